What follows belongs to an exercise in optimizing a design on an open flow for small area, a short achievable clock period and few clock cycles; a production flow would make more cautious choices. RTL that was checked went through simulation tests only; none was proved equivalent to the original. The runs stand in the order in which they began. Some may have run side by side, so a run need not build on the results above it, and the first need not be the original design. Some runs may be left out. An edit can pass the tests and still lose a function that they never use. For runs 4, 5, 10 to 15, 18 and 19, only the layout was checked, not whether the RTL still works.

==> run.sh <==
#!/bin/bash
# synth_recipe.tcl (not shown) runs the flow's synth.tcl, then flattens the netlist and writes it again
# the make line also repeats each setting of config.mk as NAME=value (left out here)
make -C /OpenROAD-flow-scripts/flow DESIGN_CONFIG=/design/flow/config.mk WORK_HOME=/design/flow/orfs CLKGATE_MAP_FILE= SYNTH_SCRIPT=/design/flow/synth_recipe.tcl finish
==> config.mk <==
export PLATFORM = sky130hd
export DESIGN_NAME = sssp_accel
export DESIGN_NICKNAME = sssp_accel
export VERILOG_FILES = /design/flow/design.v
export SDC_FILE = /design/flow/constraint.sdc
export NUM_CORES = 4
export LEC_CHECK = 0
export CAP_MARGIN = 20
export CELL_PAD_IN_SITES_DETAIL_PLACEMENT = 1
export CELL_PAD_IN_SITES_GLOBAL_PLACEMENT = 2
export CORE_MARGIN = 2
export CORE_UTILIZATION = 35
export SLEW_MARGIN = 20
==> constraint.sdc <==
create_clock -name core_clock -period 8.0 [get_ports {clk}]
set_input_delay 1.6000 -clock core_clock [delete_from_list [all_inputs] [get_ports {clk}]]
set_output_delay 1.6000 -clock core_clock [all_outputs]
set_load 0.01 [all_outputs]
==> design.v <==
package wb_pkg;
    typedef struct packed {
        logic                    cyc;
        logic                    stb;
        logic                    we;
        logic [32-1:0] adr;
        logic [32-1:0] dat;
    } wb_m2s_t;
    typedef struct packed {
        logic                    ack;
        logic [32-1:0] dat;
    } wb_s2m_t;
    typedef struct packed {
        logic                    valid;
        logic                    write;
        logic [32-1:0] addr;
        logic [32-1:0] data;
    } mem_req_t;
    typedef struct packed {
        logic                    done;
        logic [32-1:0] data;
    } mem_rsp_t;
endpackage
package sssp_pkg;
    typedef struct packed {
        logic [32-1:0]                next_addr;
        logic [32-1:0]                vertex_addr;
        logic [32-1:0]                vertex_count;
        logic [32-1:0]                edge_addr;
        logic [32-1:0]                edge_count;
        logic [32-1:0]                update_addr;
        logic [32-1:0]                status_addr;
        logic [32-16-1:0] rsvd;
        logic [16-1:0]               level;
    } desc_t;
    typedef struct packed {
        logic [7:0]               rsvd_hi;
        logic [8-1:0] src;
        logic [7:0]               rsvd_lo;
        logic [8-1:0] dst;
    } edge_t;
    typedef struct packed {
        logic [16-1:0]                              level;
        logic [32-16-8-1:0] rsvd;
        logic [8-1:0]                              dst;
    } update_t;
    typedef struct packed {
        logic done;
        logic busy;
    } csr_status_t;
    typedef enum logic [2:0] {
        ST_IDLE,
        ST_READ_DESC,
        ST_CONFIG,
        ST_READ_VERTEX,
        ST_PROCESS_EDGE,
        ST_WRITE_STATUS,
        ST_FINISH
    } seq_state_t;
endpackage
`timescale 1ns/1ns
module sssp_accel (
    input  logic        clk,
    input  logic        reset,
    input  logic        csr_cyc,
    input  logic        csr_stb,
    input  logic        csr_we,
    input  logic [31:0] csr_adr,
    input  logic [31:0] csr_dat_w,
    output logic        csr_ack,
    output logic [31:0] csr_dat_r,
    output logic        mem_cyc,
    output logic        mem_stb,
    output logic        mem_we,
    output logic [31:0] mem_adr,
    output logic [31:0] mem_dat_w,
    input  logic        mem_ack,
    input  logic [31:0] mem_dat_r
);
    localparam logic [3:0] S_IDLE = 4'd0;
    localparam logic [3:0] S_V    = 4'd1;    
    localparam logic [3:0] S_E    = 4'd2;    
    localparam logic [3:0] S_EC   = 4'd3;    
    localparam logic [3:0] S_U    = 4'd4;    
    localparam logic [3:0] S_L    = 4'd5;    
    localparam logic [3:0] S_ED   = 4'd6;    
    localparam logic [3:0] S_VS   = 4'd7;    
    localparam logic [3:0] S_VD   = 4'd8;    
    localparam logic [3:0] S_W    = 4'd9;    
    localparam logic [3:0] S_S    = 4'd10;   
    localparam logic [3:0] S_SW   = 4'd11;   
    localparam logic [3:0] S_N    = 4'd12;   
    logic        ack, busy, done, sel_ctrl, sel_total, kick;
    logic        access, accept;
    logic [3:0]  state;
    logic        cyc, we, ack_q, fl;
    logic [31:0] adr, d, v, e, u, total;
    logic [15:0] ec, lp1, k;
    logic [7:0]  src, dst;
    logic [2:0]  doff;
    logic [31:0] dsum, vsum;
    logic        ec_zero, trig;
    assign access = csr_cyc && csr_stb && !ack;
    assign accept = access && csr_we && (csr_adr == 32'd0) && !busy;
    assign csr_ack   = ack;
    assign csr_dat_r = sel_total ? total : {30'b0, sel_ctrl & done, sel_ctrl & busy};
    always_ff @(posedge clk) begin
        if (reset) begin
            ack  <= 1'b0;
            kick <= 1'b0;
        end else begin
            ack  <= access;
            kick <= accept;
        end
        sel_ctrl  <= (csr_adr == 32'd0);
        sel_total <= (csr_adr == 32'd1);
    end
    assign mem_cyc   = cyc;
    assign mem_stb   = cyc;
    assign mem_we    = we;
    assign mem_adr   = adr;
    assign mem_dat_w = (state == S_SW) ? {16'b0, k} : {lp1, 8'b0, dst};
    always_comb begin
        case (state)
            S_V:     doff = 3'd3;
            S_E:     doff = 3'd4;
            S_EC:    doff = 3'd5;
            S_U:     doff = 3'd7;
            S_SW:    doff = 3'd0;
            S_IDLE,
            S_N:     doff = 3'd1;
            default: doff = 3'd6;
        endcase
    end
    assign dsum    = d + {29'b0, doff};
    assign vsum    = v + {24'b0, (state == S_ED) ? src : dst};
    assign ec_zero = (ec == 16'd0);
    assign trig    = ack_q || kick;
    function automatic logic plus1_eq(input logic [15:0] a, input logic [15:0] b);
        plus1_eq = a[0] ^ b[0];
        for (int i = 1; i < 16; i++) begin
            plus1_eq = plus1_eq & ((a[i] ^ b[i]) == (a[i-1] & ~b[i-1]));
        end
    endfunction
    always_ff @(posedge clk) begin
        if (reset) begin
            state <= S_IDLE;
            cyc   <= 1'b0;
            ack_q <= 1'b0;
            busy  <= 1'b0;
            done  <= 1'b0;
            total <= 32'd0;
        end else begin
            ack_q <= cyc && mem_ack;
            if (mem_ack) begin
                cyc <= 1'b0;
            end
            if (accept) begin
                busy  <= 1'b1;
                done  <= 1'b0;
                total <= 32'd0;
            end
            if (trig) begin
                cyc <= 1'b1;
                we  <= 1'b0;
                case (state)
                    S_IDLE, S_N: begin
                        if (state == S_N && d == 32'd0) begin
                            cyc   <= 1'b0;
                            busy  <= 1'b0;
                            done  <= 1'b1;
                            state <= S_IDLE;
                        end else begin
                            adr   <= dsum;
                            k     <= 16'd0;
                            state <= S_V;
                        end
                    end
                    S_V:  begin adr <= dsum; state <= S_E;  end
                    S_E:  begin adr <= dsum; state <= S_EC; end
                    S_EC: begin adr <= dsum; state <= S_U;  end
                    S_U:  begin adr <= dsum; state <= S_L;  end
                    S_ED: begin adr <= vsum; state <= S_VS; end
                    S_S: begin
                        adr   <= u;
                        we    <= 1'b1;
                        state <= S_SW;
                    end
                    S_SW: begin adr <= dsum; state <= S_N; end
                    default: begin
                        if (state == S_VS && fl) begin
                            adr   <= vsum;
                            state <= S_VD;
                        end else if (state == S_VD && fl) begin
                            adr   <= u;
                            we    <= 1'b1;
                            u     <= u + 32'd1;
                            k     <= k + 16'd1;
                            total <= total + 32'd1;
                            state <= S_W;
                        end else if (ec_zero) begin
                            adr   <= dsum;
                            state <= S_S;
                        end else begin
                            adr   <= e;
                            e     <= e + 32'd1;
                            ec    <= ec - 16'd1;
                            state <= S_ED;
                        end
                    end
                endcase
            end
        end
        if (!busy) begin
            d <= csr_dat_w;
        end
        if (cyc) begin
            case (state)
                S_V:  v   <= mem_dat_r;
                S_E:  e   <= mem_dat_r;
                S_EC: ec  <= mem_dat_r[15:0];
                S_U:  u   <= mem_dat_r;
                S_L:  lp1 <= mem_dat_r[15:0];
                S_ED: begin
                    src <= mem_dat_r[23:16];
                    dst <= mem_dat_r[7:0];
                end
                S_VS: fl  <= plus1_eq(mem_dat_r[15:0], lp1);
                S_VD: fl  <= (mem_dat_r[15:0] == 16'hffff);
                S_S:  u   <= mem_dat_r;
                S_N:  d   <= mem_dat_r;
                default: ;
            endcase
        end
        if (state == S_L && ack_q) begin
            lp1 <= lp1 + 16'd1;
        end
    end
endmodule
==> impl_metrics.toml, run 1 <==
[worst_hold_path]
min_path_type = "reg2reg"

[timing]
maxSlewHeadroom_pct = 34.0
tns_ps = 0
finalCritPeriodShare_pct = 58.2
period_minus_slack_ps = 4650
setup_viol = 0
fmax_mhz = 215
rsz0062_at_grt = "no"
slew_violations = 0
hold_violations = 0
finClkSkew_ps = 36.1
tightest_slew_ps = 982

[final_layout]
nNetsFinal = 2144
fillers = 5246
syn_to_final_growth_pct = 23.2
drive_above_1_share_pct = 6.84
antenna_cells = 0

[critical_path]
critPathMaxFanout = 32
reg2reg_slack_ps = 3400
cp-start-kind = "register"
arrival_ps = 3050
crit_required_ps = 6400
path_class = "reg2out"
endpoint_kind = "output port"

[synthesis]
synth_cells = 1838
synth.distinct_cells = 78
synth_top_flop_cell = "dfxtp_1"
synth-seq-area-share_pct = 41.0
syn_nets = 1974
ys_ff_latch = 270
syn_area_per_cell_um2 = 8.69
yosys.area.top_type = "edfxtp_1"
synth.area.top_cells = "edfxtp_1 21%, dfxtp_1 20%, xnor2_1 5.2%"
async_reset_ff_share_pct = 0
syn_area_um2 = 16000
synth_edf_count = 114
synth.top_cell.area_share_pct = 21.4
yosysWarnings = 1

[grt]
antenna_found_initial = 1
grt_util_all_layers_pct = 26.0
grt_pass1_vias = 14335
grt_start_max_net_pins = 65
gr-total-overflow = 0
grt_pass1_wl_um = 92100

[die]
die_width_um = 218
die_area_um2 = 47400
rows = 78
start_util_pct = 35.4
fp.dieH_um = 218
core-area_um2 = 45200
io_pins = 202

[flow_run]
cap_violations = 0

[routing]
vias = 14580
routed_wl_um = 62500
ant_nets = 0
drc = 0
drt_pass1_iterations = 7
viasPerCell = 5.54
post_drt_wl_per_cell_um = 23.7
drtIter0Drc = 1084

[cts]
post_cts_resized = 0
cts_root_buffer = "clkbuf_16"
hold_buffers = 0
insertion_delay_ps = 560
cts_max_path_buffers = 3
tritoncts = "built"
cts_max_level = 2
cts_made_buffers = 35
post-cts-setup-buffers = 0
path_clk_slew_ps = 60
cts.sinks = 270

[outcome]
status = "finished clean"

[placed_design]
hpwl_um = 46100
gp_congestion = 0.865
io_buffers = 201
[synth_stat cells (all sizes together) (25+ instances only)]
| library cell | n |
|---|---|
| a21oi | 137 |
| a221oi | 25 |
| and2 | 50 |
| and3 | 38 |
| clkbuf | 75 |
| dfxtp | 156 |
| edfxtp | 114 |
| ha | 32 |
| inv | 43 |
| mux2i | 33 |
| nand2 | 202 |
| nand3 | 82 |
| nand4 | 51 |
| nor2 | 221 |
| nor3 | 33 |
| nor4 | 31 |
| o21ai | 104 |
| xnor2 | 95 |
| xor2 | 93 |
[area by class of cell]
type,instances,area (µm²),area share [%]
multi-input cells,1429,8910,45.3
flip-flops and latches,270,6550,33.3
repair buffers,229,2240,11.4
clock buffers,51,1020,5.17
well taps,600,751,3.81
inverters,43,161,0.820
clock inverters,10,56.3,0.286
[worst paths after layout]
path | startpoint | endpoint | cells after the start
setup / recovery | state[2]$_SDFFE_PP0N_ | mem_dat_w[2] | 6
hold reg to reg | total[31]$_SDFF_PP0_ | total[31]$_SDFF_PP0_ | 2
setup reg to reg | state[2]$_SDFFE_PP0N_ | adr[23]$_DFFE_PP_ | 12
hold / removal | total[31]$_SDFF_PP0_ | total[31]$_SDFF_PP0_ | 2
[layer usage]
metal  global-route usage, %  vias to the layer above  wire [µm]
li1                        -                     6931          -
met1                    38.4                     7193      30200
met2                    38.6                      399      26500
met3                    5.68                       57       4750
met4                    5.48                        0        953
met5                       0                        -          0
[sequential cells by signal (all words and copies together) (netlist names), 16 cells and up]
register,flops
adr,32
d,32
e,32
total,32
u,32
v,32
ec,16
k,16
lp1,16
[worst max-delay path, cell delays in order (launching register included)]
cell,delay [ps]
dfxtp_1,500
inv_1,290
nand2_1,250
nor2_2,210
buf_4,360
mux2_2,380
clkdlybuf4s50_1,490
[per-stage QoR]
stage                     instance area, µm²  hold WS (ps)  setup slack [ps]  utilization [%]  cells
after detailed placement               18600           488              3410             41.1   2570
after CTS                              19700           496              3300             43.5   2631
after global routing                   19700           512              3190             43.6   2632
final                                  19700           496              3350             43.6   2632
after floorplan                        16000           454              3550                -   1838
after global placement                 18600           474              3470             41.1   2569
[placed cells by master, fill, tap and decap left out, drive strengths merged, types with 12 or more instances in the layout]
master	instances
o21ai	104
nand2	202
and4	15
inv	44
dfxtp	156
or3	14
a221oi	25
and3	38
nand4	51
a21oi	137
mux2	17
and2	50
xnor2	95
ha	32
a211oi	12
o21a	15
clkbuf	51
edfxtp	114
nor4	31
nor3	33
nand3	82
nor2	221
mux2i	33
buf	28
clkdlybuf4s50	201
xor2	93
[logic make-up after synthesis]
logic type,count (synthesis),synth area share [%]
simple gates,782,24.4
buf+inv,139,3.60
fa+ha+maj,34,2.76
flops,270,41.0
compound gates,375,14.7
xor+xnor,188,10.3
mux,50,3.27
Testbench counts, summed over its fixed seeds: cycles 95,428.
Power of run 1 is not shown: the default activity estimate is doubtful for this run.
==> inputs of run 2 (changes only) <==
--- a/design.v
+++ b/design.v
@@ -79,30 +79,35 @@
 );
     localparam logic [3:0] S_IDLE = 4'd0;
-    localparam logic [3:0] S_V    = 4'd1;    
-    localparam logic [3:0] S_E    = 4'd2;    
-    localparam logic [3:0] S_EC   = 4'd3;    
-    localparam logic [3:0] S_U    = 4'd4;    
-    localparam logic [3:0] S_L    = 4'd5;    
-    localparam logic [3:0] S_ED   = 4'd6;    
-    localparam logic [3:0] S_VS   = 4'd7;    
-    localparam logic [3:0] S_VD   = 4'd8;    
-    localparam logic [3:0] S_W    = 4'd9;    
-    localparam logic [3:0] S_S    = 4'd10;   
-    localparam logic [3:0] S_SW   = 4'd11;   
-    localparam logic [3:0] S_N    = 4'd12;   
+    localparam logic [3:0] S_PRE  = 4'd1;    
+    localparam logic [3:0] S_V    = 4'd2;    
+    localparam logic [3:0] S_E    = 4'd3;    
+    localparam logic [3:0] S_EC   = 4'd4;    
+    localparam logic [3:0] S_U    = 4'd5;    
+    localparam logic [3:0] S_L    = 4'd6;    
+    localparam logic [3:0] S_ED   = 4'd7;    
+    localparam logic [3:0] S_VS   = 4'd8;    
+    localparam logic [3:0] S_VD   = 4'd9;    
+    localparam logic [3:0] S_W    = 4'd10;   
+    localparam logic [3:0] S_UR   = 4'd11;   
+    localparam logic [3:0] S_S    = 4'd12;   
+    localparam logic [3:0] S_SW   = 4'd13;   
+    localparam logic [3:0] S_N    = 4'd14;   
     logic        ack, busy, done, sel_ctrl, sel_total, kick;
     logic        access, accept;
     logic [3:0]  state;
-    logic        cyc, we, ack_q, fl;
+    logic        cyc, we, ack_q, iss, fl;
     logic [31:0] adr, d, v, e, u, total;
-    logic [15:0] ec, lp1, k;
-    logic [7:0]  src, dst;
-    logic [2:0]  doff;
-    logic [31:0] dsum, vsum;
-    logic        ec_zero, trig;
+    logic [15:0] ec, lp1;
+    logic [7:0]  src, mid, lo;
+    logic [31:0] dstep;
+    logic [8:0]  vlo;
+    logic [23:0] vhi1;
+    logic [31:0] vsum;
+    logic        ec_zero, trig, dwalk;
     assign access = csr_cyc && csr_stb && !ack;
     assign accept = access && csr_we && (csr_adr == 32'd0) && !busy;
     assign csr_ack   = ack;
-    assign csr_dat_r = sel_total ? total : {30'b0, sel_ctrl & done, sel_ctrl & busy};
+    assign csr_dat_r = {total[31:2] & {30{sel_total}},
+                        sel_total ? total[1:0] : {sel_ctrl & done, sel_ctrl & busy}};
     always_ff @(posedge clk) begin
         if (reset) begin
@@ -120,21 +125,23 @@
     assign mem_we    = we;
     assign mem_adr   = adr;
-    assign mem_dat_w = (state == S_SW) ? {16'b0, k} : {lp1, 8'b0, dst};
+    assign mem_dat_w = {lp1, mid, lo};
     always_comb begin
         case (state)
-            S_V:     doff = 3'd3;
-            S_E:     doff = 3'd4;
-            S_EC:    doff = 3'd5;
-            S_U:     doff = 3'd7;
-            S_SW:    doff = 3'd0;
-            S_IDLE,
-            S_N:     doff = 3'd1;
-            default: doff = 3'd6;
+            S_V:     dstep = 32'd2;
+            S_U:     dstep = 32'd2;
+            S_L:     dstep = -32'd2;
+            S_S:     dstep = -32'd6;
+            default: dstep = 32'd1;    
         endcase
     end
-    assign dsum    = d + {29'b0, doff};
-    assign vsum    = v + {24'b0, (state == S_ED) ? src : dst};
+    assign vlo     = {1'b0, v[7:0]} + {1'b0, (state == S_ED) ? src : lo};
+    assign vhi1    = v[31:8] + 24'd1;
+    assign vsum    = {vlo[8] ? vhi1 : v[31:8], vlo[7:0]};
     assign ec_zero = (ec == 16'd0);
-    assign trig    = ack_q || kick;
+    assign trig    = ack_q || kick || (state == S_PRE);
+    assign dwalk   = (iss && (state == S_V || state == S_E || state == S_EC ||
+                              state == S_U || state == S_L || state == S_UR ||
+                              state == S_S)) ||
+                     (trig && (state == S_IDLE || (state == S_N && d != 32'd0)));
     function automatic logic plus1_eq(input logic [15:0] a, input logic [15:0] b);
         plus1_eq = a[0] ^ b[0];
@@ -148,4 +155,5 @@
             cyc   <= 1'b0;
             ack_q <= 1'b0;
+            iss   <= 1'b0;
             busy  <= 1'b0;
             done  <= 1'b0;
@@ -153,40 +161,64 @@
         end else begin
             ack_q <= cyc && mem_ack;
+            iss   <= 1'b0;
             if (mem_ack) begin
                 cyc <= 1'b0;
             end
             if (accept) begin
-                busy  <= 1'b1;
-                done  <= 1'b0;
+                busy <= 1'b1;
+                done <= 1'b0;
+            end
+            if (kick) begin
                 total <= 32'd0;
             end
             if (trig) begin
                 cyc <= 1'b1;
+                iss <= 1'b1;
                 we  <= 1'b0;
+                adr <= d;
                 case (state)
-                    S_IDLE, S_N: begin
-                        if (state == S_N && d == 32'd0) begin
-                            cyc   <= 1'b0;
+                    S_IDLE: begin
+                        cyc   <= 1'b0;
+                        iss   <= 1'b0;
+                        state <= S_PRE;
+                    end
+                    S_PRE: begin
+                        mid   <= 8'd0;
+                        state <= S_V;
+                    end
+                    S_V:  state <= S_E;
+                    S_E:  state <= S_EC;
+                    S_EC: state <= S_U;
+                    S_U:  state <= S_L;
+                    S_ED: begin
+                        adr   <= vsum;
+                        state <= S_VS;
+                    end
+                    S_UR: begin
+                        {mid, lo} <= u[15:0] - v[15:0];
+                        lp1       <= 16'd0;
+                        state     <= S_S;
+                    end
+                    S_S: begin
+                        adr   <= u;
+                        we    <= 1'b1;
+                        state <= S_SW;
+                    end
+                    S_SW: state <= S_N;
+                    S_N: begin
+                        cyc   <= 1'b0;
+                        iss   <= 1'b0;
+                        if (d == 32'd0) begin
                             busy  <= 1'b0;
                             done  <= 1'b1;
                             state <= S_IDLE;
                         end else begin
-                            adr   <= dsum;
-                            k     <= 16'd0;
-                            state <= S_V;
+                            state <= S_PRE;
                         end
                     end
-                    S_V:  begin adr <= dsum; state <= S_E;  end
-                    S_E:  begin adr <= dsum; state <= S_EC; end
-                    S_EC: begin adr <= dsum; state <= S_U;  end
-                    S_U:  begin adr <= dsum; state <= S_L;  end
-                    S_ED: begin adr <= vsum; state <= S_VS; end
-                    S_S: begin
-                        adr   <= u;
-                        we    <= 1'b1;
-                        state <= S_SW;
-                    end
-                    S_SW: begin adr <= dsum; state <= S_N; end
                     default: begin
+                        if (state == S_L) begin
+                            lp1 <= lp1 + 16'd1;
+                        end
                         if (state == S_VS && fl) begin
                             adr   <= vsum;
@@ -196,10 +228,8 @@
                             we    <= 1'b1;
                             u     <= u + 32'd1;
-                            k     <= k + 16'd1;
                             total <= total + 32'd1;
                             state <= S_W;
                         end else if (ec_zero) begin
-                            adr   <= dsum;
-                            state <= S_S;
+                            state <= S_UR;
                         end else begin
                             adr   <= e;
@@ -214,4 +244,6 @@
         if (!busy) begin
             d <= csr_dat_w;
+        end else if (dwalk) begin
+            d <= d + dstep;
         end
         if (cyc) begin
@@ -224,8 +256,9 @@
                 S_ED: begin
                     src <= mem_dat_r[23:16];
-                    dst <= mem_dat_r[7:0];
+                    lo  <= mem_dat_r[7:0];
                 end
                 S_VS: fl  <= plus1_eq(mem_dat_r[15:0], lp1);
                 S_VD: fl  <= (mem_dat_r[15:0] == 16'hffff);
+                S_UR: v   <= mem_dat_r;
                 S_S:  u   <= mem_dat_r;
                 S_N:  d   <= mem_dat_r;
@@ -233,7 +266,4 @@
             endcase
         end
-        if (state == S_L && ack_q) begin
-            lp1 <= lp1 + 16'd1;
-        end
     end
 endmodule
==> run 2 against run 1 <==
Against the previous run:
- still clean
- clock-buffer cell count decreased by 5
- global-route usage increased by 0.40 points
- clock skew decreased by 17 ps
- non-clock buffer count decreased by 1
- core utilization about the same
- maximum frequency decreased by 11%
- synthesized cell count increased by 16%
==> impl_metrics.toml, run 2 <==
[timing]
slew_violations = 0
period_minus_slack_ps = 5220
maxSlewHeadroom_pct = 28.5
fmax_mhz = 191
tightest_slew_ps = 1070
finalCritPeriodShare_pct = 65.3
tns_ps = 0
rsz0062_at_grt = "no"
finClkSkew_ps = 18.9
setup_viol = 0
hold_violations = 0

[die]
core-area_um2 = 47900
rows = 80
fp.dieH_um = 225
die_area_um2 = 50600
io_pins = 202
start_util_pct = 35.6
die_width_um = 225

[final_layout]
mostFrequentLayoutCell = "nand2_1"
drive_above_1_share_pct = 5.21
seqCellArea_um2 = 6090
layout_common_cells = "280 x nand2_1, 200 x clkdlybuf4s50_1, 195 x nor2_1, 191 x o21ai_0, 180 x dfxtp_1"
multi_input_area_um2 = 10300
fillers = 5692
antenna_cells = 0
nNetsFinal = 2460
syn_to_final_growth_pct = 22.4

[synthesis]
synth.distinct_cells = 74
synth.area.top_cells = "dfxtp_1 21%, edfxtp_1 14%, nand2_1 6.2%"
synth_cells = 2124
syn_nets = 2304
async_reset_ff_share_pct = 0
ys_ff_latch = 263
synth_top_flop_cell = "dfxtp_1"
synth-seq-area-share_pct = 35.6
syn_area_per_cell_um2 = 8.04
synth_edf_count = 82
synth.top_cell.area_share_pct = 21.2
synth.top_cells.by_count = "280 x nand2_1, 198 x nor2_1, 191 x o21ai_0, 181 x dfxtp_1, 145 x a21oi_1"
yosys.area.top_type = "dfxtp_1"
syn_area_um2 = 17100
yosysWarnings = 1
post-synth-top-count-cell = "nand2_1"

[routing]
vias = 16636
viasPerCell = 5.70
drc = 0
drtIter0Drc = 1521
ant_nets = 0
routed_wl_um = 67600
drt_pass1_iterations = 8
post_drt_wl_per_cell_um = 23.1

[critical_path]
cpPeakStageDelay_ps = 1020
arrival_ps = 5660
cp-start-kind = "register"
path_buf_inv = 1
cp_top_family = "compound AO/OA/AOI/OAI gates"
endpoint_kind = "register"
crit_required_ps = 8440
critPathMaxFanout = 31
slowest_stage = "dfxtp_1"
rr_startpoint = "state[1]$_SDFFE_PP0N_"
path_class = "reg2reg"
cp.depth = 14
reg2reg_slack_ps = 2780
worst_r2r_endpoint = "d[29]$_DFF_P_"
cp_common_cell = "nand2_1"
path_cells = "nor2b_1 -> nand2_1 -> nand2_1 -> buf_4 -> ha_1 -> a2111oi_0 -> o21ai_0 -> nand4_1 -> a21oi_1 -> o41ai_2 -> nor2_1 -> o41ai_1 -> mux2i_1 -> o21ai_1"
r2r_cells = 14

[cts]
hold_buffers = 0
cts_made_buffers = 36
tritoncts = "built"
cts_max_path_buffers = 3
insertion_delay_ps = 560
post-cts-setup-buffers = 0
path_clk_slew_ps = 60
cts.sinks = 263
cts_max_level = 2
post_cts_resized = 0
cts_root_buffer = "clkbuf_16"

[placed_design]
io_buffers = 201
gp_congestion = 0.850
hpwl_um = 49500

[grt]
gr-total-overflow = 0
grt_pass1_wl_um = 102000
grt_start_max_net_pins = 65
grt_util_all_layers_pct = 26.4
antenna_found_initial = 0
grt_pass1_vias = 16220

[worst_hold_path]
min_path_type = "reg2reg"
hold_start = "ack$_SDFF_PP0_"
min_to = "ack$_SDFF_PP0_"
whs_path_depth = 1

[outcome]
status = "finished clean"

[flow_run]
cap_violations = 0
==> run 2: worst max-delay path by stage <==
stage / from / endpoint / slack (ps)
after floorplan: state[2]$_SDFFE_PP0N_ / adr[22]$_DFFE_PP_ / 3730
after global placement: state[1]$_SDFFE_PP0N_ / d[29]$_DFF_P_ / 3070
after detailed placement: state[2]$_SDFFE_PP0N_ / adr[24]$_DFFE_PP_ / 2840
after CTS: state[2]$_SDFFE_PP0N_ / adr[24]$_DFFE_PP_ / 2850
after global routing: state[2]$_SDFFE_PP0N_ / adr[29]$_DFFE_PP_ / 2200
final: state[1]$_SDFFE_PP0N_ / d[29]$_DFF_P_ / 2780
==> run 2: final cells by class <==
type	instances	area share [%]
inverter	78	1.40
timing repair buffer	228	10.6
multi-input combinational	1673	49.4
clock inverter	17	1.07
clock buffer	46	4.78
tap	615	3.68
sequential	263	29.1
==> run 2: logic make-up (layout without fill, tap and decap cells) <==
kind of cell	Yosys count	in the layout	synth area share [%]
buffers and inverters	188	369	4.20
adders and majority gates	78	78	5.84
xor gates and xnor gates	152	152	7.79
DFF	263	263	35.6
and+or+nand+nor	838	838	23.3
AOI/OAI and AO/OA	555	555	20.2
muxes	50	50	3.00
==> run 2: per-stage QoR <==
stage | utilization [%] | setup WS (ps) | hold slack [ps] | std cells | cell area, µm²
finish | 43.6 | 2780 | 472 | 2920 | 20900
global route | 43.6 | 2200 | 514 | 2920 | 20900
CTS | 43.6 | 2850 | 474 | 2920 | 20900
detailed placement | 41.0 | 2840 | 461 | 2857 | 19700
global placement | 41.0 | 3070 | 471 | 2857 | 19700
floorplan | - | 3730 | 453 | 2124 | 17100
==> run 2: routing by layer <==
metal  GRT usage (%)  wire (µm)  up-vias
li1                -          -     7972
met1            40.3      34300     8141
met2            39.3      28500      452
met3            3.74       3600       71
met4            5.40       1200        0
met5               0          0        -
Testbench counts for the RTL of run 2, summed over its fixed seeds: cycles 95,636.
Power of run 2 is not shown: the default activity estimate is doubtful for this run.
==> inputs of run 3 (changes only) <==
--- a/config.mk
+++ b/config.mk
@@ -6,4 +6,5 @@
 export NUM_CORES = 4
 export LEC_CHECK = 0
+export ABC_CLOCK_PERIOD_IN_PS = 2500
 export CAP_MARGIN = 20
 export CELL_PAD_IN_SITES_DETAIL_PLACEMENT = 1
==> run 3 against run 2 <==
Against the previous run:
- register-to-register slack about the same
- synthesized area did not move
- routed wire length is the same
- global-route usage is the same
- worst setup slack did not move
- die area unchanged
- largest cell class unchanged
- non-clock buffer count stayed put
- via count did not move
- design area stayed put
- sequential share of layout area did not move
- flip-flop and latch count is the same
- core utilization is the same
==> impl_metrics.toml, run 3 <==
[synthesis]
synth.top_cells.by_count = "280 x nand2_1, 198 x nor2_1, 191 x o21ai_0, 181 x dfxtp_1, 145 x a21oi_1"
syn_nets = 2304
yosysWarnings = 1
synth_top_flop_cell = "dfxtp_1"
synth_edf_count = 82
synth-seq-area-share_pct = 35.6
synth.area.top_cells = "dfxtp_1 21%, edfxtp_1 14%, nand2_1 6.2%"
post-synth-top-count-cell = "nand2_1"
ys_ff_latch = 263
syn_area_um2 = 17100
synth_cells = 2124
synth.distinct_cells = 74
async_reset_ff_share_pct = 0
synth.top_cell.area_share_pct = 21.2
syn_area_per_cell_um2 = 8.04
yosys.area.top_type = "dfxtp_1"

[die]
core-area_um2 = 47900
fp.dieH_um = 225
rows = 80
die_area_um2 = 50600
io_pins = 202
start_util_pct = 35.6
die_width_um = 225

[critical_path]
endpoint_kind = "register"
crit_required_ps = 8440
cp-start-kind = "register"
critPathMaxFanout = 31
arrival_ps = 5660
path_class = "reg2reg"

[cts]
cts_max_path_buffers = 3
insertion_delay_ps = 560
tritoncts = "built"
cts_root_buffer = "clkbuf_16"
path_clk_slew_ps = 60
post-cts-setup-buffers = 0
post_cts_resized = 0
cts_max_level = 2
hold_buffers = 0
cts.sinks = 263
cts_made_buffers = 36

[final_layout]
antenna_cells = 0
layout_common_cells = "280 x nand2_1, 200 x clkdlybuf4s50_1, 195 x nor2_1, 191 x o21ai_0, 180 x dfxtp_1"
final_cell_area_um2 = 20900
syn_to_final_growth_pct = 22.4
nNetsFinal = 2460
fin_cells = 2920
mostFrequentLayoutCell = "nand2_1"
fin_util_pct = 43.6
drive_above_1_share_pct = 5.21
fillers = 5692

[outcome]
status = "finished clean"

[grt]
grt_start_max_net_pins = 65
gr-total-overflow = 0
grt_pass1_vias = 16220
grt_pass1_wl_um = 102000
grt_util_all_layers_pct = 26.4
antenna_found_initial = 0

[flow_run]
cap_violations = 0

[timing]
period_minus_slack_ps = 5220
slew_violations = 0
maxSlewHeadroom_pct = 28.5
setup_viol = 0
finalCritPeriodShare_pct = 65.3
finClkSkew_ps = 18.9
hold_violations = 0
tns_ps = 0
tightest_slew_ps = 1070
rsz0062_at_grt = "no"
fmax_mhz = 191

[placed_design]
hpwl_um = 49500
dp.cells = 2857
io_buffers = 201
gp_congestion = 0.850
dpl-instance-area_um2 = 19700

[routing]
vias = 16636
ant_nets = 0
routed_wl_um = 67600
drc = 0
post_drt_wl_per_cell_um = 23.1
drtIter0Drc = 1521
drt_pass1_iterations = 8
viasPerCell = 5.70

[worst_hold_path]
min_path_type = "reg2reg"
==> run 3: path summary, 6_finish.rpt <==
path                                        to  cells after the start                  start  slack [ps]
worst max-delay path             d[29]$_DFF_P_                     14  state[1]$_SDFFE_PP0N_        2780
worst min-delay path            ack$_SDFF_PP0_                      1         ack$_SDFF_PP0_         470
worst max register to register   d[29]$_DFF_P_                     14  state[1]$_SDFFE_PP0N_        2780
worst min register to register  ack$_SDFF_PP0_                      1         ack$_SDFF_PP0_         470
==> run 3: routing by layer <==
metal,routed length [µm],GRT usage [%]
met1,34300,40.3
met2,28500,39.3
met3,3600,3.74
met4,1200,5.40
met5,0,0
==> run 3: critical path, cell delays in order (launching register included) <==
cell and delay, ps:
dfxtp_1 1020, nor2b_1 400, nand2_1 350, nand2_1 170, buf_4 360, ha_1 380, a2111oi_0 380, o21ai_0 190
nand4_1 180, a21oi_1 140, o41ai_2 690, nor2_1 100, o41ai_1 400, mux2i_1 240, o21ai_1 90
==> run 3: area by class of cell <==
type	instances	area (µm²)	area share, %
clock inverters	17	224	1.07
flip-flops and latches	263	6090	29.1
multi-input cells	1673	10300	49.4
inverters	78	293	1.40
well taps	615	769	3.68
repair buffers	228	2210	10.6
clock buffers	46	1000	4.78
==> run 3: logic make-up after synthesis <==
logic type,Yosys count,share of synthesized area (%)
compound gates,555,20.2
mux,50,3.00
simple gates,838,23.3
fa+ha+maj,78,5.84
buf+inv,188,4.20
flops,263,35.6
xor+xnor,152,7.79
==> run 3: through the flow <==
stage,hold slack [ps],setup slack [ps]
finish,472,2780
global route,514,2200
CTS,474,2850
detailed placement,461,2840
global placement,471,3070
floorplan,453,3730
Power of run 3 is not shown: the default activity estimate is doubtful for this run.
==> inputs of run 4 (changes only) <==
--- a/design.v
+++ b/design.v
@@ -79,5 +79,4 @@
 );
     localparam logic [3:0] S_IDLE = 4'd0;
-    localparam logic [3:0] S_PRE  = 4'd1;    
     localparam logic [3:0] S_V    = 4'd2;    
     localparam logic [3:0] S_E    = 4'd3;    
@@ -96,13 +95,16 @@
     logic        access, accept;
     logic [3:0]  state;
-    logic        cyc, we, ack_q, iss, fl;
+    logic        cyc, we, ack_q, fl;
     logic [31:0] adr, d, v, e, u, total;
     logic [15:0] ec, lp1;
-    logic [7:0]  src, mid, lo;
-    logic [31:0] dstep;
+    logic [7:0]  src, lo;
+    logic [2:0]  doff;
+    logic [3:0]  dlo;
+    logic [28:0] dhi1;
+    logic [31:0] dsum;
     logic [8:0]  vlo;
     logic [23:0] vhi1;
     logic [31:0] vsum;
-    logic        ec_zero, trig, dwalk;
+    logic        ec_zero, trig;
     assign access = csr_cyc && csr_stb && !ack;
     assign accept = access && csr_we && (csr_adr == 32'd0) && !busy;
@@ -125,23 +127,26 @@
     assign mem_we    = we;
     assign mem_adr   = adr;
-    assign mem_dat_w = {lp1, mid, lo};
+    assign mem_dat_w = {lp1, src, lo};
     always_comb begin
         case (state)
-            S_V:     dstep = 32'd2;
-            S_U:     dstep = 32'd2;
-            S_L:     dstep = -32'd2;
-            S_S:     dstep = -32'd6;
-            default: dstep = 32'd1;    
+            S_V:     doff = 3'd3;
+            S_E:     doff = 3'd4;
+            S_EC:    doff = 3'd5;
+            S_U:     doff = 3'd7;
+            S_UR:    doff = 3'd6;
+            S_SW:    doff = 3'd0;
+            S_IDLE,
+            S_N:     doff = 3'd1;
+            default: doff = 3'd5;    
         endcase
     end
+    assign dlo     = {1'b0, d[2:0]} + {1'b0, doff};
+    assign dhi1    = d[31:3] + 29'd1;
+    assign dsum    = {dlo[3] ? dhi1 : d[31:3], dlo[2:0]};
     assign vlo     = {1'b0, v[7:0]} + {1'b0, (state == S_ED) ? src : lo};
     assign vhi1    = v[31:8] + 24'd1;
     assign vsum    = {vlo[8] ? vhi1 : v[31:8], vlo[7:0]};
     assign ec_zero = (ec == 16'd0);
-    assign trig    = ack_q || kick || (state == S_PRE);
-    assign dwalk   = (iss && (state == S_V || state == S_E || state == S_EC ||
-                              state == S_U || state == S_L || state == S_UR ||
-                              state == S_S)) ||
-                     (trig && (state == S_IDLE || (state == S_N && d != 32'd0)));
+    assign trig    = ack_q || kick;
     function automatic logic plus1_eq(input logic [15:0] a, input logic [15:0] b);
         plus1_eq = a[0] ^ b[0];
@@ -155,5 +160,4 @@
             cyc   <= 1'b0;
             ack_q <= 1'b0;
-            iss   <= 1'b0;
             busy  <= 1'b0;
             done  <= 1'b0;
@@ -161,5 +165,4 @@
         end else begin
             ack_q <= cyc && mem_ack;
-            iss   <= 1'b0;
             if (mem_ack) begin
                 cyc <= 1'b0;
@@ -174,17 +177,8 @@
             if (trig) begin
                 cyc <= 1'b1;
-                iss <= 1'b1;
                 we  <= 1'b0;
-                adr <= d;
+                adr <= dsum;
                 case (state)
-                    S_IDLE: begin
-                        cyc   <= 1'b0;
-                        iss   <= 1'b0;
-                        state <= S_PRE;
-                    end
-                    S_PRE: begin
-                        mid   <= 8'd0;
-                        state <= S_V;
-                    end
+                    S_IDLE: state <= S_V;
                     S_V:  state <= S_E;
                     S_E:  state <= S_EC;
@@ -193,8 +187,9 @@
                     S_ED: begin
                         adr   <= vsum;
+                        src   <= 8'd0;
                         state <= S_VS;
                     end
                     S_UR: begin
-                        {mid, lo} <= u[15:0] - v[15:0];
+                        {src, lo} <= u[15:0] - v[15:0];
                         lp1       <= 16'd0;
                         state     <= S_S;
@@ -207,12 +202,11 @@
                     S_SW: state <= S_N;
                     S_N: begin
-                        cyc   <= 1'b0;
-                        iss   <= 1'b0;
                         if (d == 32'd0) begin
+                            cyc   <= 1'b0;
                             busy  <= 1'b0;
                             done  <= 1'b1;
                             state <= S_IDLE;
                         end else begin
-                            state <= S_PRE;
+                            state <= S_V;
                         end
                     end
@@ -244,6 +238,4 @@
         if (!busy) begin
             d <= csr_dat_w;
-        end else if (dwalk) begin
-            d <= d + dstep;
         end
         if (cyc) begin
--- a/config.mk
+++ b/config.mk
@@ -12,3 +12,4 @@
 export CORE_MARGIN = 2
 export CORE_UTILIZATION = 35
+export SETUP_SLACK_MARGIN = 5.0
 export SLEW_MARGIN = 20
==> run 4 against run 3 <==
Against the previous run:
- hold slack got worse by 15 ps
- via count up 1.3%
- global-route usage rose by 2.8 points
- maximum frequency up 62%
- design area up 4.5%
==> impl_metrics.toml, run 4 <==
[outcome]
status = "finished clean"

[critical_path]
critPathMaxFanout = 6
path_cells = "clkinvlp_4 -> and3_4 -> nand2_2 -> nand2_2 -> ha_4 -> fa_2 -> a211oi_4 -> o21bai_4 -> o2111ai_4 -> buf_12 -> nor3_2 -> xnor2_1 -> nor2_1 -> or3_1"
cp_common_cell = "nand2_2"
path_class = "reg2reg"
crit_required_ps = 8300
arrival_ps = 3540
endpoint_kind = "register"
cp-start-kind = "register"
slowest_stage = "o2111ai_4"
cpPeakStageDelay_ps = 420

[synthesis]
yosys.area_share.adder_pct = 4.32
synth_compound_area_share_pct = 18.6
syn_area_per_cell_um2 = 8.13
synth-seq-area-share_pct = 35.3
synthXorXnorAreaFrac_pct = 8.36
synth_top_flop_cell = "dfxtp_1"
yosys.area_share.simple_pct = 26.3
syn_nets = 2180
synth_mux_area_share_pct = 2.57
yosysWarnings = 1
async_reset_ff_share_pct = 0
synth.top_cell.area_share_pct = 23.2
synth_edf_count = 66
post-synth-top-count-cell = "nand2_1"
synth.distinct_cells = 99
yosys.area.top_type = "dfxtp_1"
ys_ff_latch = 257
synth.top_cells.by_count = "217 x nand2_1, 212 x nor2_1, 191 x dfxtp_1, 170 x a21oi_1, 123 x o21ai_0"
synth.area.top_cells = "dfxtp_1 23%, edfxtp_1 12%, a21oi_1 5.2%"
synth_cells = 2023
syn_area_um2 = 16400
synth_comb_area_leader = "simple AND/OR/NAND/NOR gates"

[cts]
cts_made_buffers = 35
insertion_delay_ps = 570
tritoncts = "built"
cts_max_level = 2
cts_root_buffer = "clkbuf_16"
cts.sinks = 257
cts_max_path_buffers = 3
path_clk_slew_ps = 60

[timing]
fmax_mhz = 309
setup_viol = 0
finalCritPeriodShare_pct = 40.4
period_minus_slack_ps = 3230
tns_ps = 0
tightest_slew_ps = 1050
slew_violations = 0
maxSlewHeadroom_pct = 30.0
rsz0062_at_grt = "yes"
finClkSkew_ps = 29.0
hold_violations = 0

[routing]
routed_wl_um = 72700
ant_nets = 0
drtIter0Drc = 1287
drt_pass1_iterations = 5
drc = 0
vias = 16851
viasPerCell = 5.78
post_drt_wl_per_cell_um = 24.9

[die]
start_util_pct = 35.4
die_width_um = 221
rows = 79
core-area_um2 = 46500
io_pins = 202
fp.dieH_um = 221
die_area_um2 = 48700

[final_layout]
drive_above_1_share_pct = 18.4
layout_common_cells = "200 x nor2_1, 196 x nand2_1, 171 x dfxtp_1, 164 x a21oi_1, 114 x o21ai_0"
antenna_cells = 0
nNetsFinal = 2441
syn_to_final_growth_pct = 32.9
fillers = 5430
mostFrequentLayoutCell = "nor2_1"

[grt]
grt_start_max_net_pins = 65
antenna_found_initial = 0
gr-total-overflow = 0
grt_util_all_layers_pct = 29.2
grt_pass1_wl_um = 107000
grt_pass1_vias = 16647

[placed_design]
io_buffers = 201
hpwl_um = 49900
gp_congestion = 0.848

[flow_run]
cap_violations = 0

[worst_hold_path]
min_path_type = "reg2reg"
[run 4: cell count changes after synthesis, moves of 15 or more]
| cell | previous run | this run |
|---|---|---|
| clkbuf_1 | 90 | 72 |
| a222oi_1 | 19 | 4 |
| a31oi_1 | 18 | 38 |
| inv_1 | 78 | 61 |
| xor2_1 | 54 | 74 |
| nand2_1 | 280 | 217 |
| o21ai_1 | 6 | 38 |
| xnor2_1 | 98 | 83 |
| a21oi_1 | 145 | 170 |
| ha_1 | 75 | 52 |
| o211ai_1 | 30 | 8 |
| edfxtp_1 | 82 | 66 |
| o21ai_0 | 191 | 123 |
[run 4: path summary, 6_finish.rpt]
path | end | cells past startpoint | from | slack (ps)
worst min register to register | done$_SDFF_PP0_ | 2 | done$_SDFF_PP0_ | 460
worst max register to register | adr[30]$_DFFE_PP_ | 14 | state[3]$_SDFFE_PP0N_ | 4770
worst max-delay path | adr[30]$_DFFE_PP_ | 14 | state[3]$_SDFFE_PP0N_ | 4770
worst min-delay path | done$_SDFF_PP0_ | 2 | done$_SDFF_PP0_ | 460
[run 4: worst max-delay path: cells and delay by family, from the launching register on]
family | cells | cell delay (ps)
xor+xnor | 1 | 150
fa+ha+maj | 2 | 530
flops | 1 | 410
compound gates | 3 | 830
simple gates | 6 | 770
buf+inv | 2 | 280
[run 4: routing by layer]
layer	part of all wire [%]	GRT usage (%)	vias to the layer above
li1	-	-	7824
met1	47	41.3	8431
met2	45	46.1	496
met3	5.7	3.79	100
met4	3.1	9.18	0
met5	0	0	-
[run 4: layout make-up]
class | instances | area [µm²] | share of cell area (%)
Tap cell | 607 | 759 | 3.47
Clock inverter | 9 | 62.6 | 0.286
Multi-Input combinational cell | 1593 | 10600 | 48.6
Sequential cell | 257 | 5850 | 26.8
Timing Repair inverter | 1 | 8.76 | 0.0401
Inverter | 61 | 253 | 1.16
Timing Repair Buffer | 335 | 3280 | 15.0
Clock buffer | 52 | 1010 | 4.63
[run 4: cell families after synthesis]
family	after synthesis
AND/OR/NAND/NOR	834
AO/OA/AOI/OAI	503
flip-flops	257
buffers and inverters	175
XOR/XNOR	157
adder cells (fa/ha/maj)	55
multiplexers	42
[run 4: timing repair]
action / CTS / global route
cloned: 8 / 2
hold buffers: 0 / 0
setup buffers: 70 / 28
gates resized for setup: 332 / 121
endpoints found under the setup margin: 292 / 72
pin swaps: 36 / 43
[run 4: per-stage QoR]
| stage | instances | setup slack, ps | hold slack, ps | util, % | cell area [µm²] |
|---|---|---|---|---|---|
| 2_1_floorplan | 2023 | 4890 | 429 | - | 16600 |
| 3_3_place_gp | 2746 | 3130 | 435 | 41.0 | 19000 |
| 3_5_place_dp | 2746 | 3080 | 458 | 41.0 | 19000 |
| 4_1_cts | 2885 | 4820 | 463 | 45.2 | 21000 |
| 5_1_grt | 2915 | 4670 | 491 | 47.0 | 21900 |
| 6_report | 2915 | 4770 | 457 | 47.0 | 21900 |
Power of run 4 is not shown: the default activity estimate is doubtful for this run.
==> inputs of run 5 (changes only) <==
--- a/config.mk
+++ b/config.mk
@@ -6,5 +6,4 @@
 export NUM_CORES = 4
 export LEC_CHECK = 0
-export ABC_CLOCK_PERIOD_IN_PS = 2500
 export CAP_MARGIN = 20
 export CELL_PAD_IN_SITES_DETAIL_PLACEMENT = 1
==> run 5 against run 4 <==
Against the previous run:
- register-to-register slack about the same
- clock skew unchanged
- critical path depth unchanged
- core utilization unchanged
==> impl_metrics.toml, run 5 <==
[critical_path]
arrival_ps = 3540
rr_startpoint = "state[3]$_SDFFE_PP0N_"
setup.worst_path.start = "state[3]$_SDFFE_PP0N_"
cp-start-kind = "register"
endpoint_kind = "register"
critPathMaxFanout = 6
crit_required_ps = 8300
path_class = "reg2reg"

[placed_design]
gp_congestion = 0.848
pre_cts_slack_ps = 3080
io_buffers = 201
hpwl_um = 49900
dp.cells = 2746

[routing]
drc = 0
vias = 16851
routed_wl_um = 72700
post_drt_wl_per_cell_um = 24.9
drtIter0Drc = 1287
ant_nets = 0
drt_pass1_iterations = 5
viasPerCell = 5.78

[synthesis]
yosysWarnings = 1
syn_area_per_cell_um2 = 8.13
ys_ff_latch = 257
yosys.area.top_type = "dfxtp_1"
syn_nets = 2180
synth.top_cell.area_share_pct = 23.2
synth_cells = 2023
synth_edf_count = 66
synth.top_cells.by_count = "217 x nand2_1, 212 x nor2_1, 191 x dfxtp_1, 170 x a21oi_1, 123 x o21ai_0"
async_reset_ff_share_pct = 0
post-synth-top-count-cell = "nand2_1"
synth.distinct_cells = 99
synth_top_flop_cell = "dfxtp_1"
syn_area_um2 = 16400
synth.area.top_cells = "dfxtp_1 23%, edfxtp_1 12%, a21oi_1 5.2%"
synth-seq-area-share_pct = 35.3

[timing]
setup_viol = 0
tightest_slew_ps = 1050
finClkSkew_ps = 29.0
period_minus_slack_ps = 3230
worst_slack_ps = 4770
fmax_mhz = 309
hold_violations = 0
tns_ps = 0
maxSlewHeadroom_pct = 30.0
slew_violations = 0
finalCritPeriodShare_pct = 40.4
rsz0062_at_grt = "yes"

[die]
die_area_um2 = 48700
start_util_pct = 35.4
fp.dieH_um = 221
rows = 79
io_pins = 202
core-area_um2 = 46500
die_width_um = 221

[final_layout]
nNetsFinal = 2441
fin_cells = 2915
fin_util_pct = 47.0
mostFrequentLayoutCell = "nor2_1"
syn_to_final_growth_pct = 32.9
drive_above_1_share_pct = 18.4
layout_common_cells = "200 x nor2_1, 196 x nand2_1, 171 x dfxtp_1, 164 x a21oi_1, 114 x o21ai_0"
antenna_cells = 0

[worst_hold_path]
min_path_type = "reg2reg"
hold_start = "done$_SDFF_PP0_"

[outcome]
status = "finished clean"

[grt]
grt_pass1_vias = 16647
grt_start_max_net_pins = 65
gr-total-overflow = 0
grt_util_all_layers_pct = 29.2
antenna_found_initial = 0
grt_pass1_wl_um = 107000

[flow_run]
cap_violations = 0

[cts]
cts_root_buffer = "clkbuf_16"
cts_max_path_buffers = 3
insertion_delay_ps = 570
cts_max_level = 2
path_clk_slew_ps = 60
tritoncts = "built"
cts.sinks = 257
cts_made_buffers = 35
run 5: cell counts after synthesis:
Identical to the previous run, type by type.
run 5: timing repair:
item	CTS	global route
pin swaps	36	43
gates resized for setup	332	121
setup buffers	70	28
setup endpoints to repair	292	72
cloned	8	2
hold buffers	0	0
run 5: critical path, cell delays in order, from the launching register on:
cell and delay [ps]:
dfxtp_4 410, clkinvlp_4 110, and3_4 220, nand2_2 70, nand2_2 60, ha_4 160
fa_2 370, a211oi_4 260, o21bai_4 150, o2111ai_4 420, buf_12 170, nor3_2 40
xnor2_1 150, nor2_1 50, or3_1 330
run 5: routing by layer:
metal	share of wire, %	GRT usage [%]
met5	0	0
met4	3.1	9.18
met3	5.7	3.79
met2	45	46.1
met1	47	41.3
run 5: cell type report:
cell class / count / area [µm²]
flip-flops and latches: 257 / 5850
repair buffers: 335 / 3280
multi-input cells: 1593 / 10600
clock buffers: 52 / 1010
inverters: 61 / 253
well taps: 607 / 759
fillers: 5430 / 24600
repair inverters: 1 / 8.76
clock inverters: 9 / 62.6
run 5: cell families after synthesis:
group | share of synthesized area [%]
simple gates | 26.3
compound gates | 18.6
flops | 35.3
buf+inv | 4.54
xor+xnor | 8.36
fa+ha+maj | 4.32
mux | 2.57
run 5: metrics by stage:
step                hold slack, ps  cell area (µm²)
floorplan                      429            16600
global placement               435            19000
detailed placement             458            19000
CTS                            463            21000
global route                   491            21900
finish                         457            21900
run 5: worst paths after layout:
path | end | slack (ps) | cells past startpoint
setup / recovery | adr[30]$_DFFE_PP_ | 4770 | 14
hold / removal | done$_SDFF_PP0_ | 460 | 2
setup reg to reg | adr[30]$_DFFE_PP_ | 4770 | 14
hold reg to reg | done$_SDFF_PP0_ | 460 | 2
Power of run 5 is not shown: the default activity estimate is doubtful for this run.
==> inputs of run 6 (changes only) <==
==> design.v (replaced) <==
package wb_pkg;
    typedef struct packed {
        logic                    cyc;
        logic                    stb;
        logic                    we;
        logic [32-1:0] adr;
        logic [32-1:0] dat;
    } wb_m2s_t;
    typedef struct packed {
        logic                    ack;
        logic [32-1:0] dat;
    } wb_s2m_t;
    typedef struct packed {
        logic                    valid;
        logic                    write;
        logic [32-1:0] addr;
        logic [32-1:0] data;
    } mem_req_t;
    typedef struct packed {
        logic                    done;
        logic [32-1:0] data;
    } mem_rsp_t;
endpackage
package sssp_pkg;
    typedef struct packed {
        logic [32-1:0]                next_addr;
        logic [32-1:0]                vertex_addr;
        logic [32-1:0]                vertex_count;
        logic [32-1:0]                edge_addr;
        logic [32-1:0]                edge_count;
        logic [32-1:0]                update_addr;
        logic [32-1:0]                status_addr;
        logic [32-16-1:0] rsvd;
        logic [16-1:0]               level;
    } desc_t;
    typedef struct packed {
        logic [7:0]               rsvd_hi;
        logic [8-1:0] src;
        logic [7:0]               rsvd_lo;
        logic [8-1:0] dst;
    } edge_t;
    typedef struct packed {
        logic [16-1:0]                              level;
        logic [32-16-8-1:0] rsvd;
        logic [8-1:0]                              dst;
    } update_t;
    typedef struct packed {
        logic done;
        logic busy;
    } csr_status_t;
    typedef enum logic [2:0] {
        ST_IDLE,
        ST_READ_DESC,
        ST_CONFIG,
        ST_READ_VERTEX,
        ST_PROCESS_EDGE,
        ST_WRITE_STATUS,
        ST_FINISH
    } seq_state_t;
endpackage
`timescale 1ns/1ns
module sssp_accel (
    input  logic        clk,
    input  logic        reset,
    input  logic        csr_cyc,
    input  logic        csr_stb,
    input  logic        csr_we,
    input  logic [31:0] csr_adr,
    input  logic [31:0] csr_dat_w,
    output logic        csr_ack,
    output logic [31:0] csr_dat_r,
    output logic        mem_cyc,
    output logic        mem_stb,
    output logic        mem_we,
    output logic [31:0] mem_adr,
    output logic [31:0] mem_dat_w,
    input  logic        mem_ack,
    input  logic [31:0] mem_dat_r
);
    localparam int IDLE = 0;
    localparam int SV   = 1;     
    localparam int SE   = 2;     
    localparam int SEC  = 3;     
    localparam int SU   = 4;     
    localparam int SL   = 5;     
    localparam int SED  = 6;     
    localparam int SVS  = 7;     
    localparam int SVD  = 8;     
    localparam int SW   = 9;     
    localparam int SUR  = 10;    
    localparam int SS   = 11;    
    localparam int SSW  = 12;    
    localparam int SN   = 13;    
    localparam int NST  = 14;
    logic        ack, busy, done, sel_ctrl, sel_total, kick;
    logic        access, accept;
    logic [NST-1:0] st, nst;
    logic        cyc, we, ack_q, fl, ez, trig;
    logic [31:0] adr, d, v, e, u, total;
    logic [15:0] ec, lp1;
    logic [7:0]  hi, lo;         
    logic [2:0]  doff;
    logic [3:0]  dlo;
    logic [28:0] dhi1;
    logic [31:0] dsum;
    logic [7:0]  vlo;
    logic        vc8;
    logic [23:0] vhi1;
    logic [31:0] vsum;
    logic        to_d, to_v, to_e, to_u;
    assign access = csr_cyc && csr_stb && !ack;
    assign accept = access && csr_we && (csr_adr == 32'd0) && !busy;
    assign csr_ack   = ack;
    assign csr_dat_r = {total[31:2] & {30{sel_total}},
                        sel_total ? total[1:0] : {sel_ctrl & done, sel_ctrl & busy}};
    always_ff @(posedge clk) begin
        if (reset) begin
            ack  <= 1'b0;
            kick <= 1'b0;
        end else begin
            ack  <= access;
            kick <= accept;
        end
        sel_ctrl  <= (csr_adr == 32'd0);
        sel_total <= (csr_adr == 32'd1);
    end
    assign mem_cyc   = cyc;
    assign mem_stb   = cyc;
    assign mem_we    = we;
    assign mem_adr   = adr;
    assign mem_dat_w = {lp1, hi, lo};
    function automatic logic carry8(input logic [7:0] a, input logic [7:0] b);
        logic [7:0] g, p;
        g = a & b;
        p = a | b;
        for (int s = 1; s < 8; s = s * 2) begin
            for (int i = 7; i >= s; i--) begin
                g[i] = g[i] | (p[i] & g[i-s]);
                p[i] = p[i] & p[i-s];
            end
        end
        carry8 = g[7];
    endfunction
    always_comb begin
        doff = 3'd0;
        if (st[IDLE] || st[SN]) doff = 3'd1;
        if (st[SV])             doff = 3'd3;
        if (st[SE])             doff = 3'd4;
        if (st[SEC])            doff = 3'd5;
        if (st[SU])             doff = 3'd7;
        if (st[SL] || st[SVS] || st[SVD] || st[SW]) doff = 3'd5;
        if (st[SUR])            doff = 3'd6;
    end
    assign dlo  = {1'b0, d[2:0]} + {1'b0, doff};
    assign dhi1 = d[31:3] + 29'd1;
    assign dsum = {dlo[3] ? dhi1 : d[31:3], dlo[2:0]};
    assign vlo  = v[7:0] + lo;
    assign vc8  = carry8(v[7:0], lo);
    assign vhi1 = v[31:8] + 24'd1;
    assign vsum = {vc8 ? vhi1 : v[31:8], vlo};
    function automatic logic plus1_eq(input logic [15:0] a, input logic [15:0] b);
        plus1_eq = a[0] ^ b[0];
        for (int i = 1; i < 16; i++) begin
            plus1_eq = plus1_eq & ((a[i] ^ b[i]) == (a[i-1] & ~b[i-1]));
        end
    endfunction
    assign trig = ack_q || kick;
    always_comb begin
        nst  = '0;
        to_d = 1'b0;
        to_v = 1'b0;
        to_e = 1'b0;
        to_u = 1'b0;
        if (st[IDLE])           begin nst[SV]  = 1'b1; to_d = 1'b1; end
        if (st[SV])             begin nst[SE]  = 1'b1; to_d = 1'b1; end
        if (st[SE])             begin nst[SEC] = 1'b1; to_d = 1'b1; end
        if (st[SEC])            begin nst[SU]  = 1'b1; to_d = 1'b1; end
        if (st[SU])             begin nst[SL]  = 1'b1; to_d = 1'b1; end
        if (st[SED])            begin nst[SVS] = 1'b1; to_v = 1'b1; end
        if (st[SVS] && fl)      begin nst[SVD] = 1'b1; to_v = 1'b1; end
        if (st[SVD] && fl)      begin nst[SW]  = 1'b1; to_u = 1'b1; end
        if ((st[SL] || (st[SVS] && !fl) || (st[SVD] && !fl) || st[SW])) begin
            if (ez) begin nst[SUR] = 1'b1; to_d = 1'b1; end
            else    begin nst[SED] = 1'b1; to_e = 1'b1; end
        end
        if (st[SUR])            begin nst[SS]  = 1'b1; to_d = 1'b1; end
        if (st[SS])             begin nst[SSW] = 1'b1; to_u = 1'b1; end
        if (st[SSW])            begin nst[SN]  = 1'b1; to_d = 1'b1; end
        if (st[SN]) begin
            if (d == 32'd0) nst[IDLE] = 1'b1;
            else begin nst[SV] = 1'b1; to_d = 1'b1; end
        end
    end
    always_ff @(posedge clk) begin
        if (reset) begin
            st    <= NST'(1);
            cyc   <= 1'b0;
            ack_q <= 1'b0;
            busy  <= 1'b0;
            done  <= 1'b0;
            total <= 32'd0;
        end else begin
            ack_q <= cyc && mem_ack;
            if (mem_ack) begin
                cyc <= 1'b0;
            end
            if (accept) begin
                busy <= 1'b1;
                done <= 1'b0;
            end
            if (kick) begin
                total <= 32'd0;
            end
            if (trig) begin
                st  <= nst;
                cyc <= !nst[IDLE];
                if (nst[IDLE]) begin
                    busy <= 1'b0;
                    done <= 1'b1;
                end
                if (st[SVD] && fl) begin
                    total <= total + 32'd1;
                end
            end
        end
    end
    always_ff @(posedge clk) begin
        if (trig) begin
            we <= nst[SW] || nst[SSW];
            if (to_d) adr <= dsum;
            if (to_v) adr <= vsum;
            if (to_e) adr <= e;
            if (to_u) adr <= u;
            if (to_e) begin
                e  <= e + 32'd1;
                ec <= ec - 16'd1;
                ez <= (ec == 16'd1);
            end
            if (st[SVD] && fl) begin
                u <= u + 32'd1;
            end
            if (st[SL]) begin
                lp1 <= lp1 + 16'd1;
            end
            if (st[SED]) begin
                lo <= hi;
                hi <= 8'd0;
            end
            if (st[SUR]) begin
                {hi, lo} <= u[15:0] - v[15:0];
                lp1      <= 16'd0;
            end
        end
        if (!busy) begin
            d <= csr_dat_w;
        end
        if (cyc) begin
            if (st[SV])  v   <= mem_dat_r;
            if (st[SE])  e   <= mem_dat_r;
            if (st[SEC]) begin
                ec <= mem_dat_r[15:0];
                ez <= (mem_dat_r[15:0] == 16'd0);
            end
            if (st[SU])  u   <= mem_dat_r;
            if (st[SL])  lp1 <= mem_dat_r[15:0];
            if (st[SED]) begin
                lo <= mem_dat_r[23:16];
                hi <= mem_dat_r[7:0];
            end
            if (st[SVS]) fl  <= plus1_eq(mem_dat_r[15:0], lp1);
            if (st[SVD]) fl  <= (mem_dat_r[15:0] == 16'hffff);
            if (st[SUR]) v   <= mem_dat_r;
            if (st[SS])  u   <= mem_dat_r;
            if (st[SN])  d   <= mem_dat_r;
        end
    end
endmodule
==> run 6 against run 5 <==
Against the previous run:
- maximum frequency rose by 5.4%
- still clean on timing, DRC and antenna
- sequential share of layout area rose by 4.6 points
- worst setup slack improved by 170 ps
==> impl_metrics.toml, run 6 <==
[timing]
rsz0062_at_grt = "yes"
period_minus_slack_ps = 3070
setup_viol = 0
worst_slack_ps = 4930
finClkSkew_ps = 15.3
tightest_slew_ps = 770
hold_violations = 0
slew_violations = 0
fmax_mhz = 326
maxSlewHeadroom_pct = 48.3
finalCritPeriodShare_pct = 38.3
tns_ps = 0

[synthesis]
synth_cells = 1826
synth_edf_count = 66
syn_area_per_cell_um2 = 8.33
post-synth-top-count-cell = "nor2_1"
syn_nets = 1987
synth.top_cell.area_share_pct = 26.2
yosysWarnings = 1
synth.distinct_cells = 72
synth.top_cells.by_count = "214 x nor2_1, 199 x dfxtp_1, 182 x nand2_1, 165 x a21oi_1, 106 x o21ai_0"
ys_ff_latch = 265
synth-seq-area-share_pct = 39.2
async_reset_ff_share_pct = 0
syn_area_um2 = 15200
yosys.area.top_type = "dfxtp_1"
synth_top_flop_cell = "dfxtp_1"
synth.area.top_cells = "dfxtp_1 26%, edfxtp_1 13%, xnor2_1 6.0%"

[grt]
grt_util_all_layers_pct = 26.7
grt_start_max_net_pins = 65
gr-total-overflow = 0
grt_pass1_vias = 14425
grt_pass1_wl_um = 90600
antenna_found_initial = 2

[die]
start_util_pct = 35.4
fp.dieH_um = 212
die_width_um = 212
rows = 76
core-area_um2 = 43000
die_area_um2 = 45200
io_pins = 202

[critical_path]
cp-start-kind = "register"
slowest_stage = "dfxtp_4"
worst_r2r_endpoint = "adr[21]$_DFFE_PP_"
r2r_cells = 10
endpoint_kind = "output port"
path_class = "reg2out"
cp_top_family = "buffers and inverters"
path_cells = "buf_12 -> buf_4 -> and2_1 -> buf_2"
reg2reg_slack_ps = 5120
path_buf_inv = 3
crit_required_ps = 6400
rr_startpoint = "st[9]$_SDFFE_PP0N_"
cpPeakStageDelay_ps = 360
critPathMaxFanout = 14
arrival_ps = 1470

[cts]
tritoncts = "built"
cts_made_buffers = 34
insertion_delay_ps = 550
cts_max_level = 2
cts_max_path_buffers = 3
cts_root_buffer = "clkbuf_16"
path_clk_slew_ps = 60
cts.sinks = 265
hold_buffers = 0

[placed_design]
pre_cts_slack_ps = 4200
gp_congestion = 0.867
hpwl_um = 44300
io_buffers = 201

[routing]
vias = 14231
drtIter0Drc = 726
ant_nets = 0
drc = 0
post_drt_wl_per_cell_um = 23.0
drt_pass1_iterations = 8
routed_wl_um = 60500
viasPerCell = 5.42

[final_layout]
mostFrequentLayoutCell = "nor2_1"
nNetsFinal = 2174
layout_common_cells = "209 x nor2_1, 181 x nand2_1, 179 x dfxtp_1, 160 x a21oi_1, 104 x xnor2_1"
syn_to_final_growth_pct = 25.6
fin_util_pct = 44.5
drive_above_1_share_pct = 9.96

[worst_hold_path]
min_to = "ack$_SDFF_PP0_"
hold_start = "ack$_SDFF_PP0_"
whs_path_depth = 1
min_path_type = "reg2reg"

[outcome]
status = "finished clean"

[flow_run]
cap_violations = 0
==> run 6: cell types whose count changed after synthesis, sizes merged, moves of 10 or more <==
cell / previous run / this run
xnor2: 83 / 104
a31oi: 38 / 9
buf: 42 / 12
or3: 20 / 10
nand3: 67 / 79
nand4: 59 / 47
inv: 61 / 75
o21ai: 161 / 108
nand2: 219 / 182
==> run 6: worst max path at each step <==
stage                     slack (ps)       endpoint               from  cells past startpoint
after floorplan                 5000   csr_dat_r[0]    busy$_SDFF_PP0_                      4
after global placement          4310   fl$_DFFE_PP_      mem_dat_r[14]                      6
after detailed placement        4200   fl$_DFFE_PP_       mem_dat_r[9]                      6
after CTS                       4840   csr_dat_r[1]  sel_total$_DFF_P_                      3
after global routing            4880  csr_dat_r[22]  sel_total$_DFF_P_                      4
final                           4930  csr_dat_r[22]  sel_total$_DFF_P_                      4
==> run 6: through the flow <==
step,hold slack [ps],instances,cell area [µm²]
global route,476,2624,19100
CTS,449,2617,19000
finish,447,2625,19100
global placement,439,2547,17800
floorplan,443,1826,15200
detailed placement,445,2547,17800
==> run 6: worst reg2reg max path, delay by kind of cell, from the launching register on <==
family | cells | cell delay [ps]
xor+xnor | 1 | 130
flops | 1 | 340
fa+ha+maj | 1 | 320
simple gates | 7 | 1450
compound gates | 1 | 400
==> run 6: layout make-up <==
cell class / count / area, µm²
repair buffers: 236 / 2060
clock inverters: 10 / 106
well taps: 585 / 732
inverters: 75 / 285
multi-input cells: 1401 / 8860
fillers: 5090 / 23900
diodes: 1 / 2.50
flip-flops and latches: 265 / 6000
clock buffers: 52 / 1060
==> run 6: logic make-up after synthesis <==
family / share of synthesized area, %
adder cells (fa/ha/maj): 5.00
buffers and inverters: 4.09
flip-flops: 39.2
XOR/XNOR: 10.5
AO/OA/AOI/OAI: 15.0
multiplexers: 2.38
AND/OR/NAND/NOR: 23.8
==> run 6: repair_timing <==
item | 4_1_cts | 5_1_grt
pin swaps | 3 | 6
hold endpoints to repair | 0 | 0
cloned | 1 | 1
setup endpoints to repair | 145 | 89
resized for setup | 255 | 43
setup buffers | 7 | 6
==> run 6: metal layers <==
layer	vias up	wire, µm	share of wire, %	global-route usage (%)
li1	6812	-	-	-
met1	7033	28000	46	35.9
met2	311	28200	47	44.6
met4	2	1580	2.6	7.96
met3	73	2730	4.5	3.71
met5	-	13	0.021	0
Testbench counts for the RTL of run 6, summed over its fixed seeds: cycles 95,590.
Power of run 6 is not shown: the default activity estimate is doubtful for this run.
==> inputs of run 7 (changes only) <==
==> flow/run.sh (new file) <==
#!/bin/bash
# The standard layout (standard.sh, which also runs the standard synthesis),
# made with two changes to how the layout is built:
#  - the port buffers that global placement inserts are sky130_fd_sc_hd__buf_1
#    (the default pick is a delay buffer, larger and slower);
#  - clock tree synthesis inserts no dummy loads.
# make's full output goes to standard.log here; ORFS keeps each step's log
# under orfs/logs/.
set -euo pipefail
export SETUP_SLACK_MARGIN=5.4
export BUFFER_PORTS_ARGS="-buffer_cell sky130_fd_sc_hd__buf_1"
export CTS_ARGS="-sink_clustering_enable -repair_clock_nets -dont_use_dummy_load"
bash standard.sh > standard.log 2>&1
==> standard.sh (new file) <==
#!/bin/bash
# synth_recipe.tcl (not shown) runs the flow's synth.tcl, then flattens the netlist and writes it again
# the make line also repeats each setting of config.mk as NAME=value (left out here)
make -C /OpenROAD-flow-scripts/flow DESIGN_CONFIG=/design/flow/config.mk WORK_HOME=/design/flow/orfs CLKGATE_MAP_FILE= SYNTH_SCRIPT=/design/flow/synth_recipe.tcl "${@:-finish}"
--- a/config.mk
+++ b/config.mk
@@ -11,4 +11,3 @@
 export CORE_MARGIN = 2
 export CORE_UTILIZATION = 35
-export SETUP_SLACK_MARGIN = 5.0
 export SLEW_MARGIN = 20
removed: run.sh
==> run 7 against run 6 <==
Against the previous run:
- synthesized cell count did not move
- routed wire length grew 1.4%
- core utilization up 1.1 points
==> impl_metrics.toml, run 7 <==
[grt]
gr-total-overflow = 0
grt_start_max_net_pins = 65
grt_pass1_wl_um = 91100
antenna_found_initial = 1
grt_util_all_layers_pct = 27.0
grtUsageMet1_pct = 35.5
grt.met3_usage_pct = 3.60
use_met2_pct = 45.1
grt_pass1_vias = 14761
grt.busiest_layer = "met2"

[synthesis]
ys_ff_latch = 265
yosys.area.top_type = "dfxtp_1"
synth-seq-area-share_pct = 39.2
synth_edf_count = 66
syn_nets = 1987
synth_top_flop_cell = "dfxtp_1"
synth_cells = 1826
syn_area_per_cell_um2 = 8.33
synth.top_cells.by_count = "214 x nor2_1, 199 x dfxtp_1, 182 x nand2_1, 165 x a21oi_1, 106 x o21ai_0"
async_reset_ff_share_pct = 0
synth.top_cell.area_share_pct = 26.2
syn_area_um2 = 15200
post-synth-top-count-cell = "nor2_1"
yosysWarnings = 1
synth.distinct_cells = 72
synth.area.top_cells = "dfxtp_1 26%, edfxtp_1 13%, xnor2_1 6.0%"

[final_layout]
nNetsFinal = 2238
layout_common_cells = "200 x nor2_1, 179 x nand2_1, 153 x a21oi_1, 148 x dfxtp_1, 92 x xnor2_1"
multi_input_area_um2 = 9610
antenna_cells = 0
fin_util_pct = 45.5
final_cell_area_um2 = 19600
fillers = 5087
mostFrequentLayoutCell = "nor2_1"
seqCellArea_um2 = 6090
drive_above_1_share_pct = 22.1
syn_to_final_growth_pct = 28.6

[cts]
cts_max_level = 2
cts_root_buffer = "clkbuf_16"
insertion_delay_ps = 540
tritoncts = "built"
cts_max_path_buffers = 3
hold_buffers = 0
path_clk_slew_ps = 50
cts_made_buffers = 35
cts.sinks = 265

[placed_design]
hpwl_um = 44100
dpl-instance-area_um2 = 16800
io_buffers = 201
gp_congestion = 0.860

[routing]
drc = 0
drt_pass1_iterations = 4
drtIter0Drc = 753
vias = 14388
ant_nets = 0
routed_wl_um = 61300
post_drt_wl_per_cell_um = 23.1
viasPerCell = 5.41

[timing]
slew_violations = 0
fmax_mhz = 339
hold_violations = 0
maxSlewHeadroom_pct = 45.7
rsz0062_at_grt = "yes"
tns_ps = 0
period_minus_slack_ps = 2950
setup_viol = 0
finalCritPeriodShare_pct = 36.9
finClkSkew_ps = 30.2
tightest_slew_ps = 811
hold_ws_ps = 480

[critical_path]
cp-start-kind = "register"
critPathMaxFanout = 17
crit_required_ps = 6400
endpoint_kind = "output port"
arrival_ps = 1350
path_class = "reg2out"

[die]
io_pins = 202
fp.dieH_um = 212
core-area_um2 = 43000
die_area_um2 = 45200
die_width_um = 212
start_util_pct = 35.4
rows = 76

[outcome]
status = "finished clean"

[flow_run]
cap_violations = 0

[worst_hold_path]
min_path_type = "reg2reg"
## run 7: final timing paths
kind / startpoint / to / slack, ps / cells after the start
setup / recovery: sel_total$_DFF_P_ / csr_dat_r[1] / 5050 / 3
hold / removal: st[12]$_SDFFE_PP0N_ / st[12]$_SDFFE_PP0N_ / 480 / 2
setup reg to reg: v[0]$_DFFE_PP_ / adr[30]$_DFFE_PP_ / 5150 / 12
hold reg to reg: st[12]$_SDFFE_PP0N_ / st[12]$_SDFFE_PP0N_ / 480 / 2
## run 7: layout make-up
class / count / share of cell area, %
multi-input combinational: 1400 / 49.1
sequential: 265 / 31.1
timing repair buffer: 300 / 10.2
clock buffer: 35 / 4.47
tap: 585 / 3.74
inverter: 75 / 1.44
## run 7: timing repair
action / in CTS / in global routing
pin swaps: 55 / 55
gates cloned: 0 / 0
endpoints found under the setup margin: 210 / 187
resized for setup: 304 / 120
hold endpoints to repair: 0 / 0
setup buffers: 65 / 12
## run 7: per-layer routing
metal,share of wire (%),vias up,wire [µm]
li1,-,6911,-
met1,46,7101,28200
met2,47,294,28600
met3,4.0,80,2430
met4,3.4,2,2100
met5,0.021,-,13
## run 7: through the flow
stage               std cells  worst slack, ps
global placement         2548             4220
detailed placement       2548             4250
CTS                      2648             5020
finish                   2660             5050
global route             2660             4990
floorplan                1826             5300
## run 7: critical path: stages (launching register included)
cell,delay (ps)
dfxtp_4,370
buf_12,150
o21ai_2,140
buf_2,150
## run 7: cells by family (layout without fill, tap and decap cells)
family	count (synthesis)	count (layout)	share of synthesized area, %
AO/OA/AOI/OAI	385	385	15.0
XOR/XNOR	182	182	10.5
adder cells (fa/ha/maj)	59	59	5.00
buffers and inverters	161	410	4.09
flip-flops	265	265	39.2
multiplexers	36	36	2.38
AND/OR/NAND/NOR	738	738	23.8
Power of run 7 is not shown: the default activity estimate is doubtful for this run.
==> inputs of run 8 (changes only) <==
--- a/flow/run.sh
+++ b/flow/run.sh
@@ -8,6 +8,5 @@
 # under orfs/logs/.
 set -euo pipefail
-export SETUP_SLACK_MARGIN=5.4
 export BUFFER_PORTS_ARGS="-buffer_cell sky130_fd_sc_hd__buf_1"
-export CTS_ARGS="-sink_clustering_enable -repair_clock_nets -dont_use_dummy_load"
+export CTS_ARGS="-sink_clustering_enable -repair_clock_nets -dont_use_dummy_load -sink_clustering_size 30 -sink_clustering_max_diameter 100"
 bash standard.sh > standard.log 2>&1
--- a/config.mk
+++ b/config.mk
@@ -10,4 +10,5 @@
 export CELL_PAD_IN_SITES_GLOBAL_PLACEMENT = 2
 export CORE_MARGIN = 2
-export CORE_UTILIZATION = 35
+export CORE_UTILIZATION = 55
+export SETUP_SLACK_MARGIN = 5.0
 export SLEW_MARGIN = 20
==> run 8 against run 7 <==
Against the previous run:
- the run now fails in global placement without I/O (3_1_place_gp_skip_io)
- synthesized cell count unchanged
- synthesized area unchanged
==> impl_metrics.toml, run 8 <==
[synthesis]
yosys.area_share.simple_pct = 23.8
synth-seq-area-share_pct = 39.2
synth.distinct_cells = 72
synthXorXnorAreaFrac_pct = 10.5
async_reset_ff_share_pct = 0
syn_area_um2 = 15200
ys_ff_latch = 265
synth_mux_area_share_pct = 2.38
synth_comb_area_leader = "simple AND/OR/NAND/NOR gates"
yosysWarnings = 1
synth_top_flop_cell = "dfxtp_1"
synth_cells = 1826
syn_area_per_cell_um2 = 8.33
syn_nets = 1987
synth.top_cell.area_share_pct = 26.2
yosys.area_share.adder_pct = 5.00
synth.area.top_cells = "dfxtp_1 26%, edfxtp_1 13%, xnor2_1 6.0%"
synth_compound_area_share_pct = 15.0
synth_edf_count = 66
yosys.area.top_type = "dfxtp_1"
synth.top_cells.by_count = "214 x nor2_1, 199 x dfxtp_1, 182 x nand2_1, 165 x a21oi_1, 106 x o21ai_0"
post-synth-top-count-cell = "nor2_1"

[die]
fp.dieH_um = 170
die_width_um = 170
start_util_pct = 56.3
rows = 60

[outcome]
lastStage = "global placement without I/O (3_1_place_gp_skip_io)"
error = "[ERROR GPL-0301] Utilization 102.701 % exceeds 100%."
status = "aborted with a tool error"
==> run 8: cell families after synthesis <==
logic type | after synthesis
AOI/OAI and AO/OA | 385
xor gates and xnor gates | 182
adders and majority gates | 59
buffers and inverters | 161
DFF | 265
muxes | 36
and+or+nand+nor | 738
==> inputs of run 9 (changes only) <==
--- a/config.mk
+++ b/config.mk
@@ -7,8 +7,8 @@
 export LEC_CHECK = 0
 export CAP_MARGIN = 20
-export CELL_PAD_IN_SITES_DETAIL_PLACEMENT = 1
-export CELL_PAD_IN_SITES_GLOBAL_PLACEMENT = 2
+export CELL_PAD_IN_SITES_DETAIL_PLACEMENT = 0
+export CELL_PAD_IN_SITES_GLOBAL_PLACEMENT = 1
 export CORE_MARGIN = 2
-export CORE_UTILIZATION = 55
+export CORE_UTILIZATION = 45
 export SETUP_SLACK_MARGIN = 5.0
 export SLEW_MARGIN = 20
==> run 9 against run 8 <==
Against the previous run:
- the run now finishes clean
- synthesized cell count is the same
- synthesized area did not move
==> impl_metrics.toml, run 9 <==
[outcome]
status = "finished clean"

[routing]
vias = 13876
routed_wl_um = 51100
ant_nets = 0
post_drt_wl_per_cell_um = 21.0
drtIter0Drc = 887
drt_pass1_iterations = 6
viasPerCell = 5.69
drc = 0

[die]
fp.dieH_um = 188
rows = 67
die_width_um = 188
io_pins = 202
core-area_um2 = 33400
start_util_pct = 45.5
die_area_um2 = 35300

[synthesis]
syn_area_um2 = 15200
synth_cells = 1826
synth_compound_area_share_pct = 15.0
synth-seq-area-share_pct = 39.2
yosys.area_share.adder_pct = 5.00
synth.top_cells.by_count = "214 x nor2_1, 199 x dfxtp_1, 182 x nand2_1, 165 x a21oi_1, 106 x o21ai_0"
ys_ff_latch = 265
synth_edf_count = 66
synth.area.top_cells = "dfxtp_1 26%, edfxtp_1 13%, xnor2_1 6.0%"
async_reset_ff_share_pct = 0
synth.distinct_cells = 72
synth_top_flop_cell = "dfxtp_1"
yosys.area_share.simple_pct = 23.8
syn_nets = 1987
syn_area_per_cell_um2 = 8.33
synthXorXnorAreaFrac_pct = 10.5
yosysWarnings = 1
yosys.area.top_type = "dfxtp_1"
synth.top_cell.area_share_pct = 26.2
synth_mux_area_share_pct = 2.38
post-synth-top-count-cell = "nor2_1"
synth_comb_area_leader = "simple AND/OR/NAND/NOR gates"

[critical_path]
cp-start-kind = "register"
endpoint_kind = "output port"
path_class = "reg2out"
crit_required_ps = 6400
r2r_cells = 6
critPathMaxFanout = 6
arrival_ps = 1360
reg2reg_slack_ps = 5120

[cts]
tritoncts = "built"
cts_max_path_buffers = 3
hold_buffers = 0
cts_max_level = 1
cts.sinks = 265
path_clk_slew_ps = 120
insertion_delay_ps = 530
cts_made_buffers = 14
cts_root_buffer = "clkbuf_16"

[placed_design]
gp_congestion = 0.920
io_buffers = 201
hpwl_um = 37200

[timing]
tns_ps = 0
slew_violations = 0
finClkSkew_ps = 46.6
rsz0062_at_grt = "yes"
maxSlewHeadroom_pct = 49.7
period_minus_slack_ps = 2960
fmax_mhz = 338
setup_viol = 0
finalCritPeriodShare_pct = 37.0
tightest_slew_ps = 754
hold_violations = 0

[final_layout]
fillers = 3366
nNetsFinal = 2155
drive_above_1_share_pct = 5.92
syn_to_final_growth_pct = 12.2
antenna_cells = 0
mostFrequentLayoutCell = "nor2_1"
layout_common_cells = "210 x nor2_1, 196 x buf_1, 189 x dfxtp_1, 179 x nand2_1, 160 x a21oi_1"

[grt]
gr-total-overflow = 0
grt_pass1_wl_um = 77600
grt_util_all_layers_pct = 28.1
grt_pass1_vias = 12999
antenna_found_initial = 0
grt_start_max_net_pins = 65

[flow_run]
cap_violations = 0

[worst_hold_path]
whs_path_depth = 1
min_path_type = "reg2reg"
run 9: per-layer routing:
layer	part of all wire [%]	vias up	wire length (µm)	global-route usage, %
met2	46	429	23700	46.9
met4	2.0	0	1000	6.27
met1	46	6647	23300	39.3
met5	0	-	0	0
li1	-	6748	-	-
met3	6.0	52	3080	3.05
run 9: metrics by stage:
step | util [%] | cell area, µm² | instances | worst slack [ps] | hold slack (ps)
6_report | 51.0 | 17100 | 2440 | 5040 | 451
5_1_grt | 51.0 | 17100 | 2440 | 4960 | 497
4_1_cts | 50.5 | 16900 | 2428 | 5000 | 446
3_5_place_dp | 49.1 | 16400 | 2413 | 4530 | 435
3_3_place_gp | 49.1 | 16400 | 2413 | 4620 | 431
2_1_floorplan | - | 15200 | 1826 | 5000 | 443
run 9: worst paths after layout:
check / start / to
max: total[0]$_SDFF_PP0_ / csr_dat_r[0]
min: ack$_SDFF_PP0_ / ack$_SDFF_PP0_
max reg2reg: fl$_DFFE_PP_ / adr[31]$_DFFE_PP_
min reg2reg: ack$_SDFF_PP0_ / ack$_SDFF_PP0_
run 9: final cells by class:
cell class / instances / area, µm² / share of cell area, %
timing repair buffer: 238 / 1060 / 6.23
tap: 448 / 561 / 3.28
clock buffer: 14 / 350 / 2.05
sequential: 265 / 5990 / 35.1
multi-input combinational: 1400 / 8830 / 51.7
inverter: 75 / 285 / 1.67
run 9: what timing repair did:
item | in CTS | in global routing
setup buffers | 1 | 12
pin swaps | 1 | 7
endpoints found under the hold margin | 0 | 0
gates resized for setup | 20 | 29
endpoints found under the setup margin | 71 | 81
run 9: logic make-up (layout without fill, tap and decap cells):
logic type,Yosys count,in the layout
AND/OR/NAND/NOR,738,738
AO/OA/AOI/OAI,385,385
flip-flops,265,265
XOR/XNOR,182,182
buffers and inverters,161,327
adder cells (fa/ha/maj),59,59
multiplexers,36,36
run 9: critical path, stage by stage (launching register included):
cell	delay, ps
dfxtp_1	470
nand2_1	70
o21ai_0	110
buf_1	180
Power of run 9 is not shown: the default activity estimate is doubtful for this run.
==> inputs of run 10 (changes only) <==
--- a/design.v
+++ b/design.v
@@ -94,4 +94,5 @@
     localparam int NST  = 14;
     logic        ack, busy, done, sel_ctrl, sel_total, kick;
+    logic [31:2] rdata;
     logic        access, accept;
     logic [NST-1:0] st, nst;
@@ -112,6 +113,5 @@
     assign accept = access && csr_we && (csr_adr == 32'd0) && !busy;
     assign csr_ack   = ack;
-    assign csr_dat_r = {total[31:2] & {30{sel_total}},
-                        sel_total ? total[1:0] : {sel_ctrl & done, sel_ctrl & busy}};
+    assign csr_dat_r = {rdata, sel_total ? total[1:0] : {sel_ctrl & done, sel_ctrl & busy}};
     always_ff @(posedge clk) begin
         if (reset) begin
@@ -124,4 +124,5 @@
         sel_ctrl  <= (csr_adr == 32'd0);
         sel_total <= (csr_adr == 32'd1);
+        rdata     <= (csr_adr == 32'd1) ? total[31:2] : 30'd0;
     end
     assign mem_cyc   = cyc;
--- a/flow/run.sh
+++ b/flow/run.sh
@@ -9,4 +9,4 @@
 set -euo pipefail
 export BUFFER_PORTS_ARGS="-buffer_cell sky130_fd_sc_hd__buf_1"
-export CTS_ARGS="-sink_clustering_enable -repair_clock_nets -dont_use_dummy_load -sink_clustering_size 30 -sink_clustering_max_diameter 100"
+export CTS_ARGS="-sink_clustering_enable -repair_clock_nets -dont_use_dummy_load"
 bash standard.sh > standard.log 2>&1
--- a/config.mk
+++ b/config.mk
@@ -7,8 +7,8 @@
 export LEC_CHECK = 0
 export CAP_MARGIN = 20
-export CELL_PAD_IN_SITES_DETAIL_PLACEMENT = 0
-export CELL_PAD_IN_SITES_GLOBAL_PLACEMENT = 1
+export CELL_PAD_IN_SITES_DETAIL_PLACEMENT = 1
+export CELL_PAD_IN_SITES_GLOBAL_PLACEMENT = 2
 export CORE_MARGIN = 2
-export CORE_UTILIZATION = 45
+export CORE_UTILIZATION = 35
 export SETUP_SLACK_MARGIN = 5.0
 export SLEW_MARGIN = 20
==> run 10 against run 9 <==
Against the previous run:
- core utilization fell by 9.7 points
- clock skew down 21 ps
- first-iteration DRC count increased by 21%
- design area increased by 9.8%
- worst setup slack improved by 22 ps
- synthesized area up 5.5%
- maximum frequency is 0.76% higher
- clock-buffer cell count rose by 25
- die area up 35%
- critical path type unchanged
- highest routed layer unchanged
==> impl_metrics.toml, run 10 <==
[outcome]
status = "finished clean"

[timing]
hold_ws_ps = 448
rsz0062_at_grt = "yes"
tns_ps = 0
finalCritPeriodShare_pct = 36.7
setup_viol = 0
tightest_slew_ps = 1020
maxSlewHeadroom_pct = 31.4
hold_violations = 0
period_minus_slack_ps = 2940
slew_violations = 0
fmax_mhz = 340
finClkSkew_ps = 25.2

[final_layout]
nNetsFinal = 2256
drive_above_1_share_pct = 6.93
layout_common_cells = "219 x dfxtp_1, 212 x nand2_1, 195 x buf_1, 189 x nor2_1, 130 x a21oi_1"
syn_to_final_growth_pct = 16.8
mostFrequentLayoutCell = "dfxtp_1"
final_cell_area_um2 = 18700

[die]
core-area_um2 = 45300
die_area_um2 = 47600
fp.dieH_um = 218
rows = 78
io_pins = 202
die_width_um = 218
start_util_pct = 35.4

[synthesis]
synth.top_cells.by_count = "229 x dfxtp_1, 213 x nand2_1, 192 x nor2_1, 133 x a21oi_1, 124 x o21ai_0"
syn_area_per_cell_um2 = 8.40
synth.top_cell.area_share_pct = 28.6
synth_comb_area_leader = "simple AND/OR/NAND/NOR gates"
synth.area.top_cells = "dfxtp_1 29%, edfxtp_1 12%, nand2_1 5.0%"
synth_edf_count = 66
synth_mux_area_share_pct = 2.50
synth_compound_area_share_pct = 15.1
syn_nets = 2072
yosys.area.top_type = "dfxtp_1"
synth_cells = 1911
ys_ff_latch = 295
post-synth-top-count-cell = "dfxtp_1"
synth_top_flop_cell = "dfxtp_1"
synth-seq-area-share_pct = 40.9
synthXorXnorAreaFrac_pct = 8.78
yosysWarnings = 1
syn_area_um2 = 16100
yosys.area_share.adder_pct = 4.74
yosys.area_share.simple_pct = 23.9
async_reset_ff_share_pct = 0
synth.distinct_cells = 77

[grt]
grt_pass1_vias = 15251
grt_start_max_net_pins = 65
antenna_found_initial = 0
gr-total-overflow = 0
grt_util_all_layers_pct = 27.2
grt_pass1_wl_um = 97100

[critical_path]
rr_startpoint = "v[14]$_DFFE_PP_"
crit_required_ps = 6400
path_cells = "buf_8 -> buf_1"
slowest_stage = "dfxtp_2"
endpoint_kind = "output port"
arrival_ps = 1340
reg2reg_slack_ps = 5080
worst_r2r_endpoint = "adr[31]$_DFFE_PP_"
cpPeakStageDelay_ps = 390
critPathMaxFanout = 16
path_class = "reg2out"
r2r_cells = 6
cp-start-kind = "register"

[worst_hold_path]
min_to = "ack$_SDFF_PP0_"
min_path_type = "reg2reg"
hold_start = "ack$_SDFF_PP0_"
whs_path_depth = 1

[placed_design]
io_buffers = 201
dpl-instance-area_um2 = 17400
hpwl_um = 47400
gp_congestion = 0.842

[routing]
drt_pass1_iterations = 5
vias = 15137
drtIter0Drc = 1071
viasPerCell = 5.62
routed_wl_um = 65200
drc = 0
post_drt_wl_per_cell_um = 24.2
ant_nets = 0

[cts]
cts_max_path_buffers = 3
hold_buffers = 0
cts_max_level = 2
cts_made_buffers = 39
cts_root_buffer = "clkbuf_16"
cts.sinks = 295
tritoncts = "built"
path_clk_slew_ps = 60
insertion_delay_ps = 550

[flow_run]
cap_violations = 0
-- run 10: repair_timing --
action	CTS	global route
gates resized for setup	28	32
setup buffers	5	6
endpoints found under the setup margin	65	69
pin swaps	3	7
cloned	1	0
-- run 10: worst max-delay path: cells and delay by family, from the launching register on --
kind	cells	cell delay, ps
DFF	1	390
buffers and inverters	2	380
-- run 10: worst max-delay path by stage --
stage / from / endpoint / slack, ps / depth (start not counted)
after detailed placement: st[8]$_SDFFE_PP0N_ / adr[31]$_DFFE_PP_ / 4190 / 11
final: cyc$_SDFFE_PP0P_ / mem_cyc / 5060 / 2
after global placement: st[8]$_SDFFE_PP0N_ / adr[31]$_DFFE_PP_ / 4280 / 11
after global routing: st[1]$_SDFFE_PP0N_ / adr[26]$_DFFE_PP_ / 4950 / 12
after CTS: lo[0]$_DFF_P_ / adr[31]$_DFFE_PP_ / 4930 / 9
after floorplan: busy$_SDFF_PP0_ / csr_dat_r[0] / 5030 / 4
-- run 10: metal layers --
metal	wire length, µm	global-route usage (%)	part of all wire [%]	vias to the layer above
met5	0	0	0	-
met4	2300	9.66	3.5	0
met3	3290	4.43	5.0	111
met2	28600	42.3	44	383
met1	31100	38.2	48	7496
li1	-	-	-	7147
-- run 10: through the flow --
stage	instances	worst slack, ps	util [%]
floorplan	1911	5030	-
global placement	2642	4280	38.5
detailed placement	2642	4190	38.5
CTS	2687	4930	41.1
global route	2693	4950	41.4
finish	2694	5060	41.4
-- run 10: cells by family (layout without fill, tap and decap cells) --
group,after synthesis,after routing
adder cells (fa/ha/maj),59,59
buffers and inverters,169,351
multiplexers,40,40
AND/OR/NAND/NOR,787,787
AO/OA/AOI/OAI,400,400
other,0,1
flip-flops,295,295
XOR/XNOR,161,161
-- run 10: area by class of cell --
| cell class | instances | area, µm² |
|---|---|---|
| fill | 5444 | 26500 |
| multi-input combinational | 1447 | 9030 |
| sequential | 295 | 6580 |
| timing repair buffer | 244 | 1140 |
| clock buffer | 39 | 976 |
| tap | 600 | 751 |
| inverter | 68 | 255 |
| antenna | 1 | 2.50 |
Power of run 10 is not shown: the default activity estimate is doubtful for this run.
==> inputs of run 11 (changes only) <==
--- a/design.v
+++ b/design.v
@@ -101,10 +101,10 @@
     logic [15:0] ec, lp1;
     logic [7:0]  hi, lo;         
+    logic [7:0]  vlo;            
+    logic        vc8;            
     logic [2:0]  doff;
     logic [3:0]  dlo;
     logic [28:0] dhi1;
     logic [31:0] dsum;
-    logic [7:0]  vlo;
-    logic        vc8;
     logic [23:0] vhi1;
     logic [31:0] vsum;
@@ -131,16 +131,4 @@
     assign mem_adr   = adr;
     assign mem_dat_w = {lp1, hi, lo};
-    function automatic logic carry8(input logic [7:0] a, input logic [7:0] b);
-        logic [7:0] g, p;
-        g = a & b;
-        p = a | b;
-        for (int s = 1; s < 8; s = s * 2) begin
-            for (int i = 7; i >= s; i--) begin
-                g[i] = g[i] | (p[i] & g[i-s]);
-                p[i] = p[i] & p[i-s];
-            end
-        end
-        carry8 = g[7];
-    endfunction
     always_comb begin
         doff = 3'd0;
@@ -156,6 +144,4 @@
     assign dhi1 = d[31:3] + 29'd1;
     assign dsum = {dlo[3] ? dhi1 : d[31:3], dlo[2:0]};
-    assign vlo  = v[7:0] + lo;
-    assign vc8  = carry8(v[7:0], lo);
     assign vhi1 = v[31:8] + 24'd1;
     assign vsum = {vc8 ? vhi1 : v[31:8], vlo};
@@ -245,6 +231,5 @@
             end
             if (st[SED]) begin
-                lo <= hi;
-                hi <= 8'd0;
+                {vc8, vlo} <= {1'b0, v[7:0]} + {1'b0, lo};
             end
             if (st[SUR]) begin
@@ -266,6 +251,7 @@
             if (st[SL])  lp1 <= mem_dat_r[15:0];
             if (st[SED]) begin
-                lo <= mem_dat_r[23:16];
-                hi <= mem_dat_r[7:0];
+                {vc8, vlo} <= {1'b0, v[7:0]} + {1'b0, mem_dat_r[23:16]};
+                lo <= mem_dat_r[7:0];
+                hi <= 8'd0;
             end
             if (st[SVS]) fl  <= plus1_eq(mem_dat_r[15:0], lp1);
==> run 11 against run 10 <==
Against the previous run:
- still clean on timing, DRC and antenna
- via count is 0.64% lower
- non-clock buffer count is 8 lower
- clock-buffer cell count is 1 lower
- core utilization is 0.62 points lower
- worst setup slack worse by 110 ps
- flip-flop and latch count is 9 higher
- synthesized area is 2.3% higher
- clock skew is 13 ps higher
- register-to-register slack worse by 130 ps
==> impl_metrics.toml, run 11 <==
[critical_path]
reg2reg_slack_ps = 4950
cpPeakStageDelay_ps = 710
r2r_cells = 8
arrival_ps = 3350
slowest_stage = "or4b_2"
endpoint_kind = "register"
critPathMaxFanout = 7
path_cells = "nor4_4 -> nand2_1 -> ha_1 -> o211ai_1 -> or4b_2 -> xnor2_1 -> a21oi_1 -> a221o_1"
crit_required_ps = 8300
path_class = "reg2reg"
cp_top_family = "simple AND/OR/NAND/NOR gates"
worst_r2r_endpoint = "adr[16]$_DFFE_PP_"
cp.depth = 8
setup.worst_path.start = "st[10]$_SDFFE_PP0N_"
cp-start-kind = "register"
rr_startpoint = "st[10]$_SDFFE_PP0N_"
path_buf_inv = 0
crit_end = "adr[16]$_DFFE_PP_"

[timing]
hold_ws_ps = 441
finalCritPeriodShare_pct = 38.1
fmax_mhz = 328
tightest_slew_ps = 1050
hold_violations = 0
finClkSkew_ps = 38.4
tns_ps = 0
rsz0062_at_grt = "yes"
setup_viol = 0
maxSlewHeadroom_pct = 29.8
slew_violations = 0
period_minus_slack_ps = 3050

[synthesis]
synth_cells = 1938
synth-seq-area-share_pct = 41.1
synth_top_flop_cell = "dfxtp_1"
synth_edf_count = 66
synth.area.top_cells = "dfxtp_1 29%, edfxtp_1 12%, nand2_1 5.7%"
syn_area_um2 = 16400
synth.distinct_cells = 69
ys_ff_latch = 304
yosys.area.top_type = "dfxtp_1"
syn_area_per_cell_um2 = 8.47
async_reset_ff_share_pct = 0
syn_nets = 2101
synth.top_cell.area_share_pct = 29.0
post-synth-top-count-cell = "nand2_1"
yosysWarnings = 1
synth.top_cells.by_count = "248 x nand2_1, 238 x dfxtp_1, 169 x o21ai_0, 140 x a21oi_1, 130 x nor2_1"

[routing]
drtIter0Drc = 821
routed_wl_um = 64200
viasPerCell = 5.55
vias = 15040
drc = 0
ant_nets = 0
post_drt_wl_per_cell_um = 23.7
drt_pass1_iterations = 7

[cts]
cts_max_level = 2
cts_made_buffers = 38
cts_max_path_buffers = 3
cts.sinks = 304
path_clk_slew_ps = 60
cts_root_buffer = "clkbuf_16"
insertion_delay_ps = 570
hold_buffers = 0
tritoncts = "built"

[final_layout]
seqCellArea_um2 = 6760
nNetsFinal = 2269
drive_above_1_share_pct = 6.08
syn_to_final_growth_pct = 15.4
mostFrequentLayoutCell = "nand2_1"
fillers = 5516
antenna_cells = 0
layout_common_cells = "247 x nand2_1, 233 x dfxtp_1, 189 x buf_1, 166 x o21ai_0, 138 x a21oi_1"
multi_input_area_um2 = 9200

[die]
die_area_um2 = 48700
rows = 79
core-area_um2 = 46500
fp.dieH_um = 221
start_util_pct = 35.3
die_width_um = 221
io_pins = 202

[placed_design]
hpwl_um = 47500
io_buffers = 201
gp_congestion = 0.837

[outcome]
status = "finished clean"

[flow_run]
cap_violations = 0

[grt]
grt_pass1_vias = 15013
gr-total-overflow = 0
grt_pass1_wl_um = 96400
antenna_found_initial = 0
grt_start_max_net_pins = 51
grt_util_all_layers_pct = 26.5

[worst_hold_path]
min_path_type = "reg2reg"
==> run 11: stage by stage <==
| stage | instances | util [%] | worst slack (ps) | instance area (µm²) |
|---|---|---|---|---|
| after global placement | 2665 | 38.2 | 4120 | 17800 |
| after floorplan | 1938 | - | 5020 | 16400 |
| after global routing | 2711 | 40.8 | 4870 | 18900 |
| after CTS | 2709 | 40.6 | 4980 | 18900 |
| final | 2711 | 40.8 | 4950 | 18900 |
| after detailed placement | 2665 | 38.2 | 4170 | 17800 |
==> run 11: cell families after synthesis <==
group	share of synthesized area [%]
AND/OR/NAND/NOR	23.6
AO/OA/AOI/OAI	14.9
flip-flops	41.1
XOR/XNOR	9.02
buffers and inverters	3.94
adder cells (fa/ha/maj)	4.83
multiplexers	2.58
==> run 11: how the worst min path moves through the flow <==
stage | startpoint | endpoint | cells past startpoint
after floorplan | st[12]$_SDFFE_PP0N_ | st[12]$_SDFFE_PP0N_ | 2
after global placement | ack$_SDFF_PP0_ | ack$_SDFF_PP0_ | 1
after detailed placement | ack$_SDFF_PP0_ | ack$_SDFF_PP0_ | 1
after CTS | ack$_SDFF_PP0_ | ack$_SDFF_PP0_ | 1
after global routing | ack$_SDFF_PP0_ | ack$_SDFF_PP0_ | 1
final | ack$_SDFF_PP0_ | ack$_SDFF_PP0_ | 1
==> run 11: layer usage <==
layer	wire [µm]	share of wire (%)	up-vias	global-route usage (%)
li1	-	-	7237	-
met3	2760	4.3	82	3.67
met2	30500	47	343	44.8
met5	0	0	-	0
met1	29100	45	7378	35.1
met4	1850	2.9	0	7.82
==> run 11: layout make-up <==
class | instances | area share, %
inverter | 57 | 1.13
clock buffer | 38 | 5.02
multi-input combinational | 1469 | 48.6
sequential | 304 | 35.7
tap | 607 | 4.01
timing repair buffer | 236 | 5.58
==> run 11: repair_timing <==
item	4_1_cts	5_1_grt
endpoints found under the setup margin	49	30
pin swaps	3	3
gates resized for setup	30	10
cloned	1	0
setup buffers	5	2
Power of run 11 is not shown: the default activity estimate is doubtful for this run.
==> inputs of run 12 (changes only) <==
--- a/design.v
+++ b/design.v
@@ -108,4 +108,5 @@
     logic [31:0] dsum;
     logic [23:0] vhi1;
+    logic [31:0] dhi1_w, vhi1_w;
     logic [31:0] vsum;
     logic        to_d, to_v, to_e, to_u;
@@ -142,8 +143,20 @@
     end
     assign dlo  = {1'b0, d[2:0]} + {1'b0, doff};
-    assign dhi1 = d[31:3] + 29'd1;
+    assign dhi1_w = inc32({3'b0, d[31:3]});
+    assign dhi1 = dhi1_w[28:0];
     assign dsum = {dlo[3] ? dhi1 : d[31:3], dlo[2:0]};
-    assign vhi1 = v[31:8] + 24'd1;
+    assign vhi1_w = inc32({8'b0, v[31:8]});
+    assign vhi1 = vhi1_w[23:0];
     assign vsum = {vc8 ? vhi1 : v[31:8], vlo};
+    function automatic logic [31:0] inc32(input logic [31:0] a);
+        logic [31:0] p;
+        p = a;
+        for (int s = 1; s < 32; s = s * 2) begin
+            for (int i = 31; i >= s; i--) begin
+                p[i] = p[i] & p[i-s];
+            end
+        end
+        inc32 = a ^ {p[30:0], 1'b1};
+    endfunction
     function automatic logic plus1_eq(input logic [15:0] a, input logic [15:0] b);
         plus1_eq = a[0] ^ b[0];
@@ -207,5 +220,5 @@
                 end
                 if (st[SVD] && fl) begin
-                    total <= total + 32'd1;
+                    total <= inc32(total);
                 end
             end
@@ -220,10 +233,10 @@
             if (to_u) adr <= u;
             if (to_e) begin
-                e  <= e + 32'd1;
+                e  <= inc32(e);
                 ec <= ec - 16'd1;
                 ez <= (ec == 16'd1);
             end
             if (st[SVD] && fl) begin
-                u <= u + 32'd1;
+                u <= inc32(u);
             end
             if (st[SL]) begin
--- a/flow/run.sh
+++ b/flow/run.sh
@@ -8,4 +8,5 @@
 # under orfs/logs/.
 set -euo pipefail
+export SETUP_SLACK_MARGIN=5.4
 export BUFFER_PORTS_ARGS="-buffer_cell sky130_fd_sc_hd__buf_1"
 export CTS_ARGS="-sink_clustering_enable -repair_clock_nets -dont_use_dummy_load"
==> config.mk (replaced) <==
export PLATFORM = sky130hd
export DESIGN_NAME = sssp_accel
export DESIGN_NICKNAME = sssp_accel
export VERILOG_FILES = /design/flow/design.v
export SDC_FILE = /design/flow/constraint.sdc
export NUM_CORES = 4
export LEC_CHECK = 0
export CAP_MARGIN = 20
export CELL_PAD_IN_SITES_DETAIL_PLACEMENT = 0
export CELL_PAD_IN_SITES_GLOBAL_PLACEMENT = 1
export CORE_MARGIN = 2
export CORE_UTILIZATION = 45
export SLEW_MARGIN = 20
==> run 12 against run 11 <==
Against the previous run:
- flip-flop and latch count is the same
- maximum frequency increased by 8.6%
- largest cell class unchanged
- synthesized cell count shrank 0.10%
- routed wire length fell by 14%
- still clean on timing, DRC and antenna
==> impl_metrics.toml, run 12 <==
[outcome]
status = "finished clean"

[synthesis]
synth_top_flop_cell = "dfxtp_1"
yosys.area.top_type = "dfxtp_1"
synth.top_cells.by_count = "261 x nand2_1, 238 x dfxtp_1, 159 x nor2_1, 151 x a21oi_1, 147 x o21ai_0"
async_reset_ff_share_pct = 0
syn_nets = 2099
syn_area_per_cell_um2 = 8.41
syn_area_um2 = 16300
synth_edf_count = 66
post-synth-top-count-cell = "nand2_1"
synth_cells = 1936
synth-seq-area-share_pct = 41.4
synth.area.top_cells = "dfxtp_1 29%, edfxtp_1 12%, nand2_1 6.0%"
ys_ff_latch = 304
synth.distinct_cells = 72
synth.top_cell.area_share_pct = 29.3
yosysWarnings = 1

[grt]
grt_pass1_wl_um = 84100
grt_util_all_layers_pct = 28.7
gr-total-overflow = 0
grt_pass1_vias = 14170
grt_start_max_net_pins = 65
antenna_found_initial = 2

[timing]
tightest_slew_ps = 898
slew_violations = 0
maxSlewHeadroom_pct = 40.1
finClkSkew_ps = 17.6
period_minus_slack_ps = 2810
fmax_mhz = 356
finalCritPeriodShare_pct = 35.1
worst_slack_ps = 5190
setup_viol = 0
tns_ps = 0
hold_violations = 0
rsz0062_at_grt = "yes"

[cts]
hold_buffers = 0
cts_max_level = 2
insertion_delay_ps = 520
cts_made_buffers = 35
tritoncts = "built"
cts.sinks = 304
cts_max_path_buffers = 3
cts_root_buffer = "clkbuf_16"
path_clk_slew_ps = 50

[die]
die_width_um = 194
die_area_um2 = 37700
rows = 69
core-area_um2 = 35600
start_util_pct = 45.8
io_pins = 202
fp.dieH_um = 194

[worst_hold_path]
min_path_type = "reg2reg"
whs_path_depth = 1

[routing]
vias = 14971
routed_wl_um = 55400
post_drt_wl_per_cell_um = 21.2
viasPerCell = 5.74
drc = 0
drtIter0Drc = 1007
ant_nets = 0
drt_pass1_iterations = 5

[flow_run]
cap_violations = 0

[critical_path]
critPathMaxFanout = 5
crit_required_ps = 8400
cp-start-kind = "input pin"
path_class = "in2reg"
arrival_ps = 3200
endpoint_kind = "register"
r2r_cells = 11

[final_layout]
antenna_cells = 0
nNetsFinal = 2310
syn_to_final_growth_pct = 21.2
layout_common_cells = "253 x nand2_1, 194 x dfxtp_1, 151 x nor2_1, 146 x a21oi_1, 118 x o21ai_0"
mostFrequentLayoutCell = "nand2_1"
fillers = 3391
drive_above_1_share_pct = 17.8

[placed_design]
pre_cts_slack_ps = 4500
hpwl_um = 39200
io_buffers = 201
gp_congestion = 0.904
## run 12: changes by cell type in the layout (fill, tap and decap cells not counted), moves of 27 or more
cell and change:
buf_4 +32, o21ai_0 -48, buf_2 +28, dfxtp_2 +33
clkbuf_2 +48, dfxtp_1 -39, buf_1 -99, buf_6 +27
## run 12: path summary, 6_finish.rpt
kind | from | endpoint | slack (ps)
worst max-delay path | mem_dat_r[18] | vc8$_DFF_P_ | 5190
worst min register to register | ack$_SDFF_PP0_ | ack$_SDFF_PP0_ | 430
worst min-delay path | ack$_SDFF_PP0_ | ack$_SDFF_PP0_ | 430
worst max register to register | st[8]$_SDFFE_PP0N_ | adr[23]$_DFFE_PP_ | 5270
## run 12: final cells by class
type / instances / area [µm²] / share of cell area [%]
multi-input cells: 1468 / 9510 / 48.2
flip-flops and latches: 304 / 6820 / 34.6
repair buffers: 279 / 1730 / 8.76
clock buffers: 35 / 876 / 4.44
well taps: 461 / 577 / 2.92
inverters: 59 / 221 / 1.12
## run 12: layer usage
metal  track usage (%)  share of wire [%]
met1              39.5                 44
met2              46.1                 45
met3              4.00                6.9
met4              10.3                3.8
met5                 0                  0
## run 12: logic make-up after synthesis
kind of cell    share of synthesized area (%)
simple gates                             23.7
compound gates                           14.4
flops                                    41.4
xor+xnor                                 9.36
buf+inv                                  3.93
fa+ha+maj                                4.87
mux                                      2.34
## run 12: what timing repair did
item / CTS / global route
pin swaps: 33 / 44
gates resized for setup: 169 / 145
cloned: 2 / 1
setup buffers: 42 / 9
endpoints found under the setup margin: 167 / 203
## run 12: critical path: stages
cell and delay [ps]:
buf_4 160, ha_4 270, nor2b_1 140, o21ai_1 180, a21boi_1 110, o21a_1 200
o21ai_2 130, a21oi_1 80, or3_1 330
## run 12: metrics by stage
stage / cells / util (%) / hold WS (ps) / area, µm²
2_1_floorplan: 1936 / - / 446 / 16500
3_3_place_gp: 2516 / 49.5 / 431 / 17600
3_5_place_dp: 2517 / 49.5 / 432 / 17600
4_1_cts: 2596 / 54.0 / 410 / 19200
5_1_grt: 2606 / 55.5 / 456 / 19700
6_report: 2606 / 55.5 / 429 / 19700
Power of run 12 is not shown: the default activity estimate is doubtful for this run.
==> inputs of run 13 (changes only) <==
--- a/design.v
+++ b/design.v
@@ -93,9 +93,9 @@
     localparam int SN   = 13;    
     localparam int NST  = 14;
-    logic        ack, busy, done, sel_ctrl, sel_total, kick;
-    logic [31:2] rdata;
+    logic        ack, busy, done, kick;
+    logic [31:0] rdata;
     logic        access, accept;
     logic [NST-1:0] st, nst;
-    logic        cyc, we, ack_q, fl, ez, trig;
+    logic        cyc, we, ack_q, fl, ez, bw, dc, trig;
     logic [31:0] adr, d, v, e, u, total;
     logic [15:0] ec, lp1;
@@ -108,5 +108,5 @@
     logic [31:0] dsum;
     logic [23:0] vhi1;
-    logic [31:0] dhi1_w, vhi1_w;
+    logic [31:0] dhi1_w, vhi1_w, lp1_w;
     logic [31:0] vsum;
     logic        to_d, to_v, to_e, to_u;
@@ -114,5 +114,5 @@
     assign accept = access && csr_we && (csr_adr == 32'd0) && !busy;
     assign csr_ack   = ack;
-    assign csr_dat_r = {rdata, sel_total ? total[1:0] : {sel_ctrl & done, sel_ctrl & busy}};
+    assign csr_dat_r = rdata;
     always_ff @(posedge clk) begin
         if (reset) begin
@@ -123,7 +123,6 @@
             kick <= accept;
         end
-        sel_ctrl  <= (csr_adr == 32'd0);
-        sel_total <= (csr_adr == 32'd1);
-        rdata     <= (csr_adr == 32'd1) ? total[31:2] : 30'd0;
+        rdata <= (csr_adr == 32'd1) ? total :
+                 (csr_adr == 32'd0) ? {30'd0, done, busy} : 32'd0;
     end
     assign mem_cyc   = cyc;
@@ -142,8 +141,12 @@
         if (st[SUR])            doff = 3'd6;
     end
+    function automatic logic dcarry(input logic [2:0] a, input logic [2:0] b);
+        dcarry = (a[2] & b[2]) | ((a[2] | b[2]) &
+                 ((a[1] & b[1]) | ((a[1] | b[1]) & a[0] & b[0])));
+    endfunction
     assign dlo  = {1'b0, d[2:0]} + {1'b0, doff};
     assign dhi1_w = inc32({3'b0, d[31:3]});
     assign dhi1 = dhi1_w[28:0];
-    assign dsum = {dlo[3] ? dhi1 : d[31:3], dlo[2:0]};
+    assign dsum = {dc ? dhi1 : d[31:3], dlo[2:0]};
     assign vhi1_w = inc32({8'b0, v[31:8]});
     assign vhi1 = vhi1_w[23:0];
@@ -159,4 +162,15 @@
         inc32 = a ^ {p[30:0], 1'b1};
     endfunction
+    function automatic logic [15:0] dec16(input logic [15:0] a);
+        logic [15:0] z;
+        z = ~a;
+        for (int s = 1; s < 16; s = s * 2) begin
+            for (int i = 15; i >= s; i--) begin
+                z[i] = z[i] & z[i-s];
+            end
+        end
+        dec16 = a ^ {z[14:0], 1'b1};
+    endfunction
+    assign lp1_w = inc32({16'b0, lp1});
     function automatic logic plus1_eq(input logic [15:0] a, input logic [15:0] b);
         plus1_eq = a[0] ^ b[0];
@@ -185,5 +199,5 @@
         end
         if (st[SUR])            begin nst[SS]  = 1'b1; to_d = 1'b1; end
-        if (st[SS])             begin nst[SSW] = 1'b1; to_u = 1'b1; end
+        if (st[SS])             begin nst[SSW] = 1'b1; to_e = 1'b1; end
         if (st[SSW])            begin nst[SN]  = 1'b1; to_d = 1'b1; end
         if (st[SN]) begin
@@ -232,7 +246,7 @@
             if (to_e) adr <= e;
             if (to_u) adr <= u;
-            if (to_e) begin
+            if (to_e && !st[SS]) begin
                 e  <= inc32(e);
-                ec <= ec - 16'd1;
+                ec <= dec16(ec);
                 ez <= (ec == 16'd1);
             end
@@ -241,5 +255,5 @@
             end
             if (st[SL]) begin
-                lp1 <= lp1 + 16'd1;
+                lp1 <= lp1_w[15:0];
             end
             if (st[SED]) begin
@@ -247,12 +261,20 @@
             end
             if (st[SUR]) begin
-                {hi, lo} <= u[15:0] - v[15:0];
+                {bw, lo} <= {1'b0, u[7:0]} - {1'b0, v[7:0]};
                 lp1      <= 16'd0;
             end
         end
+        if (st[SS]) begin
+            hi <= u[15:8] - v[15:8] - {7'd0, bw};
+        end
         if (!busy) begin
-            d <= csr_dat_w;
-        end
-        if (cyc) begin
+            d  <= csr_dat_w;
+            dc <= dcarry(csr_dat_w[2:0], 3'd1);
+        end else if (st[SN] && !ack_q) begin
+            dc <= dcarry(mem_dat_r[2:0], 3'd1);
+        end else begin
+            dc <= dcarry(d[2:0], doff);
+        end
+        if (!ack_q) begin
             if (st[SV])  v   <= mem_dat_r;
             if (st[SE])  e   <= mem_dat_r;
@@ -271,5 +293,5 @@
             if (st[SVD]) fl  <= (mem_dat_r[15:0] == 16'hffff);
             if (st[SUR]) v   <= mem_dat_r;
-            if (st[SS])  u   <= mem_dat_r;
+            if (st[SS])  e   <= mem_dat_r;
             if (st[SN])  d   <= mem_dat_r;
         end
==> run 13 against run 12 <==
Against the previous run:
- flip-flop and latch count grew 2
- highest routed layer unchanged
- core utilization grew 0.058 points
- first-iteration DRC count shrank 2.0%
- worst setup slack gained 54 ps
- register-to-register slack gained 220 ps
- design area grew 0.59%
- die area grew 0.68%
- sequential share of layout area grew 0.11 points
- routed wire length shrank 2.8%
- maximum frequency grew 2.0%
- cell count shrank 0.96%
==> impl_metrics.toml, run 13 <==
[routing]
viasPerCell = 5.64
drt_pass1_iterations = 5
post_drt_wl_per_cell_um = 20.8
vias = 14558
ant_nets = 0
drc = 0
drtIter0Drc = 987
routed_wl_um = 53800

[synthesis]
synth.area.top_cells = "dfxtp_1 29%, edfxtp_1 12%, xnor2_1 5.4%"
async_reset_ff_share_pct = 0
synth_top_flop_cell = "dfxtp_1"
yosysWarnings = 1
synth.top_cell.area_share_pct = 29.2
syn_area_per_cell_um2 = 8.57
synth.distinct_cells = 69
synth.top_cells.by_count = "239 x dfxtp_1, 231 x nand2_1, 159 x nor2_1, 139 x o21ai_0, 129 x a21oi_1"
syn_area_um2 = 16400
synth_cells = 1913
post-synth-top-count-cell = "dfxtp_1"
ys_ff_latch = 306
synth_edf_count = 67
yosys.area.top_type = "dfxtp_1"
syn_nets = 2085
synth-seq-area-share_pct = 41.5

[cts]
tritoncts = "built"
insertion_delay_ps = 550
path_clk_slew_ps = 60
cts_root_buffer = "clkbuf_16"
cts.sinks = 306
hold_buffers = 0
cts_max_path_buffers = 3
cts_made_buffers = 37
cts_max_level = 2

[die]
core-area_um2 = 35700
start_util_pct = 45.9
io_pins = 202
die_width_um = 195
die_area_um2 = 38000
rows = 69
fp.dieH_um = 195

[timing]
hold_violations = 0
tightest_slew_ps = 1080
tns_ps = 0
finClkSkew_ps = 38.5
fmax_mhz = 363
finalCritPeriodShare_pct = 34.4
slew_violations = 0
rsz0062_at_grt = "yes"
setup_viol = 0
period_minus_slack_ps = 2750
maxSlewHeadroom_pct = 27.7

[final_layout]
fillers = 3364
final_cell_area_um2 = 19900
syn_to_final_growth_pct = 21.1
mostFrequentLayoutCell = "nand2_1"
seqCellArea_um2 = 6880
drive_above_1_share_pct = 17.3
layout_common_cells = "227 x nand2_1, 185 x dfxtp_1, 154 x nor2_1, 133 x o21ai_0, 127 x a21oi_1"
multi_input_area_um2 = 9370
nNetsFinal = 2294
antenna_cells = 0

[grt]
grt_util_all_layers_pct = 28.0
use_met2_pct = 45.4
grt_start_max_net_pins = 67
grt.met3_usage_pct = 3.31
antenna_found_initial = 0
grt_pass1_wl_um = 82200
gr-total-overflow = 0
grtUsageMet1_pct = 39.5
grt.busiest_layer = "met2"
grt_pass1_vias = 13660

[critical_path]
crit_required_ps = 6400
cp_top_family = "flip-flops"
slowest_stage = "edfxtp_1"
endpoint_kind = "output port"
cp-start-kind = "register"
setup.worst_path.start = "adr[7]$_DFFE_PP_"
cpPeakStageDelay_ps = 440
path_class = "reg2out"
arrival_ps = 1150
path_buf_inv = 1
path_cells = "buf_6"
critPathMaxFanout = 1
rr_startpoint = "st[11]$_SDFFE_PP0N_"

[outcome]
status = "finished clean"

[worst_hold_path]
min_path_type = "reg2reg"
hold_start = "vlo[5]$_DFF_P_"

[placed_design]
dpl-instance-area_um2 = 17800
gp_congestion = 0.878
io_buffers = 201
hpwl_um = 38400

[flow_run]
cap_violations = 0
## run 13: cell types whose count changed after synthesis, moves of 9 or more
cell	before	now
nand2_1	261	231
clkbuf_1	91	79
and2_1	18	39
and3_1	57	40
nor3_1	47	38
o21a_1	11	2
a21oi_1	151	129
inv_1	57	77
## run 13: metal layers
layer | routed length [µm] | share of wire (%) | vias to the layer above
li1 | - | - | 7130
met4 | 1130 | 2.1 | 0
met1 | 25400 | 47 | 6961
met2 | 24700 | 46 | 400
met3 | 2630 | 4.9 | 67
met5 | 0 | 0 | -
## run 13: metrics by stage
stage | utilization, % | setup slack, ps | hold slack (ps) | instances
after floorplan | - | 4980 | 438 | 1913
after global placement | 49.7 | 4600 | 458 | 2500
after detailed placement | 49.8 | 4550 | 465 | 2501
after CTS | 54.3 | 5220 | 479 | 2564
after global routing | 55.5 | 5180 | 501 | 2581
final | 55.5 | 5250 | 477 | 2581
## run 13: repair_timing
| item | 4_1_cts | 5_1_grt |
|---|---|---|
| pin swaps | 7 | 21 |
| resized for setup | 200 | 96 |
| setup endpoints to repair | 259 | 181 |
| setup buffers | 24 | 16 |
| cloned | 2 | 1 |
## run 13: kinds of logic after synthesis
family	synth area share (%)
XOR/XNOR	9.51
flip-flops	41.5
buffers and inverters	4.33
multiplexers	3.03
AND/OR/NAND/NOR	22.7
AO/OA/AOI/OAI	13.4
adder cells (fa/ha/maj)	5.62
## run 13: worst paths after layout
check / endpoint / slack, ps / depth (start not counted)
setup reg to reg: adr[18]$_DFFE_PP_ / 5490 / 8
hold / removal: vlo[5]$_DFF_P_ / 480 / 2
hold reg to reg: vlo[5]$_DFF_P_ / 480 / 2
setup / recovery: mem_adr[7] / 5250 / 1
## run 13: cell type report
class / count / area share, %
multi-input combinational: 1427 / 47.2
sequential: 306 / 34.7
timing repair buffer: 270 / 9.03
timing repair inverter: 1 / 0.0252
clock buffer: 37 / 4.66
inverter: 79 / 1.51
tap: 461 / 2.91
Power of run 13 is not shown: the default activity estimate is doubtful for this run.
==> inputs of run 14 (changes only) <==
==> run.sh (new file) <==
#!/bin/bash
# synth_recipe.tcl (not shown) runs the flow's synth.tcl, then flattens the netlist and writes it again
# the make line also repeats each setting of config.mk as NAME=value (left out here)
make -C /OpenROAD-flow-scripts/flow DESIGN_CONFIG=/design/flow/config.mk WORK_HOME=/design/flow/orfs CLKGATE_MAP_FILE= SYNTH_SCRIPT=/design/flow/synth_recipe.tcl finish
--- a/config.mk
+++ b/config.mk
@@ -11,3 +11,4 @@
 export CORE_MARGIN = 2
 export CORE_UTILIZATION = 45
+export SETUP_SLACK_MARGIN = 5.0
 export SLEW_MARGIN = 20
removed: flow/run.sh
removed: standard.sh
==> run 14 against run 13 <==
Against the previous run:
- critical endpoint is now vc8$_DFF_P_
- synthesized area stayed put
- non-clock buffer count shrank 45
- largest cell class unchanged
- core utilization up 0.55 points
- routed wire length shrank 0.83%
- global-route usage hardly changed
- first-iteration DRC count up 16%
- clock skew shrank 16 ps
- sequential share of layout area is 0.69 points lower
- clock-buffer cell count grew 16
- flip-flop and latch count unchanged
==> impl_metrics.toml, run 14 <==
[routing]
viasPerCell = 5.67
vias = 14556
drc = 0
drt_pass1_iterations = 5
drtIter0Drc = 1145
ant_nets = 0
routed_wl_um = 53400
post_drt_wl_per_cell_um = 20.8

[synthesis]
synth-seq-area-share_pct = 41.5
yosysWarnings = 1
synth.top_cell.area_share_pct = 29.2
post-synth-top-count-cell = "dfxtp_1"
yosys.area.top_type = "dfxtp_1"
syn_nets = 2085
async_reset_ff_share_pct = 0
synth_cells = 1913
synth_top_flop_cell = "dfxtp_1"
synth.area.top_cells = "dfxtp_1 29%, edfxtp_1 12%, xnor2_1 5.4%"
syn_area_per_cell_um2 = 8.57
synth.top_cells.by_count = "239 x dfxtp_1, 231 x nand2_1, 159 x nor2_1, 139 x o21ai_0, 129 x a21oi_1"
synth_edf_count = 67
syn_area_um2 = 16400
ys_ff_latch = 306
synth.distinct_cells = 69

[critical_path]
cp_common_cell = "o21ai_0"
path_cells = "clkdlybuf4s15_1 -> ha_4 -> o21ai_0 -> a21oi_2 -> o21ai_0 -> nand2b_1 -> a2111oi_2 -> a21oi_1"
cpPeakStageDelay_ps = 380
slowest_stage = "clkdlybuf4s15_1"
cp-start-kind = "input pin"
crit_required_ps = 8410
path_buf_inv = 1
endpoint_kind = "register"
cp_top_family = "compound AO/OA/AOI/OAI gates"
path_class = "in2reg"
arrival_ps = 3370
critPathMaxFanout = 5

[grt]
grt_pass1_wl_um = 82400
grt_util_all_layers_pct = 28.0
gr-total-overflow = 0
grt_pass1_vias = 13942
grt_start_max_net_pins = 67
antenna_found_initial = 1

[final_layout]
multi_input_area_um2 = 9050
layout_common_cells = "229 x nand2_1, 228 x dfxtp_1, 157 x nor2_1, 139 x o21ai_0, 128 x a21oi_1"
seqCellArea_um2 = 6810
fillers = 3397
fin_cells = 2565
syn_to_final_growth_pct = 22.3
mostFrequentLayoutCell = "nand2_1"
nNetsFinal = 2248
drive_above_1_share_pct = 6.75

[cts]
tritoncts = "built"
cts_root_buffer = "clkbuf_16"
cts_made_buffers = 36
cts.sinks = 306
path_clk_slew_ps = 60
hold_buffers = 0
insertion_delay_ps = 540
cts_max_path_buffers = 3
cts_max_level = 2

[outcome]
status = "finished clean"

[timing]
rsz0062_at_grt = "no"
tightest_slew_ps = 1060
tns_ps = 0
period_minus_slack_ps = 2960
maxSlewHeadroom_pct = 29.0
slew_violations = 0
finalCritPeriodShare_pct = 37.0
setup_viol = 0
hold_violations = 0
fmax_mhz = 338
finClkSkew_ps = 23.0

[placed_design]
io_buffers = 201
dp.cells = 2495
hpwl_um = 38700
gp_congestion = 0.869

[die]
start_util_pct = 45.9
die_area_um2 = 38000
fp.dieH_um = 195
core-area_um2 = 35700
io_pins = 202
rows = 69
die_width_um = 195

[worst_hold_path]
min_path_type = "reg2reg"

[flow_run]
cap_violations = 0
## run 14: cell counts after synthesis
Identical to the previous run, type by type.
## run 14: cell families after synthesis
| kind of cell | after synthesis | share of synthesized area (%) |
|---|---|---|
| adder cells (fa/ha/maj) | 70 | 5.62 |
| buffers and inverters | 180 | 4.33 |
| AO/OA/AOI/OAI | 377 | 13.4 |
| AND/OR/NAND/NOR | 753 | 22.7 |
| multiplexers | 49 | 3.03 |
| XOR/XNOR | 178 | 9.51 |
| flip-flops | 306 | 41.5 |
## run 14: cell type report
class	instances	share of cell area, %
Tap cell	461	2.88
Timing Repair inverter	1	0.0250
Antenna cell	1	0.0125
Clock inverter	12	0.443
Sequential cell	306	34.0
Inverter	79	1.50
Clock buffer	53	5.32
Timing Repair Buffer	225	10.7
Multi-Input combinational cell	1427	45.2
## run 14: repair_timing
item                                    4_1_cts  5_1_grt
setup buffers                                 1        2
pin swaps                                     6        3
gates cloned                                  1        0
endpoints found under the setup margin      153       73
gates resized for setup                     110       46
hold endpoints to repair                      0        0
## run 14: tightest hold or removal path, cell delays in order, from the launching register on
cell and delay (ps):
dfxtp_2 340, nand2_1 60, nor2_1 40
## run 14: final timing paths
kind	start	to	slack, ps	depth (start not counted)
max	mem_dat_r[19]	vc8$_DFF_P_	5040	8
min	cyc$_SDFFE_PP0P_	ack_q$_SDFF_PP0_	470	2
max reg2reg	ack_q$_SDFF_PP0_	u[24]$_DFF_P_	5160	7
min reg2reg	cyc$_SDFFE_PP0P_	ack_q$_SDFF_PP0_	470	2
## run 14: per-layer routing
layer / track usage [%] / vias up / routed length (µm)
met3: 4.62 / 90 / 3310
met1: 38.5 / 6961 / 24600
met4: 9.36 / 0 / 1570
met5: 0 / - / 0
met2: 44.7 / 437 / 23900
li1: - / 7068 / -
## run 14: metrics by stage
step	setup WS [ps]	hold slack [ps]	utilization, %	area (µm²)
detailed placement	4140	467	52.6	18800
global placement	4150	465	52.6	18800
finish	5040	473	56.1	20000
floorplan	4980	438	-	16400
global route	4990	502	56.1	20000
CTS	5000	476	55.8	19900
Power of run 14 is not shown: the default activity estimate is doubtful for this run.
==> inputs of run 15 (changes only) <==
--- a/design.v
+++ b/design.v
@@ -93,6 +93,5 @@
     localparam int SN   = 13;    
     localparam int NST  = 14;
-    logic        ack, busy, done, kick;
-    logic [31:0] rdata;
+    logic        ack, busy, done, sel_ctrl, sel_total, kick;
     logic        access, accept;
     logic [NST-1:0] st, nst;
@@ -114,5 +113,6 @@
     assign accept = access && csr_we && (csr_adr == 32'd0) && !busy;
     assign csr_ack   = ack;
-    assign csr_dat_r = rdata;
+    assign csr_dat_r = {total[31:2] & {30{sel_total}},
+                        sel_total ? total[1:0] : {sel_ctrl & done, sel_ctrl & busy}};
     always_ff @(posedge clk) begin
         if (reset) begin
@@ -123,6 +123,6 @@
             kick <= accept;
         end
-        rdata <= (csr_adr == 32'd1) ? total :
-                 (csr_adr == 32'd0) ? {30'd0, done, busy} : 32'd0;
+        sel_ctrl  <= (csr_adr == 32'd0);
+        sel_total <= (csr_adr == 32'd1);
     end
     assign mem_cyc   = cyc;
==> flow/run.sh (new file) <==
#!/bin/bash
# The standard layout (standard.sh, which also runs the standard synthesis),
# made with two changes to how the layout is built:
#  - the port buffers that global placement inserts are sky130_fd_sc_hd__buf_1
#    (the default pick is a delay buffer, larger and slower);
#  - clock tree synthesis clusters up to 20 sinks within 80 um per leaf
#    buffer and inserts no dummy loads.
# make's full output goes to standard.log here; ORFS keeps each step's log
# under orfs/logs/.
set -euo pipefail
export BUFFER_PORTS_ARGS="-buffer_cell sky130_fd_sc_hd__buf_1"
export CTS_ARGS="-sink_clustering_enable -repair_clock_nets -dont_use_dummy_load -sink_clustering_size 20 -sink_clustering_max_diameter 80"
bash standard.sh > standard.log 2>&1
==> standard.sh (new file) <==
#!/bin/bash
# synth_recipe.tcl (not shown) runs the flow's synth.tcl, then flattens the netlist and writes it again
# the make line also repeats each setting of config.mk as NAME=value (left out here)
make -C /OpenROAD-flow-scripts/flow DESIGN_CONFIG=/design/flow/config.mk WORK_HOME=/design/flow/orfs CLKGATE_MAP_FILE= SYNTH_SCRIPT=/design/flow/synth_recipe.tcl "${@:-finish}"
removed: run.sh
==> run 15 against run 14 <==
Against the previous run:
- non-clock buffer count is 2 higher
- still clean on timing, DRC and antenna
- routed wire length is 1.1% lower
- global-route usage increased by 0.67 points
- synthesized area down 3.1%
- highest routed layer unchanged
- critical path depth decreased by 5
- largest cell class unchanged
- die area is 3.1% lower
- clock skew grew 23 ps
- first-iteration DRC count fell by 11%
==> impl_metrics.toml, run 15 <==
[critical_path]
arrival_ps = 1380
path_class = "reg2out"
slowest_stage = "dfxtp_4"
path_buf_inv = 2
path_cells = "buf_12 -> and2_1 -> clkbuf_2"
reg2reg_slack_ps = 5130
endpoint_kind = "output port"
cp-start-kind = "register"
cpPeakStageDelay_ps = 420
crit_required_ps = 6400
cp_top_family = "flip-flops"
critPathMaxFanout = 10

[timing]
setup_viol = 0
tns_ps = 0
finalCritPeriodShare_pct = 37.3
finClkSkew_ps = 46.5
rsz0062_at_grt = "yes"
fmax_mhz = 335
slew_violations = 0
tightest_slew_ps = 880
period_minus_slack_ps = 2980
maxSlewHeadroom_pct = 40.9
hold_violations = 0

[synthesis]
syn_area_um2 = 15900
synth.distinct_cells = 77
post-synth-top-count-cell = "nand2_1"
yosys.area.top_type = "dfxtp_1"
syn_area_per_cell_um2 = 8.46
async_reset_ff_share_pct = 0
yosysWarnings = 1
synth_edf_count = 67
synth_top_flop_cell = "dfxtp_1"
synth-seq-area-share_pct = 39.0
synth.top_cell.area_share_pct = 26.3
synth_cells = 1878
yosys.area_share.adder_pct = 5.80
synth.area.top_cells = "dfxtp_1 26%, edfxtp_1 13%, xnor2_1 5.3%"
ys_ff_latch = 276
syn_nets = 2050
synth_comb_area_leader = "simple AND/OR/NAND/NOR gates"
yosys.area_share.simple_pct = 23.4
synth_compound_area_share_pct = 14.6
synth.top_cells.by_count = "226 x nand2_1, 209 x dfxtp_1, 154 x nor2_1, 149 x o21ai_0, 113 x a21oi_1"
synthXorXnorAreaFrac_pct = 9.76
synth_mux_area_share_pct = 2.99

[cts]
cts_max_path_buffers = 3
cts_root_buffer = "clkbuf_16"
cts_made_buffers = 21
cts_max_level = 1
hold_buffers = 0
cts.sinks = 276
insertion_delay_ps = 550
path_clk_slew_ps = 80
tritoncts = "built"

[grt]
gr-total-overflow = 0
antenna_found_initial = 0
grt_pass1_vias = 13686
grt_pass1_wl_um = 80300
grt_util_all_layers_pct = 28.6
grt_start_max_net_pins = 67

[routing]
ant_nets = 0
routed_wl_um = 52800
post_drt_wl_per_cell_um = 21.3
drtIter0Drc = 1024
vias = 14172
drc = 0
drt_pass1_iterations = 6
viasPerCell = 5.71

[outcome]
status = "finished clean"

[final_layout]
nNetsFinal = 2200
fillers = 3445
layout_common_cells = "224 x nand2_1, 202 x dfxtp_1, 178 x buf_1, 151 x nor2_1, 147 x o21ai_0"
mostFrequentLayoutCell = "nand2_1"
drive_above_1_share_pct = 5.87
syn_to_final_growth_pct = 11.5
antenna_cells = 0

[die]
fp.dieH_um = 192
start_util_pct = 45.9
io_pins = 202
die_area_um2 = 36800
core-area_um2 = 34600
die_width_um = 192
rows = 68

[placed_design]
hpwl_um = 39600
gp_congestion = 0.855
io_buffers = 201

[worst_hold_path]
min_path_type = "reg2reg"

[flow_run]
cap_violations = 0
-- run 15: cell count changes after synthesis, moves of 8 or more --
cell	change
a21oi_1	-16
buf_2	+9
a221oi_1	+11
dfxtp_1	-30
nand3_1	+13
nor3_1	-10
clkbuf_1	-12
or3_1	-8
o21ai_0	+10
-- run 15: cell type report --
cell class | instances | area, µm² | area share [%]
Multi-Input combinational cell | 1424 | 9090 | 51.3
Sequential cell | 276 | 6210 | 35.0
Timing Repair Buffer | 227 | 1030 | 5.81
Tap cell | 455 | 569 | 3.21
Clock buffer | 21 | 526 | 2.97
Inverter | 78 | 293 | 1.65
-- run 15: layer usage --
layer	part of all wire [%]	global-route usage [%]	routed length (µm)
met3	5.3	2.92	2790
met2	45	46.3	23700
met5	0	0	0
met1	45	39.1	24000
met4	4.4	12.0	2350
-- run 15: per-stage QoR --
step           std cells  setup WS, ps  utilization (%)  cell area, µm²  hold WS (ps)
6_report            2481          5020             51.1           17700           459
5_1_grt             2481          4990             51.1           17700           488
4_1_cts             2481          4980             51.0           17600           465
3_5_place_dp        2457          4470             49.2           17000           463
3_3_place_gp        2456          4560             49.2           17000           462
2_1_floorplan       1878          5000                -           15900           439
-- run 15: what timing repair did --
item	4_1_cts	5_1_grt
pin swaps	0	1
endpoints found under the setup margin	39	46
resized for setup	10	35
setup buffers	3	0
-- run 15: final timing paths --
| check | from | cells past startpoint | to |
|---|---|---|---|
| min reg2reg | cyc$_SDFFE_PP0P_ | 2 | ack_q$_SDFF_PP0_ |
| max reg2reg | fl$_DFFE_PP_ | 6 | u[28]$_DFF_P_ |
| min | cyc$_SDFFE_PP0P_ | 2 | ack_q$_SDFF_PP0_ |
| max | sel_total$_DFF_P_ | 3 | csr_dat_r[19] |
-- run 15: logic make-up (layout without fill, tap and decap cells) --
family	after synthesis	after routing
flops	276	276
buf+inv	178	326
compound gates	385	385
mux	47	47
xor+xnor	177	177
simple gates	745	745
fa+ha+maj	70	70
-- run 15: tightest hold or removal path: cells and delay by family (launching register included) --
family,cells,cell delay (ps)
DFF,1,330
and+or+nand+nor,2,90
Power of run 15 is not shown: the default activity estimate is doubtful for this run.
==> inputs of run 16 (changes only) <==
==> design.v: back to that of run 6 <==
==> flow/run.sh (replaced) <==
#!/bin/bash
# The standard layout (standard.sh, which also runs the standard synthesis),
# made with two changes to how the layout is built:
#  - the port buffers that global placement inserts are sky130_fd_sc_hd__buf_1
#    (the default pick is a delay buffer, larger and slower);
#  - clock tree synthesis inserts no dummy loads.
# make's full output goes to standard.log here; ORFS keeps each step's log
# under orfs/logs/.
set -euo pipefail
export BUFFER_PORTS_ARGS="-buffer_cell sky130_fd_sc_hd__buf_1"
export CTS_ARGS="-sink_clustering_enable -repair_clock_nets -dont_use_dummy_load"
bash standard.sh > standard.log 2>&1
--- a/config.mk
+++ b/config.mk
@@ -7,8 +7,8 @@
 export LEC_CHECK = 0
 export CAP_MARGIN = 20
-export CELL_PAD_IN_SITES_DETAIL_PLACEMENT = 0
-export CELL_PAD_IN_SITES_GLOBAL_PLACEMENT = 1
+export CELL_PAD_IN_SITES_DETAIL_PLACEMENT = 1
+export CELL_PAD_IN_SITES_GLOBAL_PLACEMENT = 2
 export CORE_MARGIN = 2
-export CORE_UTILIZATION = 45
+export CORE_UTILIZATION = 35
 export SETUP_SLACK_MARGIN = 5.0
 export SLEW_MARGIN = 20
==> run 16 against run 15 <==
Against the previous run:
- still clean
- maximum frequency increased by 1.2%
- die area up 23%
- global-route usage down 2.0 points
- synthesized cell count fell by 2.8%
- hold slack worse by 4.6 ps
==> impl_metrics.toml, run 16 <==
[grt]
grt.busiest_layer = "met2"
gr-total-overflow = 0
grt_start_max_net_pins = 44
antenna_found_initial = 0
grt_pass1_wl_um = 89600
grt_util_all_layers_pct = 26.6
grt_pass1_vias = 14370
grtUsageMet1_pct = 35.5
use_met2_pct = 43.2
grt.met3_usage_pct = 3.41

[outcome]
status = "finished clean"

[final_layout]
antenna_cells = 0
layout_common_cells = "210 x nor2_1, 189 x dfxtp_1, 181 x nand2_1, 178 x buf_1, 160 x a21oi_1"
drive_above_1_share_pct = 7.37
syn_to_final_growth_pct = 16.7
fin_util_pct = 41.3
final_cell_area_um2 = 17700
mostFrequentLayoutCell = "nor2_1"
nNetsFinal = 2170
fillers = 5197

[critical_path]
endpoint_kind = "output port"
reg2reg_slack_ps = 5080
rr_startpoint = "v[1]$_DFFE_PP_"
r2r_cells = 9
crit_required_ps = 6400
cp-start-kind = "register"
path_class = "reg2out"
path_buf_inv = 2
cpPeakStageDelay_ps = 360
critPathMaxFanout = 17
worst_r2r_endpoint = "hi[3]$_DFF_P_"
path_cells = "buf_8 -> o21ai_1 -> buf_2"
slowest_stage = "dfxtp_4"
cp_top_family = "flip-flops"
arrival_ps = 1350

[synthesis]
synth_cells = 1826
syn_nets = 1987
yosysWarnings = 1
syn_area_per_cell_um2 = 8.33
synth.top_cells.by_count = "214 x nor2_1, 199 x dfxtp_1, 182 x nand2_1, 165 x a21oi_1, 106 x o21ai_0"
synth.top_cell.area_share_pct = 26.2
yosys.area.top_type = "dfxtp_1"
synth.area.top_cells = "dfxtp_1 26%, edfxtp_1 13%, xnor2_1 6.0%"
synth_top_flop_cell = "dfxtp_1"
synth-seq-area-share_pct = 39.2
synth.distinct_cells = 72
async_reset_ff_share_pct = 0
ys_ff_latch = 265
post-synth-top-count-cell = "nor2_1"
synth_edf_count = 66
syn_area_um2 = 15200

[routing]
drc = 0
routed_wl_um = 59800
post_drt_wl_per_cell_um = 23.1
ant_nets = 0
viasPerCell = 5.45
drt_pass1_iterations = 4
drtIter0Drc = 774
vias = 14122

[timing]
period_minus_slack_ps = 2950
tightest_slew_ps = 868
setup_viol = 0
slew_violations = 0
finalCritPeriodShare_pct = 36.8
hold_ws_ps = 455
rsz0062_at_grt = "yes"
finClkSkew_ps = 23.9
hold_violations = 0
tns_ps = 0
fmax_mhz = 339
maxSlewHeadroom_pct = 41.9

[cts]
insertion_delay_ps = 550
tritoncts = "built"
cts_made_buffers = 35
path_clk_slew_ps = 50
cts.sinks = 265
cts_max_path_buffers = 3
cts_root_buffer = "clkbuf_16"
cts_max_level = 2

[die]
die_width_um = 212
core-area_um2 = 43000
start_util_pct = 35.4
die_area_um2 = 45200
fp.dieH_um = 212
io_pins = 202
rows = 76

[worst_hold_path]
whs_path_depth = 1
min_to = "ack$_SDFF_PP0_"
min_path_type = "reg2reg"
hold_start = "ack$_SDFF_PP0_"

[placed_design]
io_buffers = 201
gp_congestion = 0.835
hpwl_um = 44100
dpl-instance-area_um2 = 16600

[flow_run]
cap_violations = 0
run 16: area by class of cell:
| type | instances | area, µm² | share of cell area, % |
|---|---|---|---|
| clock buffer | 35 | 876 | 4.93 |
| inverter | 75 | 282 | 1.59 |
| multi-input combinational | 1400 | 8830 | 49.7 |
| sequential | 265 | 5990 | 33.7 |
| tap | 585 | 732 | 4.12 |
| timing repair buffer | 232 | 1040 | 5.88 |
run 16: per-layer routing:
layer / share of wire [%] / vias to the layer above / wire (µm)
met3: 4.6 / 86 / 2720
li1: - / 6783 / -
met4: 4.1 / 0 / 2480
met2: 45 / 346 / 27200
met1: 46 / 6907 / 27400
met5: 0 / - / 0
run 16: worst max-delay path by stage:
stage	to	start	slack, ps	depth (start not counted)
floorplan	csr_dat_r[0]	busy$_SDFF_PP0_	5000	4
detailed placement	adr[27]$_DFFE_PP_	st[8]$_SDFFE_PP0N_	4510	10
global placement	adr[17]$_DFFE_PP_	st[8]$_SDFFE_PP0N_	4530	10
CTS	csr_dat_r[0]	sel_total$_DFF_P_	4940	3
global route	csr_dat_r[1]	sel_total$_DFF_P_	5000	3
finish	csr_dat_r[0]	sel_total$_DFF_P_	5050	3
run 16: repair_timing:
item | in CTS | in global routing
pin swaps | 3 | 5
setup buffers | 5 | 3
hold buffers | 0 | 0
gates resized for setup | 33 | 37
setup endpoints to repair | 92 | 43
endpoints found under the hold margin | 0 | 0
run 16: cell families (layout without fill, tap and decap cells):
| kind of cell | count (synthesis) | in the layout | share of synthesized area (%) |
|---|---|---|---|
| AOI/OAI and AO/OA | 385 | 385 | 15.0 |
| xor gates and xnor gates | 182 | 182 | 10.5 |
| adders and majority gates | 59 | 59 | 5.00 |
| buffers and inverters | 161 | 342 | 4.09 |
| DFF | 265 | 265 | 39.2 |
| muxes | 36 | 36 | 2.38 |
| and+or+nand+nor | 738 | 738 | 23.8 |
run 16: metrics by stage:
stage,std cells,setup slack (ps)
2_1_floorplan,1826,5000
3_3_place_gp,2549,4530
3_5_place_dp,2549,4510
4_1_cts,2589,4940
5_1_grt,2592,5000
6_report,2592,5050
Testbench counts for the RTL of run 16, summed over its fixed seeds: cycles 95,590.
Power of run 16 is not shown: the default activity estimate is doubtful for this run.
==> inputs of run 17 (changes only) <==
--- a/design.v
+++ b/design.v
@@ -96,5 +96,5 @@
     logic        access, accept;
     logic [NST-1:0] st, nst;
-    logic        cyc, we, ack_q, fl, ez, trig;
+    logic        ack_q, fl, ez, trig;
     logic [31:0] adr, d, v, e, u, total;
     logic [15:0] ec, lp1;
@@ -125,7 +125,7 @@
         sel_total <= (csr_adr == 32'd1);
     end
-    assign mem_cyc   = cyc;
-    assign mem_stb   = cyc;
-    assign mem_we    = we;
+    assign mem_cyc   = !(st[IDLE] || ack_q);
+    assign mem_stb   = mem_cyc;
+    assign mem_we    = st[SW] || st[SSW];
     assign mem_adr   = adr;
     assign mem_dat_w = {lp1, hi, lo};
@@ -195,5 +195,4 @@
         if (reset) begin
             st    <= NST'(1);
-            cyc   <= 1'b0;
             ack_q <= 1'b0;
             busy  <= 1'b0;
@@ -201,8 +200,5 @@
             total <= 32'd0;
         end else begin
-            ack_q <= cyc && mem_ack;
-            if (mem_ack) begin
-                cyc <= 1'b0;
-            end
+            ack_q <= mem_cyc && mem_ack;
             if (accept) begin
                 busy <= 1'b1;
@@ -214,5 +210,4 @@
             if (trig) begin
                 st  <= nst;
-                cyc <= !nst[IDLE];
                 if (nst[IDLE]) begin
                     busy <= 1'b0;
@@ -227,5 +222,4 @@
     always_ff @(posedge clk) begin
         if (trig) begin
-            we <= nst[SW] || nst[SSW];
             if (to_d) adr <= dsum;
             if (to_v) adr <= vsum;
@@ -255,5 +249,5 @@
             d <= csr_dat_w;
         end
-        if (cyc) begin
+        if (!ack_q) begin
             if (st[SV])  v   <= mem_dat_r;
             if (st[SE])  e   <= mem_dat_r;
==> flow/run.sh (replaced) <==
#!/bin/bash
# The standard layout (standard.sh, which also runs the standard synthesis),
# made with two changes to how the layout is built:
#  - the port buffers that global placement inserts are sky130_fd_sc_hd__buf_1
#    (the default pick is a delay buffer, larger and slower);
#  - clock tree synthesis clusters up to 20 sinks within 80 um per leaf
#    buffer and inserts no dummy loads.
# make's full output goes to standard.log here; ORFS keeps each step's log
# under orfs/logs/.
set -euo pipefail
export BUFFER_PORTS_ARGS="-buffer_cell sky130_fd_sc_hd__buf_1"
export CTS_ARGS="-sink_clustering_enable -repair_clock_nets -dont_use_dummy_load -sink_clustering_size 20 -sink_clustering_max_diameter 80"
bash standard.sh > standard.log 2>&1
--- a/config.mk
+++ b/config.mk
@@ -7,8 +7,8 @@
 export LEC_CHECK = 0
 export CAP_MARGIN = 20
-export CELL_PAD_IN_SITES_DETAIL_PLACEMENT = 1
-export CELL_PAD_IN_SITES_GLOBAL_PLACEMENT = 2
+export CELL_PAD_IN_SITES_DETAIL_PLACEMENT = 0
+export CELL_PAD_IN_SITES_GLOBAL_PLACEMENT = 1
 export CORE_MARGIN = 2
-export CORE_UTILIZATION = 35
+export CORE_UTILIZATION = 45
 export SETUP_SLACK_MARGIN = 5.0
 export SLEW_MARGIN = 20
==> run 17 against run 16 <==
Against the previous run:
- die area is 22% lower
- sequential share of layout area rose by 0.72 points
- flip-flop and latch count decreased by 2
- critical endpoint is now csr_dat_r[11]
- highest routed layer is now met5
==> impl_metrics.toml, run 17 <==
[die]
start_util_pct = 45.6
fp.dieH_um = 188
core-area_um2 = 33400
io_pins = 202
die_width_um = 188
die_area_um2 = 35300
rows = 67

[final_layout]
layout_common_cells = "241 x nand2_1, 190 x dfxtp_1, 175 x buf_1, 153 x nor2_1, 144 x o21ai_0"
drive_above_1_share_pct = 7.21
fillers = 3366
nNetsFinal = 2160
syn_to_final_growth_pct = 12.9
mostFrequentLayoutCell = "nand2_1"
fin_util_pct = 51.5

[synthesis]
synth_cells = 1844
ys_ff_latch = 263
syn_nets = 2005
synth_top_flop_cell = "dfxtp_1"
synth.area.top_cells = "dfxtp_1 26%, edfxtp_1 13%, nand2_1 6.0%"
synth_edf_count = 65
synth.top_cells.by_count = "242 x nand2_1, 198 x dfxtp_1, 159 x nor2_1, 150 x o21ai_0, 114 x a21oi_1"
synth.distinct_cells = 70
synth.top_cell.area_share_pct = 26.0
yosys.area_share.simple_pct = 24.3
yosys.area_share.adder_pct = 4.99
post-synth-top-count-cell = "nand2_1"
synth_mux_area_share_pct = 2.66
async_reset_ff_share_pct = 0
synth-seq-area-share_pct = 38.8
synthXorXnorAreaFrac_pct = 10.1
syn_area_um2 = 15200
syn_area_per_cell_um2 = 8.26
synth_compound_area_share_pct = 14.9
synth_comb_area_leader = "simple AND/OR/NAND/NOR gates"
yosysWarnings = 1
yosys.area.top_type = "dfxtp_1"

[grt]
grt_util_all_layers_pct = 28.6
grt_pass1_wl_um = 78600
grt_pass1_vias = 13185
antenna_found_initial = 1
grt_start_max_net_pins = 65
gr-total-overflow = 0

[cts]
cts_made_buffers = 19
insertion_delay_ps = 520
cts_root_buffer = "clkbuf_16"
cts_max_path_buffers = 3
tritoncts = "built"
cts.sinks = 263
path_clk_slew_ps = 80
cts_max_level = 1

[timing]
finClkSkew_ps = 31.5
rsz0062_at_grt = "no"
hold_violations = 0
tightest_slew_ps = 1130
period_minus_slack_ps = 2940
fmax_mhz = 340
worst_slack_ps = 5060
slew_violations = 0
finalCritPeriodShare_pct = 36.7
setup_viol = 0
maxSlewHeadroom_pct = 24.3
tns_ps = 0

[placed_design]
pre_cts_slack_ps = 4250
io_buffers = 201
hpwl_um = 37500
gp_congestion = 0.883

[worst_hold_path]
min_path_type = "reg2reg"

[routing]
drtIter0Drc = 1029
drc = 0
routed_wl_um = 51800
post_drt_wl_per_cell_um = 21.2
drt_pass1_iterations = 5
viasPerCell = 5.72
ant_nets = 0
vias = 13993

[critical_path]
cp-start-kind = "register"
critPathMaxFanout = 17
path_class = "reg2out"
reg2reg_slack_ps = 5080
crit_required_ps = 6400
arrival_ps = 1340
endpoint_kind = "output port"

[flow_run]
cap_violations = 0

[outcome]
status = "finished clean"
run 17: cell types whose count changed after synthesis, sizes merged, moves of 5 or more:
cell | previous run | this run
nand2 | 182 | 242
nor2 | 215 | 161
nand3 | 79 | 72
xnor2 | 104 | 92
xor2 | 78 | 84
clkbuf | 74 | 83
o21ai | 108 | 154
a21oi | 165 | 115
inv | 75 | 67
a31oi | 9 | 14
nand4 | 47 | 52
and3 | 35 | 51
run 17: path summary, 6_finish.rpt:
path / start / endpoint / cells past startpoint
min reg2reg: ack$_SDFF_PP0_ / ack$_SDFF_PP0_ / 1
min: ack$_SDFF_PP0_ / ack$_SDFF_PP0_ / 1
max reg2reg: kick$_SDFF_PP0_ / u[31]$_DFF_P_ / 8
max: sel_total$_DFF_P_ / csr_dat_r[11] / 3
run 17: metrics by stage:
step	std cells	area [µm²]	hold WS (ps)
after floorplan	1844	15200	453
after global placement	2412	16400	433
after detailed placement	2412	16400	436
after CTS	2438	17000	449
after global routing	2445	17200	465
final	2446	17200	443
run 17: timing repair:
action                     in CTS  in global routing
setup endpoints to repair      73                 51
gates resized for setup        35                 45
setup buffers                   7                  7
pin swaps                       2                 10
hold buffers                    0                  0
hold endpoints to repair        0                  0
run 17: final cells by class:
cell class	instances	area (µm²)	share of cell area, %
Antenna cell	1	2.50	0.0145
Inverter	68	255	1.48
Timing Repair Buffer	233	1080	6.27
Tap cell	448	561	3.26
Clock buffer	19	475	2.76
Multi-Input combinational cell	1414	8910	51.8
Sequential cell	263	5930	34.5
run 17: kinds of logic after synthesis:
family | Yosys count
AO/OA/AOI/OAI | 381
XOR/XNOR | 176
adder cells (fa/ha/maj) | 59
buffers and inverters | 167
flip-flops | 263
multiplexers | 40
AND/OR/NAND/NOR | 758
run 17: metal layers:
| layer | vias up | track usage [%] | part of all wire, % | routed length (µm) |
|---|---|---|---|---|
| li1 | 6798 | - | - | - |
| met1 | 6667 | 40.0 | 46 | 23800 |
| met2 | 436 | 46.4 | 46 | 23600 |
| met3 | 90 | 3.50 | 5.4 | 2810 |
| met4 | 2 | 8.24 | 3.0 | 1570 |
| met5 | - | 0 | 0.015 | 8 |
run 17: worst max-delay path, cell delays in order (launching register included):
cell,delay [ps]
dfxtp_4,400
buf_12,150
and2_1,120
buf_1,150
Testbench counts for the RTL of run 17, summed over its fixed seeds: cycles 95,590.
Power of run 17 is not shown: the default activity estimate is doubtful for this run.
==> inputs of run 18 (changes only) <==
--- a/design.v
+++ b/design.v
@@ -96,4 +96,5 @@
     logic        access, accept;
     logic [NST-1:0] st, nst;
+    logic [3:0]     state, nstate;
     logic        ack_q, fl, ez, trig;
     logic [31:0] adr, d, v, e, u, total;
@@ -166,4 +167,11 @@
     endfunction
     assign trig = ack_q || kick;
+    assign st   = NST'(1) << state;
+    always_comb begin
+        nstate = 4'd0;
+        for (int i = 0; i < NST; i++) begin
+            if (nst[i]) nstate = nstate | 4'(i);
+        end
+    end
     always_comb begin
         nst  = '0;
@@ -194,5 +202,5 @@
     always_ff @(posedge clk) begin
         if (reset) begin
-            st    <= NST'(1);
+            state <= 4'd0;
             ack_q <= 1'b0;
             busy  <= 1'b0;
@@ -209,5 +217,5 @@
             end
             if (trig) begin
-                st  <= nst;
+                state <= nstate;
                 if (nst[IDLE]) begin
                     busy <= 1'b0;
==> run 18 against run 17 <==
Against the previous run:
- still clean on timing, DRC and antenna
- worst setup slack lost 230 ps
- critical path depth increased by 8
- non-clock buffer count rose by 34
- largest cell class unchanged
==> impl_metrics.toml, run 18 <==
[die]
rows = 66
die_width_um = 187
fp.dieH_um = 187
io_pins = 202
die_area_um2 = 34800
start_util_pct = 45.8
core-area_um2 = 32700

[synthesis]
yosys.area.top_type = "dfxtp_1"
synth_top_flop_cell = "dfxtp_1"
synth_edf_count = 65
synth.top_cells.by_count = "227 x nor2_1, 188 x dfxtp_1, 173 x nand2_1, 163 x a21oi_1, 112 x o21ai_0"
synthXorXnorAreaFrac_pct = 10.5
ys_ff_latch = 253
synth_cells = 1812
async_reset_ff_share_pct = 0
syn_nets = 1973
syn_area_per_cell_um2 = 8.27
yosys.area_share.simple_pct = 23.9
synth-seq-area-share_pct = 38.1
synth.distinct_cells = 68
syn_area_um2 = 15000
synth_mux_area_share_pct = 3.50
synth_compound_area_share_pct = 14.9
yosys.area_share.adder_pct = 5.07
post-synth-top-count-cell = "nor2_1"
synth.top_cell.area_share_pct = 25.1
yosysWarnings = 1
synth_comb_area_leader = "simple AND/OR/NAND/NOR gates"
synth.area.top_cells = "dfxtp_1 25%, edfxtp_1 13%, xnor2_1 6.0%"

[final_layout]
syn_to_final_growth_pct = 16.4
fin_util_pct = 53.4
mostFrequentLayoutCell = "nor2_1"
antenna_cells = 0
nNetsFinal = 2169
drive_above_1_share_pct = 10.3
fin_cells = 2448
layout_common_cells = "217 x nor2_1, 181 x dfxtp_1, 181 x buf_1, 171 x nand2_1, 156 x a21oi_1"

[timing]
fmax_mhz = 316
period_minus_slack_ps = 3170
hold_violations = 0
finClkSkew_ps = 34.4
finalCritPeriodShare_pct = 39.6
worst_slack_ps = 4830
tightest_slew_ps = 1130
slew_violations = 0
rsz0062_at_grt = "yes"
maxSlewHeadroom_pct = 24.7
setup_viol = 0
tns_ps = 0

[critical_path]
cp_top_family = "simple AND/OR/NAND/NOR gates"
path_cells = "buf_2 -> buf_4 -> o32ai_4 -> ha_4 -> nand3_4 -> a21bo_4 -> or4_4 -> or3_4 -> xnor2_2 -> nand2_1 -> a21oi_2"
slowest_stage = "or4_4"
path_buf_inv = 2
cpPeakStageDelay_ps = 600
path_class = "reg2reg"
arrival_ps = 3430
crit_required_ps = 8260
cp-start-kind = "register"
critPathMaxFanout = 6
endpoint_kind = "register"

[grt]
grt_pass1_wl_um = 78000
grt_start_max_net_pins = 65
antenna_found_initial = 0
grt_pass1_vias = 13284
gr-total-overflow = 0
grt_util_all_layers_pct = 28.8

[routing]
vias = 13996
drt_pass1_iterations = 5
routed_wl_um = 51500
ant_nets = 0
drc = 0
post_drt_wl_per_cell_um = 21.0
drtIter0Drc = 1090
viasPerCell = 5.72

[placed_design]
dp.cells = 2391
pre_cts_slack_ps = 4180
io_buffers = 201
gp_congestion = 0.895
hpwl_um = 36900

[cts]
cts_root_buffer = "clkbuf_16"
cts.sinks = 253
path_clk_slew_ps = 80
cts_max_path_buffers = 3
cts_made_buffers = 18
tritoncts = "built"
insertion_delay_ps = 530
cts_max_level = 1
hold_buffers = 0

[flow_run]
cap_violations = 0

[worst_hold_path]
min_path_type = "reg2reg"

[outcome]
status = "finished clean"
==> run 18: cell count changes after synthesis, moves of 15 or more <==
cell,change
nand2_1,-69
a21oi_1,+49
a22oi_1,+15
o21ai_0,-38
nor2_1,+68
==> run 18: kinds of logic (layout without fill, tap and decap cells) <==
group	count (synthesis)	in the layout
compound gates	382	382
xor+xnor	180	180
fa+ha+maj	59	59
buf+inv	151	345
flops	253	253
mux	51	51
simple gates	736	736
==> run 18: per-stage QoR <==
stage	area, µm²	hold WS, ps
global route	17500	491
detailed placement	16200	457
CTS	16900	468
finish	17500	457
floorplan	15100	454
global placement	16200	441
==> run 18: worst paths after layout <==
kind	startpoint	to	slack, ps	cells after the start
worst max-delay path	state[2]$_SDFFE_PP0N_	adr[29]$_DFFE_PP_	4830	11
worst min-delay path	ack$_SDFF_PP0_	ack$_SDFF_PP0_	460	1
worst max register to register	state[2]$_SDFFE_PP0N_	adr[29]$_DFFE_PP_	4830	11
worst min register to register	ack$_SDFF_PP0_	ack$_SDFF_PP0_	460	1
==> run 18: timing repair <==
item / in CTS / in global routing
resized for setup: 34 / 106
setup buffers: 16 / 22
setup endpoints to repair: 116 / 85
cloned: 0 / 1
pin swaps: 4 / 23
==> run 18: cell type report <==
cell class	count	area, µm²
clock buffer	18	450
fill	3234	15200
inverter	60	229
multi-input combinational	1408	9070
sequential	253	5740
tap	442	553
timing repair buffer	267	1410
==> run 18: metal layers <==
layer	vias to the layer above	global-route usage, %	wire length, µm
li1	6775	-	-
met2	473	49.0	24500
met5	-	0	0
met4	0	8.18	1660
met1	6660	37.9	22100
met3	88	4.46	3220
Power of run 18 is not shown: the default activity estimate is doubtful for this run.
==> inputs of run 19 (changes only) <==
==> flow/run.sh (replaced) <==
#!/bin/bash
# The standard layout (standard.sh, which also runs the standard synthesis),
# made with two changes to how the layout is built:
#  - the port buffers that global placement inserts are sky130_fd_sc_hd__buf_1
#    (the default pick is a delay buffer, larger and slower);
#  - clock tree synthesis clusters up to 25 sinks within 100 um per leaf
#    buffer and inserts no dummy loads.
# make's full output goes to standard.log here; ORFS keeps each step's log
# under orfs/logs/.
set -euo pipefail
export BUFFER_PORTS_ARGS="-buffer_cell sky130_fd_sc_hd__buf_1"
export CTS_ARGS="-sink_clustering_enable -repair_clock_nets -dont_use_dummy_load -sink_clustering_size 25 -sink_clustering_max_diameter 100"
bash standard.sh > standard.log 2>&1
==> run 19 against run 18 <==
Against the previous run:
- synthesized cell count is the same
- hold slack gained 5.5 ps
- via count shrank 0.56%
- critical path type unchanged
- highest routed layer unchanged
==> impl_metrics.toml, run 19 <==
[synthesis]
async_reset_ff_share_pct = 0
syn_nets = 1973
synth_top_flop_cell = "dfxtp_1"
post-synth-top-count-cell = "nor2_1"
synth.top_cell.area_share_pct = 25.1
synth.area.top_cells = "dfxtp_1 25%, edfxtp_1 13%, xnor2_1 6.0%"
synth-seq-area-share_pct = 38.1
yosys.area.top_type = "dfxtp_1"
yosysWarnings = 1
syn_area_um2 = 15000
synth.top_cells.by_count = "227 x nor2_1, 188 x dfxtp_1, 173 x nand2_1, 163 x a21oi_1, 112 x o21ai_0"
synth_cells = 1812
syn_area_per_cell_um2 = 8.27
ys_ff_latch = 253
synth_edf_count = 65
synth.distinct_cells = 68

[cts]
cts_root_buffer = "clkbuf_16"
cts_max_level = 1
path_clk_slew_ps = 100
insertion_delay_ps = 510
tritoncts = "built"
cts_made_buffers = 15
cts.sinks = 253
cts_max_path_buffers = 3

[die]
die_area_um2 = 34800
core-area_um2 = 32700
die_width_um = 187
io_pins = 202
fp.dieH_um = 187
start_util_pct = 45.8
rows = 66

[critical_path]
cpPeakStageDelay_ps = 480
cp_common_cell = "a21oi_2"
cp_top_family = "simple AND/OR/NAND/NOR gates"
path_cells = "buf_4 -> nand2b_4 -> nor2_1 -> a21oi_2 -> o32ai_4 -> ha_4 -> nand3_4 -> a21bo_4 -> or4_4 -> or3_1 -> xnor2_1 -> nand2_1 -> a21oi_2"
critPathMaxFanout = 10
path_class = "reg2reg"
cp-start-kind = "register"
crit_required_ps = 8370
endpoint_kind = "register"
slowest_stage = "or4_4"
path_buf_inv = 1
arrival_ps = 3390

[routing]
drtIter0Drc = 1033
vias = 13917
ant_nets = 0
post_drt_wl_per_cell_um = 20.8
drt_pass1_iterations = 5
drc = 0
routed_wl_um = 50700
viasPerCell = 5.72

[final_layout]
antenna_cells = 0
drive_above_1_share_pct = 7.88
layout_common_cells = "220 x nor2_1, 195 x buf_1, 180 x dfxtp_1, 171 x nand2_1, 157 x a21oi_1"
syn_to_final_growth_pct = 13.8
nNetsFinal = 2155
mostFrequentLayoutCell = "nor2_1"
fin_util_pct = 52.2

[flow_run]
cap_violations = 0

[grt]
gr-total-overflow = 0
antenna_found_initial = 0
grt.met3_usage_pct = 3.78
grt_pass1_wl_um = 78000
grtUsageMet1_pct = 38.3
grt_pass1_vias = 13203
grt.busiest_layer = "met2"
use_met2_pct = 49.2
grt_util_all_layers_pct = 28.6
grt_start_max_net_pins = 65

[timing]
tightest_slew_ps = 1150
setup_viol = 0
period_minus_slack_ps = 3020
rsz0062_at_grt = "yes"
finalCritPeriodShare_pct = 37.8
slew_violations = 0
hold_violations = 0
maxSlewHeadroom_pct = 22.8
fmax_mhz = 331
finClkSkew_ps = 32.0
tns_ps = 0

[placed_design]
gp_congestion = 0.895
io_buffers = 201
hpwl_um = 36900

[outcome]
status = "finished clean"

[worst_hold_path]
min_path_type = "reg2reg"
==> run 19: what timing repair did <==
| item | CTS | global route |
|---|---|---|
| setup buffers | 15 | 13 |
| resized for setup | 35 | 27 |
| pin swaps | 4 | 11 |
| setup endpoints to repair | 114 | 64 |
| hold buffers | 0 | 0 |
==> run 19: final timing paths <==
path / from / end / slack [ps] / cells past startpoint
hold / removal: ack$_SDFF_PP0_ / ack$_SDFF_PP0_ / 460 / 1
setup / recovery: state[2]$_SDFFE_PP0N_ / adr[29]$_DFFE_PP_ / 4980 / 13
setup reg to reg: state[2]$_SDFFE_PP0N_ / adr[29]$_DFFE_PP_ / 4980 / 13
hold reg to reg: ack$_SDFF_PP0_ / ack$_SDFF_PP0_ / 460 / 1
==> run 19: worst reg2reg max path: stages, from the launching register on <==
cell and delay, ps:
dfxtp_4 390, buf_4 160, nand2b_4 80, nor2_1 50, a21oi_2 140, o32ai_4 140
ha_4 300, nand3_4 110, a21bo_4 270, or4_4 480, or3_1 380, xnor2_1 160
nand2_1 80, a21oi_2 140
==> run 19: routing by layer <==
layer	share of wire, %	up-vias	wire [µm]
li1	-	6745	-
met1	43	6636	22000
met2	48	474	24400
met3	6.0	62	3050
met4	2.6	0	1300
met5	0	-	0
==> run 19: kinds of logic after synthesis <==
kind of cell    after synthesis  synth area share [%]
compound gates              382                  14.9
simple gates                736                  23.9
fa+ha+maj                    59                  5.07
buf+inv                     151                  3.97
mux                          51                  3.50
xor+xnor                    180                  10.5
flops                       253                  38.1
==> run 19: area by class of cell <==
cell class	instances	area (µm²)
sequential	253	5740
tap	442	553
clock buffer	15	375
multi-input combinational	1408	8980
timing repair buffer	256	1180
fill	3296	15600
inverter	60	229
==> run 19: through the flow <==
| step | hold WS (ps) | worst slack [ps] | cell area [µm²] | cells |
|---|---|---|---|---|
| 3_3_place_gp | 441 | 4240 | 16200 | 2391 |
| 3_5_place_dp | 457 | 4180 | 16200 | 2391 |
| 6_report | 463 | 4980 | 17100 | 2434 |
| 2_1_floorplan | 454 | 4950 | 15100 | 1812 |
| 5_1_grt | 499 | 4820 | 17100 | 2434 |
| 4_1_cts | 470 | 4900 | 16900 | 2421 |
Power of run 19 is not shown: the default activity estimate is doubtful for this run.
==> inputs of run 20 (changes only) <==
--- a/design.v
+++ b/design.v
@@ -96,5 +96,4 @@
     logic        access, accept;
     logic [NST-1:0] st, nst;
-    logic [3:0]     state, nstate;
     logic        ack_q, fl, ez, trig;
     logic [31:0] adr, d, v, e, u, total;
@@ -167,11 +166,4 @@
     endfunction
     assign trig = ack_q || kick;
-    assign st   = NST'(1) << state;
-    always_comb begin
-        nstate = 4'd0;
-        for (int i = 0; i < NST; i++) begin
-            if (nst[i]) nstate = nstate | 4'(i);
-        end
-    end
     always_comb begin
         nst  = '0;
@@ -202,5 +194,5 @@
     always_ff @(posedge clk) begin
         if (reset) begin
-            state <= 4'd0;
+            st    <= NST'(1);
             ack_q <= 1'b0;
             busy  <= 1'b0;
@@ -217,5 +209,5 @@
             end
             if (trig) begin
-                state <= nstate;
+                st  <= nst;
                 if (nst[IDLE]) begin
                     busy <= 1'b0;
==> run 20 against run 19 <==
Against the previous run:
- non-clock buffer count down 25
- core utilization decreased by 1.1 points
- design area rose by 0.22%
- via count increased by 0.13%
- maximum frequency increased by 2.5%
- hold slack worse by 17 ps
- clock skew rose by 1.7 ps
- global-route usage down 0.16 points
- synthesized cell count increased by 1.8%
- critical endpoint is now mem_cyc
- worst setup slack improved by 74 ps
- clock-buffer cell count stayed put
==> impl_metrics.toml, run 20 <==
[outcome]
status = "finished clean"

[timing]
rsz0062_at_grt = "yes"
tns_ps = 0
finalCritPeriodShare_pct = 36.8
slew_violations = 0
fmax_mhz = 339
period_minus_slack_ps = 2950
maxSlewHeadroom_pct = 23.8
finClkSkew_ps = 33.7
setup_viol = 0
hold_violations = 0
tightest_slew_ps = 1140

[routing]
drc = 0
viasPerCell = 5.71
post_drt_wl_per_cell_um = 21.1
ant_nets = 0
routed_wl_um = 51600
drtIter0Drc = 1156
vias = 13935
drt_pass1_iterations = 6

[die]
io_pins = 202
rows = 67
die_width_um = 188
start_util_pct = 45.6
die_area_um2 = 35300
core-area_um2 = 33400
fp.dieH_um = 188

[critical_path]
crit_required_ps = 6400
slowest_stage = "dfxtp_1"
arrival_ps = 1350
cpPeakStageDelay_ps = 410
cp-start-kind = "register"
setup.worst_path.start = "ack_q$_SDFF_PP0_"
rr_startpoint = "fl$_DFFE_PP_"
endpoint_kind = "output port"
cp_top_family = "flip-flops"
path_class = "reg2out"
critPathMaxFanout = 21
path_buf_inv = 2
path_cells = "buf_8 -> nor2_2 -> buf_1"

[cts]
cts_max_level = 1
cts_made_buffers = 15
insertion_delay_ps = 510
cts_max_path_buffers = 3
cts_root_buffer = "clkbuf_16"
path_clk_slew_ps = 100
cts.sinks = 263
tritoncts = "built"

[synthesis]
syn_nets = 2005
synth_cells = 1844
post-synth-top-count-cell = "nand2_1"
synth.top_cell.area_share_pct = 26.0
synth_top_flop_cell = "dfxtp_1"
synth.distinct_cells = 70
syn_area_um2 = 15200
synth.area.top_cells = "dfxtp_1 26%, edfxtp_1 13%, nand2_1 6.0%"
async_reset_ff_share_pct = 0
synth.top_cells.by_count = "242 x nand2_1, 198 x dfxtp_1, 159 x nor2_1, 150 x o21ai_0, 114 x a21oi_1"
yosysWarnings = 1
synth_edf_count = 65
synth-seq-area-share_pct = 38.8
syn_area_per_cell_um2 = 8.26
ys_ff_latch = 263
yosys.area.top_type = "dfxtp_1"

[grt]
antenna_found_initial = 0
gr-total-overflow = 0
grt_pass1_vias = 13171
grt_start_max_net_pins = 65
grt_util_all_layers_pct = 28.5
grt_pass1_wl_um = 78200

[final_layout]
mostFrequentLayoutCell = "nand2_1"
nNetsFinal = 2154
drive_above_1_share_pct = 6.73
layout_common_cells = "241 x nand2_1, 188 x dfxtp_1, 179 x buf_1, 153 x nor2_1, 144 x o21ai_0"
syn_to_final_growth_pct = 12.2
final_cell_area_um2 = 17100

[flow_run]
cap_violations = 0

[placed_design]
hpwl_um = 37500
gp_congestion = 0.883
dpl-instance-area_um2 = 16400
io_buffers = 201

[worst_hold_path]
min_path_type = "reg2reg"
hold_start = "ack$_SDFF_PP0_"
## run 20: cell count changes in the layout (fill, tap and decap cells not counted), moves of 10 or more
cell	previous run	this run
o21ai_0	107	144
nand2_1	171	241
nor2_1	220	153
xnor2_1	102	92
nand4_1	41	51
buf_4	50	26
buf_1	195	179
a21oi_1	157	111
a22oi_1	15	0
## run 20: worst reg2reg max path: stages, from the launching register on
cell and delay, ps:
edfxtp_1 490, and2_0 350, nor2_2 140, buf_4 390, nand2_1 380, nor2_1 590, a21oi_1 130, o21ai_0 150
## run 20: area by class of cell
| type | instances | area [µm²] |
|---|---|---|
| tap | 448 | 561 |
| fill | 3372 | 16400 |
| antenna | 1 | 2.50 |
| inverter | 68 | 255 |
| multi-input combinational | 1414 | 8910 |
| timing repair buffer | 231 | 1060 |
| sequential | 263 | 5930 |
| clock buffer | 15 | 375 |
## run 20: worst paths after layout
kind | endpoint | slack (ps) | cells after the start
worst max register to register | adr[10]$_DFFE_PP_ | 5140 | 7
worst min-delay path | ack$_SDFF_PP0_ | 450 | 1
worst max-delay path | mem_cyc | 5050 | 3
worst min register to register | ack$_SDFF_PP0_ | 450 | 1
## run 20: repair_timing
item	4_1_cts	5_1_grt
pin swaps	3	9
setup buffers	7	5
setup endpoints to repair	74	43
hold buffers	0	0
resized for setup	41	35
## run 20: cells by family after synthesis
logic type / after synthesis / share of synthesized area [%]
AOI/OAI and AO/OA: 381 / 14.9
xor gates and xnor gates: 176 / 10.1
adders and majority gates: 59 / 4.99
buffers and inverters: 167 / 4.24
DFF: 263 / 38.8
muxes: 40 / 2.66
and+or+nand+nor: 758 / 24.3
## run 20: per-stage QoR
step / util (%) / setup WS (ps) / std cells / hold slack, ps
after floorplan: - / 5020 / 1844 / 453
after global placement: 48.9 / 3900 / 2412 / 433
after detailed placement: 48.9 / 4250 / 2412 / 436
after CTS: 50.7 / 5010 / 2434 / 451
after global routing: 51.1 / 4970 / 2439 / 468
final: 51.1 / 5050 / 2440 / 445
## run 20: per-layer routing
layer  GRT usage (%)  up-vias  part of all wire (%)
met3            2.90       72                   5.6
met1            40.3     6646                    46
met5               0        -                     0
li1                -     6775                     -
met4            7.75        0                   2.8
met2            46.3      442                    46
Testbench counts for the RTL of run 20, summed over its fixed seeds: cycles 95,590.
Power of run 20 is not shown: the default activity estimate is doubtful for this run.
==> inputs of run 21 (changes only) <==
--- a/config.mk
+++ b/config.mk
@@ -8,7 +8,7 @@
 export CAP_MARGIN = 20
 export CELL_PAD_IN_SITES_DETAIL_PLACEMENT = 0
-export CELL_PAD_IN_SITES_GLOBAL_PLACEMENT = 1
+export CELL_PAD_IN_SITES_GLOBAL_PLACEMENT = 0
 export CORE_MARGIN = 2
-export CORE_UTILIZATION = 45
+export CORE_UTILIZATION = 55
 export SETUP_SLACK_MARGIN = 5.0
 export SLEW_MARGIN = 20
==> run 21 against run 20 <==
Against the previous run:
- clock skew decreased by 1.7 ps
- hold slack better by 23 ps
- global-route usage increased by 4.4 points
- via count up 0.80%
- sequential share of layout area grew 0.45 points
- synthesized area did not move
- worst setup slack got worse by 36 ps
- first-iteration DRC count increased by 21%
- register-to-register slack got worse by 60 ps
==> impl_metrics.toml, run 21 <==
[placed_design]
dp.cells = 2337
io_buffers = 201
hpwl_um = 35300
gp_congestion = 0.957

[cts]
cts_max_level = 1
cts_made_buffers = 14
cts_max_path_buffers = 3
cts.sinks = 263
cts_root_buffer = "clkbuf_16"
path_clk_slew_ps = 100
insertion_delay_ps = 500
tritoncts = "built"

[synthesis]
async_reset_ff_share_pct = 0
synth.top_cells.by_count = "242 x nand2_1, 198 x dfxtp_1, 159 x nor2_1, 150 x o21ai_0, 114 x a21oi_1"
synth-seq-area-share_pct = 38.8
synth.distinct_cells = 70
syn_area_per_cell_um2 = 8.26
syn_area_um2 = 15200
synth_top_flop_cell = "dfxtp_1"
syn_nets = 2005
ys_ff_latch = 263
yosys.area.top_type = "dfxtp_1"
yosysWarnings = 1
synth_cells = 1844
synth.top_cell.area_share_pct = 26.0
synth.area.top_cells = "dfxtp_1 26%, edfxtp_1 13%, nand2_1 6.0%"
post-synth-top-count-cell = "nand2_1"
synth_edf_count = 65

[die]
core-area_um2 = 27100
die_area_um2 = 29100
die_width_um = 170
start_util_pct = 56.2
rows = 60
io_pins = 202
fp.dieH_um = 170

[flow_run]
cap_violations = 0

[grt]
grt.met3_usage_pct = 4.26
grtUsageMet1_pct = 45.9
grt_pass1_wl_um = 74100
grt_pass1_vias = 12990
grt_start_max_net_pins = 65
use_met2_pct = 53.2
antenna_found_initial = 1
gr-total-overflow = 0
grt_util_all_layers_pct = 32.9
grt.busiest_layer = "met2"

[timing]
slew_violations = 0
setup_viol = 0
tightest_slew_ps = 1090
period_minus_slack_ps = 2980
fmax_mhz = 335
tns_ps = 0
maxSlewHeadroom_pct = 26.9
finClkSkew_ps = 32.0
rsz0062_at_grt = "yes"
hold_violations = 0
finalCritPeriodShare_pct = 37.3

[routing]
drtIter0Drc = 1401
ant_nets = 0
drt_pass1_iterations = 7
viasPerCell = 5.95
post_drt_wl_per_cell_um = 20.6
vias = 14046
routed_wl_um = 48700
drc = 0

[critical_path]
path_cells = "buf_6 -> o21ai_1 -> clkbuf_2"
arrival_ps = 1380
endpoint_kind = "output port"
crit_required_ps = 6400
cp-start-kind = "register"
path_class = "reg2out"
critPathMaxFanout = 17
slowest_stage = "dfxtp_4"
cpPeakStageDelay_ps = 370

[outcome]
status = "finished clean"

[final_layout]
antenna_cells = 0
mostFrequentLayoutCell = "nand2_1"
drive_above_1_share_pct = 5.68
layout_common_cells = "240 x nand2_1, 192 x buf_1, 188 x dfxtp_1, 155 x nor2_1, 142 x o21ai_0"
syn_to_final_growth_pct = 10.8
fin_cells = 2360
nNetsFinal = 2151

[worst_hold_path]
min_path_type = "reg2reg"
run 21: cell type report:
type,count,area [µm²]
repair buffers,229,996
flip-flops and latches,263,5940
fillers,2453,10200
multi-input cells,1414,8880
well taps,372,465
inverters,68,255
clock buffers,14,350
run 21: worst max-delay path, delay by kind of cell (launching register included):
family	cells	cell delay, ps
flip-flops	1	370
buffers and inverters	2	320
AO/OA/AOI/OAI	1	190
run 21: cells by family (layout without fill, tap and decap cells):
| logic type | Yosys count | in the layout | share of synthesized area (%) |
|---|---|---|---|
| XOR/XNOR | 176 | 176 | 10.1 |
| flip-flops | 263 | 263 | 38.8 |
| AO/OA/AOI/OAI | 381 | 381 | 14.9 |
| multiplexers | 40 | 40 | 2.66 |
| buffers and inverters | 167 | 311 | 4.24 |
| adder cells (fa/ha/maj) | 59 | 59 | 4.99 |
| AND/OR/NAND/NOR | 758 | 758 | 24.3 |
run 21: timing repair:
action	4_1_cts	5_1_grt
setup buffers	4	5
resized for setup	20	32
endpoints found under the setup margin	96	30
hold buffers	0	0
pin swaps	1	10
run 21: final timing paths:
| kind | slack (ps) | startpoint | endpoint | cells past startpoint |
|---|---|---|---|---|
| max | 5020 | sel_total$_DFF_P_ | csr_dat_r[0] | 3 |
| min | 470 | ack$_SDFF_PP0_ | ack$_SDFF_PP0_ | 1 |
| max reg2reg | 5080 | lo[0]$_DFF_P_ | adr[31]$_DFFE_PP_ | 10 |
| min reg2reg | 470 | ack$_SDFF_PP0_ | ack$_SDFF_PP0_ | 1 |
run 21: metal layers:
layer	vias up	routed length, µm
met3	74	3550
met5	-	10
met2	541	22500
met1	6660	21400
met4	2	1270
li1	6769	-
run 21: stage by stage:
step           instance area [µm²]  hold slack (ps)  setup WS, ps  utilization, %
2_1_floorplan                15200              453          5020               -
3_3_place_gp                 16300              439          4630            60.1
3_5_place_dp                 16300              444          4610            60.1
4_1_cts                      16700              461          4960            61.8
5_1_grt                      16900              472          4990            62.3
6_report                     16900              469          5020            62.3
Power of run 21 is not shown: the default activity estimate is doubtful for this run.
==> inputs of run 22 (changes only) <==
--- a/flow/run.sh
+++ b/flow/run.sh
@@ -9,4 +9,5 @@
 # under orfs/logs/.
 set -euo pipefail
+export SETUP_SLACK_MARGIN=5.25
 export BUFFER_PORTS_ARGS="-buffer_cell sky130_fd_sc_hd__buf_1"
 export CTS_ARGS="-sink_clustering_enable -repair_clock_nets -dont_use_dummy_load -sink_clustering_size 25 -sink_clustering_max_diameter 100"
--- a/config.mk
+++ b/config.mk
@@ -8,7 +8,6 @@
 export CAP_MARGIN = 20
 export CELL_PAD_IN_SITES_DETAIL_PLACEMENT = 0
-export CELL_PAD_IN_SITES_GLOBAL_PLACEMENT = 0
+export CELL_PAD_IN_SITES_GLOBAL_PLACEMENT = 1
 export CORE_MARGIN = 2
-export CORE_UTILIZATION = 55
-export SETUP_SLACK_MARGIN = 5.0
+export CORE_UTILIZATION = 45
 export SLEW_MARGIN = 20
==> run 22 against run 21 <==
Against the previous run:
- still clean on timing, DRC and antenna
- maximum frequency is 2.1% higher
- die area is 22% higher
- clock skew down 10 ps
- critical path type unchanged
- largest cell class unchanged
==> impl_metrics.toml, run 22 <==
[grt]
grt_start_max_net_pins = 65
grt_util_all_layers_pct = 28.8
antenna_found_initial = 0
gr-total-overflow = 0
grt_pass1_wl_um = 79200
grt_pass1_vias = 13009

[routing]
highest_layer = "met4"
routed_wl_um = 52500
post_drt_wl_per_cell_um = 21.4
ant_nets = 0
viasPerCell = 5.71
drt_pass1_iterations = 5
wl_met1_um = 24000
met2_length_um = 24000
drtIter0Drc = 1142
wl_met3_um = 3310
vias = 13981
drc = 0

[worst_hold_path]
min_path_type = "reg2reg"

[cts]
tritoncts = "built"
cts_made_buffers = 14
insertion_delay_ps = 510
cts_max_level = 1
hold_buffers = 0
path_clk_slew_ps = 100
cts_max_path_buffers = 3
cts.sinks = 263
cts_root_buffer = "clkbuf_16"

[synthesis]
yosys.area.top_type = "dfxtp_1"
synth_edf_count = 65
synth.area.top_cells = "dfxtp_1 26%, edfxtp_1 13%, nand2_1 6.0%"
yosysWarnings = 1
synth.top_cell.area_share_pct = 26.0
syn_nets = 2005
ys_ff_latch = 263
synth_cells = 1844
post-synth-top-count-cell = "nand2_1"
synth.top_cells.by_count = "242 x nand2_1, 198 x dfxtp_1, 159 x nor2_1, 150 x o21ai_0, 114 x a21oi_1"
synth_top_flop_cell = "dfxtp_1"
syn_area_um2 = 15200
async_reset_ff_share_pct = 0
synth.distinct_cells = 70
synth-seq-area-share_pct = 38.8
syn_area_per_cell_um2 = 8.26

[die]
rows = 67
die_area_um2 = 35300
die_width_um = 188
start_util_pct = 45.6
io_pins = 202
core-area_um2 = 33400
fp.dieH_um = 188

[timing]
slew_violations = 0
finalCritPeriodShare_pct = 36.5
rsz0062_at_grt = "yes"
setup_viol = 0
finClkSkew_ps = 21.5
tightest_slew_ps = 1130
period_minus_slack_ps = 2920
worst_slack_ps = 5080
maxSlewHeadroom_pct = 24.4
tns_ps = 0
fmax_mhz = 342
hold_violations = 0

[critical_path]
critPathMaxFanout = 17
path_class = "reg2out"
endpoint_kind = "output port"
arrival_ps = 1320
path_cells = "buf_12 -> and2_1 -> buf_2"
path_buf_inv = 2
cp-start-kind = "register"
cp_top_family = "flip-flops"
crit_required_ps = 6400
slowest_stage = "dfxtp_4"
cpPeakStageDelay_ps = 370

[final_layout]
nNetsFinal = 2163
syn_to_final_growth_pct = 14.7
drive_above_1_share_pct = 10.9
fillers = 3353
final_cell_area_um2 = 17500
mostFrequentLayoutCell = "nand2_1"
antenna_cells = 0
layout_common_cells = "241 x nand2_1, 176 x dfxtp_1, 151 x nor2_1, 148 x buf_1, 126 x o21ai_0"

[placed_design]
gp_congestion = 0.903
dpl-instance-area_um2 = 16400
pre_cts_slack_ps = 4450
io_buffers = 201
hpwl_um = 38000

[flow_run]
cap_violations = 0

[outcome]
status = "finished clean"
==> run 22: cell types whose count changed in the layout (fill, tap and decap cells not counted), moves of 6 or more <==
| cell | delta |
|---|---|
| buf_2 | +44 |
| nand3_1 | -6 |
| dfxtp_2 | +9 |
| dfxtp_1 | -12 |
| buf_1 | -44 |
| o21ai_0 | -16 |
| o21ai_1 | +14 |
| buf_4 | +7 |
==> run 22: layout make-up <==
| cell class | instances | area, µm² | area share, % |
|---|---|---|---|
| Multi-Input combinational cell | 1414 | 9120 | 52.2 |
| Sequential cell | 263 | 5960 | 34.1 |
| Timing Repair Buffer | 241 | 1230 | 7.02 |
| Tap cell | 448 | 561 | 3.21 |
| Clock buffer | 14 | 350 | 2.00 |
| Inverter | 68 | 255 | 1.46 |
==> run 22: final timing paths <==
check                                   startpoint                end  slack (ps)  depth (start not counted)
worst max-delay path             sel_total$_DFF_P_       csr_dat_r[8]        5080                          3
worst min-delay path                ack$_SDFF_PP0_     ack$_SDFF_PP0_         460                          1
worst max register to register  st[9]$_SDFFE_PP0N_  adr[19]$_DFFE_PP_        5090                         13
worst min register to register      ack$_SDFF_PP0_     ack$_SDFF_PP0_         460                          1
==> run 22: cells by family after synthesis <==
| kind of cell | after synthesis | share of synthesized area, % |
|---|---|---|
| and+or+nand+nor | 758 | 24.3 |
| AOI/OAI and AO/OA | 381 | 14.9 |
| DFF | 263 | 38.8 |
| xor gates and xnor gates | 176 | 10.1 |
| buffers and inverters | 167 | 4.24 |
| adders and majority gates | 59 | 4.99 |
| muxes | 40 | 2.66 |
==> run 22: what timing repair did <==
item,4_1_cts,5_1_grt
resized for setup,112,69
setup endpoints to repair,82,88
setup buffers,13,5
gates cloned,1,0
pin swaps,13,44
==> run 22: layer usage <==
metal	track usage (%)	up-vias
met5	0	-
met4	7.27	0
met3	3.44	59
met2	45.9	449
met1	41.5	6685
li1	-	6788
==> run 22: per-stage QoR <==
step           std cells  utilization (%)  hold slack [ps]
2_1_floorplan       1844                -              453
3_3_place_gp        2415             49.0              443
3_5_place_dp        2415             49.1              451
4_1_cts             2443             51.4              466
5_1_grt             2448             52.2              484
6_report            2448             52.2              464
Power of run 22 is not shown: the default activity estimate is doubtful for this run.
==> inputs of run 23 (changes only) <==
--- a/design.v
+++ b/design.v
@@ -198,5 +198,4 @@
             busy  <= 1'b0;
             done  <= 1'b0;
-            total <= 32'd0;
         end else begin
             ack_q <= mem_cyc && mem_ack;
@@ -204,7 +203,4 @@
                 busy <= 1'b1;
                 done <= 1'b0;
-            end
-            if (kick) begin
-                total <= 32'd0;
             end
             if (trig) begin
@@ -214,8 +210,12 @@
                     done <= 1'b1;
                 end
-                if (st[SVD] && fl) begin
-                    total <= total + 32'd1;
-                end
-            end
+            end
+        end
+    end
+    always_ff @(posedge clk) begin
+        if (reset || kick) begin
+            total <= 32'd0;
+        end else if (trig && st[SVD] && fl) begin
+            total <= total + 32'd1;
         end
     end
--- a/flow/run.sh
+++ b/flow/run.sh
@@ -9,6 +9,5 @@
 # under orfs/logs/.
 set -euo pipefail
-export SETUP_SLACK_MARGIN=5.25
 export BUFFER_PORTS_ARGS="-buffer_cell sky130_fd_sc_hd__buf_1"
-export CTS_ARGS="-sink_clustering_enable -repair_clock_nets -dont_use_dummy_load -sink_clustering_size 25 -sink_clustering_max_diameter 100"
+export CTS_ARGS="-sink_clustering_enable -repair_clock_nets -dont_use_dummy_load -sink_clustering_size 25 -sink_clustering_max_diameter 100 -sink_clustering_levels 1 -balance_levels"
 bash standard.sh > standard.log 2>&1
--- a/config.mk
+++ b/config.mk
@@ -11,3 +11,4 @@
 export CORE_MARGIN = 2
 export CORE_UTILIZATION = 45
+export SETUP_SLACK_MARGIN = 5.0
 export SLEW_MARGIN = 20
==> run 23 against run 22 <==
Against the previous run:
- still clean
- clock skew rose by 2.9 ps
- synthesized area shrank 0.19%
- non-clock buffer count is 5 lower
- global-route usage decreased by 0.69 points
- core utilization down 1.2 points
- design area is 2.6% lower
- highest routed layer unchanged
==> impl_metrics.toml, run 23 <==
[outcome]
status = "finished clean"

[worst_hold_path]
min_path_type = "reg2reg"
whs_path_depth = 1
hold_start = "ack$_SDFF_PP0_"
min_to = "ack$_SDFF_PP0_"

[timing]
tightest_slew_ps = 1160
period_minus_slack_ps = 2930
finClkSkew_ps = 24.4
tns_ps = 0
maxSlewHeadroom_pct = 22.7
slew_violations = 0
hold_ws_ps = 463
hold_violations = 0
fmax_mhz = 341
rsz0062_at_grt = "yes"
setup_viol = 0
finalCritPeriodShare_pct = 36.7

[synthesis]
syn_area_per_cell_um2 = 8.42
synth_top_flop_cell = "dfxtp_1"
syn_area_um2 = 15200
synth.area.top_cells = "dfxtp_1 26%, edfxtp_1 13%, xnor2_1 5.8%"
synth.top_cell.area_share_pct = 26.1
async_reset_ff_share_pct = 0
synth_cells = 1807
synth-seq-area-share_pct = 38.9
synth.top_cells.by_count = "218 x nand2_1, 198 x dfxtp_1, 153 x o21ai_0, 152 x nor2_1, 113 x a21oi_1"
yosys.area.top_type = "dfxtp_1"
ys_ff_latch = 263
yosysWarnings = 1
synth_edf_count = 65
syn_nets = 1968
synth.distinct_cells = 79
post-synth-top-count-cell = "nand2_1"

[final_layout]
mostFrequentLayoutCell = "nand2_1"
nNetsFinal = 2125
syn_to_final_growth_pct = 11.9
final_cell_area_um2 = 17000
drive_above_1_share_pct = 5.76
layout_common_cells = "218 x nand2_1, 193 x buf_1, 189 x dfxtp_1, 150 x o21ai_0, 148 x nor2_1"

[routing]
ant_nets = 0
viasPerCell = 5.60
vias = 13505
routed_wl_um = 50900
drc = 0
drtIter0Drc = 855
post_drt_wl_per_cell_um = 21.1
drt_pass1_iterations = 5

[cts]
insertion_delay_ps = 510
cts.sinks = 263
cts_max_path_buffers = 3
cts_max_level = 1
cts_root_buffer = "clkbuf_16"
cts_made_buffers = 14
tritoncts = "built"
path_clk_slew_ps = 100

[critical_path]
reg2reg_slack_ps = 5110
endpoint_kind = "output port"
path_class = "reg2out"
rr_startpoint = "st[5]$_SDFFE_PP0N_"
arrival_ps = 1330
crit_required_ps = 6400
r2r_cells = 10
worst_r2r_endpoint = "adr[18]$_DFFE_PP_"
cp-start-kind = "register"
critPathMaxFanout = 4

[die]
die_area_um2 = 35300
core-area_um2 = 33400
start_util_pct = 45.6
rows = 67
fp.dieH_um = 188
io_pins = 202
die_width_um = 188

[grt]
antenna_found_initial = 1
grt_pass1_wl_um = 77000
grt_pass1_vias = 12765
grt_start_max_net_pins = 65
grt_util_all_layers_pct = 28.2
gr-total-overflow = 0

[flow_run]
cap_violations = 0

[placed_design]
gp_congestion = 0.887
hpwl_um = 37700
io_buffers = 201
dpl-instance-area_um2 = 16300
[run 23: per-layer routing]
| layer | vias up | track usage, % | routed length [µm] |
|---|---|---|---|
| li1 | 6646 | - | - |
| met1 | 6337 | 37.0 | 22100 |
| met2 | 421 | 45.9 | 23400 |
| met3 | 101 | 4.02 | 2880 |
| met4 | 0 | 12.8 | 2540 |
| met5 | - | 0 | 0 |
[run 23: worst max path at each step]
stage,cells past startpoint,endpoint,from
after floorplan,4,csr_dat_r[0],busy$_SDFF_PP0_
after detailed placement,11,adr[16]$_DFFE_PP_,st[5]$_SDFFE_PP0N_
after CTS,11,adr[18]$_DFFE_PP_,st[7]$_SDFFE_PP0N_
final,2,mem_we,st[9]$_SDFFE_PP0N_
after global placement,11,adr[16]$_DFFE_PP_,st[5]$_SDFFE_PP0N_
after global routing,11,adr[18]$_DFFE_PP_,st[5]$_SDFFE_PP0N_
[run 23: final cells by class]
| cell class | count | area, µm² |
|---|---|---|
| Multi-Input combinational cell | 1386 | 8840 |
| Inverter | 63 | 236 |
| Tap cell | 448 | 561 |
| Antenna cell | 1 | 2.50 |
| Sequential cell | 263 | 5940 |
| Timing Repair Buffer | 236 | 1090 |
| Fill cell | 3364 | 16300 |
| Clock buffer | 14 | 350 |
[run 23: logic make-up after synthesis]
logic type | Yosys count | share of synthesized area, %
AOI/OAI and AO/OA | 365 | 13.8
buffers and inverters | 158 | 4.43
adders and majority gates | 59 | 5.00
xor gates and xnor gates | 194 | 11.2
muxes | 49 | 3.23
DFF | 263 | 38.9
and+or+nand+nor | 719 | 23.4
[run 23: worst max-delay path, stage by stage, from the launching register on]
cell and delay, ps:
dfxtp_1 370, or2_2 340, buf_1 140
[run 23: stage by stage]
step	setup slack [ps]	std cells	util, %
after global placement	4300	2383	48.9
after floorplan	5020	1807	-
final	5070	2411	51.0
after global routing	4950	2410	51.0
after CTS	5010	2402	50.6
after detailed placement	4280	2383	48.9
[run 23: timing repair]
item                       CTS  global route
setup endpoints to repair   80            38
hold buffers                 0             0
hold endpoints to repair     0             0
pin swaps                    3            14
gates resized for setup     32            20
setup buffers                5             7
Testbench counts for the RTL of run 23, summed over its fixed seeds: cycles 95,590.
Power of run 23 is not shown: the default activity estimate is doubtful for this run.
==> inputs of run 24 (changes only) <==
--- a/flow/run.sh
+++ b/flow/run.sh
@@ -10,4 +10,4 @@
 set -euo pipefail
 export BUFFER_PORTS_ARGS="-buffer_cell sky130_fd_sc_hd__buf_1"
-export CTS_ARGS="-sink_clustering_enable -repair_clock_nets -dont_use_dummy_load -sink_clustering_size 25 -sink_clustering_max_diameter 100 -sink_clustering_levels 1 -balance_levels"
+export CTS_ARGS="-sink_clustering_enable -repair_clock_nets -dont_use_dummy_load -sink_clustering_size 25 -sink_clustering_max_diameter 100"
 bash standard.sh > standard.log 2>&1
==> run 24 against run 23 <==
Against the previous run:
- still clean on timing, DRC and antenna
- clock-buffer cell count unchanged
- sequential share of layout area unchanged
- hold slack unchanged
- routed wire length unchanged
- synthesized cell count unchanged
- non-clock buffer count unchanged
- critical endpoint unchanged
- largest cell class unchanged
- highest routed layer unchanged
==> impl_metrics.toml, run 24 <==
[cts]
cts.sinks = 263
tritoncts = "built"
path_clk_slew_ps = 100
cts_max_path_buffers = 3
hold_buffers = 0
insertion_delay_ps = 510
cts_root_buffer = "clkbuf_16"
cts_max_level = 1
cts_made_buffers = 14

[routing]
viasPerCell = 5.60
drt_pass1_iterations = 5
ant_nets = 0
drc = 0
post_drt_wl_per_cell_um = 21.1
vias = 13505
drtIter0Drc = 855
routed_wl_um = 50900

[final_layout]
seqCellArea_um2 = 5940
mostFrequentLayoutCell = "nand2_1"
fin_cells = 2411
layout_common_cells = "218 x nand2_1, 193 x buf_1, 189 x dfxtp_1, 150 x o21ai_0, 148 x nor2_1"
nNetsFinal = 2125
fin_util_pct = 51.0
syn_to_final_growth_pct = 11.9
fillers = 3364
multi_input_area_um2 = 8840
drive_above_1_share_pct = 5.76

[critical_path]
cpPeakStageDelay_ps = 370
path_class = "reg2out"
slowest_stage = "dfxtp_1"
critPathMaxFanout = 4
cp_top_family = "flip-flops"
arrival_ps = 1330
crit_required_ps = 6400
path_buf_inv = 1
path_cells = "or2_2 -> buf_1"
cp-start-kind = "register"
endpoint_kind = "output port"

[synthesis]
synth-seq-area-share_pct = 38.9
yosys.area.top_type = "dfxtp_1"
synth.area.top_cells = "dfxtp_1 26%, edfxtp_1 13%, xnor2_1 5.8%"
yosysWarnings = 1
post-synth-top-count-cell = "nand2_1"
synthXorXnorAreaFrac_pct = 11.2
synth_mux_area_share_pct = 3.23
syn_nets = 1968
synth_top_flop_cell = "dfxtp_1"
synth_edf_count = 65
synth_comb_area_leader = "simple AND/OR/NAND/NOR gates"
async_reset_ff_share_pct = 0
synth.distinct_cells = 79
ys_ff_latch = 263
synth.top_cells.by_count = "218 x nand2_1, 198 x dfxtp_1, 153 x o21ai_0, 152 x nor2_1, 113 x a21oi_1"
synth_cells = 1807
yosys.area_share.adder_pct = 5.00
synth.top_cell.area_share_pct = 26.1
synth_compound_area_share_pct = 13.8
syn_area_per_cell_um2 = 8.42
yosys.area_share.simple_pct = 23.4
syn_area_um2 = 15200

[grt]
grt_pass1_wl_um = 77000
grt_pass1_vias = 12765
antenna_found_initial = 1
grt_util_all_layers_pct = 28.2
grt_start_max_net_pins = 65
gr-total-overflow = 0

[outcome]
status = "finished clean"

[timing]
slew_violations = 0
finClkSkew_ps = 24.4
setup_viol = 0
worst_slack_ps = 5070
period_minus_slack_ps = 2930
maxSlewHeadroom_pct = 22.7
tightest_slew_ps = 1160
tns_ps = 0
rsz0062_at_grt = "yes"
fmax_mhz = 341
hold_violations = 0
finalCritPeriodShare_pct = 36.7

[placed_design]
dp.cells = 2383
hpwl_um = 37700
io_buffers = 201
gp_congestion = 0.887
pre_cts_slack_ps = 4280

[die]
core-area_um2 = 33400
io_pins = 202
rows = 67
die_width_um = 188
die_area_um2 = 35300
fp.dieH_um = 188
start_util_pct = 45.6

[worst_hold_path]
min_path_type = "reg2reg"

[flow_run]
cap_violations = 0
-- run 24: cell counts after synthesis --
Identical to the previous run, type by type.
-- run 24: cell families after synthesis --
logic type / Yosys count
AOI/OAI and AO/OA: 365
buffers and inverters: 158
adders and majority gates: 59
muxes: 49
DFF: 263
and+or+nand+nor: 719
xor gates and xnor gates: 194
-- run 24: worst register-to-register path, cell delays in order (launching register included) --
cell     delay [ps]
dfxtp_4         400
nor4_4          330
buf_4           160
nand2_1          80
ha_4            320
a21oi_4          90
or4_4           490
or4_1           420
a31oi_1         220
o31ai_1         120
a21oi_2         130
-- run 24: final cells by class --
class                   count  area share (%)
well taps                 448            3.29
flip-flops and latches    263            34.9
clock buffers              14            2.06
multi-input cells        1386            52.0
inverters                  63            1.39
repair buffers            236            6.40
diodes                      1          0.0147
-- run 24: path summary, 6_finish.rpt --
path                           start                 to  slack (ps)  cells after the start
setup / recovery  st[9]$_SDFFE_PP0N_             mem_we        5070                      2
hold / removal        ack$_SDFF_PP0_     ack$_SDFF_PP0_         460                      1
setup reg to reg  st[5]$_SDFFE_PP0N_  adr[18]$_DFFE_PP_        5110                     10
hold reg to reg       ack$_SDFF_PP0_     ack$_SDFF_PP0_         460                      1
-- run 24: through the flow --
step                instance area [µm²]  hold WS (ps)
detailed placement                16300           448
global placement                  16300           432
global route                      17000           496
floorplan                         15200           453
CTS                               16900           462
finish                            17000           463
-- run 24: repair_timing --
action                     4_1_cts  5_1_grt
pin swaps                        3       14
setup endpoints to repair       80       38
gates resized for setup         32       20
cloned                           0        0
setup buffers                    5        7
-- run 24: routing by layer --
layer	track usage (%)	routed length (µm)
met4	12.8	2540
met3	4.02	2880
met2	45.9	23400
met5	0	0
met1	37.0	22100
Power of run 24 is not shown: the default activity estimate is doubtful for this run.

==> afterwards: timing with drivers on the ports <==
The results above use ideal ports. As a check the final layouts listed here were re-extracted and re-timed, cells and wires unchanged.
Step 1 assumes that a clkbuf_16 drives the clock port and a buf_2 every other input.
Step 2 adds t to the input delays and takes it off the output delays; t is the mean of the earliest and latest rising clock arrival at the registers after step 1. Input paths then give back, and output paths get back, about the clock's delay inside the block.
Three values: ideal, step 1, step 2; two values: the first two.
run | t (ns) | setup WS [ns] | worst data-port slew with drivers (ns) | pins driven straight from the clock port
run 1 | 0.596 | 3.345 / 3.288 / 3.387 | 0.05 | 1
run 2 | 0.604 | 2.776 / 2.776 / 2.776 | 0.05 | 1
run 3 | 0.604 | 2.776 / 2.776 / 2.776 | 0.05 | 1
run 4 | 0.617 | 4.769 / 4.769 / 4.463 | 0.05 | 1
run 5 | 0.617 | 4.769 / 4.769 / 4.463 | 0.05 | 1
run 6 | 0.601 | 4.934 / 4.875 / 4.520 | 0.09 | 1
run 7 | 0.587 | 5.051 / 4.994 / 4.899 | 0.07 | 1
run 9 | 0.561 | 5.041 / 4.982 / 4.656 | 0.05 | 1
run 10 | 0.601 | 5.063 / 5.003 / 4.556 | 0.05 | 1
run 11 | 0.611 | 4.951 / 4.951 / 4.532 | 0.06 | 1
run 12 | 0.575 | 5.194 / 5.157 / 4.651 | 0.06 | 1
run 13 | 0.585 | 5.248 / 5.193 / 4.737 | 0.06 | 1
run 14 | 0.583 | 5.038 / 4.986 / 4.481 | 0.08 | 1
run 15 | 0.586 | 5.018 / 4.960 / 4.544 | 0.05 | 1
run 16 | 0.598 | 5.053 / 4.993 / 4.581 | 0.07 | 1
run 17 | 0.564 | 5.062 / 5.003 / 4.555 | 0.05 | 1
run 18 | 0.563 | 4.831 / 4.831 / 4.626 | 0.04 | 1
run 19 | 0.554 | 4.979 / 4.945 / 4.622 | 0.04 | 1
run 20 | 0.549 | 5.053 / 4.997 / 4.589 | 0.06 | 1
run 21 | 0.540 | 5.017 / 4.965 / 4.617 | 0.05 | 1
run 22 | 0.551 | 5.078 / 5.022 / 4.845 | 0.05 | 1
run 23 | 0.552 | 5.068 / 5.012 / 4.620 | 0.07 | 1
run 24 | 0.552 | 5.068 / 5.012 / 4.620 | 0.07 | 1
After both steps setup and hold are still met in every run listed. For run 14, which loses most, drivers alone change the setup slack by -0.052 ns; drivers and shift together by -0.557 ns.
